From an optimization exercise on the open Yosys and OpenROAD flow, aimed at small area; shortcuts taken in it are not production practice.
RTL that was checked went through simulation tests only; none was proved equivalent to the original.
Runs are listed by start time; runs that overlapped did not see each other's results, and the first one shown may already differ from the original design.
The series may have gaps, and a smaller design here may also do less where the tests do not look.
Function not checked in runs 1 and 4 to 6: the RTL went through the layout flow alone.
Power figures rest on the tool's default switching activity, not on a simulated workload.

### run.sh
#!/bin/bash
# synth_recipe.tcl (not shown) runs the flow's synth.tcl, then flattens the netlist and writes it again
# the make line also repeats each setting of config.mk as NAME=value (left out here)
make -C /OpenROAD-flow-scripts/flow DESIGN_CONFIG=/design/flow/config.mk WORK_HOME=/design/flow/orfs CLKGATE_MAP_FILE= SYNTH_SCRIPT=/design/flow/synth_recipe.tcl finish
### config.mk
export PLATFORM = sky130hd
export DESIGN_NAME = xbar_unmuxed
export DESIGN_NICKNAME = xbar_unmuxed
export VERILOG_FILES = /design/flow/design.v
export SDC_FILE = /design/flow/constraint.sdc
export NUM_CORES = 4
export LEC_CHECK = 0
export CAP_MARGIN = 20
export CORE_AREA = 5 5 535 535
export DIE_AREA = 0 0 540 540
export SLEW_MARGIN = 20
### constraint.sdc
create_clock -name core_clock -period 12.0 [get_ports {clk_i}]
set_input_delay 2.4000 -clock core_clock [delete_from_list [all_inputs] [get_ports {clk_i}]]
set_output_delay 2.4000 -clock core_clock [all_outputs]
set_load 0.01 [all_outputs]
### design.v
`timescale 1ns/1ps
module chan_cut #(
  parameter int unsigned Width = 1
) (
  input  logic             clk_i,
  input  logic             arst_n_i,
  input  logic             valid_i,
  output logic             ready_o,
  input  logic [Width-1:0] data_i,
  output logic             valid_o,
  input  logic             ready_i,
  output logic [Width-1:0] data_o
);
  logic             main_valid_q;
  logic             skid_valid_q;
  logic [Width-1:0] main_q;
  logic [Width-1:0] skid_q;
  logic             main_load;
  assign main_load = ~main_valid_q | ready_i;
  assign ready_o = ~skid_valid_q;
  assign valid_o = main_valid_q;
  assign data_o  = main_q;
  always_ff @(posedge clk_i or negedge arst_n_i) begin
    if (!arst_n_i) begin
      main_valid_q <= 1'b0;
      skid_valid_q <= 1'b0;
    end else if (main_load) begin
      main_valid_q <= skid_valid_q | valid_i;
      skid_valid_q <= 1'b0;
    end else if (valid_i && !skid_valid_q) begin
      skid_valid_q <= 1'b1;
    end
  end
  always_ff @(posedge clk_i) begin
    if (main_load) begin
      main_q <= skid_valid_q ? skid_q : data_i;
    end
    if (!main_load && !skid_valid_q) begin
      skid_q <= data_i;
    end
  end
endmodule
`timescale 1ns/1ps
module lane_cut (
  input  logic        clk_i,
  input  logic        arst_n_i,
  input  logic [31:0] s_aw_addr,
  input  logic        s_aw_valid,
  output logic        s_aw_ready,
  input  logic [31:0] s_w_data,
  input  logic [3:0]  s_w_strb,
  input  logic        s_w_valid,
  output logic        s_w_ready,
  output logic [1:0]  s_b_resp,
  output logic        s_b_valid,
  input  logic        s_b_ready,
  input  logic [31:0] s_ar_addr,
  input  logic        s_ar_valid,
  output logic        s_ar_ready,
  output logic [31:0] s_r_data,
  output logic [1:0]  s_r_resp,
  output logic        s_r_valid,
  input  logic        s_r_ready,
  output logic [31:0] m_aw_addr,
  output logic        m_aw_valid,
  input  logic        m_aw_ready,
  output logic [31:0] m_w_data,
  output logic [3:0]  m_w_strb,
  output logic        m_w_valid,
  input  logic        m_w_ready,
  input  logic [1:0]  m_b_resp,
  input  logic        m_b_valid,
  output logic        m_b_ready,
  output logic [31:0] m_ar_addr,
  output logic        m_ar_valid,
  input  logic        m_ar_ready,
  input  logic [31:0] m_r_data,
  input  logic [1:0]  m_r_resp,
  input  logic        m_r_valid,
  output logic        m_r_ready
);
  chan_cut #(.Width(32)) i_aw_cut (
    .clk_i, .arst_n_i,
    .valid_i (s_aw_valid), .ready_o (s_aw_ready), .data_i (s_aw_addr),
    .valid_o (m_aw_valid), .ready_i (m_aw_ready), .data_o (m_aw_addr)
  );
  chan_cut #(.Width(36)) i_w_cut (
    .clk_i, .arst_n_i,
    .valid_i (s_w_valid), .ready_o (s_w_ready), .data_i ({s_w_data, s_w_strb}),
    .valid_o (m_w_valid), .ready_i (m_w_ready), .data_o ({m_w_data, m_w_strb})
  );
  chan_cut #(.Width(2)) i_b_cut (
    .clk_i, .arst_n_i,
    .valid_i (m_b_valid), .ready_o (m_b_ready), .data_i (m_b_resp),
    .valid_o (s_b_valid), .ready_i (s_b_ready), .data_o (s_b_resp)
  );
  chan_cut #(.Width(32)) i_ar_cut (
    .clk_i, .arst_n_i,
    .valid_i (s_ar_valid), .ready_o (s_ar_ready), .data_i (s_ar_addr),
    .valid_o (m_ar_valid), .ready_i (m_ar_ready), .data_o (m_ar_addr)
  );
  chan_cut #(.Width(34)) i_r_cut (
    .clk_i, .arst_n_i,
    .valid_i (m_r_valid), .ready_o (m_r_ready), .data_i ({m_r_data, m_r_resp}),
    .valid_o (s_r_valid), .ready_i (s_r_ready), .data_o ({s_r_data, s_r_resp})
  );
endmodule
`timescale 1ns/1ps
module addr_decoder #(
  parameter int unsigned NoRules = 4
) (
  input  logic [31:0]           addr_i,
  input  logic [NoRules*2-1:0]  map_idx_i,
  input  logic [NoRules*32-1:0] map_start_i,
  input  logic [NoRules*32-1:0] map_end_i,
  input  logic                  en_default_i,
  input  logic [1:0]            default_idx_i,
  output logic [1:0]            sel_o
);
  logic hit;
  always_comb begin
    hit = 1'b0;
    if (en_default_i) begin
      sel_o = default_idx_i;
    end else begin
      sel_o = 2'd3;
    end
    for (int r = 0; r < NoRules; r++) begin
      if (!hit &&
          (addr_i >= map_start_i[r*32 +: 32]) &&
          (addr_i <  map_end_i[r*32 +: 32])) begin
        hit   = 1'b1;
        sel_o = map_idx_i[r*2 +: 2];
      end
    end
  end
endmodule
`timescale 1ns/1ps
module decerr_responder (
  input  logic        clk_i,
  input  logic        arst_n_i,
  input  logic        aw_valid_i,
  output logic        aw_ready_o,
  input  logic        w_valid_i,
  output logic        w_ready_o,
  output logic [1:0]  b_resp_o,
  output logic        b_valid_o,
  input  logic        b_ready_i,
  input  logic        ar_valid_i,
  output logic        ar_ready_o,
  output logic [31:0] r_data_o,
  output logic [1:0]  r_resp_o,
  output logic        r_valid_o,
  input  logic        r_ready_i
);
  logic b_pend_q;
  logic r_pend_q;
  logic w_take;
  logic r_take;
  assign w_take = aw_valid_i & w_valid_i & ~b_pend_q;
  assign r_take = ar_valid_i & ~r_pend_q;
  always_ff @(posedge clk_i or negedge arst_n_i) begin
    if (!arst_n_i) begin
      b_pend_q <= 1'b0;
      r_pend_q <= 1'b0;
    end else begin
      if (w_take) begin
        b_pend_q <= 1'b1;
      end else if (b_ready_i) begin
        b_pend_q <= 1'b0;
      end
      if (r_take) begin
        r_pend_q <= 1'b1;
      end else if (r_ready_i) begin
        r_pend_q <= 1'b0;
      end
    end
  end
  assign aw_ready_o = ~b_pend_q;
  assign w_ready_o  = ~b_pend_q;
  assign ar_ready_o = ~r_pend_q;
  assign b_resp_o   = 2'b11;
  assign b_valid_o  = b_pend_q;
  assign r_data_o   = '0;
  assign r_resp_o   = 2'b11;
  assign r_valid_o  = r_pend_q;
endmodule
`timescale 1ns/1ps
module lite_demux #(
  parameter int unsigned MaxTrans = 4
) (
  input  logic        clk_i,
  input  logic        arst_n_i,
  input  logic        aw_valid_i,
  output logic        aw_ready_o,
  input  logic        w_valid_i,
  output logic        w_ready_o,
  output logic [1:0]  b_resp_o,
  output logic        b_valid_o,
  input  logic        b_ready_i,
  input  logic        ar_valid_i,
  output logic        ar_ready_o,
  output logic [31:0] r_data_o,
  output logic [1:0]  r_resp_o,
  output logic        r_valid_o,
  input  logic        r_ready_i,
  input  logic [1:0]  aw_sel_i,
  input  logic [1:0]  ar_sel_i,
  output logic [3:0]  lane_aw_valid_o,
  input  logic [3:0]  lane_aw_ready_i,
  output logic [3:0]  lane_w_valid_o,
  input  logic [3:0]  lane_w_ready_i,
  input  logic [7:0]  lane_b_resp_i,
  input  logic [3:0]  lane_b_valid_i,
  output logic [3:0]  lane_b_ready_o,
  output logic [3:0]  lane_ar_valid_o,
  input  logic [3:0]  lane_ar_ready_i,
  input  logic [127:0] lane_r_data_i,
  input  logic [7:0]  lane_r_resp_i,
  input  logic [3:0]  lane_r_valid_i,
  output logic [3:0]  lane_r_ready_o
);
  localparam int unsigned CntWidth = $clog2(MaxTrans + 1);
  localparam logic [CntWidth-1:0] MaxCnt = MaxTrans;
  logic [1:0]          w_tgt_q;
  logic [1:0]          r_tgt_q;
  logic [CntWidth-1:0] w_cnt_q;
  logic [CntWidth-1:0] r_cnt_q;
  logic w_free;
  logic r_free;
  logic w_go;
  logic r_go;
  logic aw_hs;
  logic b_hs;
  logic ar_hs;
  logic r_hs;
  assign w_free = (w_cnt_q == '0) || ((aw_sel_i == w_tgt_q) && (w_cnt_q != MaxCnt));
  assign r_free = (r_cnt_q == '0) || ((ar_sel_i == r_tgt_q) && (r_cnt_q != MaxCnt));
  assign w_go = w_free && aw_valid_i && w_valid_i;
  assign r_go = r_free && ar_valid_i;
  always_comb begin
    for (int l = 0; l < 4; l++) begin
      lane_aw_valid_o[l] = (aw_sel_i == l) & w_go & lane_w_ready_i[l];
      lane_w_valid_o[l]  = (aw_sel_i == l) & w_go & lane_aw_ready_i[l];
      lane_ar_valid_o[l] = (ar_sel_i == l) & r_go;
      lane_b_ready_o[l]  = (w_tgt_q == l) & b_ready_i & (w_cnt_q != '0);
      lane_r_ready_o[l]  = (r_tgt_q == l) & r_ready_i & (r_cnt_q != '0);
    end
  end
  assign aw_ready_o = w_go & lane_aw_ready_i[aw_sel_i] & lane_w_ready_i[aw_sel_i];
  assign w_ready_o  = w_go & lane_aw_ready_i[aw_sel_i] & lane_w_ready_i[aw_sel_i];
  assign ar_ready_o = r_go & lane_ar_ready_i[ar_sel_i];
  assign b_resp_o   = lane_b_resp_i[w_tgt_q*2 +: 2];
  assign b_valid_o  = lane_b_valid_i[w_tgt_q] & (w_cnt_q != '0);
  assign r_data_o   = lane_r_data_i[r_tgt_q*32 +: 32];
  assign r_resp_o   = lane_r_resp_i[r_tgt_q*2 +: 2];
  assign r_valid_o  = lane_r_valid_i[r_tgt_q] & (r_cnt_q != '0);
  assign aw_hs = aw_ready_o;
  assign ar_hs = ar_ready_o;
  assign b_hs  = b_valid_o & b_ready_i;
  assign r_hs  = r_valid_o & r_ready_i;
  always_ff @(posedge clk_i or negedge arst_n_i) begin
    if (!arst_n_i) begin
      w_tgt_q <= '0;
      r_tgt_q <= '0;
      w_cnt_q <= '0;
      r_cnt_q <= '0;
    end else begin
      if (aw_hs) begin
        w_tgt_q <= aw_sel_i;
      end
      if (ar_hs) begin
        r_tgt_q <= ar_sel_i;
      end
      case ({aw_hs, b_hs})
        2'b10:   w_cnt_q <= w_cnt_q + 1'b1;
        2'b01:   w_cnt_q <= w_cnt_q - 1'b1;
        default: w_cnt_q <= w_cnt_q;
      endcase
      case ({ar_hs, r_hs})
        2'b10:   r_cnt_q <= r_cnt_q + 1'b1;
        2'b01:   r_cnt_q <= r_cnt_q - 1'b1;
        default: r_cnt_q <= r_cnt_q;
      endcase
    end
  end
endmodule
`timescale 1ns/1ps
module xbar_unmuxed (
  input  logic          clk_i,
  input  logic          arst_n_i,
  input  logic [63:0]   s_aw_addr,
  input  logic [1:0]    s_aw_valid,
  output logic [1:0]    s_aw_ready,
  input  logic [63:0]   s_w_data,
  input  logic [7:0]    s_w_strb,
  input  logic [1:0]    s_w_valid,
  output logic [1:0]    s_w_ready,
  output logic [3:0]    s_b_resp,
  output logic [1:0]    s_b_valid,
  input  logic [1:0]    s_b_ready,
  input  logic [63:0]   s_ar_addr,
  input  logic [1:0]    s_ar_valid,
  output logic [1:0]    s_ar_ready,
  output logic [63:0]   s_r_data,
  output logic [3:0]    s_r_resp,
  output logic [1:0]    s_r_valid,
  input  logic [1:0]    s_r_ready,
  output logic [191:0]  m_aw_addr,
  output logic [5:0]    m_aw_valid,
  input  logic [5:0]    m_aw_ready,
  output logic [191:0]  m_w_data,
  output logic [23:0]   m_w_strb,
  output logic [5:0]    m_w_valid,
  input  logic [5:0]    m_w_ready,
  input  logic [11:0]   m_b_resp,
  input  logic [5:0]    m_b_valid,
  output logic [5:0]    m_b_ready,
  output logic [191:0]  m_ar_addr,
  output logic [5:0]    m_ar_valid,
  input  logic [5:0]    m_ar_ready,
  input  logic [191:0]  m_r_data,
  input  logic [11:0]   m_r_resp,
  input  logic [5:0]    m_r_valid,
  output logic [5:0]    m_r_ready,
  input  logic [7:0]    map_idx_i,
  input  logic [127:0]  map_start_i,
  input  logic [127:0]  map_end_i,
  input  logic [1:0]    en_default_mst_i,
  input  logic [3:0]    default_mst_i
);
  localparam int unsigned NoSlv = 2;
  localparam int unsigned NoMst = 3;
  localparam logic [NoSlv*NoMst-1:0] Connectivity = 6'b011_111;
  logic [3:0]   l_aw_valid [NoSlv];
  logic [3:0]   l_aw_ready [NoSlv];
  logic [3:0]   l_w_valid  [NoSlv];
  logic [3:0]   l_w_ready  [NoSlv];
  logic [7:0]   l_b_resp   [NoSlv];
  logic [3:0]   l_b_valid  [NoSlv];
  logic [3:0]   l_b_ready  [NoSlv];
  logic [3:0]   l_ar_valid [NoSlv];
  logic [3:0]   l_ar_ready [NoSlv];
  logic [127:0] l_r_data   [NoSlv];
  logic [7:0]   l_r_resp   [NoSlv];
  logic [3:0]   l_r_valid  [NoSlv];
  logic [3:0]   l_r_ready  [NoSlv];
  for (genvar i = 0; i < NoSlv; i++) begin : gen_slv_port
    logic [1:0] aw_sel;
    logic [1:0] ar_sel;
    addr_decoder i_aw_dec (
      .addr_i        (s_aw_addr[i*32 +: 32]),
      .map_idx_i     (map_idx_i),
      .map_start_i   (map_start_i),
      .map_end_i     (map_end_i),
      .en_default_i  (en_default_mst_i[i]),
      .default_idx_i (default_mst_i[i*2 +: 2]),
      .sel_o         (aw_sel)
    );
    addr_decoder i_ar_dec (
      .addr_i        (s_ar_addr[i*32 +: 32]),
      .map_idx_i     (map_idx_i),
      .map_start_i   (map_start_i),
      .map_end_i     (map_end_i),
      .en_default_i  (en_default_mst_i[i]),
      .default_idx_i (default_mst_i[i*2 +: 2]),
      .sel_o         (ar_sel)
    );
    lite_demux i_demux (
      .clk_i           (clk_i),
      .arst_n_i        (arst_n_i),
      .aw_valid_i      (s_aw_valid[i]),
      .aw_ready_o      (s_aw_ready[i]),
      .w_valid_i       (s_w_valid[i]),
      .w_ready_o       (s_w_ready[i]),
      .b_resp_o        (s_b_resp[i*2 +: 2]),
      .b_valid_o       (s_b_valid[i]),
      .b_ready_i       (s_b_ready[i]),
      .ar_valid_i      (s_ar_valid[i]),
      .ar_ready_o      (s_ar_ready[i]),
      .r_data_o        (s_r_data[i*32 +: 32]),
      .r_resp_o        (s_r_resp[i*2 +: 2]),
      .r_valid_o       (s_r_valid[i]),
      .r_ready_i       (s_r_ready[i]),
      .aw_sel_i        (aw_sel),
      .ar_sel_i        (ar_sel),
      .lane_aw_valid_o (l_aw_valid[i]),
      .lane_aw_ready_i (l_aw_ready[i]),
      .lane_w_valid_o  (l_w_valid[i]),
      .lane_w_ready_i  (l_w_ready[i]),
      .lane_b_resp_i   (l_b_resp[i]),
      .lane_b_valid_i  (l_b_valid[i]),
      .lane_b_ready_o  (l_b_ready[i]),
      .lane_ar_valid_o (l_ar_valid[i]),
      .lane_ar_ready_i (l_ar_ready[i]),
      .lane_r_data_i   (l_r_data[i]),
      .lane_r_resp_i   (l_r_resp[i]),
      .lane_r_valid_i  (l_r_valid[i]),
      .lane_r_ready_o  (l_r_ready[i])
    );
    decerr_responder i_decerr (
      .clk_i      (clk_i),
      .arst_n_i   (arst_n_i),
      .aw_valid_i (l_aw_valid[i][3]),
      .aw_ready_o (l_aw_ready[i][3]),
      .w_valid_i  (l_w_valid[i][3]),
      .w_ready_o  (l_w_ready[i][3]),
      .b_resp_o   (l_b_resp[i][7:6]),
      .b_valid_o  (l_b_valid[i][3]),
      .b_ready_i  (l_b_ready[i][3]),
      .ar_valid_i (l_ar_valid[i][3]),
      .ar_ready_o (l_ar_ready[i][3]),
      .r_data_o   (l_r_data[i][127:96]),
      .r_resp_o   (l_r_resp[i][7:6]),
      .r_valid_o  (l_r_valid[i][3]),
      .r_ready_i  (l_r_ready[i][3])
    );
    for (genvar j = 0; j < NoMst; j++) begin : gen_cross_mst
      localparam int unsigned K = j*NoSlv + i;
      if (Connectivity[i*NoMst + j]) begin : gen_connected
        lane_cut i_lane_cut (
          .clk_i      (clk_i),
          .arst_n_i   (arst_n_i),
          .s_aw_addr  (s_aw_addr[i*32 +: 32]),
          .s_aw_valid (l_aw_valid[i][j]),
          .s_aw_ready (l_aw_ready[i][j]),
          .s_w_data   (s_w_data[i*32 +: 32]),
          .s_w_strb   (s_w_strb[i*4 +: 4]),
          .s_w_valid  (l_w_valid[i][j]),
          .s_w_ready  (l_w_ready[i][j]),
          .s_b_resp   (l_b_resp[i][j*2 +: 2]),
          .s_b_valid  (l_b_valid[i][j]),
          .s_b_ready  (l_b_ready[i][j]),
          .s_ar_addr  (s_ar_addr[i*32 +: 32]),
          .s_ar_valid (l_ar_valid[i][j]),
          .s_ar_ready (l_ar_ready[i][j]),
          .s_r_data   (l_r_data[i][j*32 +: 32]),
          .s_r_resp   (l_r_resp[i][j*2 +: 2]),
          .s_r_valid  (l_r_valid[i][j]),
          .s_r_ready  (l_r_ready[i][j]),
          .m_aw_addr  (m_aw_addr[K*32 +: 32]),
          .m_aw_valid (m_aw_valid[K]),
          .m_aw_ready (m_aw_ready[K]),
          .m_w_data   (m_w_data[K*32 +: 32]),
          .m_w_strb   (m_w_strb[K*4 +: 4]),
          .m_w_valid  (m_w_valid[K]),
          .m_w_ready  (m_w_ready[K]),
          .m_b_resp   (m_b_resp[K*2 +: 2]),
          .m_b_valid  (m_b_valid[K]),
          .m_b_ready  (m_b_ready[K]),
          .m_ar_addr  (m_ar_addr[K*32 +: 32]),
          .m_ar_valid (m_ar_valid[K]),
          .m_ar_ready (m_ar_ready[K]),
          .m_r_data   (m_r_data[K*32 +: 32]),
          .m_r_resp   (m_r_resp[K*2 +: 2]),
          .m_r_valid  (m_r_valid[K]),
          .m_r_ready  (m_r_ready[K])
        );
      end else begin : gen_disconnected
        assign m_aw_addr[K*32 +: 32] = '0;
        assign m_aw_valid[K]         = 1'b0;
        assign m_w_data[K*32 +: 32]  = '0;
        assign m_w_strb[K*4 +: 4]    = '0;
        assign m_w_valid[K]          = 1'b0;
        assign m_b_ready[K]          = 1'b0;
        assign m_ar_addr[K*32 +: 32] = '0;
        assign m_ar_valid[K]         = 1'b0;
        assign m_r_ready[K]          = 1'b0;
        decerr_responder i_decerr (
          .clk_i      (clk_i),
          .arst_n_i   (arst_n_i),
          .aw_valid_i (l_aw_valid[i][j]),
          .aw_ready_o (l_aw_ready[i][j]),
          .w_valid_i  (l_w_valid[i][j]),
          .w_ready_o  (l_w_ready[i][j]),
          .b_resp_o   (l_b_resp[i][j*2 +: 2]),
          .b_valid_o  (l_b_valid[i][j]),
          .b_ready_i  (l_b_ready[i][j]),
          .ar_valid_i (l_ar_valid[i][j]),
          .ar_ready_o (l_ar_ready[i][j]),
          .r_data_o   (l_r_data[i][j*32 +: 32]),
          .r_resp_o   (l_r_resp[i][j*2 +: 2]),
          .r_valid_o  (l_r_valid[i][j]),
          .r_ready_i  (l_r_ready[i][j])
        );
      end
    end
  end
endmodule
==> summary.txt, run 1 <==
status: no timing/DRC/antenna violations
Synth area leaders: edfxtp_1, ha_1, mux2_2
Pleak: 39.8 nW
1st-pass router iterations: 5
metal3 WL: 29400 um
adder-cell share of the synthesized area: 16.3%
maximum number of pins on one net before global-route repair: 51
Seq/Total Area, Yosys: 54.8%
vias: 57400
P&R area growth vs syn: 30.8%
crit path from: s_aw_addr[59]
Die W: 540 um
Post-CTS Hold Fix Bufs: 0
die area: 0.292 sq mm
Initial Util: 27.9%
Via density: 5.11
Placer Congestion: 0.952
drt first-iter violations: 4291
worst r2r path cells: 10
Reg-to-Reg Start: gen_slv_port[0].i_demux.r_tgt_q[1]$_DFFE_PN0P_
Hold Violations, Final: 0
MaxCap Viol Count: 0
initial antenna violation count: 187
setup TNS: 0 ps
CP Max Fanout: 7
Placement Rows: 194
library cells used by synthesis: 84
Worst-Skew Late Latency: 860 ps
Power per Cell Area: 156 mW/mm^2
flop2flop setup slack: 8580 ps
final setup vio count: 0
vias in the first global route: 57900
Synth Register Bits: 1436
cts bufs inserted: 166
Syn Area/Cell: 13.5 sq um
Detailed Route WL: 366000 um
Critical Path RT: 9600 ps
port buffer count: 1293
Crit Path Category: in -> out
ys async rst share: 5.29%
top_reg_cell synth: edfxtp_1
most frequent cells in the layout: edfxtp_1, clkdlybuf4s50_1, ha_1, mux2_2, a21oi_1
layout cell share with drive strength beyond 1: 16.7%
global-route wire length before repair: 487000 um
Setup Fix Bufs, Post-CTS: 0
largest family of logic cells by synthesized area: adder cells
H-tree levels: 4
Max clock buf depth: 4
M1 wire length: 143000 um
clk root buf: clkbuf_16
post-synthesis mux area share: 10.9%
GRT Util Overall: 24.1%
DRC: 0
worst slack at placement: 1170 ps
crit path DAT: 8610 ps
fmax: 90.8 MHz
TritonCTS Sinks: 1436
Slew Viols, Final: 0
worst hold path type: reg -> reg
CORE AREA: 0.280 sq mm
commonest non-fill, non-tap cell in the layout: edfxtp_1
simple-gate share of the synthesized area: 5.98%
placed cells: 10900
HPWL after DPL: 292000 um
Post-Synthesis Cell Area: 0.0780 sq mm
RSZ-0062 raised after global routing: no
post-synthesis compound-gate area fraction: 8.32%
Boundary Pins: 1440
crit path to: s_w_ready[1]
YS warnings: 21
min Tclk post-route: 11010 ps
XOR/XNOR share of the synthesized area: 0.191%
endpoint class of the critical path: output pin
Least-Margin Pin Slew: 1220 ps
gr ovfl total: 0
final setup margin: 985 ps
routed wire length per instance: 32.6 um
peak supply drop: 0.144 mV
Synth top area share: 52.4%
slew margin rel.: 18.2%
Routed met2 length: 171000 um
PostCTS Resize Cnt: 0
final std cells w/o fill: 11200
Synth area leader: edfxtp_1
Worst setup SP type: primary input
Worst R2R End: gen_slv_port[0].i_demux.r_cnt_q[1]$_DFFE_PN0P_
Final Cycle Share: 91.8%
Nets: 9055
clock skew: 99.5 ps
Die Ht: 540 um
highest routing layer actually used: met5
DRT antenna net count: 0
Synth Instances: 5777
CTS tree: built
clock-pin slew on the worst setup and hold paths: 60 ps
Post-synth EDFFs: 1360
==> critical path, cell delays in order <==
cell and delay, ps:
clkdlybuf4s50_1 890, ha_1 580, nand4_1 340, nor4_1 460, buf_4 200, nand4_1 90
o221ai_1 500, nor4_1 90, o21ai_0 300, mux2i_1 440, o221ai_1 360, mux2i_2 480
mux2i_1 370, mux2i_1 140, nor3_1 190, buf_4 200, clkdlybuf4s50_1 550
==> logic make-up (layout without fill, tap and decap cells) <==
logic type,Yosys count,count (layout)
flip-flops,1436,1436
AO/OA/AOI/OAI,1026,1026
adder cells (fa/ha/maj),1016,1016
AND/OR/NAND/NOR,952,952
multiplexers,762,762
buffers and inverters,567,2127
XOR/XNOR,17,17
other,1,180
==> per-stage QoR <==
step,hold slack (ps),total power [mW],instance area (sq um),utilization [%]
5_1_grt,500,16.6,102000,36.4
3_3_place_gp,447,10.9,96400,34.5
6_report,487,15.9,102000,36.5
4_1_cts,473,16.1,102000,36.4
3_5_place_dp,472,11.0,96500,34.5
2_1_floorplan,434,8.69,78400,-
==> synthesized netlist by cell type, drive strengths merged, types with 41 or more instances <==
master / instances
inv: 317
mux2: 677
edfxtp: 1360
a211oi: 51
nor2: 218
clkbuf: 66
nor3: 42
nand3: 81
nand2: 279
nand2b: 46
nand4: 124
a21o: 126
buf: 184
mux2i: 81
nor2b: 41
a21oi: 342
ha: 1012
o21ai: 245
dfrtp: 76
==> per-layer routing <==
layer  vias up  global-route usage [%]
met2      2653                    39.5
li1      25300                       -
met5         -                       0
met4        42                    13.6
met3       739                    6.64
met1     28700                    28.5
==> where the power goes <==
group | switching, mW | internal [mW]
Combinational | 2.51 | 1.78
Clock | 2.13 | 2.88
Sequential | 0.277 | 6.32
==> how the worst min path moves through the flow <==
stage                                                        start                                             end  cells after the start
finish              gen_slv_port[1].i_demux.w_cnt_q[2]$_DFFE_PN0P_  gen_slv_port[1].i_demux.w_cnt_q[2]$_DFFE_PN0P_                      1
CTS                                                       register                                        register                      1
global route                                              register                                        register                      1
floorplan           gen_slv_port[1].i_demux.w_cnt_q[2]$_DFFE_PN0P_  gen_slv_port[1].i_demux.w_cnt_q[2]$_DFFE_PN0P_                      1
global placement    gen_slv_port[1].i_demux.w_cnt_q[2]$_DFFE_PN0P_  gen_slv_port[1].i_demux.w_cnt_q[2]$_DFFE_PN0P_                      1
detailed placement  gen_slv_port[1].i_demux.w_cnt_q[2]$_DFFE_PN0P_  gen_slv_port[1].i_demux.w_cnt_q[2]$_DFFE_PN0P_                      1
==> cell type report <==
type | instances | area (sq um)
diodes | 75 | 188
clock buffers | 213 | 4460
clock inverters | 85 | 875
fillers | 26700 | 178000
inverters | 317 | 1190
multi-input cells | 3878 | 33200
flip-flops and latches | 1436 | 42800
well taps | 3724 | 4660
repair buffers | 1512 | 14600
==> inputs of run 2 (changes only) <==
==> design.v (replaced) <==
`timescale 1ns/1ps
module chan_cut #(
  parameter int unsigned Width = 1
) (
  input  logic             clk_i,
  input  logic             arst_n_i,
  input  logic             valid_i,
  input  logic [Width-1:0] data_i,
  input  logic             ready_i,
  output logic             main_valid_o,
  output logic             skid_valid_o,
  output logic [Width-1:0] data_o
);
  logic             main_valid_q;
  logic             skid_valid_q;
  logic [Width-1:0] main_q;
  logic [Width-1:0] skid_q;
  logic             main_load;
  assign main_load = ~main_valid_q | ready_i;
  assign main_valid_o = main_valid_q;
  assign skid_valid_o = skid_valid_q;
  assign data_o       = main_q;
  always_ff @(posedge clk_i or negedge arst_n_i) begin
    if (!arst_n_i) begin
      main_valid_q <= 1'b0;
      skid_valid_q <= 1'b0;
    end else if (main_load) begin
      main_valid_q <= skid_valid_q | valid_i;
      skid_valid_q <= 1'b0;
    end else if (valid_i) begin
      skid_valid_q <= 1'b1;
    end
  end
  always_ff @(posedge clk_i) begin
    if (main_load) begin
      main_q <= skid_valid_q ? skid_q : data_i;
    end
    if (!skid_valid_q) begin
      skid_q <= data_i;
    end
  end
endmodule
`timescale 1ns/1ps
`timescale 1ns/1ps
module addr_decoder #(
  parameter int unsigned NoRules = 4
) (
  input  logic [31:0]           addr_i,
  input  logic [NoRules*2-1:0]  map_idx_i,
  input  logic [NoRules*32-1:0] map_start_i,
  input  logic [NoRules*32-1:0] map_end_i,
  input  logic                  en_default_i,
  input  logic [1:0]            default_idx_i,
  output logic [1:0]            sel_o
);
  logic hit;
  always_comb begin
    hit = 1'b0;
    if (en_default_i) begin
      sel_o = default_idx_i;
    end else begin
      sel_o = 2'd3;
    end
    for (int r = 0; r < NoRules; r++) begin
      if (!hit &&
          (addr_i >= map_start_i[r*32 +: 32]) &&
          (addr_i <  map_end_i[r*32 +: 32])) begin
        hit   = 1'b1;
        sel_o = map_idx_i[r*2 +: 2];
      end
    end
  end
endmodule
`timescale 1ns/1ps
`timescale 1ns/1ps
module lite_demux #(
  parameter int unsigned NoLanes  = 3,
  parameter int unsigned MaxTrans = 4
) (
  input  logic                 clk_i,
  input  logic                 arst_n_i,
  input  logic [31:0]          aw_addr_i,
  input  logic                 aw_valid_i,
  output logic                 aw_ready_o,
  input  logic [31:0]          w_data_i,
  input  logic [3:0]           w_strb_i,
  input  logic                 w_valid_i,
  output logic                 w_ready_o,
  output logic [1:0]           b_resp_o,
  output logic                 b_valid_o,
  input  logic                 b_ready_i,
  input  logic [31:0]          ar_addr_i,
  input  logic                 ar_valid_i,
  output logic                 ar_ready_o,
  output logic [31:0]          r_data_o,
  output logic [1:0]           r_resp_o,
  output logic                 r_valid_o,
  input  logic                 r_ready_i,
  input  logic [1:0]           aw_sel_i,
  input  logic [1:0]           ar_sel_i,
  output logic [31:0]          m_aw_addr_o,
  output logic [NoLanes-1:0]   m_aw_valid_o,
  input  logic [NoLanes-1:0]   m_aw_ready_i,
  output logic [31:0]          m_w_data_o,
  output logic [3:0]           m_w_strb_o,
  output logic [NoLanes-1:0]   m_w_valid_o,
  input  logic [NoLanes-1:0]   m_w_ready_i,
  input  logic [NoLanes*2-1:0] m_b_resp_i,
  input  logic [NoLanes-1:0]   m_b_valid_i,
  output logic [NoLanes-1:0]   m_b_ready_o,
  output logic [31:0]          m_ar_addr_o,
  output logic [NoLanes-1:0]   m_ar_valid_o,
  input  logic [NoLanes-1:0]   m_ar_ready_i,
  input  logic [NoLanes*32-1:0] m_r_data_i,
  input  logic [NoLanes*2-1:0] m_r_resp_i,
  input  logic [NoLanes-1:0]   m_r_valid_i,
  output logic [NoLanes-1:0]   m_r_ready_o
);
  localparam int unsigned CntWidth = $clog2(MaxTrans + 1);
  localparam logic [CntWidth-1:0] MaxCnt = MaxTrans;
  logic [1:0]          w_tgt_q;
  logic [1:0]          r_tgt_q;
  logic [CntWidth-1:0] w_cnt_q;
  logic [CntWidth-1:0] r_cnt_q;
  logic w_free, r_free;
  logic w_go, r_go;
  logic w_err, r_err;
  logic b_pend, r_pend;
  logic aw_hs, ar_hs, b_hs, r_hs;
  logic w_lane_hs, ar_lane_hs;
  logic aw_main_v, aw_skid_v, w_main_v, w_skid_v, b_main_v, b_skid_v;
  logic ar_main_v, ar_skid_v, r_main_v, r_skid_v;
  logic [1:0]  b_resp_q;
  logic [1:0]  r_resp_q;
  assign w_err = (w_tgt_q >= NoLanes);
  assign r_err = (r_tgt_q >= NoLanes);
  assign b_pend = w_err & (w_cnt_q != '0);
  assign r_pend = r_err & (r_cnt_q != '0);
  assign w_free = (w_cnt_q == '0) || ((aw_sel_i == w_tgt_q) && (w_cnt_q != MaxCnt));
  assign r_free = (r_cnt_q == '0) || ((ar_sel_i == r_tgt_q) && (r_cnt_q != MaxCnt));
  assign w_go = w_free && aw_valid_i && w_valid_i;
  assign r_go = r_free && ar_valid_i;
  assign aw_hs = w_go & ~aw_skid_v & ~w_skid_v & ~b_pend;
  assign ar_hs = r_go & ~ar_skid_v & ~r_pend;
  assign aw_ready_o = aw_hs;
  assign w_ready_o  = aw_hs;
  assign ar_ready_o = ar_hs;
  assign w_lane_hs  = aw_hs & (aw_sel_i < NoLanes);
  assign ar_lane_hs = ar_hs & (ar_sel_i < NoLanes);
  assign b_valid_o = b_main_v | b_pend;
  assign r_valid_o = r_main_v | r_pend;
  assign b_resp_o  = b_resp_q | {2{w_err}};
  assign r_resp_o  = r_resp_q | {2{r_err}};
  assign b_hs = b_valid_o & b_ready_i;
  assign r_hs = r_valid_o & r_ready_i;
  logic aw_lane_ready, w_lane_ready, ar_lane_ready;
  always_comb begin
    aw_lane_ready = 1'b0;
    w_lane_ready  = 1'b0;
    ar_lane_ready = 1'b0;
    for (int l = 0; l < NoLanes; l++) begin
      aw_lane_ready |= m_aw_ready_i[l] & (w_tgt_q == l);
      w_lane_ready  |= m_w_ready_i[l]  & (w_tgt_q == l);
      ar_lane_ready |= m_ar_ready_i[l] & (r_tgt_q == l);
    end
  end
  always_comb begin
    for (int l = 0; l < NoLanes; l++) begin
      m_aw_valid_o[l] = aw_main_v & (w_tgt_q == l);
      m_w_valid_o[l]  = w_main_v  & (w_tgt_q == l);
      m_b_ready_o[l]  = ~(b_skid_v & (w_tgt_q == l));
      m_ar_valid_o[l] = ar_main_v & (r_tgt_q == l);
      m_r_ready_o[l]  = ~(r_skid_v & (r_tgt_q == l));
    end
  end
  logic [1:0]  b_in_resp;
  logic [33:0] r_in;
  always_comb begin
    b_in_resp = '0;
    r_in      = '0;
    for (int l = 0; l < NoLanes; l++) begin
      b_in_resp = b_in_resp | (m_b_resp_i[l*2 +: 2] & {2{m_b_valid_i[l]}});
      r_in      = r_in | ({m_r_data_i[l*32 +: 32], m_r_resp_i[l*2 +: 2]} & {34{m_r_valid_i[l]}});
    end
  end
  chan_cut #(.Width(32)) i_aw_cut (
    .clk_i, .arst_n_i,
    .valid_i      (w_lane_hs),
    .data_i       (aw_addr_i),
    .ready_i      (aw_lane_ready),
    .main_valid_o (aw_main_v),
    .skid_valid_o (aw_skid_v),
    .data_o       (m_aw_addr_o)
  );
  chan_cut #(.Width(36)) i_w_cut (
    .clk_i, .arst_n_i,
    .valid_i      (w_lane_hs),
    .data_i       ({w_data_i, w_strb_i}),
    .ready_i      (w_lane_ready),
    .main_valid_o (w_main_v),
    .skid_valid_o (w_skid_v),
    .data_o       ({m_w_data_o, m_w_strb_o})
  );
  chan_cut #(.Width(2)) i_b_cut (
    .clk_i, .arst_n_i,
    .valid_i      (|m_b_valid_i),
    .data_i       (b_in_resp),
    .ready_i      (b_ready_i),
    .main_valid_o (b_main_v),
    .skid_valid_o (b_skid_v),
    .data_o       (b_resp_q)
  );
  chan_cut #(.Width(32)) i_ar_cut (
    .clk_i, .arst_n_i,
    .valid_i      (ar_lane_hs),
    .data_i       (ar_addr_i),
    .ready_i      (ar_lane_ready),
    .main_valid_o (ar_main_v),
    .skid_valid_o (ar_skid_v),
    .data_o       (m_ar_addr_o)
  );
  chan_cut #(.Width(34)) i_r_cut (
    .clk_i, .arst_n_i,
    .valid_i      (|m_r_valid_i),
    .data_i       (r_in),
    .ready_i      (r_ready_i),
    .main_valid_o (r_main_v),
    .skid_valid_o (r_skid_v),
    .data_o       ({r_data_o, r_resp_q})
  );
  always_ff @(posedge clk_i or negedge arst_n_i) begin
    if (!arst_n_i) begin
      w_tgt_q <= '0;
      r_tgt_q <= '0;
      w_cnt_q <= '0;
      r_cnt_q <= '0;
    end else begin
      if (aw_hs) begin
        w_tgt_q <= aw_sel_i;
      end
      if (ar_hs) begin
        r_tgt_q <= ar_sel_i;
      end
      case ({aw_hs, b_hs})
        2'b10:   w_cnt_q <= w_cnt_q + 1'b1;
        2'b01:   w_cnt_q <= w_cnt_q - 1'b1;
        default: w_cnt_q <= w_cnt_q;
      endcase
      case ({ar_hs, r_hs})
        2'b10:   r_cnt_q <= r_cnt_q + 1'b1;
        2'b01:   r_cnt_q <= r_cnt_q - 1'b1;
        default: r_cnt_q <= r_cnt_q;
      endcase
    end
  end
endmodule
`timescale 1ns/1ps
module xbar_unmuxed (
  input  logic          clk_i,
  input  logic          arst_n_i,
  input  logic [63:0]   s_aw_addr,
  input  logic [1:0]    s_aw_valid,
  output logic [1:0]    s_aw_ready,
  input  logic [63:0]   s_w_data,
  input  logic [7:0]    s_w_strb,
  input  logic [1:0]    s_w_valid,
  output logic [1:0]    s_w_ready,
  output logic [3:0]    s_b_resp,
  output logic [1:0]    s_b_valid,
  input  logic [1:0]    s_b_ready,
  input  logic [63:0]   s_ar_addr,
  input  logic [1:0]    s_ar_valid,
  output logic [1:0]    s_ar_ready,
  output logic [63:0]   s_r_data,
  output logic [3:0]    s_r_resp,
  output logic [1:0]    s_r_valid,
  input  logic [1:0]    s_r_ready,
  output logic [191:0]  m_aw_addr,
  output logic [5:0]    m_aw_valid,
  input  logic [5:0]    m_aw_ready,
  output logic [191:0]  m_w_data,
  output logic [23:0]   m_w_strb,
  output logic [5:0]    m_w_valid,
  input  logic [5:0]    m_w_ready,
  input  logic [11:0]   m_b_resp,
  input  logic [5:0]    m_b_valid,
  output logic [5:0]    m_b_ready,
  output logic [191:0]  m_ar_addr,
  output logic [5:0]    m_ar_valid,
  input  logic [5:0]    m_ar_ready,
  input  logic [191:0]  m_r_data,
  input  logic [11:0]   m_r_resp,
  input  logic [5:0]    m_r_valid,
  output logic [5:0]    m_r_ready,
  input  logic [7:0]    map_idx_i,
  input  logic [127:0]  map_start_i,
  input  logic [127:0]  map_end_i,
  input  logic [1:0]    en_default_mst_i,
  input  logic [3:0]    default_mst_i
);
  localparam int unsigned NoSlv = 2;
  localparam int unsigned NoMst = 3;
  for (genvar i = 0; i < NoSlv; i++) begin : gen_slv_port
    localparam int unsigned NoLanes = (i == 0) ? 3 : 2;
    logic [1:0] aw_sel;
    logic [1:0] ar_sel;
    logic [NoLanes-1:0]    p_aw_valid, p_aw_ready, p_w_valid, p_w_ready;
    logic [NoLanes-1:0]    p_b_valid, p_b_ready;
    logic [NoLanes-1:0]    p_ar_valid, p_ar_ready, p_r_valid, p_r_ready;
    logic [NoLanes*2-1:0]  p_b_resp, p_r_resp;
    logic [NoLanes*32-1:0] p_r_data;
    logic [31:0]           p_aw_addr, p_w_data, p_ar_addr;
    logic [3:0]            p_w_strb;
    addr_decoder i_aw_dec (
      .addr_i        (s_aw_addr[i*32 +: 32]),
      .map_idx_i     (map_idx_i),
      .map_start_i   (map_start_i),
      .map_end_i     (map_end_i),
      .en_default_i  (en_default_mst_i[i]),
      .default_idx_i (default_mst_i[i*2 +: 2]),
      .sel_o         (aw_sel)
    );
    addr_decoder i_ar_dec (
      .addr_i        (s_ar_addr[i*32 +: 32]),
      .map_idx_i     (map_idx_i),
      .map_start_i   (map_start_i),
      .map_end_i     (map_end_i),
      .en_default_i  (en_default_mst_i[i]),
      .default_idx_i (default_mst_i[i*2 +: 2]),
      .sel_o         (ar_sel)
    );
    lite_demux #(.NoLanes(NoLanes)) i_demux (
      .clk_i         (clk_i),
      .arst_n_i      (arst_n_i),
      .aw_addr_i     (s_aw_addr[i*32 +: 32]),
      .aw_valid_i    (s_aw_valid[i]),
      .aw_ready_o    (s_aw_ready[i]),
      .w_data_i      (s_w_data[i*32 +: 32]),
      .w_strb_i      (s_w_strb[i*4 +: 4]),
      .w_valid_i     (s_w_valid[i]),
      .w_ready_o     (s_w_ready[i]),
      .b_resp_o      (s_b_resp[i*2 +: 2]),
      .b_valid_o     (s_b_valid[i]),
      .b_ready_i     (s_b_ready[i]),
      .ar_addr_i     (s_ar_addr[i*32 +: 32]),
      .ar_valid_i    (s_ar_valid[i]),
      .ar_ready_o    (s_ar_ready[i]),
      .r_data_o      (s_r_data[i*32 +: 32]),
      .r_resp_o      (s_r_resp[i*2 +: 2]),
      .r_valid_o     (s_r_valid[i]),
      .r_ready_i     (s_r_ready[i]),
      .aw_sel_i      (aw_sel),
      .ar_sel_i      (ar_sel),
      .m_aw_addr_o   (p_aw_addr),
      .m_aw_valid_o  (p_aw_valid),
      .m_aw_ready_i  (p_aw_ready),
      .m_w_data_o    (p_w_data),
      .m_w_strb_o    (p_w_strb),
      .m_w_valid_o   (p_w_valid),
      .m_w_ready_i   (p_w_ready),
      .m_b_resp_i    (p_b_resp),
      .m_b_valid_i   (p_b_valid),
      .m_b_ready_o   (p_b_ready),
      .m_ar_addr_o   (p_ar_addr),
      .m_ar_valid_o  (p_ar_valid),
      .m_ar_ready_i  (p_ar_ready),
      .m_r_data_i    (p_r_data),
      .m_r_resp_i    (p_r_resp),
      .m_r_valid_i   (p_r_valid),
      .m_r_ready_o   (p_r_ready)
    );
    for (genvar j = 0; j < NoMst; j++) begin : gen_cross_mst
      localparam int unsigned K = j*NoSlv + i;
      if (j < NoLanes) begin : gen_connected
        assign m_aw_addr[K*32 +: 32] = p_aw_addr;
        assign m_aw_valid[K]         = p_aw_valid[j];
        assign p_aw_ready[j]         = m_aw_ready[K];
        assign m_w_data[K*32 +: 32]  = p_w_data;
        assign m_w_strb[K*4 +: 4]    = p_w_strb;
        assign m_w_valid[K]          = p_w_valid[j];
        assign p_w_ready[j]          = m_w_ready[K];
        assign p_b_resp[j*2 +: 2]    = m_b_resp[K*2 +: 2];
        assign p_b_valid[j]          = m_b_valid[K];
        assign m_b_ready[K]          = p_b_ready[j];
        assign m_ar_addr[K*32 +: 32] = p_ar_addr;
        assign m_ar_valid[K]         = p_ar_valid[j];
        assign p_ar_ready[j]         = m_ar_ready[K];
        assign p_r_data[j*32 +: 32]  = m_r_data[K*32 +: 32];
        assign p_r_resp[j*2 +: 2]    = m_r_resp[K*2 +: 2];
        assign p_r_valid[j]          = m_r_valid[K];
        assign m_r_ready[K]          = p_r_ready[j];
      end else begin : gen_disconnected
        assign m_aw_addr[K*32 +: 32] = '0;
        assign m_aw_valid[K]         = 1'b0;
        assign m_w_data[K*32 +: 32]  = '0;
        assign m_w_strb[K*4 +: 4]    = '0;
        assign m_w_valid[K]          = 1'b0;
        assign m_b_ready[K]          = 1'b0;
        assign m_ar_addr[K*32 +: 32] = '0;
        assign m_ar_valid[K]         = 1'b0;
        assign m_r_ready[K]          = 1'b0;
      end
    end
  end
endmodule
==> summary.txt, run 2 <==
H-tree levels: 3 (-1)
P&R area growth vs syn: 39.3%
adder-cell share of the synthesized area: 27.5% (+11 points)
layout cell share with drive strength beyond 1: 9.56% (-7.2 points)
placed cells: 9295 (-14%)
Synth Register Bits: 584 (-59%)
GRT Util Overall: 19.3% (-4.8 points)
Clock Power Share: 28.0% (-3.5 points)
Via density: 4.40 (-14%)
Max clock buf depth: 4 (unchanged)
Sequential Power Share: 33.3% (-8.2 points)
Initial Util: 16.6% (-11 points)
Finished Core Util: 23.1% (-13 points)
gr ovfl total: 0 (unchanged)
clock-pin slew on the worst setup and hold paths: 50 ps (about the same)
CORE AREA: 0.280 sq mm (unchanged)
GRT busiest layer: met2
routed wire length per instance: 31.1 um (-4.7%)
slowest CP cell: a21oi_1
crit path DAT: 8730 ps (+120 ps)
largest family of logic cells by synthesized area: adder cells
worst slack at placement: 857 ps (-313 ps)
ys async rst share: 6.85% (+1.6 points)
Final Cycle Share: 92.8% (+0.96 points)
final setup margin: 870 ps (-115 ps)
worst hold path type: reg -> reg
Power, Total: 8.64 mW (-46%)
initial antenna violation count: 132 (-29%)
Post-synth top cells: ha_1, buf_4, inv_1, a21oi_1
hold worst-path end: gen_slv_port[0].i_demux.i_r_cut.skid_q[15]$_DFF_P_
Synth top area share: 27.3% (-25 points)
Worst R2R End: gen_slv_port[0].i_demux.w_cnt_q[2]$_DFFE_PN0P_
drt first-iter violations: 3303 (-23%)
Syn Area/Cell: 10.2 sq um (-25%)
Power per Cell Area: 134 mW/mm^2 (-14%)
Synth Instances: 4551 (-21%)
flop2flop setup slack: 8280 ps (-300 ps)
met2 usage: 31.8% (-7.7 points)
port buffer count: 1293 (unchanged)
Placement Rows: 194 (unchanged)
1st-pass router iterations: 6 (+1)
M1 GR Usage: 23.5% (-5.0 points)
MaxCap Viol Count: 0 (unchanged)
Detailed Route WL: 295000 um (-20%)
Post-Synthesis Cell Area: 0.0463 sq mm (-41%)
Placer Congestion: 0.961 (+0.90%)
DRT antenna net count: 0 (unchanged)
Worst-Skew Late Latency: 810 ps (-50 ps)
cell area after layout: 0.0645 sq mm (-37%)
XOR/XNOR share of the synthesized area: 0.284% (+0.093 points)
most frequent cells in the layout: clkdlybuf4s50_1, ha_1, inv_1, a21oi_1
Seq/Total Area, Yosys: 31.6% (-23 points)
clk root buf: clkbuf_16
final std cells w/o fill: 9482 (-16%)
slew margin rel.: 16.5% (-1.8 points)
Worst setup SP type: primary input
YS warnings: 7 (-67%)
post-synthesis mux area share: 6.02% (-4.9 points)
library cells used by synthesis: 79 (-6.0%)
CP Max Fanout: 4 (-3)
fill count: 29900 (+12%)
Least-Margin Pin Slew: 1250 ps (+25.5 ps)
Crit Path Category: in -> out
Nets: 7396 (-18%)
Die Ht: 540 um (unchanged)
crit-path cells: clkdlybuf4s50_1 > inv_1 > ha_1 > nand3_1 > nor3_1 > nand3_1 > a21oi_1 > nor4bb_2 > or4_4 > and3_1 > or4_1 > nand3_1 > or4b_1 > nand2_1 > clkdlybuf4s50_1
Post-synth EDFFs: 272 (-80%)
P_sw: 3.20 mW (-35%)
setup TNS: 0 ps (unchanged)
top_reg_cell synth: edfxtp_1
Hold Violations, Final: 0 (unchanged)
PostCTS Resize Cnt: 0 (unchanged)
Pleak: 28.3 nW (-29%)
Reg-to-Reg Start: gen_slv_port[0].i_demux.w_tgt_q[0]$_DFFE_PN0P_
fmax: 89.8 MHz (-1.0%)
die area: 0.292 sq mm (unchanged)
Placed Area: 0.0618 sq mm (-36%)
Slew Viols, Final: 0 (unchanged)
cts bufs inserted: 78 (-53%)
grt met3 use: 5.22% (-1.4 points)
delay-heaviest family, CP: simple AND/OR/NAND/NOR gates
commonest non-fill, non-tap cell in the layout: clkdlybuf4s50_1
final setup vio count: 0 (unchanged)
Die W: 540 um (unchanged)
TritonCTS Sinks: 584 (-59%)
min Tclk post-route: 11130 ps (+115 ps)
Internal: 5.44 mW (-50%)
top flop regs: gen_slv_port.i_demux.i_w_cut.main_q (72), gen_slv_port.i_demux.i_w_cut.skid_q (72)
simple-gate share of the synthesized area: 8.38% (+2.4 points)
Synth area leader: ha_1
peak supply drop: 0.0943 mV (-34%)
endpoint class of the critical path: output pin
worst hold slack: 459 ps (-28.9 ps)
RSZ-0062 raised after global routing: no
maximum number of pins on one net before global-route repair: 72 (+41%)
top-count cell post-synth: ha_1
Worst Hold Depth: 2 (+1)
vias: 41700 (-27%)
status: no timing/DRC/antenna violations
most used cell, CP: nand3_1
CTS tree: built
global-route wire length before repair: 382000 um (-22%)
max incr delay on CP: 740 ps (-150 ps)
vias in the first global route: 41300 (-29%)
worst r2r path cells: 12 (+2)
Sw Ratio: 37.0% (+6.1 points)
CP bufs+invs: 3 (-1)
clock skew: 99.5 ps (-0.0193 ps)
HPWL after DPL: 249000 um (-15%)
combinational fraction of design power: 38.7% (+12 points)
Setup Fix Bufs, Post-CTS: 0 (unchanged)
Critical Path RT: 9600 ps (about the same)
Boundary Pins: 1440 (unchanged)
post-synthesis compound-gate area fraction: 15.3% (+6.9 points)
Hold Path Origin: gen_slv_port[0].i_demux.i_r_cut.skid_q[15]$_DFF_P_
DRC: 0 (unchanged)
Synth area leaders: ha_1, edfxtp_1, dfxtp_1
Post-CTS Hold Fix Bufs: 0 (unchanged)
[run 2: cell count changes in the layout (fill, tap and decap cells not counted), sizes merged, moves of 39 or more]
cell    change
clkbuf    -117
mux2      -474
nor2      -111
a21oi      -62
dfxtp     +272
a21o      +140
o21ai      -49
nand2     -104
clkinv     -39
buf        -51
edfxtp   -1088
[run 2: power by group through the flow]
stage	sequential [mW]	combinational [mW]	clock (mW)
after floorplan	2.78	1.60	0
after global placement	2.92	3.33	0
after detailed placement	2.92	3.38	0
after CTS	2.89	3.39	2.51
after global routing	2.92	3.58	2.58
final	2.88	3.34	2.42
[run 2: how the worst max path moves through the flow]
stage,startpoint,endpoint,slack [ps],cells past startpoint
after floorplan,s_aw_addr[0],s_aw_ready[0],3840,16
after global placement,map_end_i[94],s_aw_ready[0],830,15
after detailed placement,map_end_i[94],s_aw_ready[0],860,15
after CTS,map_end_i[94],s_aw_ready[0],820,15
after global routing,s_ar_addr[33],s_ar_ready[1],740,15
final,map_end_i[94],s_aw_ready[0],870,15
[run 2: cell families (layout without fill, tap and decap cells)]
group,count (synthesis),after routing
other,1,152
AO/OA/AOI/OAI,1071,1071
multiplexers,253,253
XOR/XNOR,15,15
adder cells (fa/ha/maj),1016,1016
buffers and inverters,875,1931
AND/OR/NAND/NOR,736,736
flip-flops,584,584
[run 2: final cells by class]
cell class	count	area, sq um	share of cell area, %
clock buffers	96	2110	3.27
inverters	332	1250	1.93
diodes	47	118	0.182
well taps	3724	4660	7.22
clock inverters	43	469	0.727
flip-flops and latches	584	14600	22.7
multi-input cells	3196	27100	42.0
repair buffers	1460	14200	22.0
[run 2: metal layers]
layer | vias up | part of all wire (%)
li1 | 18700 | -
met1 | 20300 | 41
met2 | 2173 | 46
met3 | 461 | 8.3
met4 | 76 | 4.8
met5 | - | 0.17
[run 2: worst register-to-register path, stage by stage (launching register included)]
cell,delay (ps)
dfrtp_1,690
o21ai_0,480
or4_1,530
nand3_1,260
or4b_1,510
buf_4,170
and2_1,150
ha_1,200
inv_1,90
fa_1,190
xor2_1,140
nor2_1,60
xor2_1,140
==> inputs of run 3 (changes only) <==
--- a/design.v
+++ b/design.v
@@ -54,4 +54,12 @@
   output logic [1:0]            sel_o
 );
+  function automatic logic less(input logic [31:0] a, input logic [31:0] b);
+    logic c;
+    c = 1'b0;
+    for (int k = 0; k < 32; k++) begin
+      c = (~a[k] & b[k]) | (c & (~a[k] | b[k]));
+    end
+    less = c;
+  endfunction
   logic hit;
   always_comb begin
@@ -64,6 +72,6 @@
     for (int r = 0; r < NoRules; r++) begin
       if (!hit &&
-          (addr_i >= map_start_i[r*32 +: 32]) &&
-          (addr_i <  map_end_i[r*32 +: 32])) begin
+          !less(addr_i, map_start_i[r*32 +: 32]) &&
+          less(addr_i, map_end_i[r*32 +: 32])) begin
         hit   = 1'b1;
         sel_o = map_idx_i[r*2 +: 2];
==> summary.txt, run 3 <==
status: no timing/DRC/antenna violations
maximum number of pins on one net before global-route repair: 72 (unchanged)
Placed Area: 0.0552 sq mm (-11%)
Synth area leaders: edfxtp_1, dfxtp_1, buf_4
Power per Cell Area: 163 mW/mm^2 (+22%)
layout cell share with drive strength beyond 1: 8.28% (-1.3 points)
worst hold path type: reg -> reg
Final Cycle Share: 93.8% (+1.0 points)
Seq/Total Area, Yosys: 36.5% (+4.9 points)
Synth area leader: edfxtp_1
Die Ht: 540 um (unchanged)
setup TNS: 0 ps (unchanged)
Via density: 4.67 (+6.2%)
slowest CP cell: a2111oi_2
vias: 44100 (+5.6%)
endpoint class of the critical path: output pin
Initial Util: 14.3% (-2.2 points)
CTS tree: built
Worst-Skew Late Latency: 710 ps (-100 ps)
PostCTS Resize Cnt: 0 (unchanged)
Least-Margin Pin Slew: 1370 ps (+118 ps)
cts bufs inserted: 71 (-9.0%)
Crit Path Category: in -> out
M1 GR Usage: 26.2% (+2.7 points)
Boundary Pins: 1440 (unchanged)
DRT antenna net count: 0 (unchanged)
YS warnings: 7 (unchanged)
commonest non-fill, non-tap cell in the layout: clkdlybuf4s50_1
Placement Rows: 194 (unchanged)
TritonCTS Sinks: 584 (unchanged)
P&R area growth vs syn: 44.4%
Synth Instances: 4604 (+1.2%)
final setup margin: 747 ps (-123 ps)
DRC: 0 (unchanged)
GRT busiest layer: met2
global-route wire length before repair: 412000 um (+7.8%)
worst slack at placement: 794 ps (-63.1 ps)
RSZ-0062 raised after global routing: no
Synth Register Bits: 584 (unchanged)
crit path DAT: 8850 ps (+120 ps)
Pleak: 20.8 nW (-27%)
Worst setup SP type: primary input
combinational fraction of design power: 41.9% (+3.2 points)
Hold Violations, Final: 0 (unchanged)
gr ovfl total: 0 (unchanged)
Clock Power Share: 24.0% (-4.0 points)
Nets: 6306 (-15%)
Post-Synthesis Cell Area: 0.0401 sq mm (-14%)
top_reg_cell synth: edfxtp_1
HPWL after DPL: 274000 um (+10%)
Post-CTS Hold Fix Bufs: 0 (unchanged)
final setup vio count: 0 (unchanged)
clk root buf: clkbuf_16
crit-path cells: clkdlybuf4s50_1 > inv_2 > o221ai_1 > a2111oi_2 > nand3_1 > a31oi_1 > nor3_1 > o311ai_1 > buf_4 > inv_1 > nor4b_2 > a311o_1 > a21o_1 > nand3_1 > inv_1 > clkdlybuf4s50_1
Syn Area/Cell: 8.70 sq um (-15%)
max incr delay on CP: 1200 ps (+460 ps)
Die W: 540 um (unchanged)
min Tclk post-route: 11250 ps (+123 ps)
fmax: 88.9 MHz (-1.1%)
clock skew: 58.1 ps (-41.4 ps)
Slew Viols, Final: 0 (unchanged)
GRT Util Overall: 20.9% (+1.6 points)
H-tree levels: 3 (unchanged)
Finished Core Util: 20.7% (-2.4 points)
routed wire length per instance: 34.3 um (+10%)
CORE AREA: 0.280 sq mm (unchanged)
MaxCap Viol Count: 0 (unchanged)
Max clock buf depth: 3 (-1)
P_sw: 3.74 mW (+17%)
most frequent cells in the layout: clkdlybuf4s50_1, nand2_1, inv_1, o21ai_0
1st-pass router iterations: 9 (+3)
Internal: 5.69 mW (+4.6%)
footprint of the multi-input gates: 0.0199 sq mm (-26%)
Critical Path RT: 9600 ps (about the same)
met2 usage: 31.8% (-0.050 points)
Setup Fix Bufs, Post-CTS: 0 (unchanged)
peak supply drop: 0.101 mV (+7.0%)
cell area after layout: 0.0578 sq mm (-10%)
library cells used by synthesis: 92 (+16%)
Detailed Route WL: 324000 um (+9.9%)
top-count cell post-synth: buf_4
Placer Congestion: 1.03 (+7.6%)
grt met3 use: 9.50% (+4.3 points)
fill count: 31100 (+3.8%)
Reg area: 0.0146 sq mm (about the same)
Synth top area share: 20.4% (-7.0 points)
top flop regs: gen_slv_port.i_demux.i_w_cut.main_q (72), gen_slv_port.i_demux.i_w_cut.skid_q (72)
Post-synth EDFFs: 272 (unchanged)
initial antenna violation count: 223 (+69%)
clock-pin slew on the worst setup and hold paths: 60 ps (about the same)
Sequential Power Share: 34.1% (+0.8 points)
CP Max Fanout: 12 (+8)
Sw Ratio: 39.7% (+2.6 points)
Post-synth top cells: buf_4, nand2_1, inv_1, o21ai_0
ys async rst share: 6.85% (unchanged)
die area: 0.292 sq mm (unchanged)
port buffer count: 1293 (unchanged)
vias in the first global route: 40100 (-2.7%)
Power, Total: 9.43 mW (+9.1%)
drt first-iter violations: 7031 (+110%)
slew margin rel.: 8.76% (-7.7 points)
==> run 3: cell types whose count changed after synthesis, moves of 125 or more <==
cell / previous run / this run
a21o_1: 266 / 10
a21oi_1: 280 / 143
clkbuf_1: 49 / 210
ha_1: 1012 / 4
maj3_1: 0 / 267
nand2_1: 175 / 393
nand2b_1: 47 / 183
nand4_1: 147 / 22
o22ai_1: 9 / 180
==> run 3: kinds of logic (layout without fill, tap and decap cells) <==
logic type                 Yosys count  count (layout)  synth area share, %
adders and majority gates          278             278                 7.08
buffers and inverters             1115            2036                 15.0
other                                1             182              0.00936
DFF                                584             584                 36.5
muxes                              132             132                 3.55
xor gates and xnor gates            19              19                0.415
and+or+nand+nor                   1135            1135                 14.1
AOI/OAI and AO/OA                 1340            1340                 23.4
==> run 3: cell type report <==
| cell class | instances | share of cell area (%) |
|---|---|---|
| multi-input combinational | 3009 | 34.5 |
| sequential | 584 | 25.3 |
| timing repair buffer | 1498 | 25.0 |
| tap | 3724 | 8.06 |
| clock buffer | 84 | 3.21 |
| inverter | 406 | 2.64 |
| clock inverter | 48 | 0.987 |
| antenna | 77 | 0.333 |
==> run 3: worst paths after layout <==
kind                                                                          startpoint                                                  endpoint  slack [ps]  depth (start not counted)
worst max-delay path                                                       s_ar_addr[19]                                             s_ar_ready[0]         750                         16
worst min register to register        gen_slv_port[0].i_demux.i_r_cut.skid_q[19]$_DFF_P_        gen_slv_port[0].i_demux.i_r_cut.skid_q[19]$_DFF_P_         460                          2
worst min-delay path                  gen_slv_port[0].i_demux.i_r_cut.skid_q[19]$_DFF_P_        gen_slv_port[0].i_demux.i_r_cut.skid_q[19]$_DFF_P_         460                          2
max in group asynchronous                                                       arst_n_i  gen_slv_port[0].i_demux.i_r_cut.skid_valid_q$_DFFE_PN0P_        9610                          2
min in group asynchronous                                                       arst_n_i            gen_slv_port[0].i_demux.w_cnt_q[1]$_DFFE_PN0P_        1840                          2
worst max register to register  gen_slv_port[0].i_demux.i_w_cut.skid_valid_q$_DFFE_PN0P_            gen_slv_port[0].i_demux.w_cnt_q[2]$_DFFE_PN0P_        8750                         11
==> run 3: metrics by stage <==
| stage | hold slack, ps | cells |
|---|---|---|
| final | 456 | 9430 |
| after global routing | 482 | 9381 |
| after CTS | 462 | 9353 |
| after detailed placement | 452 | 9221 |
| after global placement | 448 | 9221 |
| after floorplan | 427 | 4708 |
==> run 3: power by group through the flow <==
stage	clock (mW)	combinational, mW	sequential, mW
3_3_place_gp	0	3.95	3.25
3_5_place_dp	0	3.95	3.26
2_1_floorplan	0	1.84	3.03
5_1_grt	2.40	4.14	3.26
4_1_cts	2.33	3.96	3.22
6_report	2.27	3.95	3.21
==> run 3: routing by layer <==
metal | part of all wire, % | routed length (um)
met1 | 40 | 129000
met3 | 13 | 43600
met5 | 0.31 | 1000
met2 | 43 | 138000
met4 | 3.9 | 12600
==> run 3: worst max-delay path: cells and delay by family <==
kind / cells / cell delay, ps
compound gates: 6 / 3280
buf+inv: 6 / 2350
simple gates: 4 / 790
==> inputs of run 4 (changes only) <==
--- a/design.v
+++ b/design.v
@@ -43,4 +43,24 @@
 `timescale 1ns/1ps
 `timescale 1ns/1ps
+module borrow_step (
+  input  logic na_i,
+  input  logic b_i,
+  input  logic c_i,
+  output logic c_o
+);
+  assign c_o = (na_i & b_i) | (c_i & (na_i | b_i));
+endmodule
+module less_than (
+  input  logic [31:0] na_i,   
+  input  logic [31:0] b_i,
+  output logic        lt_o
+);
+  logic [32:0] c;
+  assign c[0] = 1'b0;
+  for (genvar k = 0; k < 32; k++) begin : gen_bit
+    borrow_step i_step (.na_i(na_i[k]), .b_i(b_i[k]), .c_i(c[k]), .c_o(c[k+1]));
+  end
+  assign lt_o = c[32];
+endmodule
 module addr_decoder #(
   parameter int unsigned NoRules = 4
@@ -54,12 +74,12 @@
   output logic [1:0]            sel_o
 );
-  function automatic logic less(input logic [31:0] a, input logic [31:0] b);
-    logic c;
-    c = 1'b0;
-    for (int k = 0; k < 32; k++) begin
-      c = (~a[k] & b[k]) | (c & (~a[k] | b[k]));
-    end
-    less = c;
-  endfunction
+  logic [31:0]        addr_n;
+  logic [NoRules-1:0] below_start;
+  logic [NoRules-1:0] below_end;
+  assign addr_n = ~addr_i;
+  for (genvar r = 0; r < NoRules; r++) begin : gen_rule
+    less_than i_lt_start (.na_i(addr_n), .b_i(map_start_i[r*32 +: 32]), .lt_o(below_start[r]));
+    less_than i_lt_end   (.na_i(addr_n), .b_i(map_end_i[r*32 +: 32]),   .lt_o(below_end[r]));
+  end
   logic hit;
   always_comb begin
@@ -71,7 +91,5 @@
     end
     for (int r = 0; r < NoRules; r++) begin
-      if (!hit &&
-          !less(addr_i, map_start_i[r*32 +: 32]) &&
-          less(addr_i, map_end_i[r*32 +: 32])) begin
+      if (!hit && !below_start[r] && below_end[r]) begin
         hit   = 1'b1;
         sel_o = map_idx_i[r*2 +: 2];
--- a/config.mk
+++ b/config.mk
@@ -10,2 +10,4 @@
 export DIE_AREA = 0 0 540 540
 export SLEW_MARGIN = 20
+export SYNTH_HIERARCHICAL = 1
+export SYNTH_MINIMUM_KEEP_SIZE = 0
==> summary.txt, run 4 <==
slowest CP cell: maj3_2
H-tree levels: 3 (unchanged)
Die W: 540 um (unchanged)
port buffer count: 1293 (unchanged)
final setup vio count: 38 (+38)
max incr delay on CP: 380 ps (-820 ps)
Seq/Total Area, Yosys: 39.2% (+2.8 points)
clock skew: 71.3 ps (+13.2 ps)
Synth area leader: maj3_2
Synth Instances: 2904 (-37%)
1st-pass router iterations: 6 (-3)
CP Max Fanout: 3 (-9)
Critical Path RT: 9600 ps (about the same)
clock-pin slew on the worst setup and hold paths: 60 ps (about the same)
endpoint class of the critical path: output pin
Placer Congestion: 0.896 (-13%)
Final Cycle Share: 142% (+48 points)
maximum number of pins on one net before global-route repair: 41 (-43%)
MaxCap Viol Count: 0 (unchanged)
HPWL after DPL: 195000 um (-29%)
cts bufs inserted: 80 (+13%)
Post-CTS Hold Fix Bufs: 0 (unchanged)
fill count: 30100 (-3.3%)
vias: 28600 (-35%)
CTS tree: built
Boundary Pins: 1440 (unchanged)
die area: 0.292 sq mm (unchanged)
Via density: 3.51 (-25%)
Nets: 5038 (-20%)
Placement Rows: 194 (unchanged)
placed cells: 7917 (-14%)
Post-synth top cells: maj3_2, buf_4, dfxtp_1, edfxtp_1, mux2_4
Synth area leaders: maj3_2, edfxtp_1, dfxtp_1
SO Viols: negative setup slack
Die Ht: 540 um (unchanged)
Worst-Skew Late Latency: 770 ps (+60 ps)
most used cell, CP: maj3_2
routed wire length per instance: 27.5 um (-20%)
library cells used by synthesis: 60 (-35%)
CORE AREA: 0.280 sq mm (unchanged)
drt first-iter violations: 1803 (-74%)
DRT antenna net count: 0 (unchanged)
Post-Synthesis Cell Area: 0.0372 sq mm (-7.0%)
most frequent cells in the layout: clkdlybuf4s50_1, maj3_2, buf_4, edfxtp_1, dfxtp_1
Max clock buf depth: 4 (+1)
Least-Margin Pin Slew: 1090 ps (-280 ps)
fmax: 58.6 MHz (-34%)
gr ovfl total: 0 (unchanged)
status: complete, but fails checks
ys async rst share: 6.85% (unchanged)
Hold Violations, Final: 0 (unchanged)
commonest non-fill, non-tap cell in the layout: clkdlybuf4s50_1
slew margin rel.: 27.6% (+19 points)
final setup margin: -5060 ps (-5810 ps)
DRC: 0 (unchanged)
Finished Core Util: 20.7% (about the same)
final std cells w/o fill: 8130 (-14%)
Initial Util: 13.3% (-1.0 points)
GRT Util Overall: 14.7% (-6.2 points)
Slew Viols, Final: 0 (unchanged)
top flop regs: gen_slv_port.i_demux.i_w_cut.main_q (72), gen_slv_port.i_demux.i_w_cut.skid_q (72)
top_reg_cell synth: edfxtp_1
min Tclk post-route: 17060 ps (+5810 ps)
TritonCTS Sinks: 584 (unchanged)
initial antenna violation count: 132 (-41%)
worst hold path type: reg -> reg
Synth Register Bits: 584 (unchanged)
crit path DAT: 14660 ps (+5810 ps)
Worst setup SP type: primary input
vias in the first global route: 30600 (-24%)
RSZ-0062 raised after global routing: yes
Detailed Route WL: 224000 um (-31%)
Pleak: 21.4 nW (+3.0%)
clk root buf: clkbuf_16
global-route wire length before repair: 291000 um (-29%)
layout cell share with drive strength beyond 1: 45.0% (+37 points)
Power per Cell Area: 143 mW/mm^2 (-12%)
Crit Path Category: in -> out
setup TNS: -99610 ps (-99610 ps)
Synth top area share: 31.0% (+11 points)
YS warnings: 13 (+6)
top-count cell post-synth: maj3_2
Post-synth EDFFs: 272 (unchanged)
Syn Area/Cell: 12.8 sq um (+47%)
peak supply drop: 0.0919 mV (-8.9%)
P&R area growth vs syn: 55.2%
-- run 4: cell count changes after synthesis, moves of 185 or more --
cell / delta
o21ai_0: -298
maj3_1: -267
nand2_1: -369
inv_1: -193
maj3_2: +1021
mux2_4: +236
clkbuf_1: -185
-- run 4: cell families (layout without fill, tap and decap cells) --
family | Yosys count | count (layout) | synth area share, %
flip-flops | 584 | 584 | 39.2
multiplexers | 298 | 298 | 11.3
buffers and inverters | 642 | 1996 | 11.8
AO/OA/AOI/OAI | 123 | 123 | 2.96
adder cells (fa/ha/maj) | 1032 | 1032 | 31.3
other | 33 | 181 | 0.333
XOR/XNOR | 16 | 16 | 0.376
AND/OR/NAND/NOR | 176 | 176 | 2.65
-- run 4: path summary, 6_finish.rpt --
| kind | depth (start not counted) | slack (ps) | start | end |
|---|---|---|---|---|
| worst min register to register | 1 | 470 | gen_slv_port[0].i_demux.i_aw_cut.skid_q[28]$_DFF_P_ | gen_slv_port[0].i_demux.i_aw_cut.skid_q[28]$_DFF_P_ |
| worst max-delay path | 43 | -5060 | map_end_i[64] | s_aw_ready[1] |
| worst min-delay path | 1 | 470 | gen_slv_port[0].i_demux.i_aw_cut.skid_q[28]$_DFF_P_ | gen_slv_port[0].i_demux.i_aw_cut.skid_q[28]$_DFF_P_ |
| worst max register to register | 8 | 9080 | gen_slv_port[1].i_demux.i_w_cut.skid_valid_q$_DFFE_PN0P_ | gen_slv_port[1].i_demux.w_cnt_q[1]$_DFFE_PN0P_ |
| min in group asynchronous | 2 | 1770 | arst_n_i | gen_slv_port[1].i_demux.i_ar_cut.main_valid_q$_DFFE_PN0P_ |
| max in group asynchronous | 2 | 9650 | arst_n_i | gen_slv_port[0].i_demux.i_ar_cut.skid_valid_q$_DFFE_PN0P_ |
-- run 4: power breakdown --
group / internal [mW] / switching (mW)
clock: 1.34 / 1.02
combinational: 1.66 / 1.44
sequential: 2.49 / 0.342
total: 5.49 / 2.80
-- run 4: critical path: cells and delay by family --
family          cells  cell delay [ps]
compound gates      4              830
xor+xnor            1              170
fa+ha+maj          32            10320
buf+inv             4              550
simple gates        2              330
-- run 4: Yosys stat by module (local to each module, per instance), a selection --
module | copies in the design | flip-flops and latches | area [sq um] | cells
xbar_unmuxed | 1 | 0 | 3040 | 406
less_than | 32 | 0 | 3.75 | 1
borrow_step | 1024 | 0 | 11.3 | 1
addr_decoder | 4 | 0 | 282 | 54
-- run 4: area by class of cell --
class	instances	area, sq um	area share, %
multi-input combinational	1782	19100	33.1
timing repair buffer	1676	16100	27.8
sequential	584	14600	25.3
tap	3724	4660	8.06
clock buffer	98	2110	3.65
inverter	178	689	1.19
clock inverter	44	405	0.701
antenna	44	110	0.191
-- run 4: through the flow --
step           setup WS [ps]  power, mW  cell area [sq um]  hold slack (ps)
2_1_floorplan          -3960       4.26              37900              439
3_3_place_gp           -6400       5.89              54600              452
3_5_place_dp           -6320       5.92              54600              456
4_1_cts                -5110       8.42              57500              469
5_1_grt                -5290       8.65              57700              477
6_report               -5060       8.29              57800              468
-- run 4: repair_timing --
item	CTS	global route
pin swaps	668	96
endpoints found under the hold margin	0	0
setup endpoints to repair	38	38
gates resized for setup	146	20
setup buffers	23	7
-- run 4: per-layer routing --
| layer | vias up | part of all wire (%) | track usage [%] |
|---|---|---|---|
| li1 | 12900 | - | - |
| met1 | 13900 | 37 | 15.9 |
| met2 | 1288 | 49 | 25.7 |
| met3 | 356 | 9.3 | 5.83 |
| met4 | 100 | 4.4 | 5.57 |
| met5 | - | 0.29 | 0 |
==> inputs of run 5 (changes only) <==
--- a/design.v
+++ b/design.v
@@ -1,24 +1,19 @@
 `timescale 1ns/1ps
-module chan_cut #(
-  parameter int unsigned Width = 1
-) (
-  input  logic             clk_i,
-  input  logic             arst_n_i,
-  input  logic             valid_i,
-  input  logic [Width-1:0] data_i,
-  input  logic             ready_i,
-  output logic             main_valid_o,
-  output logic             skid_valid_o,
-  output logic [Width-1:0] data_o
+module chan_cut (
+  input  logic clk_i,
+  input  logic arst_n_i,
+  input  logic valid_i,
+  input  logic ready_i,
+  output logic main_load_o,
+  output logic main_valid_o,
+  output logic skid_valid_o
 );
-  logic             main_valid_q;
-  logic             skid_valid_q;
-  logic [Width-1:0] main_q;
-  logic [Width-1:0] skid_q;
-  logic             main_load;
+  logic main_valid_q;
+  logic skid_valid_q;
+  logic main_load;
   assign main_load = ~main_valid_q | ready_i;
+  assign main_load_o  = main_load;
   assign main_valid_o = main_valid_q;
   assign skid_valid_o = skid_valid_q;
-  assign data_o       = main_q;
   always_ff @(posedge clk_i or negedge arst_n_i) begin
     if (!arst_n_i) begin
@@ -32,32 +27,49 @@
     end
   end
-  always_ff @(posedge clk_i) begin
-    if (main_load) begin
-      main_q <= skid_valid_q ? skid_q : data_i;
-    end
-    if (!skid_valid_q) begin
-      skid_q <= data_i;
-    end
-  end
 endmodule
 `timescale 1ns/1ps
 `timescale 1ns/1ps
-module borrow_step (
-  input  logic na_i,
-  input  logic b_i,
-  input  logic c_i,
+module borrow_from_n (
+  input  logic g_n_i,
+  input  logic p_n_i,
+  input  logic c_n_i,
   output logic c_o
 );
-  assign c_o = (na_i & b_i) | (c_i & (na_i | b_i));
+  assign c_o = ~(g_n_i & (p_n_i | c_n_i));
+endmodule
+module borrow_to_n (
+  input  logic g_i,
+  input  logic p_i,
+  input  logic c_i,
+  output logic c_n_o
+);
+  assign c_n_o = ~(p_i & (g_i | c_i));
 endmodule
 module less_than (
-  input  logic [31:0] na_i,   
+  input  logic [31:0] a_i,
+  input  logic [31:0] a_n_i,
   input  logic [31:0] b_i,
+  input  logic [31:0] b_n_i,
   output logic        lt_o
 );
-  logic [32:0] c;
-  assign c[0] = 1'b0;
-  for (genvar k = 0; k < 32; k++) begin : gen_bit
-    borrow_step i_step (.na_i(na_i[k]), .b_i(b_i[k]), .c_i(c[k]), .c_o(c[k+1]));
+  logic [32:0] c;     
+  logic [32:0] c_n;   
+  assign c_n[1] = ~(a_n_i[0] & b_i[0]);
+  for (genvar k = 1; k < 32; k++) begin : gen_bit
+    if (k % 2 == 1) begin : gen_odd
+      borrow_from_n i_step (
+        .g_n_i (~(a_n_i[k] & b_i[k])),
+        .p_n_i (~(a_n_i[k] | b_i[k])),
+        .c_n_i (c_n[k]),
+        .c_o   (c[k+1])
+      );
+    end else begin : gen_even
+      borrow_to_n i_step (
+        .g_i   (~(a_i[k] | b_n_i[k])),
+        .p_i   (~(a_i[k] & b_n_i[k])),
+        .c_i   (c[k]),
+        .c_n_o (c_n[k+1])
+      );
+    end
   end
   assign lt_o = c[32];
@@ -70,4 +82,6 @@
   input  logic [NoRules*32-1:0] map_start_i,
   input  logic [NoRules*32-1:0] map_end_i,
+  input  logic [NoRules*32-1:0] map_start_n_i,
+  input  logic [NoRules*32-1:0] map_end_n_i,
   input  logic                  en_default_i,
   input  logic [1:0]            default_idx_i,
@@ -77,8 +91,26 @@
   logic [NoRules-1:0] below_start;
   logic [NoRules-1:0] below_end;
-  assign addr_n = ~addr_i;
+  for (genvar k = 0; k < 32; k++) begin : gen_addr_n
+    if (k % 2 == 1 || k == 0) begin : gen_used
+      assign addr_n[k] = ~addr_i[k];
+    end else begin : gen_unused
+      assign addr_n[k] = 1'b0;
+    end
+  end
   for (genvar r = 0; r < NoRules; r++) begin : gen_rule
-    less_than i_lt_start (.na_i(addr_n), .b_i(map_start_i[r*32 +: 32]), .lt_o(below_start[r]));
-    less_than i_lt_end   (.na_i(addr_n), .b_i(map_end_i[r*32 +: 32]),   .lt_o(below_end[r]));
+    less_than i_lt_start (
+      .a_i   (addr_i),
+      .a_n_i (addr_n),
+      .b_i   (map_start_i[r*32 +: 32]),
+      .b_n_i (map_start_n_i[r*32 +: 32]),
+      .lt_o  (below_start[r])
+    );
+    less_than i_lt_end (
+      .a_i   (addr_i),
+      .a_n_i (addr_n),
+      .b_i   (map_end_i[r*32 +: 32]),
+      .b_n_i (map_end_n_i[r*32 +: 32]),
+      .lt_o  (below_end[r])
+    );
   end
   logic hit;
@@ -210,49 +242,99 @@
     end
   end
-  chan_cut #(.Width(32)) i_aw_cut (
+  logic             aw_main_load;
+  logic [31:0] aw_main_q, aw_skid_q;
+  chan_cut i_aw_cut (
     .clk_i, .arst_n_i,
     .valid_i      (w_lane_hs),
-    .data_i       (aw_addr_i),
     .ready_i      (aw_lane_ready),
+    .main_load_o  (aw_main_load),
     .main_valid_o (aw_main_v),
-    .skid_valid_o (aw_skid_v),
-    .data_o       (m_aw_addr_o)
+    .skid_valid_o (aw_skid_v)
   );
-  chan_cut #(.Width(36)) i_w_cut (
+  always_ff @(posedge clk_i) begin
+    if (aw_main_load) begin
+      aw_main_q <= aw_skid_v ? aw_skid_q : aw_addr_i;
+    end
+    if (!aw_skid_v) begin
+      aw_skid_q <= aw_addr_i;
+    end
+  end
+  assign m_aw_addr_o = aw_main_q;
+  logic             w_main_load;
+  logic [35:0] w_main_q, w_skid_q;
+  chan_cut i_w_cut (
     .clk_i, .arst_n_i,
     .valid_i      (w_lane_hs),
-    .data_i       ({w_data_i, w_strb_i}),
     .ready_i      (w_lane_ready),
+    .main_load_o  (w_main_load),
     .main_valid_o (w_main_v),
-    .skid_valid_o (w_skid_v),
-    .data_o       ({m_w_data_o, m_w_strb_o})
+    .skid_valid_o (w_skid_v)
   );
-  chan_cut #(.Width(2)) i_b_cut (
+  always_ff @(posedge clk_i) begin
+    if (w_main_load) begin
+      w_main_q <= w_skid_v ? w_skid_q : {w_data_i, w_strb_i};
+    end
+    if (!w_skid_v) begin
+      w_skid_q <= {w_data_i, w_strb_i};
+    end
+  end
+  assign {m_w_data_o, m_w_strb_o} = w_main_q;
+  logic             b_main_load;
+  logic [1:0] b_main_q, b_skid_q;
+  chan_cut i_b_cut (
     .clk_i, .arst_n_i,
     .valid_i      (|m_b_valid_i),
-    .data_i       (b_in_resp),
     .ready_i      (b_ready_i),
+    .main_load_o  (b_main_load),
     .main_valid_o (b_main_v),
-    .skid_valid_o (b_skid_v),
-    .data_o       (b_resp_q)
+    .skid_valid_o (b_skid_v)
   );
-  chan_cut #(.Width(32)) i_ar_cut (
+  always_ff @(posedge clk_i) begin
+    if (b_main_load) begin
+      b_main_q <= b_skid_v ? b_skid_q : b_in_resp;
+    end
+    if (!b_skid_v) begin
+      b_skid_q <= b_in_resp;
+    end
+  end
+  assign b_resp_q = b_main_q;
+  logic             ar_main_load;
+  logic [31:0] ar_main_q, ar_skid_q;
+  chan_cut i_ar_cut (
     .clk_i, .arst_n_i,
     .valid_i      (ar_lane_hs),
-    .data_i       (ar_addr_i),
     .ready_i      (ar_lane_ready),
+    .main_load_o  (ar_main_load),
     .main_valid_o (ar_main_v),
-    .skid_valid_o (ar_skid_v),
-    .data_o       (m_ar_addr_o)
+    .skid_valid_o (ar_skid_v)
   );
-  chan_cut #(.Width(34)) i_r_cut (
+  always_ff @(posedge clk_i) begin
+    if (ar_main_load) begin
+      ar_main_q <= ar_skid_v ? ar_skid_q : ar_addr_i;
+    end
+    if (!ar_skid_v) begin
+      ar_skid_q <= ar_addr_i;
+    end
+  end
+  assign m_ar_addr_o = ar_main_q;
+  logic             r_main_load;
+  logic [33:0] r_main_q, r_skid_q;
+  chan_cut i_r_cut (
     .clk_i, .arst_n_i,
     .valid_i      (|m_r_valid_i),
-    .data_i       (r_in),
     .ready_i      (r_ready_i),
+    .main_load_o  (r_main_load),
     .main_valid_o (r_main_v),
-    .skid_valid_o (r_skid_v),
-    .data_o       ({r_data_o, r_resp_q})
+    .skid_valid_o (r_skid_v)
   );
+  always_ff @(posedge clk_i) begin
+    if (r_main_load) begin
+      r_main_q <= r_skid_v ? r_skid_q : r_in;
+    end
+    if (!r_skid_v) begin
+      r_skid_q <= r_in;
+    end
+  end
+  assign {r_data_o, r_resp_q} = r_main_q;
   always_ff @(posedge clk_i or negedge arst_n_i) begin
     if (!arst_n_i) begin
@@ -327,4 +409,15 @@
   localparam int unsigned NoSlv = 2;
   localparam int unsigned NoMst = 3;
+  logic [127:0] map_start_n;
+  logic [127:0] map_end_n;
+  for (genvar k = 0; k < 128; k++) begin : gen_map_n
+    if (k % 2 == 0 && k % 32 != 0) begin : gen_used
+      assign map_start_n[k] = ~map_start_i[k];
+      assign map_end_n[k]   = ~map_end_i[k];
+    end else begin : gen_unused
+      assign map_start_n[k] = 1'b0;
+      assign map_end_n[k]   = 1'b0;
+    end
+  end
   for (genvar i = 0; i < NoSlv; i++) begin : gen_slv_port
     localparam int unsigned NoLanes = (i == 0) ? 3 : 2;
@@ -343,4 +436,6 @@
       .map_start_i   (map_start_i),
       .map_end_i     (map_end_i),
+      .map_start_n_i (map_start_n),
+      .map_end_n_i   (map_end_n),
       .en_default_i  (en_default_mst_i[i]),
       .default_idx_i (default_mst_i[i*2 +: 2]),
@@ -352,4 +447,6 @@
       .map_start_i   (map_start_i),
       .map_end_i     (map_end_i),
+      .map_start_n_i (map_start_n),
+      .map_end_n_i   (map_end_n),
       .en_default_i  (en_default_mst_i[i]),
       .default_idx_i (default_mst_i[i*2 +: 2]),
==> summary.txt, run 5 <==
clock skew: 58.3 ps (-13.0 ps)
Placed Area: 0.0537 sq mm (-1.6%)
Synth Instances: 5020 (+73%)
Placement Rows: 194 (unchanged)
TritonCTS Sinks: 584 (unchanged)
Reg-to-Reg Start: gen_slv_port[0].i_demux.r_tgt_q[0]$_DFFE_PN0P_
vias: 39600 (+39%)
clk root buf: clkbuf_16
Power per Cell Area: 149 mW/mm^2 (+3.8%)
global-route wire length before repair: 335000 um (+15%)
endpoint class of the critical path: output pin
status: no timing/DRC/antenna violations
P&R area growth vs syn: 54.0%
clock-pin slew on the worst setup and hold paths: 60 ps (about the same)
Worst R2R End: gen_slv_port[0].i_demux.ar_main_q[12]$_DFFE_PP_
worst r2r path cells: 5 (-3)
fill count: 31200 (+3.6%)
crit path DAT: 9320 ps (-5340 ps)
most used cell, CP: o21ai_1
Reg area: 0.0146 sq mm (unchanged)
Die Ht: 540 um (unchanged)
final setup margin: 280 ps (+5340 ps)
final setup vio count: 0 (-100%)
HPWL after DPL: 224000 um (+15%)
Max clock buf depth: 4 (unchanged)
H-tree levels: 3 (unchanged)
Nets: 6954 (+38%)
fmax: 85.3 MHz (+46%)
most frequent cells in the layout: clkdlybuf4s50_1, nand2_1, nor2_1, o21ai_1
Die W: 540 um (unchanged)
port buffer count: 1293 (unchanged)
Detailed Route WL: 264000 um (+18%)
Sw Ratio: 36.1% (+2.4 points)
cts bufs inserted: 86 (+7.5%)
combinational fraction of design power: 36.6% (-0.8 points)
Worst-Skew Late Latency: 790 ps (+20 ps)
Clock Power Share: 30.1% (+1.7 points)
Internal: 5.49 mW (about the same)
DRT antenna net count: 0 (unchanged)
Critical Path RT: 9600 ps (about the same)
YS warnings: 10 (-3)
CP Max Fanout: 7 (+4)
vias in the first global route: 35300 (+15%)
Crit Path Category: in -> out
Sequential Power Share: 33.3% (-0.9 points)
flop2flop setup slack: 8860 ps (-220 ps)
Pleak: 22.9 nW (+7.0%)
gr ovfl total: 0 (unchanged)
footprint of the multi-input gates: 0.0194 sq mm (+1.4%)
min Tclk post-route: 11720 ps (-5340 ps)
routed wire length per instance: 26.1 um (-5.1%)
drt first-iter violations: 3523 (+95%)
Boundary Pins: 1440 (unchanged)
CTS tree: built
maximum number of pins on one net before global-route repair: 70 (+71%)
die area: 0.292 sq mm (unchanged)
max incr delay on CP: 490 ps (+110 ps)
Via density: 3.92 (+12%)
peak supply drop: 0.103 mV (+12%)
delay-heaviest family, CP: compound AO/OA/AOI/OAI gates
initial antenna violation count: 223 (+69%)
hold worst-path end: gen_slv_port[0].i_demux.r_skid_q[18]$_DFF_P_
slowest CP cell: clkdlybuf4s50_1
GRT Util Overall: 17.2% (+2.5 points)
CP bufs+invs: 9 (+5)
Worst setup SP type: primary input
Least-Margin Pin Slew: 1270 ps (+184 ps)
Placer Congestion: 0.939 (+4.8%)
CORE AREA: 0.280 sq mm (unchanged)
worst slack at placement: -567 ps (+5750 ps)
MaxCap Viol Count: 0 (unchanged)
Hold Path Origin: gen_slv_port[0].i_demux.r_skid_q[18]$_DFF_P_
Initial Util: 13.4% (+0.089 points)
Worst Hold Depth: 2 (+1)
worst hold slack: 462 ps (-5.95 ps)
P_sw: 3.10 mW (+11%)
Final Cycle Share: 97.7% (-44 points)
top flop regs: gen_slv_port.i_demux.w_main_q (72), gen_slv_port.i_demux.w_skid_q (72)
Syn Area/Cell: 7.47 sq um (-42%)
worst hold path type: reg -> reg
commonest non-fill, non-tap cell in the layout: clkdlybuf4s50_1
Finished Core Util: 20.6% (about the same)
layout cell share with drive strength beyond 1: 14.1% (-31 points)
Post-Synthesis Cell Area: 0.0375 sq mm (+0.67%)
cell area after layout: 0.0577 sq mm (about the same)
Slew Viols, Final: 0 (unchanged)
DRC: 0 (unchanged)
slew margin rel.: 15.4% (-12 points)
Hold Violations, Final: 0 (unchanged)
1st-pass router iterations: 6 (unchanged)
## run 5: cell types whose count changed in the layout (fill, tap and decap cells not counted), moves of 38 or more
| cell | change |
|---|---|
| o21ai_2 | +164 |
| inv_1 | +60 |
| mux2_2 | +161 |
| o21ai_0 | +42 |
| buf_4 | -141 |
| diode_2 | +52 |
| maj3_2 | -1024 |
| mux2_4 | -235 |
| mux2i_1 | +38 |
| nand2_1 | +1060 |
| o21ai_1 | +817 |
| nor2_1 | +983 |
## run 5: metrics by stage
step | setup TNS, ps | std cells | power [mW]
finish | 0 | 10100 | 8.59
global placement | -3550 | 9840 | 6.01
CTS | -86.2 | 10000 | 8.72
detailed placement | -3300 | 9841 | 6.02
global route | -173 | 10100 | 9.02
floorplan | 0 | 5124 | 4.18
## run 5: what timing repair did
item / CTS / global route
pin swaps: 42 / 243
setup buffers: 7 / 5
hold buffers: 0 / 0
setup endpoints to repair: 6 / 6
resized for setup: 82 / 207
cloned: 1 / 0
hold endpoints to repair: 0 / 0
## run 5: worst max-delay path by stage
| stage | from | endpoint | slack [ps] | depth (start not counted) |
|---|---|---|---|---|
| 3_5_place_dp | s_aw_addr[33] | s_w_ready[1] | -570 | 46 |
| 5_1_grt | s_ar_addr[0] | s_ar_ready[0] | -60 | 46 |
| 3_3_place_gp | s_aw_addr[0] | s_aw_ready[0] | -650 | 46 |
| 2_1_floorplan | s_aw_addr[1] | s_w_ready[0] | 2390 | 41 |
| 4_1_cts | s_aw_addr[1] | s_aw_ready[0] | -90 | 49 |
| 6_report | s_aw_addr[2] | s_aw_ready[0] | 280 | 46 |
## run 5: tightest hold or removal path, cell delays in order (launching register included)
cell,delay [ps]
dfxtp_1,300
inv_1,40
mux2i_1,70
## run 5: metal layers
metal  vias up  global-route usage [%]  wire, um
li1      18800                       -         -
met1     18200                    18.6     95500
met2      1971                    28.2    119000
met3       585                    7.89     32200
met4        96                    8.68     16700
met5         -                       0       635
## run 5: power groups by stage
stage	combinational, mW	sequential (mW)	clock (mW)
global route	3.35	2.91	2.75
floorplan	1.43	2.75	0
CTS	3.13	2.89	2.70
finish	3.15	2.86	2.59
global placement	3.08	2.92	0
detailed placement	3.10	2.92	0
## run 5: cell type report
class / count / area share [%]
multi-input combinational: 3769 / 33.6
inverter: 239 / 1.58
antenna: 96 / 0.416
sequential: 584 / 25.3
tap: 3724 / 8.07
clock buffer: 102 / 3.95
timing repair buffer: 1537 / 26.2
clock inverter: 53 / 0.873
timing repair inverter: 1 / 0.0130
==> inputs of run 6 (changes only) <==
==> flow/run.sh (new file) <==
#!/bin/bash
# The standard layout, with the port buffers made of the smallest buffer
# cell instead of the one buffer_ports picks by default. Every input and
# output port still gets its own buffer.
set -euo pipefail
bash standard.sh "BUFFER_PORTS_ARGS=-buffer_cell sky130_fd_sc_hd__buf_1" finish > standard.log 2>&1
==> standard.sh (new file) <==
#!/bin/bash
# synth_recipe.tcl (not shown) runs the flow's synth.tcl, then flattens the netlist and writes it again
# the make line also repeats each setting of config.mk as NAME=value (left out here)
make -C /OpenROAD-flow-scripts/flow DESIGN_CONFIG=/design/flow/config.mk WORK_HOME=/design/flow/orfs CLKGATE_MAP_FILE= SYNTH_SCRIPT=/design/flow/synth_recipe.tcl "${@:-finish}"
removed: run.sh
==> summary.txt, run 6 <==
Internal: 4.74 mW (-14%)
Reg-to-Reg Start: gen_slv_port[0].i_demux.r_tgt_q[0]$_DFFE_PN0P_
Routed met2 length: 116000 um (-2.2%)
Worst-Skew Late Latency: 800 ps (about the same)
TritonCTS Sinks: 584 (unchanged)
P&R area growth vs syn: 29.1%
Finished Core Util: 17.3% (-3.3 points)
Critical Path RT: 9600 ps (about the same)
Syn Area/Cell: 7.47 sq um (unchanged)
Initial Util: 13.4% (unchanged)
vias in the first global route: 33800 (-4.0%)
Die W: 540 um (unchanged)
most used cell, CP: o21ai_1
initial antenna violation count: 236 (+5.8%)
Final Cycle Share: 97.5% (-0.21 points)
DRT antenna net count: 0 (unchanged)
DRC: 0 (unchanged)
GRT Util Overall: 16.9% (-0.23 points)
Via density: 3.92 (-0.13%)
most frequent cells in the layout: buf_1, nand2_1, nor2_1, o21ai_1
Synth Instances: 5020 (unchanged)
CP Max Fanout: 8 (+1)
cts bufs inserted: 85 (-1.2%)
YS warnings: 10 (unchanged)
Post-CTS Hold Fix Bufs: 0 (unchanged)
gr ovfl total: 0 (unchanged)
maximum number of pins on one net before global-route repair: 70 (unchanged)
endpoint class of the critical path: output pin
routed wire length per instance: 26.0 um (-0.69%)
peak supply drop: 0.106 mV (+3.1%)
Sw Ratio: 39.2% (+3.1 points)
top flop regs: gen_slv_port.i_demux.w_main_q (72), gen_slv_port.i_demux.w_skid_q (72)
metal3 WL: 32900 um (+2.2%)
1st-pass router iterations: 9 (+3)
min Tclk post-route: 11690 ps (-25.2 ps)
port buffer count: 1293 (unchanged)
H-tree levels: 3 (unchanged)
commonest non-fill, non-tap cell in the layout: buf_1
Slew Viols, Final: 0 (unchanged)
worst hold path type: reg -> reg
crit path from: s_ar_addr[1]
Crit Path Category: in -> out
slowest CP cell: o41ai_2
worst hold slack: 459 ps (-3.24 ps)
CTS tree: built
MaxCap Viol Count: 0 (unchanged)
final setup vio count: 0 (unchanged)
crit path DAT: 9290 ps (-30 ps)
status: no timing/DRC/antenna violations
Nets: 6896 (-0.83%)
Post-Synthesis Cell Area: 0.0375 sq mm (unchanged)
Placer Congestion: 0.979 (+4.3%)
drt first-iter violations: 3990 (+13%)
Hold Violations, Final: 0 (unchanged)
fill count: 31900 (+2.3%)
Sequential Power Share: 36.6% (+3.3 points)
max incr delay on CP: 330 ps (-160 ps)
fmax: 85.5 MHz (+0.22%)
Power per Cell Area: 161 mW/mm^2 (+8.2%)
Worst setup SP type: primary input
combinational fraction of design power: 30.3% (-6.3 points)
HPWL after DPL: 222000 um (-0.73%)
M1 wire length: 93600 um (-2.0%)
clock skew: 72.4 ps (+14.1 ps)
Pleak: 18.7 nW (-18%)
clock-pin slew on the worst setup and hold paths: 50 ps (about the same)
die area: 0.292 sq mm (unchanged)
slew margin rel.: 19.7% (+4.3 points)
clk root buf: clkbuf_16
P_sw: 3.05 mW (-1.6%)
Hold Path Origin: gen_slv_port[0].i_demux.r_skid_q[15]$_DFF_P_
Max clock buf depth: 4 (unchanged)
Detailed Route WL: 261000 um (-1.1%)
Die Ht: 540 um (unchanged)
Placement Rows: 194 (unchanged)
global-route wire length before repair: 328000 um (-2.0%)
flop2flop setup slack: 8820 ps (-40 ps)
Boundary Pins: 1440 (unchanged)
CORE AREA: 0.280 sq mm (unchanged)
layout cell share with drive strength beyond 1: 10.8% (-3.3 points)
Clock Power Share: 33.1% (+3.0 points)
highest routing layer actually used: met5
Least-Margin Pin Slew: 1200 ps (-64.9 ps)
vias: 39400 (-0.57%)
## run 6: cell types whose count changed in the layout (fill, tap and decap cells not counted), sizes merged, moves of 3 or more
cell           change
clkdlybuf4s50   -1262
buf             +1211
diode             +16
clkbuf            +14
clkinv            -14
dlymetal6s2s      -12
dlygate4sd2        -6
inv                +5
clkinvlp           +3
## run 6: worst paths after layout
| kind | cells past startpoint | to |
|---|---|---|
| max | 46 | s_ar_ready[0] |
| min | 2 | gen_slv_port[0].i_demux.r_skid_q[15]$_DFF_P_ |
| max reg2reg | 5 | gen_slv_port[0].i_demux.ar_main_q[14]$_DFFE_PP_ |
| min reg2reg | 2 | gen_slv_port[0].i_demux.r_skid_q[15]$_DFF_P_ |
| max in group asynchronous | 2 | gen_slv_port[0].i_demux.i_aw_cut.skid_valid_q$_DFFE_PN0P_ |
| min in group asynchronous | 2 | gen_slv_port[1].i_demux.i_b_cut.skid_valid_q$_DFFE_PN0P_ |
## run 6: stage by stage
stage	TNS (ps)	area, sq um	worst slack (ps)	std cells	power, mW
CTS	0	47900	0.235	9946	7.94
floorplan	0	37900	2390	5124	4.18
finish	0	48400	305	10100	7.79
global placement	-190	45100	-133	9795	5.24
detailed placement	-62.6	45100	-62.6	9795	5.26
global route	-14.8	48300	-14.8	10000	8.20
## run 6: power groups by stage
stage               Sequential (mW)  Clock (mW)  Combinational [mW]
finish                         2.85        2.58                2.36
global route                   2.90        2.75                2.55
CTS                            2.87        2.70                2.37
detailed placement             2.91           0                2.35
global placement               2.91           0                2.34
floorplan                      2.75           0                1.43
## run 6: routing by layer
| metal | global-route usage, % | vias up |
|---|---|---|
| met5 | 0 | - |
| met4 | 10.1 | 96 |
| met1 | 18.3 | 17900 |
| li1 | - | 18600 |
| met2 | 26.9 | 2156 |
| met3 | 8.12 | 608 |
## run 6: worst max-delay path: cells and delay by family
family / cells / cell delay [ps]
buf+inv: 8 / 1160
compound gates: 34 / 5090
simple gates: 4 / 580
## run 6: area by class of cell
class | count | area, sq um | share of cell area [%]
Antenna cell | 112 | 280 | 0.579
Timing Repair inverter | 1 | 7.51 | 0.0155
Multi-Input combinational cell | 3769 | 18800 | 38.8
Inverter | 239 | 903 | 1.87
Clock buffer | 103 | 2270 | 4.68
Sequential cell | 584 | 14600 | 30.2
Tap cell | 3724 | 4660 | 9.63
Timing Repair Buffer | 1480 | 6370 | 13.2
Clock inverter | 48 | 512 | 1.06
## run 6: timing repair
item                                    in CTS  in global routing
endpoints found under the setup margin       2                  6
resized for setup                            3                 73
setup buffers                                0                  1
pin swaps                                    0                 26
gates cloned                                 0                  1
hold endpoints to repair                     0                  0
==> inputs of run 7 (changes only) <==
==> design.v: back to that of run 3 <==
--- a/config.mk
+++ b/config.mk
@@ -10,4 +10,2 @@
 export DIE_AREA = 0 0 540 540
 export SLEW_MARGIN = 20
-export SYNTH_HIERARCHICAL = 1
-export SYNTH_MINIMUM_KEEP_SIZE = 0
==> summary.txt, run 7 <==
Worst setup SP type: primary input
peak supply drop: 0.0926 mV (-12%)
HPWL after DPL: 270000 um (+22%)
P_sw: 3.75 mW (+23%)
Power, Total: 8.56 mW (+9.9%)
TritonCTS Sinks: 584 (unchanged)
drt first-iter violations: 7199 (+80%)
final setup vio count: 0 (unchanged)
Via density: 4.68 (+19%)
Post-synth EDFFs: 272
layout cell share with drive strength beyond 1: 7.11% (-3.7 points)
CORE AREA: 0.280 sq mm (unchanged)
setup TNS: 0 ps (unchanged)
Least-Margin Pin Slew: 1300 ps (+96.7 ps)
Final Cycle Share: 89.6% (-7.9 points)
Boundary Pins: 1440 (unchanged)
P&R area growth vs syn: 23.4%
clock skew: 52.3 ps (-20.2 ps)
fmax: 93.0 MHz (+8.8%)
Post-Synthesis Cell Area: 0.0401 sq mm (+6.9%)
worst slack at placement: 1320 ps (+1380 ps)
maximum number of pins on one net before global-route repair: 69 (-1.4%)
gr ovfl total: 0 (unchanged)
DRC: 0 (unchanged)
Hold Violations, Final: 0 (unchanged)
endpoint class of the critical path: output pin
min Tclk post-route: 10750 ps (-946 ps)
Synth top area share: 20.4%
crit path DAT: 8350 ps (-940 ps)
Initial Util: 14.3% (+0.92 points)
initial antenna violation count: 257 (+8.9%)
PostCTS Resize Cnt: 0 (-3)
Die Ht: 540 um (unchanged)
final setup margin: 1250 ps (+946 ps)
Power per Cell Area: 173 mW/mm^2 (+7.6%)
Hold Path Origin: gen_slv_port[0].i_demux.i_r_cut.skid_q[20]$_DFF_P_
Placer Congestion: 1.06 (+8.3%)
Synth area leaders: edfxtp_1, dfxtp_1, buf_4
Worst Hold Depth: 2 (unchanged)
die area: 0.292 sq mm (unchanged)
hold worst-path end: gen_slv_port[0].i_demux.i_r_cut.skid_q[20]$_DFF_P_
H-tree levels: 3 (unchanged)
library cells used by synthesis: 92
Max clock buf depth: 3 (-1)
cts bufs inserted: 72 (-15%)
Seq/Total Area, Yosys: 36.5%
Placement Rows: 194 (unchanged)
most frequent cells in the layout: buf_1, nand2_1, inv_1, o21ai_0
Syn Area/Cell: 8.70 sq um (+17%)
worst hold path type: reg -> reg
Pleak: 17.0 nW (-9.3%)
Synth Instances: 4604 (-8.3%)
MaxCap Viol Count: 0 (unchanged)
routed wire length per instance: 34.0 um (+31%)
ys async rst share: 6.85%
port buffer count: 1293 (unchanged)
Worst-Skew Late Latency: 720 ps (-80 ps)
Detailed Route WL: 319000 um (+22%)
commonest non-fill, non-tap cell in the layout: buf_1
Reg-to-Reg Start: gen_slv_port[0].i_demux.i_w_cut.skid_valid_q$_DFFE_PN0P_
top_reg_cell synth: edfxtp_1
top-count cell post-synth: buf_4
clk root buf: clkbuf_16
Sequential Power Share: 37.3% (+0.7 points)
DRT antenna net count: 0 (unchanged)
vias: 43900 (+11%)
CP Max Fanout: 10 (+2)
Clock Power Share: 27.8% (-5.3 points)
flop2flop setup slack: 8770 ps (-50 ps)
Die W: 540 um (unchanged)
global-route wire length before repair: 404000 um (+23%)
Crit Path Category: in -> out
status: no timing/DRC/antenna violations
Slew Viols, Final: 0 (unchanged)
GRT Util Overall: 20.6% (+3.6 points)
combinational fraction of design power: 34.9% (+4.6 points)
clock-pin slew on the worst setup and hold paths: 60 ps (about the same)
Setup Fix Bufs, Post-CTS: 0 (unchanged)
YS warnings: 7 (-3)
slew margin rel.: 12.9% (-6.8 points)
1st-pass router iterations: 8 (-1)
Nets: 6231 (-9.6%)
Synth Register Bits: 584
RSZ-0062 raised after global routing: no
Critical Path RT: 9600 ps (about the same)
Internal: 4.82 mW (+1.7%)
worst r2r path cells: 11 (+6)
Post-CTS Hold Fix Bufs: 0 (unchanged)
Post-synth top cells: buf_4, nand2_1, inv_1, o21ai_0
CTS tree: built
Sw Ratio: 43.7% (+4.5 points)
Worst R2R End: gen_slv_port[0].i_demux.w_cnt_q[2]$_DFFE_PN0P_
vias in the first global route: 39200 (+16%)
top flop regs: gen_slv_port.i_demux.i_w_cut.main_q (72), gen_slv_port.i_demux.i_w_cut.skid_q (72)
Synth area leader: edfxtp_1
[run 7: worst max path at each step]
stage / startpoint / to / slack (ps) / depth (start not counted)
global placement: s_aw_addr[3] / s_w_ready[0] / 1360 / 16
finish: s_aw_addr[41] / s_w_ready[1] / 1250 / 15
floorplan: s_ar_addr[44] / s_ar_ready[1] / 3840 / 15
global route: s_aw_addr[3] / s_w_ready[0] / 1030 / 16
detailed placement: s_aw_addr[3] / s_w_ready[0] / 1320 / 16
CTS: s_aw_addr[3] / s_w_ready[0] / 1320 / 16
[run 7: cells by family after synthesis]
| kind of cell | Yosys count | synth area share (%) |
|---|---|---|
| xor gates and xnor gates | 19 | 0.415 |
| AOI/OAI and AO/OA | 1340 | 23.4 |
| muxes | 132 | 3.55 |
| buffers and inverters | 1115 | 15.0 |
| other | 1 | 0.00936 |
| adders and majority gates | 278 | 7.08 |
| and+or+nand+nor | 1135 | 14.1 |
| DFF | 584 | 36.5 |
[run 7: layout make-up]
class	instances	area (sq um)
Antenna cell	97	243
Clock buffer	89	1910
Clock inverter	45	666
Fill cell	32000	230000
Inverter	406	1530
Multi-Input combinational cell	3009	20000
Sequential cell	584	14600
Tap cell	3724	4660
Timing Repair Buffer	1422	5820
[run 7: metal layers]
metal	wire, um	part of all wire, %	vias to the layer above	track usage, %
li1	-	-	18300	-
met4	13000	4.1	170	7.45
met2	134000	42	3467	30.6
met5	1180	0.37	-	0
met1	123000	39	21200	25.4
met3	47400	15	746	10.3
[run 7: worst max-delay path, stage by stage]
cell and delay, ps:
buf_1 490, clkinv_1 620, nand2_1 200, a31oi_1 160, o21ai_0 660, a31oi_1 490
o41ai_2 950, a31oi_1 250, a2111oi_0 710, a22oi_1 210, buf_4 220, mux2i_1 150
a21oi_1 440, inv_1 190, buf_1 170
[run 7: power by group through the flow]
stage                     registers (mW)  logic [mW]  clock network (mW)
after floorplan                     3.03        1.84                   0
final                               3.19        2.99                2.38
after global routing                3.24        3.15                2.52
after CTS                           3.20        2.99                2.45
after global placement              3.23        2.97                   0
after detailed placement            3.23        2.97                   0
[run 7: per-stage QoR]
step | util (%) | hold slack, ps | std cells | area (sq um)
floorplan | - | 427 | 4708 | 40400
global placement | 16.7 | 445 | 9143 | 46600
detailed placement | 16.7 | 454 | 9144 | 46600
CTS | 17.6 | 462 | 9278 | 49100
global route | 17.6 | 480 | 9320 | 49300
finish | 17.7 | 462 | 9376 | 49400
==> inputs of run 8 (changes only) <==
--- a/config.mk
+++ b/config.mk
@@ -7,5 +7,5 @@
 export LEC_CHECK = 0
 export CAP_MARGIN = 20
-export CORE_AREA = 5 5 535 535
-export DIE_AREA = 0 0 540 540
+export CORE_AREA = 5 5 345 345
+export DIE_AREA = 0 0 350 350
 export SLEW_MARGIN = 20
==> summary.txt, run 8 <==
Post-synth EDFFs: 272 (unchanged)
Post-Synthesis Cell Area: 0.0401 sq mm (unchanged)
Die W: 350 um (-35%)
Synth top area share: 20.4% (unchanged)
library cells used by synthesis: 92 (unchanged)
Syn Area/Cell: 8.70 sq um (unchanged)
Placement Rows: 124 (-36%)
YS warnings: 7 (unchanged)
Post-synth top cells: buf_4, nand2_1, inv_1, o21ai_0
Die Ht: 350 um (-35%)
tool error: [ERROR PPL-0024] Number of IO pins (1440) exceeds maximum number of available positions (1264). Increase the die perimeter from 1400.00um to 1958.40um.
status: aborted with a tool error
ys async rst share: 6.85% (unchanged)
top-count cell post-synth: buf_4
top_reg_cell synth: edfxtp_1
Synth area leaders: edfxtp_1, dfxtp_1, buf_4
Synth area leader: edfxtp_1
Failed at: 3_2_place_iop
Synth Register Bits: 584 (unchanged)
Seq/Total Area, Yosys: 36.5% (unchanged)
Initial Util: 34.9% (+21 points)
Synth Instances: 4604 (unchanged)
run 8: logic make-up after synthesis:
| group | after synthesis | synth area share [%] |
|---|---|---|
| DFF | 584 | 36.5 |
| and+or+nand+nor | 1135 | 14.1 |
| other | 1 | 0.00936 |
| xor gates and xnor gates | 19 | 0.415 |
| buffers and inverters | 1115 | 15.0 |
| adders and majority gates | 278 | 7.08 |
| AOI/OAI and AO/OA | 1340 | 23.4 |
| muxes | 132 | 3.55 |
==> inputs of run 9 (changes only) <==
--- a/config.mk
+++ b/config.mk
@@ -7,5 +7,8 @@
 export LEC_CHECK = 0
 export CAP_MARGIN = 20
-export CORE_AREA = 5 5 345 345
-export DIE_AREA = 0 0 350 350
+export CORE_AREA = 5 5 535 535
+export CTS_BUF_LIST = sky130_fd_sc_hd__clkbuf_8
+export CTS_CLUSTER_DIAMETER = 50
+export CTS_CLUSTER_SIZE = 12
+export DIE_AREA = 0 0 540 540
 export SLEW_MARGIN = 20
==> summary.txt, run 9 <==
DRC: 0
vias: 44000
HPWL after DPL: 270000 um
Synth Instances: 4604 (unchanged)
CORE AREA: 0.280 sq mm
Post-CTS Hold Fix Bufs: 0
Crit Path Category: in -> out
Seq/Total Area, Yosys: 36.5% (unchanged)
layout cell share with drive strength beyond 1: 7.30%
Die W: 540 um (+54%)
XOR/XNOR share of the synthesized area: 0.415% (unchanged)
Nets: 6238
port buffer count: 1293
largest family of logic cells by synthesized area: compound AO/OA/AOI/OAI gates
PostCTS Resize Cnt: 0
DRT antenna net count: 0
Pleak: 16.7 nW
top_reg_cell synth: edfxtp_1
Post-synth EDFFs: 272 (unchanged)
post-synthesis compound-gate area fraction: 23.4% (unchanged)
vias in the first global route: 39200
drt first-iter violations: 6883
Critical Path RT: 9600 ps
YS warnings: 7 (unchanged)
simple-gate share of the synthesized area: 14.1% (unchanged)
Initial Util: 14.3% (-21 points)
Power, Total: 7.89 mW
P&R area growth vs syn: 21.2%
Placer Congestion: 1.06
Die Ht: 540 um (+54%)
Worst-Skew Late Latency: 800 ps
ys async rst share: 6.85% (unchanged)
top flop regs: gen_slv_port.i_demux.i_w_cut.main_q (72), gen_slv_port.i_demux.i_w_cut.skid_q (72)
Hold Violations, Final: 0
clk root buf: clkbuf_8
MaxCap Viol Count: 0
TritonCTS Sinks: 584
1st-pass router iterations: 8
slew margin rel.: 17.0%
gr ovfl total: 0
top-count cell post-synth: buf_4
maximum number of pins on one net before global-route repair: 69
CTS tree: built
final setup vio count: 0
Placement Rows: 194 (+56%)
Detailed Route WL: 319000 um
Least-Margin Pin Slew: 1230 ps
GRT Util Overall: 20.5%
Worst setup SP type: primary input
routed wire length per instance: 34.0 um
CP Max Fanout: 12
Post-Synthesis Cell Area: 0.0401 sq mm (unchanged)
setup TNS: 0 ps
library cells used by synthesis: 92 (unchanged)
adder-cell share of the synthesized area: 7.08% (unchanged)
post-synthesis mux area share: 3.55% (unchanged)
Via density: 4.69
most frequent cells in the layout: buf_1, nand2_1, inv_1, o21ai_0
Post-synth top cells: buf_4, nand2_1, inv_1, o21ai_0
Boundary Pins: 1440
Setup Fix Bufs, Post-CTS: 0
Max clock buf depth: 3
peak supply drop: 0.0993 mV
worst hold path type: reg -> reg
Synth top area share: 20.4% (unchanged)
die area: 0.292 sq mm
crit path DAT: 8270 ps
min Tclk post-route: 10670 ps
H-tree levels: 3
endpoint class of the critical path: output pin
cts bufs inserted: 79
initial antenna violation count: 255
status: no timing/DRC/antenna violations
commonest non-fill, non-tap cell in the layout: buf_1
clock-pin slew on the worst setup and hold paths: 80 ps
RSZ-0062 raised after global routing: no
global-route wire length before repair: 404000 um
fmax: 93.7 MHz
Final Cycle Share: 88.9%
Slew Viols, Final: 0
Power per Cell Area: 163 mW/mm^2
Synth Register Bits: 584 (unchanged)
Synth area leaders: edfxtp_1, dfxtp_1, buf_4
Syn Area/Cell: 8.70 sq um (unchanged)
clock skew: 50.6 ps
Synth area leader: edfxtp_1
## run 9: cell counts after synthesis
No cell type changed its count.
## run 9: worst paths after layout
| path | start | cells past startpoint | endpoint | slack [ps] |
|---|---|---|---|---|
| max in group asynchronous | arst_n_i | 2 | gen_slv_port[0].i_demux.i_ar_cut.skid_valid_q$_DFFE_PN0P_ | 9710 |
| min in group asynchronous | arst_n_i | 2 | gen_slv_port[1].i_demux.i_b_cut.skid_valid_q$_DFFE_PN0P_ | 1750 |
| hold reg to reg | gen_slv_port[0].i_demux.i_r_cut.skid_q[7]$_DFF_P_ | 2 | gen_slv_port[0].i_demux.i_r_cut.skid_q[7]$_DFF_P_ | 470 |
| setup reg to reg | gen_slv_port[0].i_demux.i_w_cut.skid_valid_q$_DFFE_PN0P_ | 11 | gen_slv_port[0].i_demux.w_cnt_q[2]$_DFFE_PN0P_ | 8760 |
| hold / removal | gen_slv_port[0].i_demux.i_r_cut.skid_q[7]$_DFF_P_ | 2 | gen_slv_port[0].i_demux.i_r_cut.skid_q[7]$_DFF_P_ | 470 |
| setup / recovery | s_aw_addr[3] | 16 | s_w_ready[0] | 1330 |
## run 9: worst max-delay path: stages
cell and delay (ps):
buf_1 540, inv_1 440, maj3_1 450, a221oi_1 610, o221ai_1 580, and3_1 420
o31ai_1 350, o21ai_0 290, nand4_1 240, o21ai_0 120, o22ai_1 670, xor2_1 240
or2_1 290, o311ai_1 240, buf_4 190, buf_1 160
## run 9: final cells by class
class / instances / area [sq um]
Clock inverter: 62 / 569
Timing Repair Buffer: 1422 / 5820
Tap cell: 3724 / 4660
Fill cell: 32100 / 231000
Sequential cell: 584 / 14600
Multi-Input combinational cell: 3009 / 20000
Antenna cell: 96 / 240
Clock buffer: 81 / 1110
Inverter: 406 / 1530
## run 9: cells by family after synthesis
group,after synthesis
compound gates,1340
xor+xnor,19
fa+ha+maj,278
buf+inv,1115
flops,584
mux,132
other cells,1
simple gates,1135
## run 9: stage by stage
step | area [sq um] | setup slack (ps) | utilization [%] | cells | hold WS [ps]
2_1_floorplan | 40400 | 3840 | - | 4708 | 427
3_3_place_gp | 46600 | 1360 | 16.7 | 9143 | 445
3_5_place_dp | 46600 | 1320 | 16.7 | 9144 | 454
4_1_cts | 48300 | 1320 | 17.3 | 9287 | 466
5_1_grt | 48400 | 1030 | 17.3 | 9328 | 486
6_report | 48500 | 1330 | 17.4 | 9384 | 465
## run 9: report_power, final
group          internal [mW]  switching [mW]  total [mW]  leakage [nW]
clock network          0.752           0.952        1.70         0.925
logic                  0.810            2.19        3.00          10.2
registers               2.66           0.533        3.19          5.54
total                   4.22            3.67        7.89          16.7
## run 9: layer usage
layer  up-vias  GRT usage, %  part of all wire, %
li1      18300             -                    -
met1     21300          25.5                   39
met2      3463          30.6                   42
met3       715          10.1                   15
met4       172          7.32                  4.0
met5         -             0                 0.39
==> inputs of run 10 (changes only) <==
--- a/design.v
+++ b/design.v
@@ -1,24 +1,19 @@
 `timescale 1ns/1ps
-module chan_cut #(
-  parameter int unsigned Width = 1
-) (
-  input  logic             clk_i,
-  input  logic             arst_n_i,
-  input  logic             valid_i,
-  input  logic [Width-1:0] data_i,
-  input  logic             ready_i,
-  output logic             main_valid_o,
-  output logic             skid_valid_o,
-  output logic [Width-1:0] data_o
+module chan_cut (
+  input  logic clk_i,
+  input  logic arst_n_i,
+  input  logic valid_i,
+  input  logic ready_i,
+  output logic main_load_o,
+  output logic main_valid_o,
+  output logic skid_valid_o
 );
-  logic             main_valid_q;
-  logic             skid_valid_q;
-  logic [Width-1:0] main_q;
-  logic [Width-1:0] skid_q;
-  logic             main_load;
+  logic main_valid_q;
+  logic skid_valid_q;
+  logic main_load;
   assign main_load = ~main_valid_q | ready_i;
+  assign main_load_o  = main_load;
   assign main_valid_o = main_valid_q;
   assign skid_valid_o = skid_valid_q;
-  assign data_o       = main_q;
   always_ff @(posedge clk_i or negedge arst_n_i) begin
     if (!arst_n_i) begin
@@ -32,15 +27,52 @@
     end
   end
-  always_ff @(posedge clk_i) begin
-    if (main_load) begin
-      main_q <= skid_valid_q ? skid_q : data_i;
-    end
-    if (!skid_valid_q) begin
-      skid_q <= data_i;
-    end
-  end
 endmodule
 `timescale 1ns/1ps
 `timescale 1ns/1ps
+module borrow_from_n (
+  input  logic g_n_i,
+  input  logic p_n_i,
+  input  logic c_n_i,
+  output logic c_o
+);
+  assign c_o = ~(g_n_i & (p_n_i | c_n_i));
+endmodule
+module borrow_to_n (
+  input  logic g_i,
+  input  logic p_i,
+  input  logic c_i,
+  output logic c_n_o
+);
+  assign c_n_o = ~(p_i & (g_i | c_i));
+endmodule
+module less_than (
+  input  logic [31:0] a_i,
+  input  logic [31:0] a_n_i,
+  input  logic [31:0] b_i,
+  input  logic [31:0] b_n_i,
+  output logic        lt_o
+);
+  logic [32:0] c;     
+  logic [32:0] c_n;   
+  assign c_n[1] = ~(a_n_i[0] & b_i[0]);
+  for (genvar k = 1; k < 32; k++) begin : gen_bit
+    if (k % 2 == 1) begin : gen_odd
+      borrow_from_n i_step (
+        .g_n_i (~(a_n_i[k] & b_i[k])),
+        .p_n_i (~(a_n_i[k] | b_i[k])),
+        .c_n_i (c_n[k]),
+        .c_o   (c[k+1])
+      );
+    end else begin : gen_even
+      borrow_to_n i_step (
+        .g_i   (~(a_i[k] | b_n_i[k])),
+        .p_i   (~(a_i[k] & b_n_i[k])),
+        .c_i   (c[k]),
+        .c_n_o (c_n[k+1])
+      );
+    end
+  end
+  assign lt_o = c[32];
+endmodule
 module addr_decoder #(
   parameter int unsigned NoRules = 4
@@ -50,16 +82,56 @@
   input  logic [NoRules*32-1:0] map_start_i,
   input  logic [NoRules*32-1:0] map_end_i,
+  input  logic [NoRules*32-1:0] map_start_n_i,
+  input  logic [NoRules*32-1:0] map_end_n_i,
   input  logic                  en_default_i,
   input  logic [1:0]            default_idx_i,
-  output logic [1:0]            sel_o
+  input  logic [1:0]            tgt_i,
+  output logic [1:0]            sel_o,
+  output logic                  sel_is_tgt_o
 );
-  function automatic logic less(input logic [31:0] a, input logic [31:0] b);
-    logic c;
-    c = 1'b0;
-    for (int k = 0; k < 32; k++) begin
-      c = (~a[k] & b[k]) | (c & (~a[k] | b[k]));
+  logic [31:0]        addr_n;
+  logic [NoRules-1:0] below_start;
+  logic [NoRules-1:0] below_end;
+  for (genvar k = 0; k < 32; k++) begin : gen_addr_n
+    if (k % 2 == 1 || k == 0) begin : gen_used
+      assign addr_n[k] = ~addr_i[k];
+    end else begin : gen_unused
+      assign addr_n[k] = 1'b0;
     end
-    less = c;
-  endfunction
+  end
+  for (genvar r = 0; r < NoRules; r++) begin : gen_rule
+    less_than i_lt_start (
+      .a_i   (addr_i),
+      .a_n_i (addr_n),
+      .b_i   (map_start_i[r*32 +: 32]),
+      .b_n_i (map_start_n_i[r*32 +: 32]),
+      .lt_o  (below_start[r])
+    );
+    less_than i_lt_end (
+      .a_i   (addr_i),
+      .a_n_i (addr_n),
+      .b_i   (map_end_i[r*32 +: 32]),
+      .b_n_i (map_end_n_i[r*32 +: 32]),
+      .lt_o  (below_end[r])
+    );
+  end
+  logic [NoRules-1:0] match;
+  logic [NoRules-1:0] idx_is_tgt;
+  logic [1:0]         dflt;
+  logic               dflt_is_tgt;
+  assign match       = ~below_start & below_end;
+  assign dflt        = en_default_i ? default_idx_i : 2'd3;
+  assign dflt_is_tgt = (dflt == tgt_i);
+  for (genvar r = 0; r < NoRules; r++) begin : gen_idx_is_tgt
+    assign idx_is_tgt[r] = (map_idx_i[r*2 +: 2] == tgt_i);
+  end
+  always_comb begin
+    sel_is_tgt_o = dflt_is_tgt;
+    for (int r = NoRules - 1; r >= 0; r--) begin
+      if (match[r]) begin
+        sel_is_tgt_o = idx_is_tgt[r];
+      end
+    end
+  end
   logic hit;
   always_comb begin
@@ -71,7 +143,5 @@
     end
     for (int r = 0; r < NoRules; r++) begin
-      if (!hit &&
-          !less(addr_i, map_start_i[r*32 +: 32]) &&
-          less(addr_i, map_end_i[r*32 +: 32])) begin
+      if (!hit && match[r]) begin
         hit   = 1'b1;
         sel_o = map_idx_i[r*2 +: 2];
@@ -107,4 +177,8 @@
   input  logic [1:0]           aw_sel_i,
   input  logic [1:0]           ar_sel_i,
+  input  logic                 aw_sel_is_tgt_i,
+  input  logic                 ar_sel_is_tgt_i,
+  output logic [1:0]           w_tgt_o,
+  output logic [1:0]           r_tgt_o,
   output logic [31:0]          m_aw_addr_o,
   output logic [NoLanes-1:0]   m_aw_valid_o,
@@ -141,10 +215,12 @@
   logic [1:0]  b_resp_q;
   logic [1:0]  r_resp_q;
+  assign w_tgt_o = w_tgt_q;
+  assign r_tgt_o = r_tgt_q;
   assign w_err = (w_tgt_q >= NoLanes);
   assign r_err = (r_tgt_q >= NoLanes);
   assign b_pend = w_err & (w_cnt_q != '0);
   assign r_pend = r_err & (r_cnt_q != '0);
-  assign w_free = (w_cnt_q == '0) || ((aw_sel_i == w_tgt_q) && (w_cnt_q != MaxCnt));
-  assign r_free = (r_cnt_q == '0) || ((ar_sel_i == r_tgt_q) && (r_cnt_q != MaxCnt));
+  assign w_free = (w_cnt_q == '0) || (aw_sel_is_tgt_i && (w_cnt_q != MaxCnt));
+  assign r_free = (r_cnt_q == '0) || (ar_sel_is_tgt_i && (r_cnt_q != MaxCnt));
   assign w_go = w_free && aw_valid_i && w_valid_i;
   assign r_go = r_free && ar_valid_i;
@@ -192,49 +268,99 @@
     end
   end
-  chan_cut #(.Width(32)) i_aw_cut (
+  logic             aw_main_load;
+  logic [31:0] aw_main_q, aw_skid_q;
+  chan_cut i_aw_cut (
     .clk_i, .arst_n_i,
     .valid_i      (w_lane_hs),
-    .data_i       (aw_addr_i),
     .ready_i      (aw_lane_ready),
+    .main_load_o  (aw_main_load),
     .main_valid_o (aw_main_v),
-    .skid_valid_o (aw_skid_v),
-    .data_o       (m_aw_addr_o)
+    .skid_valid_o (aw_skid_v)
   );
-  chan_cut #(.Width(36)) i_w_cut (
+  always_ff @(posedge clk_i) begin
+    if (aw_main_load) begin
+      aw_main_q <= aw_skid_v ? aw_skid_q : aw_addr_i;
+    end
+    if (!aw_skid_v) begin
+      aw_skid_q <= aw_addr_i;
+    end
+  end
+  assign m_aw_addr_o = aw_main_q;
+  logic             w_main_load;
+  logic [35:0] w_main_q, w_skid_q;
+  chan_cut i_w_cut (
     .clk_i, .arst_n_i,
     .valid_i      (w_lane_hs),
-    .data_i       ({w_data_i, w_strb_i}),
     .ready_i      (w_lane_ready),
+    .main_load_o  (w_main_load),
     .main_valid_o (w_main_v),
-    .skid_valid_o (w_skid_v),
-    .data_o       ({m_w_data_o, m_w_strb_o})
+    .skid_valid_o (w_skid_v)
   );
-  chan_cut #(.Width(2)) i_b_cut (
+  always_ff @(posedge clk_i) begin
+    if (w_main_load) begin
+      w_main_q <= w_skid_v ? w_skid_q : {w_data_i, w_strb_i};
+    end
+    if (!w_skid_v) begin
+      w_skid_q <= {w_data_i, w_strb_i};
+    end
+  end
+  assign {m_w_data_o, m_w_strb_o} = w_main_q;
+  logic             b_main_load;
+  logic [1:0] b_main_q, b_skid_q;
+  chan_cut i_b_cut (
     .clk_i, .arst_n_i,
     .valid_i      (|m_b_valid_i),
-    .data_i       (b_in_resp),
     .ready_i      (b_ready_i),
+    .main_load_o  (b_main_load),
     .main_valid_o (b_main_v),
-    .skid_valid_o (b_skid_v),
-    .data_o       (b_resp_q)
+    .skid_valid_o (b_skid_v)
   );
-  chan_cut #(.Width(32)) i_ar_cut (
+  always_ff @(posedge clk_i) begin
+    if (b_main_load) begin
+      b_main_q <= b_skid_v ? b_skid_q : b_in_resp;
+    end
+    if (!b_skid_v) begin
+      b_skid_q <= b_in_resp;
+    end
+  end
+  assign b_resp_q = b_main_q;
+  logic             ar_main_load;
+  logic [31:0] ar_main_q, ar_skid_q;
+  chan_cut i_ar_cut (
     .clk_i, .arst_n_i,
     .valid_i      (ar_lane_hs),
-    .data_i       (ar_addr_i),
     .ready_i      (ar_lane_ready),
+    .main_load_o  (ar_main_load),
     .main_valid_o (ar_main_v),
-    .skid_valid_o (ar_skid_v),
-    .data_o       (m_ar_addr_o)
+    .skid_valid_o (ar_skid_v)
   );
-  chan_cut #(.Width(34)) i_r_cut (
+  always_ff @(posedge clk_i) begin
+    if (ar_main_load) begin
+      ar_main_q <= ar_skid_v ? ar_skid_q : ar_addr_i;
+    end
+    if (!ar_skid_v) begin
+      ar_skid_q <= ar_addr_i;
+    end
+  end
+  assign m_ar_addr_o = ar_main_q;
+  logic             r_main_load;
+  logic [33:0] r_main_q, r_skid_q;
+  chan_cut i_r_cut (
     .clk_i, .arst_n_i,
     .valid_i      (|m_r_valid_i),
-    .data_i       (r_in),
     .ready_i      (r_ready_i),
+    .main_load_o  (r_main_load),
     .main_valid_o (r_main_v),
-    .skid_valid_o (r_skid_v),
-    .data_o       ({r_data_o, r_resp_q})
+    .skid_valid_o (r_skid_v)
   );
+  always_ff @(posedge clk_i) begin
+    if (r_main_load) begin
+      r_main_q <= r_skid_v ? r_skid_q : r_in;
+    end
+    if (!r_skid_v) begin
+      r_skid_q <= r_in;
+    end
+  end
+  assign {r_data_o, r_resp_q} = r_main_q;
   always_ff @(posedge clk_i or negedge arst_n_i) begin
     if (!arst_n_i) begin
@@ -309,8 +435,23 @@
   localparam int unsigned NoSlv = 2;
   localparam int unsigned NoMst = 3;
+  logic [127:0] map_start_n;
+  logic [127:0] map_end_n;
+  for (genvar k = 0; k < 128; k++) begin : gen_map_n
+    if (k % 2 == 0 && k % 32 != 0) begin : gen_used
+      assign map_start_n[k] = ~map_start_i[k];
+      assign map_end_n[k]   = ~map_end_i[k];
+    end else begin : gen_unused
+      assign map_start_n[k] = 1'b0;
+      assign map_end_n[k]   = 1'b0;
+    end
+  end
   for (genvar i = 0; i < NoSlv; i++) begin : gen_slv_port
     localparam int unsigned NoLanes = (i == 0) ? 3 : 2;
     logic [1:0] aw_sel;
     logic [1:0] ar_sel;
+    logic [1:0] w_tgt;
+    logic [1:0] r_tgt;
+    logic       aw_sel_is_tgt;
+    logic       ar_sel_is_tgt;
     logic [NoLanes-1:0]    p_aw_valid, p_aw_ready, p_w_valid, p_w_ready;
     logic [NoLanes-1:0]    p_b_valid, p_b_ready;
@@ -325,7 +466,11 @@
       .map_start_i   (map_start_i),
       .map_end_i     (map_end_i),
+      .map_start_n_i (map_start_n),
+      .map_end_n_i   (map_end_n),
       .en_default_i  (en_default_mst_i[i]),
       .default_idx_i (default_mst_i[i*2 +: 2]),
-      .sel_o         (aw_sel)
+      .tgt_i         (w_tgt),
+      .sel_o         (aw_sel),
+      .sel_is_tgt_o  (aw_sel_is_tgt)
     );
     addr_decoder i_ar_dec (
@@ -334,7 +479,11 @@
       .map_start_i   (map_start_i),
       .map_end_i     (map_end_i),
+      .map_start_n_i (map_start_n),
+      .map_end_n_i   (map_end_n),
       .en_default_i  (en_default_mst_i[i]),
       .default_idx_i (default_mst_i[i*2 +: 2]),
-      .sel_o         (ar_sel)
+      .tgt_i         (r_tgt),
+      .sel_o         (ar_sel),
+      .sel_is_tgt_o  (ar_sel_is_tgt)
     );
     lite_demux #(.NoLanes(NoLanes)) i_demux (
@@ -360,4 +509,8 @@
       .aw_sel_i      (aw_sel),
       .ar_sel_i      (ar_sel),
+      .aw_sel_is_tgt_i (aw_sel_is_tgt),
+      .ar_sel_is_tgt_i (ar_sel_is_tgt),
+      .w_tgt_o       (w_tgt),
+      .r_tgt_o       (r_tgt),
       .m_aw_addr_o   (p_aw_addr),
       .m_aw_valid_o  (p_aw_valid),
--- a/config.mk
+++ b/config.mk
@@ -12,3 +12,6 @@
 export CTS_CLUSTER_SIZE = 12
 export DIE_AREA = 0 0 540 540
+export SETUP_SLACK_MARGIN = 0.3
 export SLEW_MARGIN = 20
+export SYNTH_HIERARCHICAL = 1
+export SYNTH_MINIMUM_KEEP_SIZE = 0
==> summary.txt, run 10 <==
Worst setup SP type: primary input
crit path from: s_ar_addr[1]
Least-Margin Pin Slew: 1070 ps (-157 ps)
Final Cycle Share: 93.7% (+4.8 points)
global-route wire length before repair: 297000 um (-26%)
final setup margin: 760 ps (-570 ps)
clock skew: 106 ps (+55.9 ps)
met2 usage: 30.4% (-0.23 points)
most frequent cells in the layout: buf_1, nand2_1, nor2_1, o21ai_1
crit path DAT: 8840 ps (+570 ps)
final std cells w/o fill: 9964 (+6.2%)
port buffer count: 1293 (unchanged)
worst r2r path cells: 12 (+1)
Max clock buf depth: 4 (+1)
grt met3 use: 3.77% (-6.4 points)
slowest CP cell: a311oi_1
GRT Util Overall: 15.0% (-5.5 points)
min Tclk post-route: 11240 ps (+570 ps)
worst hold path type: reg -> reg
RSZ-0062 raised after global routing: no
Die Ht: 540 um (unchanged)
final setup vio count: 0 (unchanged)
CTS tree: built
cts bufs inserted: 94 (+19%)
clock-pin slew on the worst setup and hold paths: 60 ps (-20 ps)
peak supply drop: 0.102 mV (+2.9%)
Worst R2R End: gen_slv_port[0].i_demux.w_cnt_q[2]$_DFFE_PN0P_
fmax: 89.0 MHz (-5.1%)
CP bufs+invs: 4 (unchanged)
Nets: 6854 (+9.9%)
status: no timing/DRC/antenna violations
maximum number of pins on one net before global-route repair: 70 (+1.4%)
fill count: 32100 (-0.053%)
Placer Congestion: 0.947 (-11%)
critical path depth in cells: 44 (+28)
drt first-iter violations: 2748 (-60%)
1st-pass router iterations: 8 (unchanged)
DRT antenna net count: 0 (unchanged)
delay-heaviest family, CP: compound AO/OA/AOI/OAI gates
setup TNS: 0 ps (unchanged)
YS warnings: 10 (+3)
Power per Cell Area: 150 mW/mm^2 (-7.9%)
commonest non-fill, non-tap cell in the layout: buf_1
most used cell, CP: o21ai_1
crit path to: s_ar_ready[0]
max incr delay on CP: 330 ps (-340 ps)
Die W: 540 um (unchanged)
routed wire length per instance: 23.2 um (-32%)
slew margin rel.: 28.5% (+12 points)
Post-CTS Hold Fix Bufs: 0 (unchanged)
Syn Area/Cell: 7.45 sq um (-14%)
top flop regs: gen_slv_port.i_demux.w_main_q (72), gen_slv_port.i_demux.w_skid_q (72)
MaxCap Viol Count: 0 (unchanged)
clk root buf: clkbuf_8
TritonCTS Sinks: 584 (unchanged)
vias: 37900 (-14%)
P&R area growth vs syn: 25.2%
Hold Violations, Final: 0 (unchanged)
Detailed Route WL: 231000 um (-27%)
DRC: 0 (unchanged)
Power, Total: 7.06 mW (-11%)
layout cell share with drive strength beyond 1: 10.3% (+3.0 points)
Finished Core Util: 16.9% (-0.50 points)
Slew Viols, Final: 0 (unchanged)
Boundary Pins: 1440 (unchanged)
Post-Synthesis Cell Area: 0.0377 sq mm (-6.0%)
Crit Path Category: in -> out
GRT busiest layer: met2
Reg area: 0.0146 sq mm (about the same)
Worst-Skew Late Latency: 890 ps (+90 ps)
HPWL after DPL: 200000 um (-26%)
Placement Rows: 194 (unchanged)
vias in the first global route: 33000 (-16%)
die area: 0.292 sq mm (unchanged)
Reg-to-Reg Start: gen_slv_port[0].i_demux.w_tgt_q[0]$_DFFE_PN0P_
Via density: 3.81 (-19%)
flop2flop setup slack: 9220 ps (+460 ps)
gr ovfl total: 0 (unchanged)
CP Max Fanout: 16 (+4)
Critical Path RT: 9600 ps (about the same)
placed cells: 9732 (+6.4%)
worst slack at placement: 351 ps (-965 ps)
footprint of the multi-input gates: 0.0190 sq mm (-4.9%)
CORE AREA: 0.280 sq mm (unchanged)
Synth Instances: 5052 (+9.7%)
M1 GR Usage: 14.1% (-11 points)
Pleak: 18.1 nW (+8.6%)
initial antenna violation count: 254 (-0.39%)
H-tree levels: 3 (unchanged)
Initial Util: 13.5% (-0.86 points)
endpoint class of the critical path: output pin
==> run 10: worst min path at each step <==
stage,from,end,depth (start not counted)
after floorplan,gen_slv_port[1].i_demux.b_skid_q[0]$_DFF_P_,gen_slv_port[1].i_demux.b_skid_q[0]$_DFF_P_,2
after global placement,gen_slv_port[0].i_demux.r_skid_q[27]$_DFF_P_,gen_slv_port[0].i_demux.r_skid_q[27]$_DFF_P_,2
after detailed placement,gen_slv_port[0].i_demux.r_skid_q[27]$_DFF_P_,gen_slv_port[0].i_demux.r_skid_q[27]$_DFF_P_,2
after CTS,gen_slv_port[0].i_demux.r_skid_q[27]$_DFF_P_,gen_slv_port[0].i_demux.r_skid_q[27]$_DFF_P_,2
after global routing,gen_slv_port[0].i_demux.ar_skid_q[21]$_DFF_P_,gen_slv_port[0].i_demux.ar_skid_q[21]$_DFF_P_,1
final,gen_slv_port[0].i_demux.r_skid_q[2]$_DFF_P_,gen_slv_port[0].i_demux.r_skid_q[2]$_DFF_P_,2
==> run 10: metrics by stage <==
stage	hold WS, ps	area (sq um)
floorplan	427	38000
global placement	447	44500
detailed placement	454	44500
CTS	466	46500
global route	484	47100
finish	463	47100
==> run 10: repair_timing <==
item | in CTS | in global routing
setup buffers | 0 | 11
endpoints found under the setup margin | 0 | 6
resized for setup | 0 | 113
==> run 10: routing by layer <==
metal | part of all wire (%) | vias up
li1 | - | 18500
met1 | 33 | 17000
met2 | 55 | 1734
met3 | 7.1 | 651
met4 | 5.1 | 74
met5 | 0.23 | -
==> run 10: cell type report <==
class	instances	share of cell area, %
multi-input cells	3781	40.3
diodes	49	0.260
repair buffers	1396	12.1
clock buffers	97	2.83
flip-flops and latches	584	31.0
clock inverters	72	1.43
repair inverters	1	0.0159
inverters	260	2.12
well taps	3724	9.89
==> run 10: worst register-to-register path: stages, from the launching register on <==
cell and delay (ps):
dfrtp_1 670, inv_1 140, a211oi_2 190, nor3_2 60, o21a_1 120, o2111ai_1 240, buf_4 160, ha_1 170
inv_1 70, fa_1 380, xor2_1 150, nor2_1 130, xor2_1 170
==> run 10: power breakdown <==
group / leakage (nW) / total, mW / internal, mW / switching, mW
Sequential: 5.51 / 2.87 / 2.53 / 0.349
Clock: 1.10 / 1.93 / 0.935 / 0.996
Combinational: 11.5 / 2.25 / 0.724 / 1.53
==> inputs of run 11 (changes only) <==
--- a/design.v
+++ b/design.v
@@ -75,4 +75,49 @@
   assign lt_o = c[32];
 endmodule
+module late_nor2b (   
+  input  logic a_i,
+  input  logic b_i,
+  output logic y_o
+);
+  assign y_o = ~a_i & b_i;
+endmodule
+module late_nand2b (   
+  input  logic a_i,
+  input  logic b_i,
+  output logic y_o
+);
+  assign y_o = ~(~a_i & b_i);
+endmodule
+module late_nor2 (
+  input  logic a_i,
+  input  logic b_i,
+  output logic y_o
+);
+  assign y_o = ~(a_i | b_i);
+endmodule
+module late_nand2 (
+  input  logic a_i,
+  input  logic b_i,
+  output logic y_o
+);
+  assign y_o = ~(a_i & b_i);
+endmodule
+module late_nand3 (
+  input  logic a_i,
+  input  logic b_i,
+  input  logic c_i,
+  output logic y_o
+);
+  assign y_o = ~(a_i & b_i & c_i);
+endmodule
+module late_nand4 (
+  input  logic a_i,
+  input  logic b_i,
+  input  logic c_i,
+  input  logic d_i,
+  output logic y_o
+);
+  assign y_o = ~(a_i & b_i & c_i & d_i);
+endmodule
 module addr_decoder #(
   parameter int unsigned NoRules = 4
@@ -87,6 +132,7 @@
   input  logic [1:0]            default_idx_i,
   input  logic [1:0]            tgt_i,
+  input  logic                  hit_en_i,
   output logic [1:0]            sel_o,
-  output logic                  sel_is_tgt_o
+  output logic [1:0]            hit_o   
 );
   logic [31:0]        addr_n;
@@ -117,21 +163,27 @@
   end
   logic [NoRules-1:0] match;
-  logic [NoRules-1:0] idx_is_tgt;
+  logic [NoRules-1:0] no_match;
+  logic [NoRules-1:0] idx_hit;
   logic [1:0]         dflt;
-  logic               dflt_is_tgt;
-  assign match       = ~below_start & below_end;
-  assign dflt        = en_default_i ? default_idx_i : 2'd3;
-  assign dflt_is_tgt = (dflt == tgt_i);
-  for (genvar r = 0; r < NoRules; r++) begin : gen_idx_is_tgt
-    assign idx_is_tgt[r] = (map_idx_i[r*2 +: 2] == tgt_i);
-  end
-  always_comb begin
-    sel_is_tgt_o = dflt_is_tgt;
-    for (int r = NoRules - 1; r >= 0; r--) begin
-      if (match[r]) begin
-        sel_is_tgt_o = idx_is_tgt[r];
-      end
-    end
-  end
+  logic               dflt_hit;
+  logic               none_01;
+  logic [4:0]         term_n;
+  assign dflt     = en_default_i ? default_idx_i : 2'd3;
+  assign dflt_hit = (dflt == tgt_i) & hit_en_i;
+  for (genvar r = 0; r < NoRules; r++) begin : gen_match
+    late_nor2b  i_match    (.a_i(below_start[r]), .b_i(below_end[r]), .y_o(match[r]));
+    late_nand2b i_no_match (.a_i(below_start[r]), .b_i(below_end[r]), .y_o(no_match[r]));
+    assign idx_hit[r] = (map_idx_i[r*2 +: 2] == tgt_i) & hit_en_i;
+  end
+  late_nor2  i_none_01 (.a_i(match[0]), .b_i(match[1]), .y_o(none_01));
+  late_nand2 i_term_0  (.a_i(match[0]), .b_i(idx_hit[0]), .y_o(term_n[0]));
+  late_nand3 i_term_1  (.a_i(no_match[0]), .b_i(match[1]), .c_i(idx_hit[1]), .y_o(term_n[1]));
+  late_nand3 i_term_2  (.a_i(none_01), .b_i(match[2]), .c_i(idx_hit[2]), .y_o(term_n[2]));
+  late_nand4 i_term_3  (.a_i(none_01), .b_i(no_match[2]), .c_i(match[3]), .d_i(idx_hit[3]),
+                        .y_o(term_n[3]));
+  late_nand4 i_term_4  (.a_i(none_01), .b_i(no_match[2]), .c_i(no_match[3]), .d_i(dflt_hit),
+                        .y_o(term_n[4]));
+  late_nand2 i_hit_a   (.a_i(term_n[0]), .b_i(term_n[1]), .y_o(hit_o[0]));
+  late_nand3 i_hit_b   (.a_i(term_n[2]), .b_i(term_n[3]), .c_i(term_n[4]), .y_o(hit_o[1]));
   logic hit;
   always_comb begin
@@ -152,4 +204,13 @@
 `timescale 1ns/1ps
 `timescale 1ns/1ps
+module late_o31a (
+  input  logic a1_i,
+  input  logic a2_i,
+  input  logic a3_i,
+  input  logic b1_i,
+  output logic y_o
+);
+  assign y_o = (a1_i | a2_i | a3_i) & b1_i;
+endmodule
 module lite_demux #(
   parameter int unsigned NoLanes  = 3,
@@ -177,6 +238,8 @@
   input  logic [1:0]           aw_sel_i,
   input  logic [1:0]           ar_sel_i,
-  input  logic                 aw_sel_is_tgt_i,
-  input  logic                 ar_sel_is_tgt_i,
+  input  logic [1:0]           aw_sel_is_tgt_i,   
+  input  logic [1:0]           ar_sel_is_tgt_i,
+  output logic                 w_room_o,
+  output logic                 r_room_o,
   output logic [1:0]           w_tgt_o,
   output logic [1:0]           r_tgt_o,
@@ -205,6 +268,4 @@
   logic [CntWidth-1:0] w_cnt_q;
   logic [CntWidth-1:0] r_cnt_q;
-  logic w_free, r_free;
-  logic w_go, r_go;
   logic w_err, r_err;
   logic b_pend, r_pend;
@@ -221,10 +282,13 @@
   assign b_pend = w_err & (w_cnt_q != '0);
   assign r_pend = r_err & (r_cnt_q != '0);
-  assign w_free = (w_cnt_q == '0) || (aw_sel_is_tgt_i && (w_cnt_q != MaxCnt));
-  assign r_free = (r_cnt_q == '0) || (ar_sel_is_tgt_i && (r_cnt_q != MaxCnt));
-  assign w_go = w_free && aw_valid_i && w_valid_i;
-  assign r_go = r_free && ar_valid_i;
-  assign aw_hs = w_go & ~aw_skid_v & ~w_skid_v & ~b_pend;
-  assign ar_hs = r_go & ~ar_skid_v & ~r_pend;
+  assign w_room_o = (w_cnt_q != MaxCnt);
+  assign r_room_o = (r_cnt_q != MaxCnt);
+  logic w_early, r_early;
+  assign w_early = aw_valid_i & w_valid_i & ~aw_skid_v & ~w_skid_v & ~b_pend;
+  assign r_early = ar_valid_i & ~ar_skid_v & ~r_pend;
+  late_o31a i_aw_hs (.a1_i(w_cnt_q == '0), .a2_i(aw_sel_is_tgt_i[0]), .a3_i(aw_sel_is_tgt_i[1]),
+                     .b1_i(w_early), .y_o(aw_hs));
+  late_o31a i_ar_hs (.a1_i(r_cnt_q == '0), .a2_i(ar_sel_is_tgt_i[0]), .a3_i(ar_sel_is_tgt_i[1]),
+                     .b1_i(r_early), .y_o(ar_hs));
   assign aw_ready_o = aw_hs;
   assign w_ready_o  = aw_hs;
@@ -452,6 +516,8 @@
     logic [1:0] w_tgt;
     logic [1:0] r_tgt;
-    logic       aw_sel_is_tgt;
-    logic       ar_sel_is_tgt;
+    logic [1:0] aw_sel_is_tgt;
+    logic [1:0] ar_sel_is_tgt;
+    logic       w_room;
+    logic       r_room;
     logic [NoLanes-1:0]    p_aw_valid, p_aw_ready, p_w_valid, p_w_ready;
     logic [NoLanes-1:0]    p_b_valid, p_b_ready;
@@ -471,6 +537,7 @@
       .default_idx_i (default_mst_i[i*2 +: 2]),
       .tgt_i         (w_tgt),
+      .hit_en_i      (w_room),
       .sel_o         (aw_sel),
-      .sel_is_tgt_o  (aw_sel_is_tgt)
+      .hit_o         (aw_sel_is_tgt)
     );
     addr_decoder i_ar_dec (
@@ -484,6 +551,7 @@
       .default_idx_i (default_mst_i[i*2 +: 2]),
       .tgt_i         (r_tgt),
+      .hit_en_i      (r_room),
       .sel_o         (ar_sel),
-      .sel_is_tgt_o  (ar_sel_is_tgt)
+      .hit_o         (ar_sel_is_tgt)
     );
     lite_demux #(.NoLanes(NoLanes)) i_demux (
@@ -512,4 +580,6 @@
       .ar_sel_is_tgt_i (ar_sel_is_tgt),
       .w_tgt_o       (w_tgt),
+      .w_room_o      (w_room),
+      .r_room_o      (r_room),
       .r_tgt_o       (r_tgt),
       .m_aw_addr_o   (p_aw_addr),
--- a/config.mk
+++ b/config.mk
@@ -12,5 +12,5 @@
 export CTS_CLUSTER_SIZE = 12
 export DIE_AREA = 0 0 540 540
-export SETUP_SLACK_MARGIN = 0.3
+export SETUP_SLACK_MARGIN = 0.1
 export SLEW_MARGIN = 20
 export SYNTH_HIERARCHICAL = 1
==> summary.txt, run 11 <==
peak supply drop: 0.130 mV (+27%)
P_sw: 3.11 mW (+8.0%)
Slew Viols, Final: 0 (unchanged)
max incr delay on CP: 420 ps (+90 ps)
fmax: 85.9 MHz (-3.4%)
port buffer count: 1293 (unchanged)
Crit Path Category: in -> out
Setup Fix Bufs, Post-CTS: 0 (unchanged)
Via density: 3.96 (+4.0%)
CP Max Fanout: 8 (-8)
Boundary Pins: 1440 (unchanged)
CORE AREA: 0.280 sq mm (unchanged)
Reg area: 0.0146 sq mm (about the same)
layout cell share with drive strength beyond 1: 8.46% (-1.8 points)
Final Cycle Share: 97.0% (+3.3 points)
routed wire length per instance: 24.6 um (+5.9%)
Post-Synthesis Cell Area: 0.0383 sq mm (+1.7%)
clock skew: 158 ps (+51.5 ps)
global-route wire length before repair: 314000 um (+5.7%)
most frequent cells in the layout: buf_1, nand2_1, nor2_1, o21ai_1
gr ovfl total: 0 (unchanged)
RSZ-0062 raised after global routing: yes
drt first-iter violations: 4640 (+69%)
Worst setup SP type: primary input
Least-Margin Pin Slew: 1270 ps (+198 ps)
endpoint class of the critical path: output pin
Internal: 4.20 mW (+0.33%)
setup TNS: 0 ps (unchanged)
footprint of the multi-input gates: 0.0192 sq mm (+0.88%)
Critical Path RT: 9600 ps (about the same)
Die W: 540 um (unchanged)
Die Ht: 540 um (unchanged)
maximum number of pins on one net before global-route repair: 72 (+2.9%)
DRT antenna net count: 0 (unchanged)
worst hold slack: 464 ps (+0.529 ps)
placed cells: 9759 (+0.28%)
P&R area growth vs syn: 23.3%
combinational fraction of design power: 32.1% (+0.2 points)
Hold Violations, Final: 0 (unchanged)
Worst-Skew Late Latency: 950 ps (+60 ps)
Syn Area/Cell: 7.48 sq um (+0.43%)
final std cells w/o fill: 10100 (+0.93%)
GRT Util Overall: 16.0% (+0.98 points)
cts bufs inserted: 101 (+7.4%)
most used cell, CP: o21ai_1
Initial Util: 13.7% (+0.22 points)
Nets: 6874 (+0.29%)
H-tree levels: 3 (unchanged)
Synth Instances: 5114 (+1.2%)
vias: 39800 (+5.0%)
fill count: 32100 (+0.019%)
Power per Cell Area: 155 mW/mm^2 (+3.3%)
commonest non-fill, non-tap cell in the layout: buf_1
Sw Ratio: 42.5% (+1.8 points)
TritonCTS Sinks: 584 (unchanged)
final setup vio count: 0 (unchanged)
Detailed Route WL: 247000 um (+6.9%)
initial antenna violation count: 167 (-34%)
vias in the first global route: 34500 (+4.3%)
Placement Rows: 194 (unchanged)
Pleak: 18.1 nW (-0.27%)
YS warnings: 10 (unchanged)
DRC: 0 (unchanged)
Max clock buf depth: 4 (unchanged)
top flop regs: gen_slv_port.i_demux.w_main_q (72), gen_slv_port.i_demux.w_skid_q (72)
die area: 0.292 sq mm (unchanged)
worst hold path type: reg -> reg
slowest CP cell: buf_1
CTS tree: built
HPWL after DPL: 205000 um (+2.5%)
min Tclk post-route: 11640 ps (+400 ps)
clock-pin slew on the worst setup and hold paths: 70 ps (about the same)
Sequential Power Share: 39.7% (-1.0 points)
crit path DAT: 9240 ps (+400 ps)
1st-pass router iterations: 8 (unchanged)
Placer Congestion: 0.962 (+1.7%)
MaxCap Viol Count: 0 (unchanged)
Clock Power Share: 28.2% (+0.8 points)
clk root buf: clkbuf_8
slew margin rel.: 15.4% (-13 points)
status: no timing/DRC/antenna violations
-- run 11: layer usage --
metal  up-vias  share of wire, %  global-route usage (%)
li1      18700                 -                       -
met1     18300                37                    17.9
met2      2235                43                    24.4
met3       540                12                    7.17
met4        70               7.6                    10.7
met5         -              0.20                       0
-- run 11: final timing paths --
kind / from / end / slack [ps] / cells after the start
worst max register to register: gen_slv_port[1].i_demux.w_tgt_q[1]$_DFFE_PN0P_ / gen_slv_port[1].i_demux.w_cnt_q[2]$_DFFE_PN0P_ / 8710 / 14
worst min register to register: gen_slv_port[0].i_demux.r_skid_q[9]$_DFF_P_ / gen_slv_port[0].i_demux.r_skid_q[9]$_DFF_P_ / 460 / 2
worst max-delay path: s_ar_addr[0] / s_ar_ready[0] / 360 / 39
worst min-delay path: gen_slv_port[0].i_demux.r_skid_q[9]$_DFF_P_ / gen_slv_port[0].i_demux.r_skid_q[9]$_DFF_P_ / 460 / 2
min in group asynchronous: arst_n_i / gen_slv_port[0].i_demux.w_tgt_q[0]$_DFFE_PN0P_ / 1570 / 2
max in group asynchronous: arst_n_i / gen_slv_port[0].i_demux.i_ar_cut.skid_valid_q$_DFFE_PN0P_ / 9820 / 2
-- run 11: power groups by stage --
| stage | clock [mW] | combinational, mW | sequential, mW |
|---|---|---|---|
| final | 2.06 | 2.34 | 2.90 |
| after floorplan | 0 | 1.52 | 2.73 |
| after CTS | 2.15 | 2.34 | 2.89 |
| after detailed placement | 0 | 2.33 | 2.93 |
| after global routing | 2.22 | 2.52 | 2.93 |
| after global placement | 0 | 2.31 | 2.93 |
-- run 11: final cells by class --
class | instances | area share (%)
Tap cell | 3724 | 9.87
Sequential cell | 584 | 31.0
Clock inverter | 76 | 1.51
Antenna cell | 115 | 0.610
Timing Repair Buffer | 1355 | 11.3
Clock buffer | 107 | 3.12
Inverter | 244 | 1.96
Multi-Input combinational cell | 3852 | 40.6
-- run 11: per-stage QoR --
| stage | power, mW | cell area, sq um | setup slack [ps] | utilization (%) |
|---|---|---|---|---|
| 2_1_floorplan | 4.25 | 38700 | 2960 | - |
| 3_3_place_gp | 5.24 | 44700 | 299 | 16.0 |
| 4_1_cts | 7.38 | 46900 | 321 | 16.8 |
| 5_1_grt | 7.68 | 47100 | 23.0 | 16.8 |
| 6_report | 7.31 | 47200 | 360 | 16.9 |
| 3_5_place_dp | 5.26 | 44700 | 334 | 16.0 |
-- run 11: worst max-delay path, delay by kind of cell --
family / cells / cell delay, ps
compound gates: 32 / 5600
buf+inv: 3 / 740
simple gates: 4 / 500
-- run 11: timing repair --
action	in CTS	in global routing
gates resized for setup	0	7
endpoints found under the setup margin	0	4
hold buffers	0	0
==> inputs of run 12 (changes only) <==
--- a/config.mk
+++ b/config.mk
@@ -9,6 +9,6 @@
 export CORE_AREA = 5 5 535 535
 export CTS_BUF_LIST = sky130_fd_sc_hd__clkbuf_8
-export CTS_CLUSTER_DIAMETER = 50
-export CTS_CLUSTER_SIZE = 12
+export CTS_CLUSTER_DIAMETER = 90
+export CTS_CLUSTER_SIZE = 14
 export DIE_AREA = 0 0 540 540
 export SETUP_SLACK_MARGIN = 0.1
==> summary.txt, run 12 <==
status: no timing/DRC/antenna violations
Synth Instances: 5114 (unchanged)
RSZ-0062 raised after global routing: yes
Die W: 540 um (unchanged)
peak supply drop: 0.0939 mV (-28%)
GRT Util Overall: 15.9% (-0.027 points)
min Tclk post-route: 11570 ps (-68.1 ps)
footprint of the multi-input gates: 0.0192 sq mm (unchanged)
port buffer count: 1293 (unchanged)
MaxCap Viol Count: 0 (unchanged)
vias in the first global route: 34100 (-0.89%)
Crit Path Category: in -> out
Post-CTS Hold Fix Bufs: 0 (unchanged)
final setup vio count: 0 (unchanged)
layout cell share with drive strength beyond 1: 7.47% (-0.98 points)
worst hold path type: reg -> reg
P&R area growth vs syn: 21.3%
YS warnings: 10 (unchanged)
Power per Cell Area: 146 mW/mm^2 (-5.7%)
Post-Synthesis Cell Area: 0.0383 sq mm (unchanged)
Reg area: 0.0146 sq mm (unchanged)
Boundary Pins: 1440 (unchanged)
Via density: 3.95 (-0.40%)
fill count: 32200 (+0.22%)
top flop regs: gen_slv_port.i_demux.w_main_q (72), gen_slv_port.i_demux.w_skid_q (72)
CTS tree: built
routed wire length per instance: 24.7 um (+0.25%)
maximum number of pins on one net before global-route repair: 72 (unchanged)
gr ovfl total: 0 (unchanged)
Hold Violations, Final: 0 (unchanged)
Final Cycle Share: 96.4% (-0.57 points)
most used cell, CP: o21ai_1
most frequent cells in the layout: buf_1, nand2_1, nor2_1, o21ai_1
global-route wire length before repair: 314000 um (-0.26%)
CP Max Fanout: 16 (+8)
fmax: 86.4 MHz (+0.59%)
initial antenna violation count: 170 (+1.8%)
HPWL after DPL: 205000 um (unchanged)
Die Ht: 540 um (unchanged)
Setup Fix Bufs, Post-CTS: 0 (unchanged)
Slew Viols, Final: 0 (unchanged)
Max clock buf depth: 4 (unchanged)
vias: 39500 (-0.94%)
1st-pass router iterations: 8 (unchanged)
Initial Util: 13.7% (unchanged)
Pleak: 17.7 nW (-2.2%)
Finished Core Util: 16.6% (-0.27 points)
clock-pin slew on the worst setup and hold paths: 90 ps (+20 ps)
Placement Rows: 194 (unchanged)
drt first-iter violations: 4477 (-3.5%)
clock skew: 118 ps (-40.1 ps)
max incr delay on CP: 880 ps (+460 ps)
slowest CP cell: o21ai_1
PostCTS Resize Cnt: 0 (unchanged)
die area: 0.292 sq mm (unchanged)
Syn Area/Cell: 7.48 sq um (unchanged)
CORE AREA: 0.280 sq mm (unchanged)
setup TNS: 0 ps (unchanged)
DRC: 0 (unchanged)
Nets: 6844 (-0.44%)
DRT antenna net count: 0 (unchanged)
Critical Path RT: 9600 ps (about the same)
Least-Margin Pin Slew: 1240 ps (-31.0 ps)
Detailed Route WL: 247000 um (-0.29%)
delay-heaviest family, CP: compound AO/OA/AOI/OAI gates
TritonCTS Sinks: 584 (unchanged)
commonest non-fill, non-tap cell in the layout: buf_1
endpoint class of the critical path: output pin
H-tree levels: 3 (unchanged)
crit path DAT: 9170 ps (-70 ps)
Worst setup SP type: primary input
Placer Congestion: 0.962 (unchanged)
clk root buf: clkbuf_8
slew margin rel.: 17.4% (+2.1 points)
Worst-Skew Late Latency: 880 ps (-70 ps)
cts bufs inserted: 71 (-30%)
CP bufs+invs: 3 (unchanged)
==> run 12: cell types whose count changed in the layout (fill, tap and decap cells not counted), sizes merged <==
cell      delta
clkbuf      -34
bufinv       -6
diode       +10
clkinv      -10
inv         -12
clkinvlp     -2
==> run 12: final timing paths <==
kind	start	endpoint	slack [ps]	depth (start not counted)
worst max-delay path	s_aw_addr[1]	s_aw_ready[0]	430	39
worst min-delay path	gen_slv_port[0].i_demux.r_skid_q[9]$_DFF_P_	gen_slv_port[0].i_demux.r_skid_q[9]$_DFF_P_	470	2
worst max register to register	gen_slv_port[1].i_demux.w_tgt_q[1]$_DFFE_PN0P_	gen_slv_port[1].i_demux.w_cnt_q[2]$_DFFE_PN0P_	8670	14
worst min register to register	gen_slv_port[0].i_demux.r_skid_q[9]$_DFF_P_	gen_slv_port[0].i_demux.r_skid_q[9]$_DFF_P_	470	2
max in group asynchronous	arst_n_i	gen_slv_port[1].i_demux.i_ar_cut.skid_valid_q$_DFFE_PN0P_	9770	2
min in group asynchronous	arst_n_i	gen_slv_port[1].i_demux.w_cnt_q[0]$_DFFE_PN0P_	1630	2
==> run 12: worst reg2reg max path, cell delays in order (launching register included) <==
cell and delay [ps]:
dfrtp_1 840, xor2_1 230, o41ai_2 80, a41o_1 240, nand4_1 90, nand3_1 80
o31a_1 360, buf_4 200, inv_1 80, ha_1 200, inv_1 60, fa_1 380
xor2_1 150, nor2_1 110, xor2_1 170
==> run 12: stage by stage <==
| stage | hold slack (ps) | instances | area (sq um) | setup WS, ps | total power [mW] |
|---|---|---|---|---|---|
| floorplan | 427 | 5218 | 38700 | 2960 | 4.25 |
| global placement | 442 | 9759 | 44700 | 299 | 5.24 |
| detailed placement | 455 | 9759 | 44700 | 334 | 5.26 |
| CTS | 455 | 9878 | 46100 | 321 | 6.87 |
| global route | 479 | 9954 | 46300 | 25.9 | 7.15 |
| finish | 467 | 10000 | 46400 | 428 | 6.78 |
==> run 12: final cells by class <==
class,count,share of cell area [%]
Multi-Input combinational cell,3852,41.3
Sequential cell,584,31.5
Timing Repair Buffer,1355,11.5
Tap cell,3724,10.0
Clock buffer,73,2.16
Inverter,244,2.00
Clock inverter,46,0.865
Antenna cell,125,0.674
==> run 12: power breakdown <==
part	total, mW	switching [mW]	leakage, nW	internal, mW
logic	2.34	1.64	11.3	0.697
registers	2.89	0.421	5.57	2.47
clock network	1.54	0.915	0.766	0.628
total	6.78	2.98	17.7	3.80
==> run 12: routing by layer <==
layer | vias to the layer above | routed length (um) | GRT usage, %
li1 | 18700 | - | -
met1 | 18200 | 90200 | 17.7
met2 | 2076 | 106000 | 24.4
met3 | 516 | 31300 | 7.34
met4 | 66 | 19200 | 10.6
met5 | - | 446 | 0
==> inputs of run 13 (changes only) <==
--- a/config.mk
+++ b/config.mk
@@ -9,6 +9,6 @@
 export CORE_AREA = 5 5 535 535
 export CTS_BUF_LIST = sky130_fd_sc_hd__clkbuf_8
-export CTS_CLUSTER_DIAMETER = 90
-export CTS_CLUSTER_SIZE = 14
+export CTS_CLUSTER_DIAMETER = 80
+export CTS_CLUSTER_SIZE = 12
 export DIE_AREA = 0 0 540 540
 export SETUP_SLACK_MARGIN = 0.1
==> summary.txt, run 13 <==
Detailed Route WL: 247000 um (+0.25%)
Least-Margin Pin Slew: 1180 ps (-55.8 ps)
DRT antenna net count: 0 (unchanged)
footprint of the multi-input gates: 0.0192 sq mm (unchanged)
Slew Viols, Final: 0 (unchanged)
fmax: 85.9 MHz (-0.55%)
CP Max Fanout: 8 (-8)
Reg area: 0.0146 sq mm (unchanged)
Nets: 6854 (+0.15%)
crit path to: s_ar_ready[0]
Synth Instances: 5114 (unchanged)
Placer Congestion: 0.962 (unchanged)
Setup Fix Bufs, Post-CTS: 0 (unchanged)
MaxCap Viol Count: 0 (unchanged)
Hold Violations, Final: 0 (unchanged)
initial antenna violation count: 175 (+2.9%)
CORE AREA: 0.280 sq mm (unchanged)
status: no timing/DRC/antenna violations
CTS tree: built
Max clock buf depth: 4 (unchanged)
peak supply drop: 0.106 mV (+13%)
global-route wire length before repair: 314000 um (+0.12%)
P&R area growth vs syn: 21.5%
cts bufs inserted: 80 (+13%)
YS warnings: 10 (unchanged)
flop2flop setup slack: 8680 ps (about the same)
layout cell share with drive strength beyond 1: 7.64% (+0.17 points)
drt first-iter violations: 4551 (+1.7%)
Placement Rows: 194 (unchanged)
TritonCTS Sinks: 584 (unchanged)
Die Ht: 540 um (unchanged)
clock-pin slew on the worst setup and hold paths: 90 ps (about the same)
most used cell, CP: o21ai_1
Critical Path RT: 9600 ps (about the same)
die area: 0.292 sq mm (unchanged)
Reg-to-Reg Start: gen_slv_port[1].i_demux.w_tgt_q[1]$_DFFE_PN0P_
Power per Cell Area: 148 mW/mm^2 (+1.3%)
port buffer count: 1293 (unchanged)
Via density: 3.98 (+0.90%)
Finished Core Util: 16.6% (+0.031 points)
fill count: 32200 (-0.081%)
1st-pass router iterations: 7 (-1)
setup TNS: 0 ps (unchanged)
Worst setup SP type: primary input
Worst R2R End: gen_slv_port[1].i_demux.w_cnt_q[2]$_DFFE_PN0P_
slew margin rel.: 20.6% (+3.2 points)
max incr delay on CP: 420 ps (-460 ps)
Initial Util: 13.7% (unchanged)
min Tclk post-route: 11640 ps (+63.5 ps)
GRT Util Overall: 15.9% (+0.022 points)
vias: 39800 (+0.91%)
crit path from: s_ar_addr[0]
Boundary Pins: 1440 (unchanged)
most frequent cells in the layout: buf_1, nand2_1, nor2_1, o21ai_1
H-tree levels: 3 (unchanged)
DRC: 0 (unchanged)
slowest CP cell: o21ai_1
RSZ-0062 raised after global routing: yes
Die W: 540 um (unchanged)
Post-Synthesis Cell Area: 0.0383 sq mm (unchanged)
routed wire length per instance: 24.7 um (+0.24%)
maximum number of pins on one net before global-route repair: 72 (unchanged)
vias in the first global route: 34200 (+0.29%)
crit path DAT: 9240 ps (+70 ps)
Post-CTS Hold Fix Bufs: 0 (unchanged)
worst r2r path cells: 14 (unchanged)
commonest non-fill, non-tap cell in the layout: buf_1
HPWL after DPL: 205000 um (unchanged)
clock skew: 91.5 ps (-26.4 ps)
Worst-Skew Late Latency: 890 ps (about the same)
clk root buf: clkbuf_8
endpoint class of the critical path: output pin
worst hold path type: reg -> reg
final setup vio count: 0 (unchanged)
gr ovfl total: 0 (unchanged)
Crit Path Category: in -> out
top flop regs: gen_slv_port.i_demux.w_main_q (72), gen_slv_port.i_demux.w_skid_q (72)
Final Cycle Share: 97.0% (+0.53 points)
Syn Area/Cell: 7.48 sq um (unchanged)
Pleak: 17.8 nW (+0.55%)
## run 13: metal layers
metal / vias up / share of wire [%] / global-route usage (%)
met1: 18200 / 36 / 17.6
met2: 2281 / 43 / 24.3
met4: 84 / 7.7 / 10.9
met5: - / 0.24 / 0
li1: 18700 / - / -
met3: 599 / 13 / 7.54
## run 13: power breakdown
part	switching (mW)	total (mW)	leakage [nW]	internal (mW)
Sequential	0.422	2.90	5.57	2.47
Clock	0.934	1.64	0.859	0.707
Combinational	1.65	2.34	11.3	0.698
## run 13: area by class of cell
cell class / count / area share [%]
multi-input cells: 3852 / 41.2
flip-flops and latches: 584 / 31.5
repair buffers: 1356 / 11.5
well taps: 3724 / 10.0
clock buffers: 82 / 2.43
inverters: 244 / 1.99
clock inverters: 58 / 0.879
diodes: 104 / 0.559
## run 13: how the worst min path moves through the flow
stage | slack (ps) | depth (start not counted) | startpoint | to
global placement | 440 | 2 | gen_slv_port[1].i_demux.r_skid_q[5]$_DFF_P_ | gen_slv_port[1].i_demux.r_skid_q[5]$_DFF_P_
CTS | 470 | 2 | gen_slv_port[0].i_demux.r_skid_q[16]$_DFF_P_ | gen_slv_port[0].i_demux.r_skid_q[16]$_DFF_P_
floorplan | 430 | 2 | gen_slv_port[1].i_demux.b_skid_q[0]$_DFF_P_ | gen_slv_port[1].i_demux.b_skid_q[0]$_DFF_P_
detailed placement | 460 | 2 | gen_slv_port[1].i_demux.r_skid_q[28]$_DFF_P_ | gen_slv_port[1].i_demux.r_skid_q[28]$_DFF_P_
global route | 490 | 1 | gen_slv_port[1].i_demux.w_skid_q[25]$_DFF_P_ | gen_slv_port[1].i_demux.w_skid_q[25]$_DFF_P_
finish | 470 | 2 | gen_slv_port[0].i_demux.r_skid_q[9]$_DFF_P_ | gen_slv_port[0].i_demux.r_skid_q[9]$_DFF_P_
## run 13: timing repair
action	4_1_cts	5_1_grt
setup endpoints to repair	0	4
endpoints found under the hold margin	0	0
resized for setup	0	7
## run 13: worst max-delay path: cells and delay by family
kind	cells	cell delay [ps]
AO/OA/AOI/OAI	32	5590
buffers and inverters	3	730
AND/OR/NAND/NOR	4	500
## run 13: through the flow
stage	total power, mW	cell area, sq um	setup WS (ps)	cells	hold slack (ps)
CTS	6.96	46200	321	9899	469
floorplan	4.25	38700	2960	5218	427
global route	7.24	46400	22.8	9959	488
global placement	5.24	44700	299	9759	442
finish	6.88	46500	364	10000	468
detailed placement	5.26	44700	334	9759	455
==> inputs of run 14 (changes only) <==
--- a/config.mk
+++ b/config.mk
@@ -9,6 +9,6 @@
 export CORE_AREA = 5 5 535 535
 export CTS_BUF_LIST = sky130_fd_sc_hd__clkbuf_8
-export CTS_CLUSTER_DIAMETER = 80
-export CTS_CLUSTER_SIZE = 12
+export CTS_CLUSTER_DIAMETER = 120
+export CTS_CLUSTER_SIZE = 14
 export DIE_AREA = 0 0 540 540
 export SETUP_SLACK_MARGIN = 0.1
==> summary.txt, run 14 <==
setup TNS: 0 ps (unchanged)
footprint of the multi-input gates: 0.0192 sq mm (about the same)
DRC: 0 (unchanged)
status: no timing/DRC/antenna violations
Worst Hold Depth: 2 (unchanged)
H-tree levels: 2 (-1)
TritonCTS Sinks: 584 (unchanged)
metal3 WL: 32100 um (+2.1%)
Placer Congestion: 0.962 (unchanged)
CTS tree: built
crit path DAT: 9250 ps (about the same)
top flop regs: gen_slv_port.i_demux.w_main_q (72), gen_slv_port.i_demux.w_skid_q (72)
Worst-Skew Late Latency: 910 ps (+20 ps)
final std cells w/o fill: 9979 (-0.25%)
Pleak: 17.6 nW (-1.1%)
endpoint class of the critical path: output pin
Detailed Route WL: 248000 um (+0.17%)
MaxCap Viol Count: 0 (unchanged)
commonest non-fill, non-tap cell in the layout: buf_1
most used cell, CP: o21ai_1
Slew Viols, Final: 0 (unchanged)
Placed Area: 0.0447 sq mm (unchanged)
Max clock buf depth: 3 (-1)
Worst setup SP type: primary input
slew margin rel.: 23.0% (+2.4 points)
final setup margin: 354 ps (-10.1 ps)
P&R area growth vs syn: 20.6%
HPWL after DPL: 205000 um (unchanged)
clock skew: 125 ps (+33.9 ps)
YS warnings: 10 (unchanged)
Placement Rows: 194 (unchanged)
slowest CP cell: o21ai_1
maximum number of pins on one net before global-route repair: 72 (unchanged)
Critical Path RT: 9600 ps (about the same)
initial antenna violation count: 172 (-1.7%)
die area: 0.292 sq mm (unchanged)
peak supply drop: 0.0971 mV (-8.3%)
Crit Path Category: in -> out
DRT antenna net count: 0 (unchanged)
vias in the first global route: 34000 (-0.62%)
Boundary Pins: 1440 (unchanged)
Reg area: 0.0146 sq mm (unchanged)
Hold Violations, Final: 0 (unchanged)
GRT Util Overall: 15.9% (about the same)
worst slack at placement: 334 ps (unchanged)
M1 wire length: 90200 um (+0.16%)
highest routing layer actually used: met5
1st-pass router iterations: 7 (unchanged)
vias: 39700 (-0.40%)
worst r2r path cells: 14 (unchanged)
gr ovfl total: 0 (unchanged)
Power per Cell Area: 143 mW/mm^2 (-3.0%)
Syn Area/Cell: 7.48 sq um (unchanged)
clock-pin slew on the worst setup and hold paths: 100 ps (about the same)
layout cell share with drive strength beyond 1: 7.09% (-0.55 points)
port buffer count: 1293 (unchanged)
fill count: 32200 (+0.081%)
Via density: 3.98 (-0.15%)
placed cells: 9759 (unchanged)
RSZ-0062 raised after global routing: yes
Initial Util: 13.7% (unchanged)
Routed met2 length: 106000 um (-0.61%)
Nets: 6828 (-0.38%)
Final Cycle Share: 97.0% (about the same)
cell area after layout: 0.0462 sq mm (-0.80%)
worst hold path type: reg -> reg
Least-Margin Pin Slew: 1160 ps (-27.7 ps)
max incr delay on CP: 430 ps (about the same)
Power, Total: 6.62 mW (-3.8%)
Post-Synthesis Cell Area: 0.0383 sq mm (unchanged)
CP Max Fanout: 8 (unchanged)
Setup Fix Bufs, Post-CTS: 0 (unchanged)
CORE AREA: 0.280 sq mm (unchanged)
routed wire length per instance: 24.8 um (+0.42%)
drt first-iter violations: 4666 (+2.5%)
final setup vio count: 0 (unchanged)
Synth Instances: 5114 (unchanged)
min Tclk post-route: 11650 ps (+10.1 ps)
cts bufs inserted: 55 (-31%)
global-route wire length before repair: 314000 um (-0.12%)
Die W: 540 um (unchanged)
most frequent cells in the layout: buf_1, nand2_1, nor2_1, o21ai_1
clk root buf: clkbuf_8
fmax: 85.9 MHz (about the same)
Die Ht: 540 um (unchanged)
[run 14: area by class of cell]
cell class                      instances  share of cell area, %
Tap cell                             3724                   10.1
Sequential cell                       584                   31.7
Multi-Input combinational cell       3852                   41.5
Clock buffer                           60                   1.79
Clock inverter                         41                  0.659
Antenna cell                          119                  0.645
Timing Repair Buffer                 1355                   11.6
Inverter                              244                   2.01
[run 14: worst paths after layout]
kind / from / end / slack [ps]
setup / recovery: s_ar_addr[0] / s_ar_ready[0] / 350
hold / removal: gen_slv_port[0].i_demux.r_skid_q[30]$_DFF_P_ / gen_slv_port[0].i_demux.r_skid_q[30]$_DFF_P_ / 470
setup reg to reg: gen_slv_port[1].i_demux.w_tgt_q[1]$_DFFE_PN0P_ / gen_slv_port[1].i_demux.w_cnt_q[2]$_DFFE_PN0P_ / 8700
hold reg to reg: gen_slv_port[0].i_demux.r_skid_q[30]$_DFF_P_ / gen_slv_port[0].i_demux.r_skid_q[30]$_DFF_P_ / 470
max in group asynchronous: arst_n_i / gen_slv_port[0].i_demux.i_ar_cut.skid_valid_q$_DFFE_PN0P_ / 9800
min in group asynchronous: arst_n_i / gen_slv_port[1].i_demux.w_cnt_q[0]$_DFFE_PN0P_ / 1600
[run 14: routing by layer]
layer  vias to the layer above  GRT usage, %
li1                      18600             -
met1                     18200          17.7
met2                      2191          24.4
met3                       532          7.50
met4                        90          10.5
met5                         -             0
[run 14: stage by stage]
| stage | utilization (%) | hold slack (ps) |
|---|---|---|
| 2_1_floorplan | - | 427 |
| 4_1_cts | 16.4 | 433 |
| 3_3_place_gp | 16.0 | 442 |
| 5_1_grt | 16.5 | 469 |
| 3_5_place_dp | 16.0 | 455 |
| 6_report | 16.5 | 469 |
[run 14: critical path, delay by kind of cell]
family          cells  cell delay [ps]
simple gates        4              500
compound gates     32             5600
buf+inv             3              730
[run 14: power by group]
part / total (mW) / switching (mW) / internal, mW
clock: 1.38 / 0.872 / 0.511
sequential: 2.89 / 0.422 / 2.47
combinational: 2.34 / 1.65 / 0.697
[run 14: what timing repair did]
item,4_1_cts,5_1_grt
endpoints found under the hold margin,0,0
hold buffers,0,0
endpoints found under the setup margin,0,6
resized for setup,0,8

## separate check: timing with driven ports
In the flow no input, the clock included, has a driving cell. The finished layouts below were timed again as built, in two steps. Step 1: set_driving_cell puts a clkbuf_16 on clk_i and a buf_2 on each other input, an assumption about the parent block. Step 2 moves the port delays by t, midway between the first and last clock arrival at a register: inputs arrive t later, outputs are due t later. That takes back most of the time a late clock gives input paths. Slacks: ideal / step 1 / step 2; pairs: ideal / step 1.
run	t, ns	setup slack, ns	worst setup path at the end	latest minus earliest clock arrival (ns)	worst register clock-pin slew, ns
run 1	0.907	0.985 / 0.957 / 0.957	input to output	0.101 / 0.100	0.07 / 0.07
run 2	0.872	0.870 / 0.747 / 0.747	input to output	0.101 / 0.102	0.08 / 0.08
run 3	0.743	0.747 / 0.655 / 0.655	input to output	0.060 / 0.060	0.08 / 0.08
run 4	0.836	-5.058 / -5.104 / -5.104	input to output	0.086 / 0.086	0.07 / 0.07
run 5	0.859	0.280 / 0.137 / 0.137	input to output	0.067 / 0.067	0.08 / 0.08
run 6	0.853	0.305 / 0.233 / 0.233	input to output	0.075 / 0.075	0.07 / 0.07
run 7	0.751	1.252 / 1.064 / 1.064	input to output	0.066 / 0.066	0.07 / 0.07
run 9	0.840	1.330 / 1.204 / 1.204	input to output	0.087 / 0.087	0.09 / 0.09
run 10	0.931	0.760 / 0.666 / 0.666	input to output	0.116 / 0.116	0.09 / 0.09
run 11	0.976	0.360 / 0.307 / 0.307	input to output	0.165 / 0.165	0.09 / 0.09
run 12	0.926	0.428 / 0.399 / 0.399	input to output	0.147 / 0.148	0.10 / 0.10
run 13	0.948	0.364 / 0.335 / 0.335	input to output	0.094 / 0.093	0.10 / 0.10
run 14	0.939	0.354 / 0.323 / 0.323	input to output	0.134 / 0.134	0.11 / 0.11
For run 7, which loses most, drivers alone change the setup slack by -0.188 ns; drivers and shift together by -0.188 ns.
